This is an optimization exercise on Yosys and OpenROAD, whose aim is small area and a short achievable clock period, not a production implementation. At most, simulation tests tie the RTL to the original design; equivalence was not proved. Runs are listed by start time; runs that overlapped did not see each other's results, and the first one shown may already differ from the original design. The series may have gaps, and a smaller design here may also do less where the tests do not look. For runs 5 to 9, only the layout was checked, not whether the RTL still works.

<file path="flow/design.v">
package exec_pkg;
    typedef logic [31:0] word_t;
    typedef logic [7:0]  apb_addr_t;
    typedef enum logic [1:0] {
        SH_LSL = 2'd0,
        SH_LSR = 2'd1,
        SH_ASR = 2'd2,
        SH_ROR = 2'd3
    } shift_t;
    typedef enum logic [2:0] {
        ALU_ADD  = 3'd0,
        ALU_ADD1 = 3'd1,
        ALU_ADC  = 3'd2,
        ALU_AND  = 3'd3,
        ALU_ORR  = 3'd4,
        ALU_EOR  = 3'd5
    } alu_op_t;
    typedef enum logic [1:0] {
        SEL_ALU = 2'd0,
        SEL_B   = 2'd1,
        SEL_A   = 2'd2
    } res_sel_t;
    typedef enum logic [2:0] {
        MUL_MUL   = 3'd0,
        MUL_MLA   = 3'd1,
        MUL_UMULL = 3'd2,
        MUL_SMULL = 3'd3,
        MUL_UMLAL = 3'd4,
        MUL_SMLAL = 3'd5
    } mul_op_t;
    typedef struct packed {
        logic n;
        logic z;
        logic c;
        logic v;
    } nzcv_t;
    typedef struct packed {
        shift_t     shift_kind;
        logic [4:0] shift_amount;
        logic       shift_by_reg;
        logic       no_shift;
        logic       use_imm;
        logic       swap;
        logic       invert;
        alu_op_t    alu_op;
        res_sel_t   res_sel;
        logic       mul_en;
        mul_op_t    mul_op;
        logic       set_flags;
    } exec_cmd_t;
    typedef struct packed {
        word_t a;
        word_t b;
        word_t s;
        word_t d;
        word_t imm;
    } exec_operands_t;
    typedef struct packed {
        word_t res1;
        word_t res2;
        nzcv_t flags;
    } exec_result_t;
    localparam apb_addr_t REG_OP_A  = 8'h00;
    localparam apb_addr_t REG_OP_B  = 8'h04;
    localparam apb_addr_t REG_OP_S  = 8'h08;
    localparam apb_addr_t REG_OP_D  = 8'h0C;
    localparam apb_addr_t REG_IMM   = 8'h10;
    localparam apb_addr_t REG_CMD   = 8'h14;
    localparam apb_addr_t REG_RES1  = 8'h18;
    localparam apb_addr_t REG_RES2  = 8'h1C;
    localparam apb_addr_t REG_FLAGS = 8'h20;
endpackage
module barrel_shifter (
    input  exec_pkg::word_t  value,
    input  exec_pkg::word_t  shift_reg,
    input  exec_pkg::shift_t kind,
    input  logic [4:0]       amount,
    input  logic             by_reg,
    input  logic             no_shift,
    input  logic             carry_in,
    output exec_pkg::word_t  shifted,
    output logic             carry_out
);
    logic [8:0]  count;
    logic        rrx;
    logic [32:0] lsl_ext;
    logic [32:0] lsr_ext;
    logic [32:0] asr_ext;
    logic [4:0]  rot;
    exec_pkg::word_t       rotated;
    always_comb begin
        if (by_reg) begin
            count = {1'b0, shift_reg[7:0]};
        end else if (amount == 5'd0 && (kind == exec_pkg::SH_LSR || kind == exec_pkg::SH_ASR)) begin
            count = 9'd32;
        end else begin
            count = {4'd0, amount};
        end
    end
    assign rrx = !by_reg && kind == exec_pkg::SH_ROR && amount == 5'd0;
    assign lsl_ext = {1'b0, value} << count;
    assign lsr_ext = {value, 1'b0} >> count;
    assign asr_ext = $signed({value, 1'b0}) >>> count;
    assign rot     = count[4:0];
    assign rotated = (value >> rot) | (value << (6'd32 - {1'b0, rot}));
    always_comb begin
        if (no_shift || (count == 9'd0 && !rrx)) begin
            shifted   = value;
            carry_out = carry_in;
        end else if (rrx) begin
            shifted   = {carry_in, value[31:1]};
            carry_out = value[0];
        end else begin
            unique case (kind)
                exec_pkg::SH_LSL: begin
                    shifted   = lsl_ext[31:0];
                    carry_out = lsl_ext[32];
                end
                exec_pkg::SH_LSR: begin
                    shifted   = lsr_ext[32:1];
                    carry_out = lsr_ext[0];
                end
                exec_pkg::SH_ASR: begin
                    shifted   = asr_ext[32:1];
                    carry_out = asr_ext[0];
                end
                default: begin
                    shifted   = rotated;
                    carry_out = rotated[31];
                end
            endcase
        end
    end
endmodule
module alu_core (
    input  exec_pkg::word_t   a,
    input  exec_pkg::word_t   b,
    input  exec_pkg::alu_op_t op,
    input  logic              carry_in,
    output exec_pkg::word_t   result,
    output logic              carry_out,
    output logic              overflow
);
    logic        cin;
    logic [32:0] sum;
    always_comb begin
        unique case (op)
            exec_pkg::ALU_ADD1: cin = 1'b1;
            exec_pkg::ALU_ADC:  cin = carry_in;
            default:  cin = 1'b0;
        endcase
    end
    assign sum = {1'b0, a} + {1'b0, b} + {32'd0, cin};
    always_comb begin
        carry_out = 1'b0;
        overflow  = 1'b0;
        unique case (op)
            exec_pkg::ALU_AND: result = a & b;
            exec_pkg::ALU_ORR: result = a | b;
            exec_pkg::ALU_EOR: result = a ^ b;
            default: begin
                result    = sum[31:0];
                carry_out = sum[32];
                overflow  = (a[31] == b[31]) && (sum[31] != a[31]);
            end
        endcase
    end
endmodule
module multiplier (
    input  exec_pkg::word_t   a,
    input  exec_pkg::word_t   b,
    input  exec_pkg::word_t   acc_lo,
    input  exec_pkg::word_t   acc_hi,
    input  exec_pkg::mul_op_t op,
    output exec_pkg::word_t   lo,
    output exec_pkg::word_t   hi
);
    logic        is_signed;
    logic        is_long;
    logic [63:0] a_ext;
    logic [63:0] b_ext;
    logic [63:0] product;
    logic [63:0] acc;
    logic [63:0] total;
    assign is_signed = op == exec_pkg::MUL_SMULL || op == exec_pkg::MUL_SMLAL;
    assign is_long   = op == exec_pkg::MUL_UMULL || op == exec_pkg::MUL_SMULL || op == exec_pkg::MUL_UMLAL || op == exec_pkg::MUL_SMLAL;
    assign a_ext   = {{32{is_signed & a[31]}}, a};
    assign b_ext   = {{32{is_signed & b[31]}}, b};
    assign product = a_ext * b_ext;
    always_comb begin
        unique case (op)
            exec_pkg::MUL_MLA:   acc = {32'd0, acc_lo};
            exec_pkg::MUL_UMLAL: acc = {acc_hi, acc_lo};
            exec_pkg::MUL_SMLAL: acc = {acc_hi, acc_lo};
            default:   acc = 64'd0;
        endcase
    end
    assign total = product + acc;
    assign lo    = total[31:0];
    assign hi    = is_long ? total[63:32] : 32'd0;
endmodule
module alu_block (
    input  exec_pkg::exec_operands_t operands,
    input  exec_pkg::exec_cmd_t      cmd,
    input  exec_pkg::nzcv_t          flags_in,
    output exec_pkg::exec_result_t   result
);
    exec_pkg::word_t shifted;
    logic  shifter_carry;
    exec_pkg::word_t b_op;
    exec_pkg::word_t src_a;
    exec_pkg::word_t pre_b;
    exec_pkg::word_t src_b;
    exec_pkg::word_t alu_result;
    logic  alu_carry;
    logic  alu_overflow;
    exec_pkg::word_t mul_lo;
    exec_pkg::word_t mul_hi;
    logic  mul_long;
    logic  arith;
    exec_pkg::word_t sel_out;
    exec_pkg::word_t res1;
    barrel_shifter shifter_i (
        .value     (operands.b),
        .shift_reg (operands.s),
        .kind      (cmd.shift_kind),
        .amount    (cmd.shift_amount),
        .by_reg    (cmd.shift_by_reg),
        .no_shift  (cmd.no_shift),
        .carry_in  (flags_in.c),
        .shifted   (shifted),
        .carry_out (shifter_carry)
    );
    assign b_op  = cmd.use_imm ? operands.imm : shifted;
    assign src_a = cmd.swap ? b_op : operands.a;
    assign pre_b = cmd.swap ? operands.a : b_op;
    assign src_b = cmd.invert ? ~pre_b : pre_b;
    alu_core alu_i (
        .a         (src_a),
        .b         (src_b),
        .op        (cmd.alu_op),
        .carry_in  (flags_in.c),
        .result    (alu_result),
        .carry_out (alu_carry),
        .overflow  (alu_overflow)
    );
    multiplier mul_i (
        .a      (operands.b),
        .b      (operands.s),
        .acc_lo (operands.a),
        .acc_hi (operands.d),
        .op     (cmd.mul_op),
        .lo     (mul_lo),
        .hi     (mul_hi)
    );
    assign mul_long = cmd.mul_op != exec_pkg::MUL_MUL && cmd.mul_op != exec_pkg::MUL_MLA;
    assign arith    = cmd.alu_op == exec_pkg::ALU_ADD || cmd.alu_op == exec_pkg::ALU_ADD1 || cmd.alu_op == exec_pkg::ALU_ADC;
    always_comb begin
        unique case (cmd.res_sel)
            exec_pkg::SEL_B:   sel_out = src_b;
            exec_pkg::SEL_A:   sel_out = operands.a;
            default: sel_out = alu_result;
        endcase
    end
    assign res1        = cmd.mul_en ? (mul_long ? mul_hi : mul_lo) : sel_out;
    assign result.res1 = res1;
    assign result.res2 = cmd.mul_en ? mul_lo : alu_result;
    always_comb begin
        result.flags = flags_in;
        if (cmd.set_flags) begin
            result.flags.n = res1[31];
            result.flags.z = res1 == 32'd0;
            if (!cmd.mul_en) begin
                if (cmd.res_sel == exec_pkg::SEL_ALU && arith) begin
                    result.flags.c = alu_carry;
                    result.flags.v = alu_overflow;
                end else begin
                    result.flags.c = shifter_carry;
                end
            end
        end
    end
endmodule
module apb_exec_regs (
    input  logic                     clk,
    input  logic                     reset,
    input  logic                     psel,
    input  logic                     penable,
    input  logic                     pwrite,
    input  exec_pkg::apb_addr_t      paddr,
    input  exec_pkg::word_t          pwdata,
    input  exec_pkg::exec_result_t   result,
    output exec_pkg::word_t          prdata,
    output logic                     pready,
    output logic                     pslverr,
    output exec_pkg::exec_operands_t operands,
    output exec_pkg::exec_cmd_t      cmd,
    output exec_pkg::nzcv_t          flags
);
    logic  access;
    logic  mapped;
    logic  read_only;
    logic  wr_en;
    logic  start;
    exec_pkg::word_t res1_q;
    exec_pkg::word_t res2_q;
    assign access = psel && penable;
    always_comb begin
        unique case (paddr)
            exec_pkg::REG_OP_A, exec_pkg::REG_OP_B, exec_pkg::REG_OP_S, exec_pkg::REG_OP_D, exec_pkg::REG_IMM, exec_pkg::REG_CMD, exec_pkg::REG_FLAGS: begin
                mapped    = 1'b1;
                read_only = 1'b0;
            end
            exec_pkg::REG_RES1, exec_pkg::REG_RES2: begin
                mapped    = 1'b1;
                read_only = 1'b1;
            end
            default: begin
                mapped    = 1'b0;
                read_only = 1'b0;
            end
        endcase
    end
    assign pready  = 1'b1;
    assign pslverr = access && (!mapped || (pwrite && read_only));
    assign wr_en   = access && pwrite && !pslverr;
    always_ff @(posedge clk) begin
        if (reset) begin
            operands <= '0;
            cmd      <= '0;
            flags    <= '0;
            res1_q   <= '0;
            res2_q   <= '0;
            start    <= 1'b0;
        end else begin
            start <= wr_en && paddr == exec_pkg::REG_CMD;
            if (wr_en) begin
                unique case (paddr)
                    exec_pkg::REG_OP_A:  operands.a   <= pwdata;
                    exec_pkg::REG_OP_B:  operands.b   <= pwdata;
                    exec_pkg::REG_OP_S:  operands.s   <= pwdata;
                    exec_pkg::REG_OP_D:  operands.d   <= pwdata;
                    exec_pkg::REG_IMM:   operands.imm <= pwdata;
                    exec_pkg::REG_CMD:   cmd          <= pwdata[$bits(cmd)-1:0];
                    exec_pkg::REG_FLAGS: flags        <= pwdata[3:0];
                    default:   ;
                endcase
            end
            if (start) begin
                res1_q <= result.res1;
                res2_q <= result.res2;
                if (cmd.set_flags) begin
                    flags <= result.flags;
                end
            end
        end
    end
    always_comb begin
        prdata = '0;
        if (access && !pwrite) begin
            unique case (paddr)
                exec_pkg::REG_OP_A:  prdata = operands.a;
                exec_pkg::REG_OP_B:  prdata = operands.b;
                exec_pkg::REG_OP_S:  prdata = operands.s;
                exec_pkg::REG_OP_D:  prdata = operands.d;
                exec_pkg::REG_IMM:   prdata = operands.imm;
                exec_pkg::REG_CMD:   prdata = {{(32 - $bits(cmd)){1'b0}}, cmd};
                exec_pkg::REG_RES1:  prdata = res1_q;
                exec_pkg::REG_RES2:  prdata = res2_q;
                exec_pkg::REG_FLAGS: prdata = {28'd0, flags};
                default:   prdata = '0;
            endcase
        end
    end
endmodule
module exec_top (
    input  logic                clk,
    input  logic                reset,
    input  logic                psel,
    input  logic                penable,
    input  logic                pwrite,
    input  exec_pkg::apb_addr_t paddr,
    input  exec_pkg::word_t     pwdata,
    output exec_pkg::word_t     prdata,
    output logic                pready,
    output logic                pslverr
);
    exec_pkg::exec_operands_t operands;
    exec_pkg::exec_cmd_t      cmd;
    exec_pkg::nzcv_t          flags;
    exec_pkg::exec_result_t   result;
    apb_exec_regs regs_i (
        .clk      (clk),
        .reset    (reset),
        .psel     (psel),
        .penable  (penable),
        .pwrite   (pwrite),
        .paddr    (paddr),
        .pwdata   (pwdata),
        .result   (result),
        .prdata   (prdata),
        .pready   (pready),
        .pslverr  (pslverr),
        .operands (operands),
        .cmd      (cmd),
        .flags    (flags)
    );
    alu_block alu_block_i (
        .operands (operands),
        .cmd      (cmd),
        .flags_in (flags),
        .result   (result)
    );
endmodule
</file>
<file path="flow/constraint.sdc">
create_clock -name core_clock -period 10.0 [get_ports {clk}]
set_input_delay 2.0000 -clock core_clock [delete_from_list [all_inputs] [get_ports {clk}]]
set_output_delay 2.0000 -clock core_clock [all_outputs]
set_load 0.01 [all_outputs]
</file>
<file path="flow/run.sh">
#!/bin/bash
# synth_recipe.tcl (not shown) runs the flow's synth.tcl, then flattens the netlist and writes it again
# the make line also repeats each setting of config.mk as NAME=value (left out here)
make -C /OpenROAD-flow-scripts/flow DESIGN_CONFIG=/design/flow/config.mk WORK_HOME=/design/flow/orfs CLKGATE_MAP_FILE= SYNTH_SCRIPT=/design/flow/synth_recipe.tcl finish
</file>
<file path="flow/config.mk">
export PLATFORM = sky130hd
export DESIGN_NAME = exec_top
export DESIGN_NICKNAME = exec_top
export VERILOG_FILES = /design/flow/design.v
export SDC_FILE = /design/flow/constraint.sdc
export NUM_CORES = 4
export LEC_CHECK = 0
export CAP_MARGIN = 20
export CORE_MARGIN = 2
export CORE_UTILIZATION = 30
export PLACE_DENSITY = 0.5
export SLEW_MARGIN = 20
</file>
==> impl_metrics.env, run 1 <==
export IMPL_die_h_microns=479
export IMPL_reg2reg_to="regs_i.flags[2]"
export IMPL_grt_util_all_layers_pct=28.1
export IMPL_firstDrtPassIters=8
export IMPL_synthMuxAreaShare_pct=5.01
export IMPL_netlist_top_cell_by_area="fa_1"
export IMPL_syn_area_sq_um=67700
export IMPL_die_area_sq_um=230000
export IMPL_cts_root_buf="clkbuf_16"
export IMPL_tightestPinTransition_ps=1190
export IMPL_hp_start="regs_i.res2_q[21]"
export IMPL_portBuffers=77
export IMPL_drc=0
export IMPL_fill_cells=23900
export IMPL_ys_types=95
export IMPL_worstPathArrival_ps=10210
export IMPL_finalSetupViolCount=0
export IMPL_worstPathRequired_ps=10550
export IMPL_fin_nets=9845
export IMPL_regToRegSetupSlack_ps=340
export IMPL_synth_xor_area_share_pct=1.77
export IMPL_hold_viol=0
export IMPL_synthArstFlopShare_pct=0
export IMPL_first_global_vias=63500
export IMPL_path_class="reg2reg"
export IMPL_post_route_period_util_pct=96.6
export IMPL_yosysTopAreaCellShare_pct=36.2
export IMPL_fp_row_count=174
export IMPL_yosys_area_share_simple_pct=17.2
export IMPL_drive_above_1_share_pct=8.76
export IMPL_ff2ff_path_depth=28
export IMPL_status="timing/DRC/antenna clean"
export IMPL_die_x_microns=479
export IMPL_worst_hold_path_endpoint="regs_i.res2_q[21]"
export IMPL_startpoint_type="flop"
export IMPL_max_slew_margin_pct=19.5
export IMPL_syn_inst=8362
export IMPL_min_period_ps=9660
export IMPL_wl_microns=328000
export IMPL_synth_compound_area_share_pct=15.6
export IMPL_numCtsBuffers=27
export IMPL_clk_insertion_delay_late_ps=610
export IMPL_critPathCaptureType="flop"
export IMPL_rsz0062_at_grt="false"
export IMPL_avgViaCountPerCell=5.59
export IMPL_drt_antenna_violating_nets=0
export IMPL_synth_ff_type="dfxtp_1"
export IMPL_grt_overflow=0
export IMPL_cpPeakStageDelay_ps=720
export IMPL_multiInputGateArea_sq_um=55300
export IMPL_wire_per_inst_microns=29.0
export IMPL_cap_violations=0
export IMPL_grt_pass1_wl_microns=473000
export IMPL_synth_adder_area_share_pct=41.8
export IMPL_dpl_hpwl_microns=266000
export IMPL_cts_tree="done"
export IMPL_reg2reg_from="regs_i.cmd[3]"
export IMPL_vias=63100
export IMPL_ys_warn_count=5
export IMPL_cp_slowest_cell="fa_2"
export IMPL_instances_no_fill=11300
export IMPL_synth_area_leaders="fa_1 (36%), nand2_1 (7.9%), dfxtp_1 (7.4%), inv_1 (7.4%), ha_1 (5.6%)"
export IMPL_cts_buffer_depth=3
export IMPL_crit_fanout=10
export IMPL_ys_ff_latch=251
export IMPL_regArea_sq_um=5120
export IMPL_cts_max_level=1
export IMPL_place_inst=11200
export IMPL_drv_slew=0
export IMPL_avgSynthCellArea_sq_um=8.10
export IMPL_whs_path_depth=2
export IMPL_clk_pin_slew_worst_paths_ps=70
export IMPL_coreArea_sq_um=225000
export IMPL_syn_to_final_growth_pct=9.78
export IMPL_synth_comb_area_leader="adder cells"
export IMPL_max_freq_mhz=104
export IMPL_floorplan_initialDensity_pct=30.1
export IMPL_crit_top_cell="fa_1"
export IMPL_synth_edff_count=0
export IMPL_initialDrtViolationCount=7221
export IMPL_seq_area_frac_synth_pct=7.42
export IMPL_hp_class="reg2reg"
export IMPL_io_pins=79
export IMPL_grt_max_degree=93
export IMPL_synth_fp_nets=9935
export IMPL_cts_sinks=251
export IMPL_antenna_found_initial=13
export IMPL_fin_skew_ps=21.4
export IMPL_place_gp_congestion=1.02
-- critical path: cells and delay by family, from the launching register on --
family                   cells  cell delay (ps)
XOR/XNOR                     2              420
AO/OA/AOI/OAI                8             2100
flip-flops                   1              430
adder cells (fa/ha/maj)      9             4640
AND/OR/NAND/NOR              7             1890
buffers and inverters        2              110
-- sequential cells by signal (all words and copies together) (netlist names) --
signal / count
regs_i.flags: 4
regs_i.cmd: 22
regs_i.start: 1
regs_i.operands: 160
regs_i.res2_q: 32
regs_i.res1_q: 32
-- synthesized netlist by cell type (37+ instances only) --
cell      count
a211oi_1     84
o21ai_0     220
o211ai_1     58
o22ai_1     125
clkbuf_1    555
a21oi_1     451
mux2_2       40
xnor2_1      99
ha_1        303
mux4_2       49
nor2b_1      43
nand2_1    1429
o221ai_1     54
a221oi_1     50
and3_1       37
xor2_1       38
dfxtp_1     251
a22oi_1      63
a222oi_1     49
nor3_1       94
nor2_1      397
inv_1      1335
fa_1       1225
a21o_1       46
mux2i_1     177
a31oi_1      75
nand3_1      76
and2_1      382
buf_1        39
-- cells by family (layout without fill, tap and decap cells) --
kind of cell | after synthesis | after routing
compound gates | 1576 | 1576
xor+xnor | 137 | 137
fa+ha+maj | 1528 | 1528
buf+inv | 1985 | 1915
flops | 251 | 251
mux | 270 | 270
other cells | 1 | 7
simple gates | 2614 | 2614
-- routing by layer --
metal / global-route usage [%] / up-vias / wire, microns / share of wire (%)
li1: - / 26800 / - / -
met1: 36.8 / 32500 / 133000 / 41
met2: 43.5 / 3003 / 144000 / 44
met3: 4.39 / 737 / 24700 / 7.5
met4: 17.7 / 12 / 25900 / 7.9
met5: 0 / - / 84 / 0.026
-- worst max path at each step --
stage,start,endpoint,slack [ps],cells after the start
CTS,regs_i.cmd[3],regs_i.flags[2],60,28
floorplan,regs_i.operands[127],regs_i.flags[2],240,31
detailed placement,regs_i.cmd[3],regs_i.flags[2],-120,28
global route,regs_i.cmd[3],regs_i.flags[2],4,32
finish,regs_i.cmd[3],regs_i.flags[2],340,28
global placement,regs_i.cmd[3],regs_i.flags[2],-100,28
-- cell type report --
class | instances | area share, %
multi-input cells | 6126 | 74.3
well taps | 2992 | 5.04
inverters | 1341 | 6.78
clock buffers | 39 | 1.04
diodes | 6 | 0.0202
flip-flops and latches | 251 | 6.88
repair buffers | 525 | 5.74
clock inverters | 10 | 0.163
-- cell usage in the layout (no fill, tap or decap), types with 21 or more instances in the layout --
| master | synthesis | layout |
|---|---|---|
| and3_1 | 37 | 36 |
| o221ai_1 | 54 | 54 |
| mux2_2 | 40 | 40 |
| a31oi_1 | 75 | 74 |
| buf_4 | 9 | 435 |
| a21o_1 | 46 | 46 |
| ha_1 | 303 | 301 |
| or2_2 | 22 | 22 |
| mux4_2 | 49 | 49 |
| a21oi_1 | 451 | 449 |
| clkdlybuf4s50_1 | 0 | 75 |
| nor2b_1 | 43 | 42 |
| and2_1 | 382 | 379 |
| dfxtp_1 | 251 | 197 |
| o21bai_1 | 23 | 23 |
| nand2_1 | 1429 | 1425 |
| xor2_1 | 38 | 38 |
| nor4_1 | 21 | 21 |
| a222oi_1 | 49 | 49 |
| nand3_1 | 76 | 76 |
| a221oi_1 | 50 | 48 |
| o22ai_1 | 125 | 125 |
| o31ai_1 | 32 | 32 |
| fa_1 | 1225 | 1222 |
| a211oi_1 | 84 | 84 |
| o21a_1 | 25 | 25 |
| xnor2_1 | 99 | 98 |
| nor3_1 | 94 | 93 |
| nand4_1 | 26 | 26 |
| inv_1 | 1335 | 1335 |
| o211ai_1 | 58 | 58 |
| or3_1 | 27 | 27 |
| nor2_1 | 397 | 392 |
| dfxtp_2 | 0 | 44 |
| clkbuf_16 | 0 | 27 |
| a22oi_1 | 63 | 63 |
| mux2i_1 | 177 | 173 |
| o21ai_0 | 220 | 220 |
-- metrics by stage --
stage	worst slack (ps)	instance area [sq um]	hold slack (ps)	TNS, ps	util (%)
floorplan	244	67700	438	0	-
global placement	-100	73300	448	-100	32.6
detailed placement	-120	73300	456	-120	32.6
CTS	61.7	74200	465	0	33.0
global route	4.15	74300	484	0	33.1
finish	341	74300	464	0	33.1
-- what timing repair did --
item	in CTS	in global routing
pin swaps	0	1
resized for setup	2	28
hold buffers	0	0
endpoints found under the setup margin	1	2
setup buffers	0	3
Power of run 1 is not shown: the default activity estimate is doubtful for this run.
==> run 2, diff against run 1 <==
==> flow/design.v (replaced) <==
package exec_pkg;
    typedef logic [31:0] word_t;
    typedef logic [7:0]  apb_addr_t;
    localparam apb_addr_t REG_OP_A  = 8'h00;
    localparam apb_addr_t REG_OP_B  = 8'h04;
    localparam apb_addr_t REG_OP_S  = 8'h08;
    localparam apb_addr_t REG_OP_D  = 8'h0C;
    localparam apb_addr_t REG_IMM   = 8'h10;
    localparam apb_addr_t REG_CMD   = 8'h14;
    localparam apb_addr_t REG_RES1  = 8'h18;
    localparam apb_addr_t REG_RES2  = 8'h1C;
    localparam apb_addr_t REG_FLAGS = 8'h20;
    localparam logic [63:0] BOOTH_C = 64'h0000_5555_5556_0000;
endpackage
module barrel_shifter (
    input  logic [31:0] value,
    input  logic [4:0]  rr,        
    input  logic [4:0]  n5,        
    input  logic [1:0]  kind,
    input  logic        pt,        
    input  logic        rrx,
    input  logic        big,       
    input  logic        gt32,      
    input  logic        carry_in,
    output logic [31:0] shifted,
    output logic        carry_out
);
    logic [31:0] r0, r1, r2, r3, rot;
    logic [31:0] th;
    logic [31:0] mask;
    logic        fill;
    assign r0  = rr[0] ? {value[0],    value[31:1]} : value;
    assign r1  = rr[1] ? {r0[1:0],     r0[31:2]}    : r0;
    assign r2  = rr[2] ? {r1[3:0],     r1[31:4]}    : r1;
    assign r3  = rr[3] ? {r2[7:0],     r2[31:8]}    : r2;
    assign rot = rr[4] ? {r3[15:0],    r3[31:16]}   : r3;
    always_comb begin
        for (int i = 0; i < 32; i++) begin
            th[i] = 5'(i) < n5;
        end
    end
    always_comb begin
        for (int i = 0; i < 32; i++) begin
            if (pt) begin
                mask[i] = 1'b0;
            end else if (rrx) begin
                mask[i] = (i == 31);
            end else if (kind == 2'd3) begin
                mask[i] = 1'b0;
            end else if (big) begin
                mask[i] = 1'b1;
            end else if (kind == 2'd0) begin
                mask[i] = th[i];
            end else begin
                mask[i] = th[31 - i];
            end
        end
    end
    assign fill    = rrx ? carry_in : (kind == 2'd2 && value[31]);
    assign shifted = (rot & ~mask) | ({32{fill}} & mask);
    always_comb begin
        if (pt) begin
            carry_out = carry_in;
        end else if (rrx) begin
            carry_out = value[0];
        end else begin
            unique case (kind)
                2'd0:    carry_out = !gt32 && rot[0];
                2'd1:    carry_out = !gt32 && rot[31];
                2'd2:    carry_out = big ? value[31] : rot[31];
                default: carry_out = rot[31];
            endcase
        end
    end
endmodule
module alu_core (
    input  logic [31:0] x,         
    input  logic [31:0] y,         
    input  logic        cin,
    input  logic [31:0] lo,        
    input  logic        shc,       
    input  logic [21:0] cmd,
    input  logic [31:0] a,
    input  logic [3:0]  flags_in,  
    output logic [31:0] res1,
    output logic [31:0] res2,
    output logic [3:0]  flags_out
);
    logic [2:0]  alu_op;
    logic [1:0]  res_sel;
    logic        mul_en;
    logic [2:0]  mul_op;
    logic        set_flags;
    logic [32:0] sum;
    logic [31:0] alu_res;
    logic        arith;
    assign alu_op    = cmd[9:7];
    assign res_sel   = cmd[6:5];
    assign mul_en    = cmd[4];
    assign mul_op    = cmd[3:1];
    assign set_flags = cmd[0];
    assign sum = {1'b0, x} + {1'b0, y} + {32'd0, cin};
    always_comb begin
        unique case (alu_op)
            3'd3:    alu_res = x & y;
            3'd4:    alu_res = x | y;
            3'd5:    alu_res = x ^ y;
            default: alu_res = sum[31:0];
        endcase
    end
    always_comb begin
        if (mul_en) begin
            res2 = lo;
            if (mul_op == 3'd0 || mul_op == 3'd1) begin
                res1 = lo;
            end else if (mul_op == 3'd6 || mul_op == 3'd7) begin
                res1 = 32'd0;
            end else begin
                res1 = sum[31:0];
            end
        end else begin
            res2 = alu_res;
            unique case (res_sel)
                2'd1:    res1 = y;
                2'd2:    res1 = a;
                default: res1 = alu_res;
            endcase
        end
    end
    assign arith = alu_op == 3'd0 || alu_op == 3'd1 || alu_op == 3'd2;
    always_comb begin
        flags_out = flags_in;
        if (set_flags) begin
            flags_out[3] = res1[31];
            flags_out[2] = res1 == 32'd0;
            if (!mul_en) begin
                if (res_sel == 2'd0 && arith) begin
                    flags_out[1] = sum[32];
                    flags_out[0] = (x[31] == y[31]) && (sum[31] != x[31]);
                end else begin
                    flags_out[1] = shc;
                end
            end
        end
    end
endmodule
module booth_step (
    input  logic [31:0] b,
    input  logic [7:0]  one,
    input  logic [7:0]  two,
    input  logic [7:0]  neg,
    input  logic        act,
    input  logic [63:0] in_s,
    input  logic [63:0] in_c,
    output logic [63:0] out_s,
    output logic [63:0] out_c
);
    wire pp1 = ((one[0] & b[0])) ^ neg[0];
    wire pp2 = ((one[0] & b[1]) | (two[0] & b[0])) ^ neg[0];
    wire pp3 = ((one[0] & b[2]) | (two[0] & b[1])) ^ neg[0];
    wire pp4 = ((one[0] & b[3]) | (two[0] & b[2])) ^ neg[0];
    wire pp5 = ((one[0] & b[4]) | (two[0] & b[3])) ^ neg[0];
    wire pp6 = ((one[0] & b[5]) | (two[0] & b[4])) ^ neg[0];
    wire pp7 = ((one[0] & b[6]) | (two[0] & b[5])) ^ neg[0];
    wire pp8 = ((one[0] & b[7]) | (two[0] & b[6])) ^ neg[0];
    wire pp9 = ((one[0] & b[8]) | (two[0] & b[7])) ^ neg[0];
    wire pp10 = ((one[0] & b[9]) | (two[0] & b[8])) ^ neg[0];
    wire pp11 = ((one[0] & b[10]) | (two[0] & b[9])) ^ neg[0];
    wire pp12 = ((one[0] & b[11]) | (two[0] & b[10])) ^ neg[0];
    wire pp13 = ((one[0] & b[12]) | (two[0] & b[11])) ^ neg[0];
    wire pp14 = ((one[0] & b[13]) | (two[0] & b[12])) ^ neg[0];
    wire pp15 = ((one[0] & b[14]) | (two[0] & b[13])) ^ neg[0];
    wire pp16 = ((one[0] & b[15]) | (two[0] & b[14])) ^ neg[0];
    wire pp17 = ((one[0] & b[16]) | (two[0] & b[15])) ^ neg[0];
    wire pp18 = ((one[0] & b[17]) | (two[0] & b[16])) ^ neg[0];
    wire pp19 = ((one[0] & b[18]) | (two[0] & b[17])) ^ neg[0];
    wire pp20 = ((one[0] & b[19]) | (two[0] & b[18])) ^ neg[0];
    wire pp21 = ((one[0] & b[20]) | (two[0] & b[19])) ^ neg[0];
    wire pp22 = ((one[0] & b[21]) | (two[0] & b[20])) ^ neg[0];
    wire pp23 = ((one[0] & b[22]) | (two[0] & b[21])) ^ neg[0];
    wire pp24 = ((one[0] & b[23]) | (two[0] & b[22])) ^ neg[0];
    wire pp25 = ((one[0] & b[24]) | (two[0] & b[23])) ^ neg[0];
    wire pp26 = ((one[0] & b[25]) | (two[0] & b[24])) ^ neg[0];
    wire pp27 = ((one[0] & b[26]) | (two[0] & b[25])) ^ neg[0];
    wire pp28 = ((one[0] & b[27]) | (two[0] & b[26])) ^ neg[0];
    wire pp29 = ((one[0] & b[28]) | (two[0] & b[27])) ^ neg[0];
    wire pp30 = ((one[0] & b[29]) | (two[0] & b[28])) ^ neg[0];
    wire pp31 = ((one[0] & b[30]) | (two[0] & b[29])) ^ neg[0];
    wire pp32 = ((one[0] & b[31]) | (two[0] & b[30])) ^ neg[0];
    wire pp33 = ((two[0] & b[31])) ^ neg[0];
    wire ne34 = act & ~neg[0];
    wire pp35 = ((one[1] & b[0])) ^ neg[1];
    wire pp36 = ((one[1] & b[1]) | (two[1] & b[0])) ^ neg[1];
    wire pp37 = ((one[1] & b[2]) | (two[1] & b[1])) ^ neg[1];
    wire pp38 = ((one[1] & b[3]) | (two[1] & b[2])) ^ neg[1];
    wire pp39 = ((one[1] & b[4]) | (two[1] & b[3])) ^ neg[1];
    wire pp40 = ((one[1] & b[5]) | (two[1] & b[4])) ^ neg[1];
    wire pp41 = ((one[1] & b[6]) | (two[1] & b[5])) ^ neg[1];
    wire pp42 = ((one[1] & b[7]) | (two[1] & b[6])) ^ neg[1];
    wire pp43 = ((one[1] & b[8]) | (two[1] & b[7])) ^ neg[1];
    wire pp44 = ((one[1] & b[9]) | (two[1] & b[8])) ^ neg[1];
    wire pp45 = ((one[1] & b[10]) | (two[1] & b[9])) ^ neg[1];
    wire pp46 = ((one[1] & b[11]) | (two[1] & b[10])) ^ neg[1];
    wire pp47 = ((one[1] & b[12]) | (two[1] & b[11])) ^ neg[1];
    wire pp48 = ((one[1] & b[13]) | (two[1] & b[12])) ^ neg[1];
    wire pp49 = ((one[1] & b[14]) | (two[1] & b[13])) ^ neg[1];
    wire pp50 = ((one[1] & b[15]) | (two[1] & b[14])) ^ neg[1];
    wire pp51 = ((one[1] & b[16]) | (two[1] & b[15])) ^ neg[1];
    wire pp52 = ((one[1] & b[17]) | (two[1] & b[16])) ^ neg[1];
    wire pp53 = ((one[1] & b[18]) | (two[1] & b[17])) ^ neg[1];
    wire pp54 = ((one[1] & b[19]) | (two[1] & b[18])) ^ neg[1];
    wire pp55 = ((one[1] & b[20]) | (two[1] & b[19])) ^ neg[1];
    wire pp56 = ((one[1] & b[21]) | (two[1] & b[20])) ^ neg[1];
    wire pp57 = ((one[1] & b[22]) | (two[1] & b[21])) ^ neg[1];
    wire pp58 = ((one[1] & b[23]) | (two[1] & b[22])) ^ neg[1];
    wire pp59 = ((one[1] & b[24]) | (two[1] & b[23])) ^ neg[1];
    wire pp60 = ((one[1] & b[25]) | (two[1] & b[24])) ^ neg[1];
    wire pp61 = ((one[1] & b[26]) | (two[1] & b[25])) ^ neg[1];
    wire pp62 = ((one[1] & b[27]) | (two[1] & b[26])) ^ neg[1];
    wire pp63 = ((one[1] & b[28]) | (two[1] & b[27])) ^ neg[1];
    wire pp64 = ((one[1] & b[29]) | (two[1] & b[28])) ^ neg[1];
    wire pp65 = ((one[1] & b[30]) | (two[1] & b[29])) ^ neg[1];
    wire pp66 = ((one[1] & b[31]) | (two[1] & b[30])) ^ neg[1];
    wire pp67 = ((two[1] & b[31])) ^ neg[1];
    wire ne68 = act & ~neg[1];
    wire pp69 = ((one[2] & b[0])) ^ neg[2];
    wire pp70 = ((one[2] & b[1]) | (two[2] & b[0])) ^ neg[2];
    wire pp71 = ((one[2] & b[2]) | (two[2] & b[1])) ^ neg[2];
    wire pp72 = ((one[2] & b[3]) | (two[2] & b[2])) ^ neg[2];
    wire pp73 = ((one[2] & b[4]) | (two[2] & b[3])) ^ neg[2];
    wire pp74 = ((one[2] & b[5]) | (two[2] & b[4])) ^ neg[2];
    wire pp75 = ((one[2] & b[6]) | (two[2] & b[5])) ^ neg[2];
    wire pp76 = ((one[2] & b[7]) | (two[2] & b[6])) ^ neg[2];
    wire pp77 = ((one[2] & b[8]) | (two[2] & b[7])) ^ neg[2];
    wire pp78 = ((one[2] & b[9]) | (two[2] & b[8])) ^ neg[2];
    wire pp79 = ((one[2] & b[10]) | (two[2] & b[9])) ^ neg[2];
    wire pp80 = ((one[2] & b[11]) | (two[2] & b[10])) ^ neg[2];
    wire pp81 = ((one[2] & b[12]) | (two[2] & b[11])) ^ neg[2];
    wire pp82 = ((one[2] & b[13]) | (two[2] & b[12])) ^ neg[2];
    wire pp83 = ((one[2] & b[14]) | (two[2] & b[13])) ^ neg[2];
    wire pp84 = ((one[2] & b[15]) | (two[2] & b[14])) ^ neg[2];
    wire pp85 = ((one[2] & b[16]) | (two[2] & b[15])) ^ neg[2];
    wire pp86 = ((one[2] & b[17]) | (two[2] & b[16])) ^ neg[2];
    wire pp87 = ((one[2] & b[18]) | (two[2] & b[17])) ^ neg[2];
    wire pp88 = ((one[2] & b[19]) | (two[2] & b[18])) ^ neg[2];
    wire pp89 = ((one[2] & b[20]) | (two[2] & b[19])) ^ neg[2];
    wire pp90 = ((one[2] & b[21]) | (two[2] & b[20])) ^ neg[2];
    wire pp91 = ((one[2] & b[22]) | (two[2] & b[21])) ^ neg[2];
    wire pp92 = ((one[2] & b[23]) | (two[2] & b[22])) ^ neg[2];
    wire pp93 = ((one[2] & b[24]) | (two[2] & b[23])) ^ neg[2];
    wire pp94 = ((one[2] & b[25]) | (two[2] & b[24])) ^ neg[2];
    wire pp95 = ((one[2] & b[26]) | (two[2] & b[25])) ^ neg[2];
    wire pp96 = ((one[2] & b[27]) | (two[2] & b[26])) ^ neg[2];
    wire pp97 = ((one[2] & b[28]) | (two[2] & b[27])) ^ neg[2];
    wire pp98 = ((one[2] & b[29]) | (two[2] & b[28])) ^ neg[2];
    wire pp99 = ((one[2] & b[30]) | (two[2] & b[29])) ^ neg[2];
    wire pp100 = ((one[2] & b[31]) | (two[2] & b[30])) ^ neg[2];
    wire pp101 = ((two[2] & b[31])) ^ neg[2];
    wire ne102 = act & ~neg[2];
    wire pp103 = ((one[3] & b[0])) ^ neg[3];
    wire pp104 = ((one[3] & b[1]) | (two[3] & b[0])) ^ neg[3];
    wire pp105 = ((one[3] & b[2]) | (two[3] & b[1])) ^ neg[3];
    wire pp106 = ((one[3] & b[3]) | (two[3] & b[2])) ^ neg[3];
    wire pp107 = ((one[3] & b[4]) | (two[3] & b[3])) ^ neg[3];
    wire pp108 = ((one[3] & b[5]) | (two[3] & b[4])) ^ neg[3];
    wire pp109 = ((one[3] & b[6]) | (two[3] & b[5])) ^ neg[3];
    wire pp110 = ((one[3] & b[7]) | (two[3] & b[6])) ^ neg[3];
    wire pp111 = ((one[3] & b[8]) | (two[3] & b[7])) ^ neg[3];
    wire pp112 = ((one[3] & b[9]) | (two[3] & b[8])) ^ neg[3];
    wire pp113 = ((one[3] & b[10]) | (two[3] & b[9])) ^ neg[3];
    wire pp114 = ((one[3] & b[11]) | (two[3] & b[10])) ^ neg[3];
    wire pp115 = ((one[3] & b[12]) | (two[3] & b[11])) ^ neg[3];
    wire pp116 = ((one[3] & b[13]) | (two[3] & b[12])) ^ neg[3];
    wire pp117 = ((one[3] & b[14]) | (two[3] & b[13])) ^ neg[3];
    wire pp118 = ((one[3] & b[15]) | (two[3] & b[14])) ^ neg[3];
    wire pp119 = ((one[3] & b[16]) | (two[3] & b[15])) ^ neg[3];
    wire pp120 = ((one[3] & b[17]) | (two[3] & b[16])) ^ neg[3];
    wire pp121 = ((one[3] & b[18]) | (two[3] & b[17])) ^ neg[3];
    wire pp122 = ((one[3] & b[19]) | (two[3] & b[18])) ^ neg[3];
    wire pp123 = ((one[3] & b[20]) | (two[3] & b[19])) ^ neg[3];
    wire pp124 = ((one[3] & b[21]) | (two[3] & b[20])) ^ neg[3];
    wire pp125 = ((one[3] & b[22]) | (two[3] & b[21])) ^ neg[3];
    wire pp126 = ((one[3] & b[23]) | (two[3] & b[22])) ^ neg[3];
    wire pp127 = ((one[3] & b[24]) | (two[3] & b[23])) ^ neg[3];
    wire pp128 = ((one[3] & b[25]) | (two[3] & b[24])) ^ neg[3];
    wire pp129 = ((one[3] & b[26]) | (two[3] & b[25])) ^ neg[3];
    wire pp130 = ((one[3] & b[27]) | (two[3] & b[26])) ^ neg[3];
    wire pp131 = ((one[3] & b[28]) | (two[3] & b[27])) ^ neg[3];
    wire pp132 = ((one[3] & b[29]) | (two[3] & b[28])) ^ neg[3];
    wire pp133 = ((one[3] & b[30]) | (two[3] & b[29])) ^ neg[3];
    wire pp134 = ((one[3] & b[31]) | (two[3] & b[30])) ^ neg[3];
    wire pp135 = ((two[3] & b[31])) ^ neg[3];
    wire ne136 = act & ~neg[3];
    wire pp137 = ((one[4] & b[0])) ^ neg[4];
    wire pp138 = ((one[4] & b[1]) | (two[4] & b[0])) ^ neg[4];
    wire pp139 = ((one[4] & b[2]) | (two[4] & b[1])) ^ neg[4];
    wire pp140 = ((one[4] & b[3]) | (two[4] & b[2])) ^ neg[4];
    wire pp141 = ((one[4] & b[4]) | (two[4] & b[3])) ^ neg[4];
    wire pp142 = ((one[4] & b[5]) | (two[4] & b[4])) ^ neg[4];
    wire pp143 = ((one[4] & b[6]) | (two[4] & b[5])) ^ neg[4];
    wire pp144 = ((one[4] & b[7]) | (two[4] & b[6])) ^ neg[4];
    wire pp145 = ((one[4] & b[8]) | (two[4] & b[7])) ^ neg[4];
    wire pp146 = ((one[4] & b[9]) | (two[4] & b[8])) ^ neg[4];
    wire pp147 = ((one[4] & b[10]) | (two[4] & b[9])) ^ neg[4];
    wire pp148 = ((one[4] & b[11]) | (two[4] & b[10])) ^ neg[4];
    wire pp149 = ((one[4] & b[12]) | (two[4] & b[11])) ^ neg[4];
    wire pp150 = ((one[4] & b[13]) | (two[4] & b[12])) ^ neg[4];
    wire pp151 = ((one[4] & b[14]) | (two[4] & b[13])) ^ neg[4];
    wire pp152 = ((one[4] & b[15]) | (two[4] & b[14])) ^ neg[4];
    wire pp153 = ((one[4] & b[16]) | (two[4] & b[15])) ^ neg[4];
    wire pp154 = ((one[4] & b[17]) | (two[4] & b[16])) ^ neg[4];
    wire pp155 = ((one[4] & b[18]) | (two[4] & b[17])) ^ neg[4];
    wire pp156 = ((one[4] & b[19]) | (two[4] & b[18])) ^ neg[4];
    wire pp157 = ((one[4] & b[20]) | (two[4] & b[19])) ^ neg[4];
    wire pp158 = ((one[4] & b[21]) | (two[4] & b[20])) ^ neg[4];
    wire pp159 = ((one[4] & b[22]) | (two[4] & b[21])) ^ neg[4];
    wire pp160 = ((one[4] & b[23]) | (two[4] & b[22])) ^ neg[4];
    wire pp161 = ((one[4] & b[24]) | (two[4] & b[23])) ^ neg[4];
    wire pp162 = ((one[4] & b[25]) | (two[4] & b[24])) ^ neg[4];
    wire pp163 = ((one[4] & b[26]) | (two[4] & b[25])) ^ neg[4];
    wire pp164 = ((one[4] & b[27]) | (two[4] & b[26])) ^ neg[4];
    wire pp165 = ((one[4] & b[28]) | (two[4] & b[27])) ^ neg[4];
    wire pp166 = ((one[4] & b[29]) | (two[4] & b[28])) ^ neg[4];
    wire pp167 = ((one[4] & b[30]) | (two[4] & b[29])) ^ neg[4];
    wire pp168 = ((one[4] & b[31]) | (two[4] & b[30])) ^ neg[4];
    wire pp169 = ((two[4] & b[31])) ^ neg[4];
    wire ne170 = act & ~neg[4];
    wire pp171 = ((one[5] & b[0])) ^ neg[5];
    wire pp172 = ((one[5] & b[1]) | (two[5] & b[0])) ^ neg[5];
    wire pp173 = ((one[5] & b[2]) | (two[5] & b[1])) ^ neg[5];
    wire pp174 = ((one[5] & b[3]) | (two[5] & b[2])) ^ neg[5];
    wire pp175 = ((one[5] & b[4]) | (two[5] & b[3])) ^ neg[5];
    wire pp176 = ((one[5] & b[5]) | (two[5] & b[4])) ^ neg[5];
    wire pp177 = ((one[5] & b[6]) | (two[5] & b[5])) ^ neg[5];
    wire pp178 = ((one[5] & b[7]) | (two[5] & b[6])) ^ neg[5];
    wire pp179 = ((one[5] & b[8]) | (two[5] & b[7])) ^ neg[5];
    wire pp180 = ((one[5] & b[9]) | (two[5] & b[8])) ^ neg[5];
    wire pp181 = ((one[5] & b[10]) | (two[5] & b[9])) ^ neg[5];
    wire pp182 = ((one[5] & b[11]) | (two[5] & b[10])) ^ neg[5];
    wire pp183 = ((one[5] & b[12]) | (two[5] & b[11])) ^ neg[5];
    wire pp184 = ((one[5] & b[13]) | (two[5] & b[12])) ^ neg[5];
    wire pp185 = ((one[5] & b[14]) | (two[5] & b[13])) ^ neg[5];
    wire pp186 = ((one[5] & b[15]) | (two[5] & b[14])) ^ neg[5];
    wire pp187 = ((one[5] & b[16]) | (two[5] & b[15])) ^ neg[5];
    wire pp188 = ((one[5] & b[17]) | (two[5] & b[16])) ^ neg[5];
    wire pp189 = ((one[5] & b[18]) | (two[5] & b[17])) ^ neg[5];
    wire pp190 = ((one[5] & b[19]) | (two[5] & b[18])) ^ neg[5];
    wire pp191 = ((one[5] & b[20]) | (two[5] & b[19])) ^ neg[5];
    wire pp192 = ((one[5] & b[21]) | (two[5] & b[20])) ^ neg[5];
    wire pp193 = ((one[5] & b[22]) | (two[5] & b[21])) ^ neg[5];
    wire pp194 = ((one[5] & b[23]) | (two[5] & b[22])) ^ neg[5];
    wire pp195 = ((one[5] & b[24]) | (two[5] & b[23])) ^ neg[5];
    wire pp196 = ((one[5] & b[25]) | (two[5] & b[24])) ^ neg[5];
    wire pp197 = ((one[5] & b[26]) | (two[5] & b[25])) ^ neg[5];
    wire pp198 = ((one[5] & b[27]) | (two[5] & b[26])) ^ neg[5];
    wire pp199 = ((one[5] & b[28]) | (two[5] & b[27])) ^ neg[5];
    wire pp200 = ((one[5] & b[29]) | (two[5] & b[28])) ^ neg[5];
    wire pp201 = ((one[5] & b[30]) | (two[5] & b[29])) ^ neg[5];
    wire pp202 = ((one[5] & b[31]) | (two[5] & b[30])) ^ neg[5];
    wire pp203 = ((two[5] & b[31])) ^ neg[5];
    wire ne204 = act & ~neg[5];
    wire pp205 = ((one[6] & b[0])) ^ neg[6];
    wire pp206 = ((one[6] & b[1]) | (two[6] & b[0])) ^ neg[6];
    wire pp207 = ((one[6] & b[2]) | (two[6] & b[1])) ^ neg[6];
    wire pp208 = ((one[6] & b[3]) | (two[6] & b[2])) ^ neg[6];
    wire pp209 = ((one[6] & b[4]) | (two[6] & b[3])) ^ neg[6];
    wire pp210 = ((one[6] & b[5]) | (two[6] & b[4])) ^ neg[6];
    wire pp211 = ((one[6] & b[6]) | (two[6] & b[5])) ^ neg[6];
    wire pp212 = ((one[6] & b[7]) | (two[6] & b[6])) ^ neg[6];
    wire pp213 = ((one[6] & b[8]) | (two[6] & b[7])) ^ neg[6];
    wire pp214 = ((one[6] & b[9]) | (two[6] & b[8])) ^ neg[6];
    wire pp215 = ((one[6] & b[10]) | (two[6] & b[9])) ^ neg[6];
    wire pp216 = ((one[6] & b[11]) | (two[6] & b[10])) ^ neg[6];
    wire pp217 = ((one[6] & b[12]) | (two[6] & b[11])) ^ neg[6];
    wire pp218 = ((one[6] & b[13]) | (two[6] & b[12])) ^ neg[6];
    wire pp219 = ((one[6] & b[14]) | (two[6] & b[13])) ^ neg[6];
    wire pp220 = ((one[6] & b[15]) | (two[6] & b[14])) ^ neg[6];
    wire pp221 = ((one[6] & b[16]) | (two[6] & b[15])) ^ neg[6];
    wire pp222 = ((one[6] & b[17]) | (two[6] & b[16])) ^ neg[6];
    wire pp223 = ((one[6] & b[18]) | (two[6] & b[17])) ^ neg[6];
    wire pp224 = ((one[6] & b[19]) | (two[6] & b[18])) ^ neg[6];
    wire pp225 = ((one[6] & b[20]) | (two[6] & b[19])) ^ neg[6];
    wire pp226 = ((one[6] & b[21]) | (two[6] & b[20])) ^ neg[6];
    wire pp227 = ((one[6] & b[22]) | (two[6] & b[21])) ^ neg[6];
    wire pp228 = ((one[6] & b[23]) | (two[6] & b[22])) ^ neg[6];
    wire pp229 = ((one[6] & b[24]) | (two[6] & b[23])) ^ neg[6];
    wire pp230 = ((one[6] & b[25]) | (two[6] & b[24])) ^ neg[6];
    wire pp231 = ((one[6] & b[26]) | (two[6] & b[25])) ^ neg[6];
    wire pp232 = ((one[6] & b[27]) | (two[6] & b[26])) ^ neg[6];
    wire pp233 = ((one[6] & b[28]) | (two[6] & b[27])) ^ neg[6];
    wire pp234 = ((one[6] & b[29]) | (two[6] & b[28])) ^ neg[6];
    wire pp235 = ((one[6] & b[30]) | (two[6] & b[29])) ^ neg[6];
    wire pp236 = ((one[6] & b[31]) | (two[6] & b[30])) ^ neg[6];
    wire pp237 = ((two[6] & b[31])) ^ neg[6];
    wire ne238 = act & ~neg[6];
    wire pp239 = ((one[7] & b[0])) ^ neg[7];
    wire pp240 = ((one[7] & b[1]) | (two[7] & b[0])) ^ neg[7];
    wire pp241 = ((one[7] & b[2]) | (two[7] & b[1])) ^ neg[7];
    wire pp242 = ((one[7] & b[3]) | (two[7] & b[2])) ^ neg[7];
    wire pp243 = ((one[7] & b[4]) | (two[7] & b[3])) ^ neg[7];
    wire pp244 = ((one[7] & b[5]) | (two[7] & b[4])) ^ neg[7];
    wire pp245 = ((one[7] & b[6]) | (two[7] & b[5])) ^ neg[7];
    wire pp246 = ((one[7] & b[7]) | (two[7] & b[6])) ^ neg[7];
    wire pp247 = ((one[7] & b[8]) | (two[7] & b[7])) ^ neg[7];
    wire pp248 = ((one[7] & b[9]) | (two[7] & b[8])) ^ neg[7];
    wire pp249 = ((one[7] & b[10]) | (two[7] & b[9])) ^ neg[7];
    wire pp250 = ((one[7] & b[11]) | (two[7] & b[10])) ^ neg[7];
    wire pp251 = ((one[7] & b[12]) | (two[7] & b[11])) ^ neg[7];
    wire pp252 = ((one[7] & b[13]) | (two[7] & b[12])) ^ neg[7];
    wire pp253 = ((one[7] & b[14]) | (two[7] & b[13])) ^ neg[7];
    wire pp254 = ((one[7] & b[15]) | (two[7] & b[14])) ^ neg[7];
    wire pp255 = ((one[7] & b[16]) | (two[7] & b[15])) ^ neg[7];
    wire pp256 = ((one[7] & b[17]) | (two[7] & b[16])) ^ neg[7];
    wire pp257 = ((one[7] & b[18]) | (two[7] & b[17])) ^ neg[7];
    wire pp258 = ((one[7] & b[19]) | (two[7] & b[18])) ^ neg[7];
    wire pp259 = ((one[7] & b[20]) | (two[7] & b[19])) ^ neg[7];
    wire pp260 = ((one[7] & b[21]) | (two[7] & b[20])) ^ neg[7];
    wire pp261 = ((one[7] & b[22]) | (two[7] & b[21])) ^ neg[7];
    wire pp262 = ((one[7] & b[23]) | (two[7] & b[22])) ^ neg[7];
    wire pp263 = ((one[7] & b[24]) | (two[7] & b[23])) ^ neg[7];
    wire pp264 = ((one[7] & b[25]) | (two[7] & b[24])) ^ neg[7];
    wire pp265 = ((one[7] & b[26]) | (two[7] & b[25])) ^ neg[7];
    wire pp266 = ((one[7] & b[27]) | (two[7] & b[26])) ^ neg[7];
    wire pp267 = ((one[7] & b[28]) | (two[7] & b[27])) ^ neg[7];
    wire pp268 = ((one[7] & b[29]) | (two[7] & b[28])) ^ neg[7];
    wire pp269 = ((one[7] & b[30]) | (two[7] & b[29])) ^ neg[7];
    wire pp270 = ((one[7] & b[31]) | (two[7] & b[30])) ^ neg[7];
    wire pp271 = ((two[7] & b[31])) ^ neg[7];
    wire ne272 = act & ~neg[7];
    wire s273 = in_c[0] ^ in_s[0] ^ neg[0];
    wire c274 = (in_c[0] & in_s[0]) | (in_c[0] & neg[0]) | (in_s[0] & neg[0]);
    wire s275 = in_c[1] ^ in_s[1] ^ pp2;
    wire c276 = (in_c[1] & in_s[1]) | (in_c[1] & pp2) | (in_s[1] & pp2);
    wire s277 = in_c[2] ^ in_s[2] ^ neg[1];
    wire c278 = (in_c[2] & in_s[2]) | (in_c[2] & neg[1]) | (in_s[2] & neg[1]);
    wire s279 = pp3 ^ pp35 ^ s277;
    wire c280 = (pp3 & pp35) | (pp3 & s277) | (pp35 & s277);
    wire s281 = in_c[3] ^ in_s[3] ^ pp36;
    wire c282 = (in_c[3] & in_s[3]) | (in_c[3] & pp36) | (in_s[3] & pp36);
    wire s283 = pp4 ^ c278 ^ s281;
    wire c284 = (pp4 & c278) | (pp4 & s281) | (c278 & s281);
    wire s285 = in_c[4] ^ in_s[4] ^ neg[2];
    wire c286 = (in_c[4] & in_s[4]) | (in_c[4] & neg[2]) | (in_s[4] & neg[2]);
    wire s287 = pp37 ^ pp5 ^ pp69;
    wire c288 = (pp37 & pp5) | (pp37 & pp69) | (pp5 & pp69);
    wire s289 = s285 ^ c282 ^ s287;
    wire c290 = (s285 & c282) | (s285 & s287) | (c282 & s287);
    wire s291 = in_c[5] ^ in_s[5] ^ pp38;
    wire c292 = (in_c[5] & in_s[5]) | (in_c[5] & pp38) | (in_s[5] & pp38);
    wire s293 = pp6 ^ pp70 ^ c286;
    wire c294 = (pp6 & pp70) | (pp6 & c286) | (pp70 & c286);
    wire s295 = c288 ^ s291 ^ s293;
    wire c296 = (c288 & s291) | (c288 & s293) | (s291 & s293);
    wire s297 = in_c[6] ^ in_s[6] ^ neg[3];
    wire c298 = (in_c[6] & in_s[6]) | (in_c[6] & neg[3]) | (in_s[6] & neg[3]);
    wire s299 = pp103 ^ pp39 ^ pp7;
    wire c300 = (pp103 & pp39) | (pp103 & pp7) | (pp39 & pp7);
    wire s301 = pp71 ^ s297 ^ c292;
    wire c302 = (pp71 & s297) | (pp71 & c292) | (s297 & c292);
    wire s303 = c294 ^ s299 ^ s301;
    wire c304 = (c294 & s299) | (c294 & s301) | (s299 & s301);
    wire s305 = in_c[7] ^ in_s[7] ^ pp104;
    wire c306 = (in_c[7] & in_s[7]) | (in_c[7] & pp104) | (in_s[7] & pp104);
    wire s307 = pp40 ^ pp72 ^ pp8;
    wire c308 = (pp40 & pp72) | (pp40 & pp8) | (pp72 & pp8);
    wire s309 = c298 ^ c300 ^ s305;
    wire c310 = (c298 & c300) | (c298 & s305) | (c300 & s305);
    wire s311 = s307 ^ c302 ^ s309;
    wire c312 = (s307 & c302) | (s307 & s309) | (c302 & s309);
    wire s313 = in_c[8] ^ in_s[8] ^ neg[4];
    wire c314 = (in_c[8] & in_s[8]) | (in_c[8] & neg[4]) | (in_s[8] & neg[4]);
    wire s315 = pp105 ^ pp137 ^ pp41;
    wire c316 = (pp105 & pp137) | (pp105 & pp41) | (pp137 & pp41);
    wire s317 = pp73 ^ pp9 ^ s313;
    wire c318 = (pp73 & pp9) | (pp73 & s313) | (pp9 & s313);
    wire s319 = c306 ^ c308 ^ s315;
    wire c320 = (c306 & c308) | (c306 & s315) | (c308 & s315);
    wire s321 = s317 ^ c310 ^ s319;
    wire c322 = (s317 & c310) | (s317 & s319) | (c310 & s319);
    wire s323 = in_c[9] ^ in_s[9] ^ pp10;
    wire c324 = (in_c[9] & in_s[9]) | (in_c[9] & pp10) | (in_s[9] & pp10);
    wire s325 = pp106 ^ pp138 ^ pp42;
    wire c326 = (pp106 & pp138) | (pp106 & pp42) | (pp138 & pp42);
    wire s327 = pp74 ^ c314 ^ c316;
    wire c328 = (pp74 & c314) | (pp74 & c316) | (c314 & c316);
    wire s329 = s323 ^ s325 ^ c318;
    wire c330 = (s323 & s325) | (s323 & c318) | (s325 & c318);
    wire s331 = c320 ^ s327 ^ s329;
    wire c332 = (c320 & s327) | (c320 & s329) | (s327 & s329);
    wire s333 = in_c[10] ^ in_s[10] ^ neg[5];
    wire c334 = (in_c[10] & in_s[10]) | (in_c[10] & neg[5]) | (in_s[10] & neg[5]);
    wire s335 = pp107 ^ pp11 ^ pp139;
    wire c336 = (pp107 & pp11) | (pp107 & pp139) | (pp11 & pp139);
    wire s337 = pp171 ^ pp43 ^ pp75;
    wire c338 = (pp171 & pp43) | (pp171 & pp75) | (pp43 & pp75);
    wire s339 = s333 ^ c324 ^ c326;
    wire c340 = (s333 & c324) | (s333 & c326) | (c324 & c326);
    wire s341 = s335 ^ s337 ^ c328;
    wire c342 = (s335 & s337) | (s335 & c328) | (s337 & c328);
    wire s343 = s339 ^ c330 ^ s341;
    wire c344 = (s339 & c330) | (s339 & s341) | (c330 & s341);
    wire s345 = in_c[11] ^ in_s[11] ^ pp108;
    wire c346 = (in_c[11] & in_s[11]) | (in_c[11] & pp108) | (in_s[11] & pp108);
    wire s347 = pp12 ^ pp140 ^ pp172;
    wire c348 = (pp12 & pp140) | (pp12 & pp172) | (pp140 & pp172);
    wire s349 = pp44 ^ pp76 ^ c334;
    wire c350 = (pp44 & pp76) | (pp44 & c334) | (pp76 & c334);
    wire s351 = c336 ^ c338 ^ s345;
    wire c352 = (c336 & c338) | (c336 & s345) | (c338 & s345);
    wire s353 = s347 ^ s349 ^ c340;
    wire c354 = (s347 & s349) | (s347 & c340) | (s349 & c340);
    wire s355 = s351 ^ c342 ^ s353;
    wire c356 = (s351 & c342) | (s351 & s353) | (c342 & s353);
    wire s357 = in_c[12] ^ in_s[12] ^ neg[6];
    wire c358 = (in_c[12] & in_s[12]) | (in_c[12] & neg[6]) | (in_s[12] & neg[6]);
    wire s359 = pp109 ^ pp13 ^ pp141;
    wire c360 = (pp109 & pp13) | (pp109 & pp141) | (pp13 & pp141);
    wire s361 = pp173 ^ pp205 ^ pp45;
    wire c362 = (pp173 & pp205) | (pp173 & pp45) | (pp205 & pp45);
    wire s363 = pp77 ^ s357 ^ c346;
    wire c364 = (pp77 & s357) | (pp77 & c346) | (s357 & c346);
    wire s365 = c348 ^ c350 ^ s359;
    wire c366 = (c348 & c350) | (c348 & s359) | (c350 & s359);
    wire s367 = s361 ^ c352 ^ s363;
    wire c368 = (s361 & c352) | (s361 & s363) | (c352 & s363);
    wire s369 = s365 ^ c354 ^ s367;
    wire c370 = (s365 & c354) | (s365 & s367) | (c354 & s367);
    wire s371 = in_c[13] ^ in_s[13] ^ pp110;
    wire c372 = (in_c[13] & in_s[13]) | (in_c[13] & pp110) | (in_s[13] & pp110);
    wire s373 = pp14 ^ pp142 ^ pp174;
    wire c374 = (pp14 & pp142) | (pp14 & pp174) | (pp142 & pp174);
    wire s375 = pp206 ^ pp46 ^ pp78;
    wire c376 = (pp206 & pp46) | (pp206 & pp78) | (pp46 & pp78);
    wire s377 = c358 ^ c360 ^ c362;
    wire c378 = (c358 & c360) | (c358 & c362) | (c360 & c362);
    wire s379 = s371 ^ s373 ^ s375;
    wire c380 = (s371 & s373) | (s371 & s375) | (s373 & s375);
    wire s381 = c364 ^ c366 ^ s377;
    wire c382 = (c364 & c366) | (c364 & s377) | (c366 & s377);
    wire s383 = s379 ^ c368 ^ s381;
    wire c384 = (s379 & c368) | (s379 & s381) | (c368 & s381);
    wire s385 = in_c[14] ^ in_s[14] ^ neg[7];
    wire c386 = (in_c[14] & in_s[14]) | (in_c[14] & neg[7]) | (in_s[14] & neg[7]);
    wire s387 = pp111 ^ pp143 ^ pp15;
    wire c388 = (pp111 & pp143) | (pp111 & pp15) | (pp143 & pp15);
    wire s389 = pp175 ^ pp207 ^ pp239;
    wire c390 = (pp175 & pp207) | (pp175 & pp239) | (pp207 & pp239);
    wire s391 = pp47 ^ pp79 ^ s385;
    wire c392 = (pp47 & pp79) | (pp47 & s385) | (pp79 & s385);
    wire s393 = c372 ^ c374 ^ c376;
    wire c394 = (c372 & c374) | (c372 & c376) | (c374 & c376);
    wire s395 = s387 ^ s389 ^ s391;
    wire c396 = (s387 & s389) | (s387 & s391) | (s389 & s391);
    wire s397 = c378 ^ c380 ^ s393;
    wire c398 = (c378 & c380) | (c378 & s393) | (c380 & s393);
    wire s399 = s395 ^ c382 ^ s397;
    wire c400 = (s395 & c382) | (s395 & s397) | (c382 & s397);
    wire s401 = in_c[15] ^ in_s[15] ^ pp112;
    wire c402 = (in_c[15] & in_s[15]) | (in_c[15] & pp112) | (in_s[15] & pp112);
    wire s403 = pp144 ^ pp16 ^ pp176;
    wire c404 = (pp144 & pp16) | (pp144 & pp176) | (pp16 & pp176);
    wire s405 = pp208 ^ pp240 ^ pp48;
    wire c406 = (pp208 & pp240) | (pp208 & pp48) | (pp240 & pp48);
    wire s407 = pp80 ^ c386 ^ c388;
    wire c408 = (pp80 & c386) | (pp80 & c388) | (c386 & c388);
    wire s409 = c390 ^ s401 ^ s403;
    wire c410 = (c390 & s401) | (c390 & s403) | (s401 & s403);
    wire s411 = s405 ^ c392 ^ c394;
    wire c412 = (s405 & c392) | (s405 & c394) | (c392 & c394);
    wire s413 = s407 ^ s409 ^ c396;
    wire c414 = (s407 & s409) | (s407 & c396) | (s409 & c396);
    wire s415 = s411 ^ c398 ^ s413;
    wire c416 = (s411 & c398) | (s411 & s413) | (c398 & s413);
    wire s417 = in_c[16] ^ in_s[16] ^ pp113;
    wire c418 = (in_c[16] & in_s[16]) | (in_c[16] & pp113) | (in_s[16] & pp113);
    wire s419 = pp145 ^ pp17 ^ pp177;
    wire c420 = (pp145 & pp17) | (pp145 & pp177) | (pp17 & pp177);
    wire s421 = pp209 ^ pp241 ^ pp49;
    wire c422 = (pp209 & pp241) | (pp209 & pp49) | (pp241 & pp49);
    wire s423 = pp81 ^ c402 ^ c404;
    wire c424 = (pp81 & c402) | (pp81 & c404) | (c402 & c404);
    wire s425 = c406 ^ s417 ^ s419;
    wire c426 = (c406 & s417) | (c406 & s419) | (s417 & s419);
    wire s427 = s421 ^ c408 ^ c410;
    wire c428 = (s421 & c408) | (s421 & c410) | (c408 & c410);
    wire s429 = s423 ^ s425 ^ c412;
    wire c430 = (s423 & s425) | (s423 & c412) | (s425 & c412);
    wire s431 = s427 ^ c414 ^ s429;
    wire c432 = (s427 & c414) | (s427 & s429) | (c414 & s429);
    wire s433 = in_c[17] ^ in_s[17] ^ pp114;
    wire c434 = (in_c[17] & in_s[17]) | (in_c[17] & pp114) | (in_s[17] & pp114);
    wire s435 = pp146 ^ pp178 ^ pp18;
    wire c436 = (pp146 & pp178) | (pp146 & pp18) | (pp178 & pp18);
    wire s437 = pp210 ^ pp242 ^ pp50;
    wire c438 = (pp210 & pp242) | (pp210 & pp50) | (pp242 & pp50);
    wire s439 = pp82 ^ c418 ^ c420;
    wire c440 = (pp82 & c418) | (pp82 & c420) | (c418 & c420);
    wire s441 = c422 ^ s433 ^ s435;
    wire c442 = (c422 & s433) | (c422 & s435) | (s433 & s435);
    wire s443 = s437 ^ c424 ^ c426;
    wire c444 = (s437 & c424) | (s437 & c426) | (c424 & c426);
    wire s445 = s439 ^ s441 ^ c428;
    wire c446 = (s439 & s441) | (s439 & c428) | (s441 & c428);
    wire s447 = s443 ^ c430 ^ s445;
    wire c448 = (s443 & c430) | (s443 & s445) | (c430 & s445);
    wire s449 = in_c[18] ^ in_s[18] ^ pp115;
    wire c450 = (in_c[18] & in_s[18]) | (in_c[18] & pp115) | (in_s[18] & pp115);
    wire s451 = pp147 ^ pp179 ^ pp19;
    wire c452 = (pp147 & pp179) | (pp147 & pp19) | (pp179 & pp19);
    wire s453 = pp211 ^ pp243 ^ pp51;
    wire c454 = (pp211 & pp243) | (pp211 & pp51) | (pp243 & pp51);
    wire s455 = pp83 ^ c434 ^ c436;
    wire c456 = (pp83 & c434) | (pp83 & c436) | (c434 & c436);
    wire s457 = c438 ^ s449 ^ s451;
    wire c458 = (c438 & s449) | (c438 & s451) | (s449 & s451);
    wire s459 = s453 ^ c440 ^ c442;
    wire c460 = (s453 & c440) | (s453 & c442) | (c440 & c442);
    wire s461 = s455 ^ s457 ^ c444;
    wire c462 = (s455 & s457) | (s455 & c444) | (s457 & c444);
    wire s463 = s459 ^ c446 ^ s461;
    wire c464 = (s459 & c446) | (s459 & s461) | (c446 & s461);
    wire s465 = in_c[19] ^ in_s[19] ^ pp116;
    wire c466 = (in_c[19] & in_s[19]) | (in_c[19] & pp116) | (in_s[19] & pp116);
    wire s467 = pp148 ^ pp180 ^ pp20;
    wire c468 = (pp148 & pp180) | (pp148 & pp20) | (pp180 & pp20);
    wire s469 = pp212 ^ pp244 ^ pp52;
    wire c470 = (pp212 & pp244) | (pp212 & pp52) | (pp244 & pp52);
    wire s471 = pp84 ^ c450 ^ c452;
    wire c472 = (pp84 & c450) | (pp84 & c452) | (c450 & c452);
    wire s473 = c454 ^ s465 ^ s467;
    wire c474 = (c454 & s465) | (c454 & s467) | (s465 & s467);
    wire s475 = s469 ^ c456 ^ c458;
    wire c476 = (s469 & c456) | (s469 & c458) | (c456 & c458);
    wire s477 = s471 ^ s473 ^ c460;
    wire c478 = (s471 & s473) | (s471 & c460) | (s473 & c460);
    wire s479 = s475 ^ c462 ^ s477;
    wire c480 = (s475 & c462) | (s475 & s477) | (c462 & s477);
    wire s481 = in_c[20] ^ in_s[20] ^ pp117;
    wire c482 = (in_c[20] & in_s[20]) | (in_c[20] & pp117) | (in_s[20] & pp117);
    wire s483 = pp149 ^ pp181 ^ pp21;
    wire c484 = (pp149 & pp181) | (pp149 & pp21) | (pp181 & pp21);
    wire s485 = pp213 ^ pp245 ^ pp53;
    wire c486 = (pp213 & pp245) | (pp213 & pp53) | (pp245 & pp53);
    wire s487 = pp85 ^ c466 ^ c468;
    wire c488 = (pp85 & c466) | (pp85 & c468) | (c466 & c468);
    wire s489 = c470 ^ s481 ^ s483;
    wire c490 = (c470 & s481) | (c470 & s483) | (s481 & s483);
    wire s491 = s485 ^ c472 ^ c474;
    wire c492 = (s485 & c472) | (s485 & c474) | (c472 & c474);
    wire s493 = s487 ^ s489 ^ c476;
    wire c494 = (s487 & s489) | (s487 & c476) | (s489 & c476);
    wire s495 = s491 ^ c478 ^ s493;
    wire c496 = (s491 & c478) | (s491 & s493) | (c478 & s493);
    wire s497 = in_c[21] ^ in_s[21] ^ pp118;
    wire c498 = (in_c[21] & in_s[21]) | (in_c[21] & pp118) | (in_s[21] & pp118);
    wire s499 = pp150 ^ pp182 ^ pp214;
    wire c500 = (pp150 & pp182) | (pp150 & pp214) | (pp182 & pp214);
    wire s501 = pp22 ^ pp246 ^ pp54;
    wire c502 = (pp22 & pp246) | (pp22 & pp54) | (pp246 & pp54);
    wire s503 = pp86 ^ c482 ^ c484;
    wire c504 = (pp86 & c482) | (pp86 & c484) | (c482 & c484);
    wire s505 = c486 ^ s497 ^ s499;
    wire c506 = (c486 & s497) | (c486 & s499) | (s497 & s499);
    wire s507 = s501 ^ c488 ^ c490;
    wire c508 = (s501 & c488) | (s501 & c490) | (c488 & c490);
    wire s509 = s503 ^ s505 ^ c492;
    wire c510 = (s503 & s505) | (s503 & c492) | (s505 & c492);
    wire s511 = s507 ^ c494 ^ s509;
    wire c512 = (s507 & c494) | (s507 & s509) | (c494 & s509);
    wire s513 = in_c[22] ^ in_s[22] ^ pp119;
    wire c514 = (in_c[22] & in_s[22]) | (in_c[22] & pp119) | (in_s[22] & pp119);
    wire s515 = pp151 ^ pp183 ^ pp215;
    wire c516 = (pp151 & pp183) | (pp151 & pp215) | (pp183 & pp215);
    wire s517 = pp23 ^ pp247 ^ pp55;
    wire c518 = (pp23 & pp247) | (pp23 & pp55) | (pp247 & pp55);
    wire s519 = pp87 ^ c498 ^ c500;
    wire c520 = (pp87 & c498) | (pp87 & c500) | (c498 & c500);
    wire s521 = c502 ^ s513 ^ s515;
    wire c522 = (c502 & s513) | (c502 & s515) | (s513 & s515);
    wire s523 = s517 ^ c504 ^ c506;
    wire c524 = (s517 & c504) | (s517 & c506) | (c504 & c506);
    wire s525 = s519 ^ s521 ^ c508;
    wire c526 = (s519 & s521) | (s519 & c508) | (s521 & c508);
    wire s527 = s523 ^ c510 ^ s525;
    wire c528 = (s523 & c510) | (s523 & s525) | (c510 & s525);
    wire s529 = in_c[23] ^ in_s[23] ^ pp120;
    wire c530 = (in_c[23] & in_s[23]) | (in_c[23] & pp120) | (in_s[23] & pp120);
    wire s531 = pp152 ^ pp184 ^ pp216;
    wire c532 = (pp152 & pp184) | (pp152 & pp216) | (pp184 & pp216);
    wire s533 = pp24 ^ pp248 ^ pp56;
    wire c534 = (pp24 & pp248) | (pp24 & pp56) | (pp248 & pp56);
    wire s535 = pp88 ^ c514 ^ c516;
    wire c536 = (pp88 & c514) | (pp88 & c516) | (c514 & c516);
    wire s537 = c518 ^ s529 ^ s531;
    wire c538 = (c518 & s529) | (c518 & s531) | (s529 & s531);
    wire s539 = s533 ^ c520 ^ c522;
    wire c540 = (s533 & c520) | (s533 & c522) | (c520 & c522);
    wire s541 = s535 ^ s537 ^ c524;
    wire c542 = (s535 & s537) | (s535 & c524) | (s537 & c524);
    wire s543 = s539 ^ c526 ^ s541;
    wire c544 = (s539 & c526) | (s539 & s541) | (c526 & s541);
    wire s545 = in_c[24] ^ in_s[24] ^ pp121;
    wire c546 = (in_c[24] & in_s[24]) | (in_c[24] & pp121) | (in_s[24] & pp121);
    wire s547 = pp153 ^ pp185 ^ pp217;
    wire c548 = (pp153 & pp185) | (pp153 & pp217) | (pp185 & pp217);
    wire s549 = pp249 ^ pp25 ^ pp57;
    wire c550 = (pp249 & pp25) | (pp249 & pp57) | (pp25 & pp57);
    wire s551 = pp89 ^ c530 ^ c532;
    wire c552 = (pp89 & c530) | (pp89 & c532) | (c530 & c532);
    wire s553 = c534 ^ s545 ^ s547;
    wire c554 = (c534 & s545) | (c534 & s547) | (s545 & s547);
    wire s555 = s549 ^ c536 ^ c538;
    wire c556 = (s549 & c536) | (s549 & c538) | (c536 & c538);
    wire s557 = s551 ^ s553 ^ c540;
    wire c558 = (s551 & s553) | (s551 & c540) | (s553 & c540);
    wire s559 = s555 ^ c542 ^ s557;
    wire c560 = (s555 & c542) | (s555 & s557) | (c542 & s557);
    wire s561 = in_c[25] ^ in_s[25] ^ pp122;
    wire c562 = (in_c[25] & in_s[25]) | (in_c[25] & pp122) | (in_s[25] & pp122);
    wire s563 = pp154 ^ pp186 ^ pp218;
    wire c564 = (pp154 & pp186) | (pp154 & pp218) | (pp186 & pp218);
    wire s565 = pp250 ^ pp26 ^ pp58;
    wire c566 = (pp250 & pp26) | (pp250 & pp58) | (pp26 & pp58);
    wire s567 = pp90 ^ c546 ^ c548;
    wire c568 = (pp90 & c546) | (pp90 & c548) | (c546 & c548);
    wire s569 = c550 ^ s561 ^ s563;
    wire c570 = (c550 & s561) | (c550 & s563) | (s561 & s563);
    wire s571 = s565 ^ c552 ^ c554;
    wire c572 = (s565 & c552) | (s565 & c554) | (c552 & c554);
    wire s573 = s567 ^ s569 ^ c556;
    wire c574 = (s567 & s569) | (s567 & c556) | (s569 & c556);
    wire s575 = s571 ^ c558 ^ s573;
    wire c576 = (s571 & c558) | (s571 & s573) | (c558 & s573);
    wire s577 = in_c[26] ^ in_s[26] ^ pp123;
    wire c578 = (in_c[26] & in_s[26]) | (in_c[26] & pp123) | (in_s[26] & pp123);
    wire s579 = pp155 ^ pp187 ^ pp219;
    wire c580 = (pp155 & pp187) | (pp155 & pp219) | (pp187 & pp219);
    wire s581 = pp251 ^ pp27 ^ pp59;
    wire c582 = (pp251 & pp27) | (pp251 & pp59) | (pp27 & pp59);
    wire s583 = pp91 ^ c562 ^ c564;
    wire c584 = (pp91 & c562) | (pp91 & c564) | (c562 & c564);
    wire s585 = c566 ^ s577 ^ s579;
    wire c586 = (c566 & s577) | (c566 & s579) | (s577 & s579);
    wire s587 = s581 ^ c568 ^ c570;
    wire c588 = (s581 & c568) | (s581 & c570) | (c568 & c570);
    wire s589 = s583 ^ s585 ^ c572;
    wire c590 = (s583 & s585) | (s583 & c572) | (s585 & c572);
    wire s591 = s587 ^ c574 ^ s589;
    wire c592 = (s587 & c574) | (s587 & s589) | (c574 & s589);
    wire s593 = in_c[27] ^ in_s[27] ^ pp124;
    wire c594 = (in_c[27] & in_s[27]) | (in_c[27] & pp124) | (in_s[27] & pp124);
    wire s595 = pp156 ^ pp188 ^ pp220;
    wire c596 = (pp156 & pp188) | (pp156 & pp220) | (pp188 & pp220);
    wire s597 = pp252 ^ pp28 ^ pp60;
    wire c598 = (pp252 & pp28) | (pp252 & pp60) | (pp28 & pp60);
    wire s599 = pp92 ^ c578 ^ c580;
    wire c600 = (pp92 & c578) | (pp92 & c580) | (c578 & c580);
    wire s601 = c582 ^ s593 ^ s595;
    wire c602 = (c582 & s593) | (c582 & s595) | (s593 & s595);
    wire s603 = s597 ^ c584 ^ c586;
    wire c604 = (s597 & c584) | (s597 & c586) | (c584 & c586);
    wire s605 = s599 ^ s601 ^ c588;
    wire c606 = (s599 & s601) | (s599 & c588) | (s601 & c588);
    wire s607 = s603 ^ c590 ^ s605;
    wire c608 = (s603 & c590) | (s603 & s605) | (c590 & s605);
    wire s609 = in_c[28] ^ in_s[28] ^ pp125;
    wire c610 = (in_c[28] & in_s[28]) | (in_c[28] & pp125) | (in_s[28] & pp125);
    wire s611 = pp157 ^ pp189 ^ pp221;
    wire c612 = (pp157 & pp189) | (pp157 & pp221) | (pp189 & pp221);
    wire s613 = pp253 ^ pp29 ^ pp61;
    wire c614 = (pp253 & pp29) | (pp253 & pp61) | (pp29 & pp61);
    wire s615 = pp93 ^ c594 ^ c596;
    wire c616 = (pp93 & c594) | (pp93 & c596) | (c594 & c596);
    wire s617 = c598 ^ s609 ^ s611;
    wire c618 = (c598 & s609) | (c598 & s611) | (s609 & s611);
    wire s619 = s613 ^ c600 ^ c602;
    wire c620 = (s613 & c600) | (s613 & c602) | (c600 & c602);
    wire s621 = s615 ^ s617 ^ c604;
    wire c622 = (s615 & s617) | (s615 & c604) | (s617 & c604);
    wire s623 = s619 ^ c606 ^ s621;
    wire c624 = (s619 & c606) | (s619 & s621) | (c606 & s621);
    wire s625 = in_c[29] ^ in_s[29] ^ pp126;
    wire c626 = (in_c[29] & in_s[29]) | (in_c[29] & pp126) | (in_s[29] & pp126);
    wire s627 = pp158 ^ pp190 ^ pp222;
    wire c628 = (pp158 & pp190) | (pp158 & pp222) | (pp190 & pp222);
    wire s629 = pp254 ^ pp30 ^ pp62;
    wire c630 = (pp254 & pp30) | (pp254 & pp62) | (pp30 & pp62);
    wire s631 = pp94 ^ c610 ^ c612;
    wire c632 = (pp94 & c610) | (pp94 & c612) | (c610 & c612);
    wire s633 = c614 ^ s625 ^ s627;
    wire c634 = (c614 & s625) | (c614 & s627) | (s625 & s627);
    wire s635 = s629 ^ c616 ^ c618;
    wire c636 = (s629 & c616) | (s629 & c618) | (c616 & c618);
    wire s637 = s631 ^ s633 ^ c620;
    wire c638 = (s631 & s633) | (s631 & c620) | (s633 & c620);
    wire s639 = s635 ^ c622 ^ s637;
    wire c640 = (s635 & c622) | (s635 & s637) | (c622 & s637);
    wire s641 = in_c[30] ^ in_s[30] ^ pp127;
    wire c642 = (in_c[30] & in_s[30]) | (in_c[30] & pp127) | (in_s[30] & pp127);
    wire s643 = pp159 ^ pp191 ^ pp223;
    wire c644 = (pp159 & pp191) | (pp159 & pp223) | (pp191 & pp223);
    wire s645 = pp255 ^ pp31 ^ pp63;
    wire c646 = (pp255 & pp31) | (pp255 & pp63) | (pp31 & pp63);
    wire s647 = pp95 ^ c626 ^ c628;
    wire c648 = (pp95 & c626) | (pp95 & c628) | (c626 & c628);
    wire s649 = c630 ^ s641 ^ s643;
    wire c650 = (c630 & s641) | (c630 & s643) | (s641 & s643);
    wire s651 = s645 ^ c632 ^ c634;
    wire c652 = (s645 & c632) | (s645 & c634) | (c632 & c634);
    wire s653 = s647 ^ s649 ^ c636;
    wire c654 = (s647 & s649) | (s647 & c636) | (s649 & c636);
    wire s655 = s651 ^ c638 ^ s653;
    wire c656 = (s651 & c638) | (s651 & s653) | (c638 & s653);
    wire s657 = in_c[31] ^ in_s[31] ^ pp128;
    wire c658 = (in_c[31] & in_s[31]) | (in_c[31] & pp128) | (in_s[31] & pp128);
    wire s659 = pp160 ^ pp192 ^ pp224;
    wire c660 = (pp160 & pp192) | (pp160 & pp224) | (pp192 & pp224);
    wire s661 = pp256 ^ pp32 ^ pp64;
    wire c662 = (pp256 & pp32) | (pp256 & pp64) | (pp32 & pp64);
    wire s663 = pp96 ^ c642 ^ c644;
    wire c664 = (pp96 & c642) | (pp96 & c644) | (c642 & c644);
    wire s665 = c646 ^ s657 ^ s659;
    wire c666 = (c646 & s657) | (c646 & s659) | (s657 & s659);
    wire s667 = s661 ^ c648 ^ c650;
    wire c668 = (s661 & c648) | (s661 & c650) | (c648 & c650);
    wire s669 = s663 ^ s665 ^ c652;
    wire c670 = (s663 & s665) | (s663 & c652) | (s665 & c652);
    wire s671 = s667 ^ c654 ^ s669;
    wire c672 = (s667 & c654) | (s667 & s669) | (c654 & s669);
    wire s673 = in_c[32] ^ in_s[32] ^ pp129;
    wire c674 = (in_c[32] & in_s[32]) | (in_c[32] & pp129) | (in_s[32] & pp129);
    wire s675 = pp161 ^ pp193 ^ pp225;
    wire c676 = (pp161 & pp193) | (pp161 & pp225) | (pp193 & pp225);
    wire s677 = pp257 ^ pp33 ^ pp65;
    wire c678 = (pp257 & pp33) | (pp257 & pp65) | (pp33 & pp65);
    wire s679 = pp97 ^ c658 ^ c660;
    wire c680 = (pp97 & c658) | (pp97 & c660) | (c658 & c660);
    wire s681 = c662 ^ s673 ^ s675;
    wire c682 = (c662 & s673) | (c662 & s675) | (s673 & s675);
    wire s683 = s677 ^ c664 ^ c666;
    wire c684 = (s677 & c664) | (s677 & c666) | (c664 & c666);
    wire s685 = s679 ^ s681 ^ c668;
    wire c686 = (s679 & s681) | (s679 & c668) | (s681 & c668);
    wire s687 = s683 ^ c670 ^ s685;
    wire c688 = (s683 & c670) | (s683 & s685) | (c670 & s685);
    wire s689 = in_c[33] ^ in_s[33] ^ ne34;
    wire c690 = (in_c[33] & in_s[33]) | (in_c[33] & ne34) | (in_s[33] & ne34);
    wire s691 = pp130 ^ pp162 ^ pp194;
    wire c692 = (pp130 & pp162) | (pp130 & pp194) | (pp162 & pp194);
    wire s693 = pp226 ^ pp258 ^ pp66;
    wire c694 = (pp226 & pp258) | (pp226 & pp66) | (pp258 & pp66);
    wire s695 = pp98 ^ s689 ^ c674;
    wire c696 = (pp98 & s689) | (pp98 & c674) | (s689 & c674);
    wire s697 = c676 ^ c678 ^ s691;
    wire c698 = (c676 & c678) | (c676 & s691) | (c678 & s691);
    wire s699 = s693 ^ c680 ^ c682;
    wire c700 = (s693 & c680) | (s693 & c682) | (c680 & c682);
    wire s701 = s695 ^ s697 ^ c684;
    wire c702 = (s695 & s697) | (s695 & c684) | (s697 & c684);
    wire s703 = s699 ^ c686 ^ s701;
    wire c704 = (s699 & c686) | (s699 & s701) | (c686 & s701);
    wire s705 = in_c[34] ^ in_s[34] ^ pp131;
    wire c706 = (in_c[34] & in_s[34]) | (in_c[34] & pp131) | (in_s[34] & pp131);
    wire s707 = pp163 ^ pp195 ^ pp227;
    wire c708 = (pp163 & pp195) | (pp163 & pp227) | (pp195 & pp227);
    wire s709 = pp259 ^ pp67 ^ pp99;
    wire c710 = (pp259 & pp67) | (pp259 & pp99) | (pp67 & pp99);
    wire s711 = c690 ^ c692 ^ c694;
    wire c712 = (c690 & c692) | (c690 & c694) | (c692 & c694);
    wire s713 = s705 ^ s707 ^ s709;
    wire c714 = (s705 & s707) | (s705 & s709) | (s707 & s709);
    wire s715 = c696 ^ c698 ^ s711;
    wire c716 = (c696 & c698) | (c696 & s711) | (c698 & s711);
    wire s717 = s713 ^ c700 ^ s715;
    wire c718 = (s713 & c700) | (s713 & s715) | (c700 & s715);
    wire s719 = c702 ^ s717;
    wire c720 = c702 & s717;
    wire s721 = in_c[35] ^ in_s[35] ^ ne68;
    wire c722 = (in_c[35] & in_s[35]) | (in_c[35] & ne68) | (in_s[35] & ne68);
    wire s723 = pp100 ^ pp132 ^ pp164;
    wire c724 = (pp100 & pp132) | (pp100 & pp164) | (pp132 & pp164);
    wire s725 = pp196 ^ pp228 ^ pp260;
    wire c726 = (pp196 & pp228) | (pp196 & pp260) | (pp228 & pp260);
    wire s727 = s721 ^ c706 ^ c708;
    wire c728 = (s721 & c706) | (s721 & c708) | (c706 & c708);
    wire s729 = c710 ^ s723 ^ s725;
    wire c730 = (c710 & s723) | (c710 & s725) | (s723 & s725);
    wire s731 = c712 ^ c714 ^ s727;
    wire c732 = (c712 & c714) | (c712 & s727) | (c714 & s727);
    wire s733 = s729 ^ c716 ^ s731;
    wire c734 = (s729 & c716) | (s729 & s731) | (c716 & s731);
    wire s735 = c718 ^ s733;
    wire c736 = c718 & s733;
    wire s737 = in_c[36] ^ in_s[36] ^ pp101;
    wire c738 = (in_c[36] & in_s[36]) | (in_c[36] & pp101) | (in_s[36] & pp101);
    wire s739 = pp133 ^ pp165 ^ pp197;
    wire c740 = (pp133 & pp165) | (pp133 & pp197) | (pp165 & pp197);
    wire s741 = pp229 ^ pp261 ^ c722;
    wire c742 = (pp229 & pp261) | (pp229 & c722) | (pp261 & c722);
    wire s743 = c724 ^ c726 ^ s737;
    wire c744 = (c724 & c726) | (c724 & s737) | (c726 & s737);
    wire s745 = s739 ^ s741 ^ c728;
    wire c746 = (s739 & s741) | (s739 & c728) | (s741 & c728);
    wire s747 = c730 ^ s743 ^ s745;
    wire c748 = (c730 & s743) | (c730 & s745) | (s743 & s745);
    wire s749 = c732 ^ s747 ^ c734;
    wire c750 = (c732 & s747) | (c732 & c734) | (s747 & c734);
    wire s751 = in_c[37] ^ in_s[37] ^ ne102;
    wire c752 = (in_c[37] & in_s[37]) | (in_c[37] & ne102) | (in_s[37] & ne102);
    wire s753 = pp134 ^ pp166 ^ pp198;
    wire c754 = (pp134 & pp166) | (pp134 & pp198) | (pp166 & pp198);
    wire s755 = pp230 ^ pp262 ^ s751;
    wire c756 = (pp230 & pp262) | (pp230 & s751) | (pp262 & s751);
    wire s757 = c738 ^ c740 ^ c742;
    wire c758 = (c738 & c740) | (c738 & c742) | (c740 & c742);
    wire s759 = s753 ^ s755 ^ c744;
    wire c760 = (s753 & s755) | (s753 & c744) | (s755 & c744);
    wire s761 = s757 ^ c746 ^ s759;
    wire c762 = (s757 & c746) | (s757 & s759) | (c746 & s759);
    wire s763 = c748 ^ s761;
    wire c764 = c748 & s761;
    wire s765 = in_c[38] ^ in_s[38] ^ pp135;
    wire c766 = (in_c[38] & in_s[38]) | (in_c[38] & pp135) | (in_s[38] & pp135);
    wire s767 = pp167 ^ pp199 ^ pp231;
    wire c768 = (pp167 & pp199) | (pp167 & pp231) | (pp199 & pp231);
    wire s769 = pp263 ^ c752 ^ c754;
    wire c770 = (pp263 & c752) | (pp263 & c754) | (c752 & c754);
    wire s771 = s765 ^ s767 ^ c756;
    wire c772 = (s765 & s767) | (s765 & c756) | (s767 & c756);
    wire s773 = c758 ^ s769 ^ s771;
    wire c774 = (c758 & s769) | (c758 & s771) | (s769 & s771);
    wire s775 = c760 ^ s773 ^ c762;
    wire c776 = (c760 & s773) | (c760 & c762) | (s773 & c762);
    wire s777 = in_c[39] ^ in_s[39] ^ ne136;
    wire c778 = (in_c[39] & in_s[39]) | (in_c[39] & ne136) | (in_s[39] & ne136);
    wire s779 = pp168 ^ pp200 ^ pp232;
    wire c780 = (pp168 & pp200) | (pp168 & pp232) | (pp200 & pp232);
    wire s781 = pp264 ^ s777 ^ c766;
    wire c782 = (pp264 & s777) | (pp264 & c766) | (s777 & c766);
    wire s783 = c768 ^ s779 ^ c770;
    wire c784 = (c768 & s779) | (c768 & c770) | (s779 & c770);
    wire s785 = s781 ^ c772 ^ s783;
    wire c786 = (s781 & c772) | (s781 & s783) | (c772 & s783);
    wire s787 = c774 ^ s785;
    wire c788 = c774 & s785;
    wire s789 = in_c[40] ^ in_s[40] ^ pp169;
    wire c790 = (in_c[40] & in_s[40]) | (in_c[40] & pp169) | (in_s[40] & pp169);
    wire s791 = pp201 ^ pp233 ^ pp265;
    wire c792 = (pp201 & pp233) | (pp201 & pp265) | (pp233 & pp265);
    wire s793 = c778 ^ c780 ^ s789;
    wire c794 = (c778 & c780) | (c778 & s789) | (c780 & s789);
    wire s795 = s791 ^ c782 ^ s793;
    wire c796 = (s791 & c782) | (s791 & s793) | (c782 & s793);
    wire s797 = c784 ^ s795 ^ c786;
    wire c798 = (c784 & s795) | (c784 & c786) | (s795 & c786);
    wire s799 = in_c[41] ^ in_s[41] ^ ne170;
    wire c800 = (in_c[41] & in_s[41]) | (in_c[41] & ne170) | (in_s[41] & ne170);
    wire s801 = pp202 ^ pp234 ^ pp266;
    wire c802 = (pp202 & pp234) | (pp202 & pp266) | (pp234 & pp266);
    wire s803 = s799 ^ c790 ^ c792;
    wire c804 = (s799 & c790) | (s799 & c792) | (c790 & c792);
    wire s805 = s801 ^ c794 ^ s803;
    wire c806 = (s801 & c794) | (s801 & s803) | (c794 & s803);
    wire s807 = c796 ^ s805;
    wire c808 = c796 & s805;
    wire s809 = in_c[42] ^ in_s[42] ^ pp203;
    wire c810 = (in_c[42] & in_s[42]) | (in_c[42] & pp203) | (in_s[42] & pp203);
    wire s811 = pp235 ^ pp267 ^ c800;
    wire c812 = (pp235 & pp267) | (pp235 & c800) | (pp267 & c800);
    wire s813 = c802 ^ s809 ^ s811;
    wire c814 = (c802 & s809) | (c802 & s811) | (s809 & s811);
    wire s815 = c804 ^ s813 ^ c806;
    wire c816 = (c804 & s813) | (c804 & c806) | (s813 & c806);
    wire s817 = in_c[43] ^ in_s[43] ^ ne204;
    wire c818 = (in_c[43] & in_s[43]) | (in_c[43] & ne204) | (in_s[43] & ne204);
    wire s819 = pp236 ^ pp268 ^ s817;
    wire c820 = (pp236 & pp268) | (pp236 & s817) | (pp268 & s817);
    wire s821 = c810 ^ c812 ^ s819;
    wire c822 = (c810 & c812) | (c810 & s819) | (c812 & s819);
    wire s823 = c814 ^ s821;
    wire c824 = c814 & s821;
    wire s825 = in_c[44] ^ in_s[44] ^ pp237;
    wire c826 = (in_c[44] & in_s[44]) | (in_c[44] & pp237) | (in_s[44] & pp237);
    wire s827 = pp269 ^ c818 ^ s825;
    wire c828 = (pp269 & c818) | (pp269 & s825) | (c818 & s825);
    wire s829 = c820 ^ s827 ^ c822;
    wire c830 = (c820 & s827) | (c820 & c822) | (s827 & c822);
    wire s831 = in_c[45] ^ in_s[45] ^ ne238;
    wire c832 = (in_c[45] & in_s[45]) | (in_c[45] & ne238) | (in_s[45] & ne238);
    wire s833 = pp270 ^ s831 ^ c826;
    wire c834 = (pp270 & s831) | (pp270 & c826) | (s831 & c826);
    wire s835 = c828 ^ s833;
    wire c836 = c828 & s833;
    wire s837 = in_c[46] ^ in_s[46] ^ pp271;
    wire c838 = (in_c[46] & in_s[46]) | (in_c[46] & pp271) | (in_s[46] & pp271);
    wire s839 = c832 ^ s837 ^ c834;
    wire c840 = (c832 & s837) | (c832 & c834) | (s837 & c834);
    wire s841 = in_c[47] ^ in_s[47] ^ ne272;
    wire c842 = (in_c[47] & in_s[47]) | (in_c[47] & ne272) | (in_s[47] & ne272);
    wire s843 = s841 ^ c838;
    wire c844 = s841 & c838;
    wire s845 = in_c[48] ^ in_s[48] ^ c842;
    wire c846 = (in_c[48] & in_s[48]) | (in_c[48] & c842) | (in_s[48] & c842);
    wire s847 = in_c[49] ^ in_s[49];
    wire c848 = in_c[49] & in_s[49];
    wire s849 = in_c[50] ^ in_s[50];
    wire c850 = in_c[50] & in_s[50];
    wire s851 = in_c[51] ^ in_s[51];
    wire c852 = in_c[51] & in_s[51];
    wire s853 = in_c[52] ^ in_s[52];
    wire c854 = in_c[52] & in_s[52];
    wire s855 = in_c[53] ^ in_s[53];
    wire c856 = in_c[53] & in_s[53];
    wire s857 = in_c[54] ^ in_s[54];
    wire c858 = in_c[54] & in_s[54];
    wire s859 = in_c[55] ^ in_s[55];
    wire c860 = in_c[55] & in_s[55];
    wire s861 = in_c[56] ^ in_s[56];
    wire c862 = in_c[56] & in_s[56];
    wire s863 = in_c[57] ^ in_s[57];
    wire c864 = in_c[57] & in_s[57];
    wire s865 = in_c[58] ^ in_s[58];
    wire c866 = in_c[58] & in_s[58];
    wire s867 = in_c[59] ^ in_s[59];
    wire c868 = in_c[59] & in_s[59];
    wire s869 = in_c[60] ^ in_s[60];
    wire c870 = in_c[60] & in_s[60];
    wire s871 = in_c[61] ^ in_s[61];
    wire c872 = in_c[61] & in_s[61];
    wire s873 = in_c[62] ^ in_s[62];
    wire c874 = in_c[62] & in_s[62];
    wire s875 = in_c[63] ^ in_s[63];
    wire c876 = in_c[63] & in_s[63];
    assign out_s[0] = pp1;
    assign out_c[0] = s273;
    assign out_s[1] = c274;
    assign out_c[1] = s275;
    assign out_s[2] = c276;
    assign out_c[2] = s279;
    assign out_s[3] = c280;
    assign out_c[3] = s283;
    assign out_s[4] = c284;
    assign out_c[4] = s289;
    assign out_s[5] = c290;
    assign out_c[5] = s295;
    assign out_s[6] = c296;
    assign out_c[6] = s303;
    assign out_s[7] = c304;
    assign out_c[7] = s311;
    assign out_s[8] = c312;
    assign out_c[8] = s321;
    assign out_s[9] = c322;
    assign out_c[9] = s331;
    assign out_s[10] = c332;
    assign out_c[10] = s343;
    assign out_s[11] = c344;
    assign out_c[11] = s355;
    assign out_s[12] = c356;
    assign out_c[12] = s369;
    assign out_s[13] = c370;
    assign out_c[13] = s383;
    assign out_s[14] = c384;
    assign out_c[14] = s399;
    assign out_s[15] = c400;
    assign out_c[15] = s415;
    assign out_s[16] = c416;
    assign out_c[16] = s431;
    assign out_s[17] = c432;
    assign out_c[17] = s447;
    assign out_s[18] = c448;
    assign out_c[18] = s463;
    assign out_s[19] = c464;
    assign out_c[19] = s479;
    assign out_s[20] = c480;
    assign out_c[20] = s495;
    assign out_s[21] = c496;
    assign out_c[21] = s511;
    assign out_s[22] = c512;
    assign out_c[22] = s527;
    assign out_s[23] = c528;
    assign out_c[23] = s543;
    assign out_s[24] = c544;
    assign out_c[24] = s559;
    assign out_s[25] = c560;
    assign out_c[25] = s575;
    assign out_s[26] = c576;
    assign out_c[26] = s591;
    assign out_s[27] = c592;
    assign out_c[27] = s607;
    assign out_s[28] = c608;
    assign out_c[28] = s623;
    assign out_s[29] = c624;
    assign out_c[29] = s639;
    assign out_s[30] = c640;
    assign out_c[30] = s655;
    assign out_s[31] = c656;
    assign out_c[31] = s671;
    assign out_s[32] = c672;
    assign out_c[32] = s687;
    assign out_s[33] = c688;
    assign out_c[33] = s703;
    assign out_s[34] = s719;
    assign out_c[34] = c704;
    assign out_s[35] = c720;
    assign out_c[35] = s735;
    assign out_s[36] = c736;
    assign out_c[36] = s749;
    assign out_s[37] = s763;
    assign out_c[37] = c750;
    assign out_s[38] = c764;
    assign out_c[38] = s775;
    assign out_s[39] = s787;
    assign out_c[39] = c776;
    assign out_s[40] = c788;
    assign out_c[40] = s797;
    assign out_s[41] = s807;
    assign out_c[41] = c798;
    assign out_s[42] = c808;
    assign out_c[42] = s815;
    assign out_s[43] = s823;
    assign out_c[43] = c816;
    assign out_s[44] = c824;
    assign out_c[44] = s829;
    assign out_s[45] = s835;
    assign out_c[45] = c830;
    assign out_s[46] = c836;
    assign out_c[46] = s839;
    assign out_s[47] = s843;
    assign out_c[47] = c840;
    assign out_s[48] = s845;
    assign out_c[48] = c844;
    assign out_s[49] = s847;
    assign out_c[49] = c846;
    assign out_s[50] = c848;
    assign out_c[50] = s849;
    assign out_s[51] = c850;
    assign out_c[51] = s851;
    assign out_s[52] = c852;
    assign out_c[52] = s853;
    assign out_s[53] = c854;
    assign out_c[53] = s855;
    assign out_s[54] = c856;
    assign out_c[54] = s857;
    assign out_s[55] = c858;
    assign out_c[55] = s859;
    assign out_s[56] = c860;
    assign out_c[56] = s861;
    assign out_s[57] = c862;
    assign out_c[57] = s863;
    assign out_s[58] = c864;
    assign out_c[58] = s865;
    assign out_s[59] = c866;
    assign out_c[59] = s867;
    assign out_s[60] = c868;
    assign out_c[60] = s869;
    assign out_s[61] = c870;
    assign out_c[61] = s871;
    assign out_s[62] = c872;
    assign out_c[62] = s873;
    assign out_s[63] = c874;
    assign out_c[63] = s875;
endmodule
module alu_block (
    input  logic [31:0] a,
    input  logic [31:0] b,
    input  logic [31:0] s,
    input  logic [31:0] d,
    input  logic [31:0] imm,
    input  logic [21:0] cmd,
    input  logic        c_flag,
    input  logic [63:0] st_s,      
    input  logic [63:0] st_c,
    input  logic [4:0]  sh_rr,
    input  logic [4:0]  sh_n5,
    input  logic        sh_pt,
    input  logic        sh_rrx,
    input  logic        sh_big,
    input  logic        sh_gt32,
    output logic [31:0] f1_x,      
    output logic [31:0] f1_y,      
    output logic [31:0] f1_lo,     
    output logic        f1_cin,    
    output logic        f1_shc     
);
    logic [1:0]  kind;
    logic        use_imm;
    logic        swap;
    logic        invert;
    logic [2:0]  alu_op;
    logic        mul_en;
    logic [2:0]  mul_op;
    logic [31:0] shifted;
    logic [31:0] bop;
    logic [31:0] x;
    logic [31:0] y0;
    logic [31:0] y;
    logic        alu_cin;
    assign kind    = cmd[21:20];
    assign use_imm = cmd[12];
    assign swap    = cmd[11];
    assign invert  = cmd[10];
    assign alu_op  = cmd[9:7];
    assign mul_en  = cmd[4];
    assign mul_op  = cmd[3:1];
    barrel_shifter shifter_i (
        .value     (b),
        .rr        (sh_rr),
        .n5        (sh_n5),
        .kind      (kind),
        .pt        (sh_pt),
        .rrx       (sh_rrx),
        .big       (sh_big),
        .gt32      (sh_gt32),
        .carry_in  (c_flag),
        .shifted   (shifted),
        .carry_out (f1_shc)
    );
    assign bop     = use_imm ? imm : shifted;
    assign x       = swap ? bop : a;
    assign y0      = swap ? a : bop;
    assign y       = invert ? ~y0 : y0;
    assign alu_cin = (alu_op == 3'd1) || (alu_op == 3'd2 && c_flag);
    logic        is_signed;
    logic [63:0] acc;
    logic [31:0] corr;
    logic [31:0] l_s, l_m;
    logic [32:0] lo_sum;
    logic [31:0] h_a, h_b, h_c;
    logic [31:0] h1_s, h1_m;
    logic [31:0] h1_cr;
    logic [31:0] h2_s, h2_m;
    assign is_signed = mul_op == 3'd3 || mul_op == 3'd5;
    always_comb begin
        unique case (mul_op)
            3'd1:       acc = {32'd0, a};
            3'd4, 3'd5: acc = {d, a};
            default:    acc = 64'd0;
        endcase
    end
    assign corr = is_signed ? ~(b[31] ? s : 32'd0) : (s[31] ? b : 32'd0);
    assign l_s    = st_s[31:0] ^ st_c[31:0] ^ acc[31:0];
    assign l_m    = (st_s[31:0] & st_c[31:0]) | (st_s[31:0] & acc[31:0]) | (st_c[31:0] & acc[31:0]);
    assign lo_sum = {1'b0, l_s} + {1'b0, l_m[30:0], 1'b0};
    assign h_a   = st_s[63:32];
    assign h_b   = st_c[63:32];
    assign h_c   = acc[63:32];
    assign h1_s  = h_a ^ h_b ^ h_c;
    assign h1_m  = (h_a & h_b) | (h_a & h_c) | (h_b & h_c);
    assign h1_cr = {h1_m[30:0], l_m[31]};
    assign h2_s  = h1_s ^ h1_cr ^ corr;
    assign h2_m  = (h1_s & h1_cr) | (h1_s & corr) | (h1_cr & corr);
    assign f1_lo  = lo_sum[31:0];
    assign f1_x   = mul_en ? h2_s : x;
    assign f1_y   = mul_en ? {h2_m[30:0], is_signed} : y;
    assign f1_cin = mul_en ? lo_sum[32] : alu_cin;
endmodule
module mul_iter (
    input  logic        clk,
    input  logic        reset,
    input  logic        restart,    
    input  logic [31:0] s_next,     
    input  logic [31:0] s,
    input  logic [31:0] b,
    output logic [63:0] st_s,
    output logic [63:0] st_c
);
    logic        p0, p1, ph;
    logic [7:0]  one, two, neg;
    logic [7:0]  one_n, two_n, neg_n;
    logic [63:0] in_s, in_c;
    logic [63:0] out_s, out_c;
    logic [16:0] grp;
    always_comb begin
        if (restart) begin
            grp = s_next[31:15];
        end else begin
            grp = {s[15:0], 1'b0};
        end
        for (int k = 0; k < 8; k++) begin
            logic b2, b1, b0;
            b2 = grp[2 * k + 2];
            b1 = grp[2 * k + 1];
            b0 = grp[2 * k];
            one_n[k] = b1 ^ b0;
            two_n[k] = (b2 & ~b1 & ~b0) | (~b2 & b1 & b0);
            neg_n[k] = b2 & ~(b1 & b0);
        end
        if (!restart && !p0) begin
            one_n = '0;
            two_n = '0;
            neg_n = '0;
        end
    end
    always_ff @(posedge clk) begin
        if (reset) begin
            p0  <= 1'b0;
            p1  <= 1'b0;
            ph  <= 1'b0;
            one <= '0;
            two <= '0;
            neg <= '0;
        end else begin
            p0  <= restart;
            p1  <= !restart && p0;
            ph  <= !restart && (p1 || ph);
            one <= one_n;
            two <= two_n;
            neg <= neg_n;
        end
    end
    always_comb begin
        for (int j = 0; j < 64; j++) begin
            in_s[j] = (p0 && exec_pkg::BOOTH_C[j]) || (ph && st_s[j]);
            in_c[j] = ph && st_c[j];
            if (j >= 16) begin
                in_s[j] = in_s[j] || (p1 && st_s[j - 16]);
                in_c[j] = in_c[j] || (p1 && st_c[j - 16]);
            end
        end
    end
    booth_step step_i (
        .b     (b),
        .one   (one),
        .two   (two),
        .neg   (neg),
        .act   (p0 || p1),
        .in_s  (in_s),
        .in_c  (in_c),
        .out_s (out_s),
        .out_c (out_c)
    );
    always_ff @(posedge clk) begin
        st_s <= out_s;
        st_c <= out_c;
    end
endmodule
module apb_exec_regs (
    input  logic        clk,
    input  logic        reset,
    input  logic        psel,
    input  logic        penable,
    input  logic        pwrite,
    input  logic [7:0]  paddr,
    input  logic [31:0] pwdata,
    input  logic [31:0] f2_res1,
    input  logic [31:0] f2_res2,
    input  logic [3:0]  f2_flags,
    input  logic [31:0] f1_x,
    input  logic [31:0] f1_y,
    input  logic [31:0] f1_lo,
    input  logic        f1_cin,
    input  logic        f1_shc,
    output logic [31:0] prdata,
    output logic        pready,
    output logic        pslverr,
    output logic [31:0] a,
    output logic [31:0] b,
    output logic [31:0] s,
    output logic [31:0] d,
    output logic [31:0] imm,
    output logic [21:0] cmd,
    output logic [3:0]  flags,
    output logic [31:0] res1,      
    output logic [31:0] res2,      
    output logic [31:0] op_y,
    output logic        op_cin,
    output logic        op_shc,
    output logic        restart,
    output logic [31:0] s_next,
    output logic [4:0]  sh_rr,
    output logic [4:0]  sh_n5,
    output logic        sh_pt,
    output logic        sh_rrx,
    output logic        sh_big,
    output logic        sh_gt32
);
    logic        setup;
    logic        wr;
    logic        hit_a, hit_b, hit_s, hit_d, hit_imm, hit_cmd, hit_res1, hit_res2, hit_flags;
    logic        mapped;
    logic        start1, start2;
    logic [31:0] res1_nx, res2_nx;
    logic [3:0]  flags_nx;
    logic [31:0] rd;
    assign hit_a     = paddr == exec_pkg::REG_OP_A;
    assign hit_b     = paddr == exec_pkg::REG_OP_B;
    assign hit_s     = paddr == exec_pkg::REG_OP_S;
    assign hit_d     = paddr == exec_pkg::REG_OP_D;
    assign hit_imm   = paddr == exec_pkg::REG_IMM;
    assign hit_cmd   = paddr == exec_pkg::REG_CMD;
    assign hit_res1  = paddr == exec_pkg::REG_RES1;
    assign hit_res2  = paddr == exec_pkg::REG_RES2;
    assign hit_flags = paddr == exec_pkg::REG_FLAGS;
    assign mapped    = hit_a || hit_b || hit_s || hit_d || hit_imm || hit_cmd || hit_res1 || hit_res2 || hit_flags;
    assign setup   = psel && !penable;
    assign wr      = setup && pwrite;
    assign restart = wr && (hit_b || hit_s);
    assign s_next  = (wr && hit_s) ? pwdata : s;
    assign pready  = 1'b1;
    logic [1:0] w_kind;
    logic [4:0] w_amt;
    logic       w_by_reg;
    logic [8:0] w_n;
    logic       w_rrx;
    logic       w_pt;
    logic [4:0] w_rr;
    assign w_kind   = pwdata[21:20];
    assign w_amt    = pwdata[19:15];
    assign w_by_reg = pwdata[14];
    always_comb begin
        if (w_by_reg) begin
            w_n = {1'b0, s[7:0]};
        end else if (w_amt == 5'd0 && (w_kind == 2'd1 || w_kind == 2'd2)) begin
            w_n = 9'd32;
        end else begin
            w_n = {4'd0, w_amt};
        end
    end
    assign w_rrx = !w_by_reg && w_kind == 2'd3 && w_amt == 5'd0;
    assign w_pt  = pwdata[13] || (w_n == 9'd0 && !w_rrx);
    always_comb begin
        if (w_pt) begin
            w_rr = 5'd0;
        end else if (w_rrx) begin
            w_rr = 5'd1;
        end else if (w_kind == 2'd0) begin
            w_rr = 5'd0 - w_n[4:0];
        end else begin
            w_rr = w_n[4:0];
        end
    end
    always_ff @(posedge clk) begin
        if (wr && hit_cmd) begin
            sh_rr   <= w_rr;
            sh_n5   <= w_n[4:0];
            sh_pt   <= w_pt;
            sh_rrx  <= w_rrx && !pwdata[13];
            sh_big  <= w_n >= 9'd32;
            sh_gt32 <= w_n > 9'd32;
        end
    end
    assign res1_nx  = start2 ? f2_res1 : res1;
    assign res2_nx  = start2 ? f2_res2 : res2;
    assign flags_nx = (start2 && cmd[0]) ? f2_flags : flags;
    always_ff @(posedge clk) begin
        if (reset) begin
            a      <= '0;
            b      <= '0;
            s      <= '0;
            d      <= '0;
            imm    <= '0;
            cmd    <= '0;
            flags  <= '0;
            res1   <= '0;
            res2   <= '0;
            start1 <= 1'b0;
            start2 <= 1'b0;
        end else begin
            start1 <= wr && hit_cmd;
            start2 <= start1;
            if (wr && hit_a)   a   <= pwdata;
            if (wr && hit_b)   b   <= pwdata;
            if (wr && hit_s)   s   <= pwdata;
            if (wr && hit_d)   d   <= pwdata;
            if (wr && hit_imm) imm <= pwdata;
            if (wr && hit_cmd) cmd <= pwdata[21:0];
            if (wr && hit_flags) begin
                flags <= pwdata[3:0];
            end else begin
                flags <= flags_nx;
            end
            if (start1) begin
                res1 <= f1_x;
                res2 <= f1_lo;
            end else begin
                res1 <= res1_nx;
                res2 <= res2_nx;
            end
        end
    end
    always_ff @(posedge clk) begin
        op_y   <= f1_y;
        op_cin <= f1_cin;
        op_shc <= f1_shc;
    end
    always_comb begin
        rd = '0;
        if (hit_a)     rd = a;
        if (hit_b)     rd = b;
        if (hit_s)     rd = s;
        if (hit_d)     rd = d;
        if (hit_imm)   rd = imm;
        if (hit_cmd)   rd = {10'd0, cmd};
        if (hit_res1)  rd = res1_nx;
        if (hit_res2)  rd = res2_nx;
        if (hit_flags) rd = {28'd0, flags_nx};
    end
    always_ff @(posedge clk) begin
        prdata  <= rd;
        pslverr <= !mapped || (pwrite && (hit_res1 || hit_res2));
    end
endmodule
module exec_top (
    input  logic                clk,
    input  logic                reset,
    input  logic                psel,
    input  logic                penable,
    input  logic                pwrite,
    input  exec_pkg::apb_addr_t paddr,
    input  exec_pkg::word_t     pwdata,
    output exec_pkg::word_t     prdata,
    output logic                pready,
    output logic                pslverr
);
    logic [31:0] a, b, s, d, imm;
    logic [21:0] cmd;
    logic [3:0]  flags;
    logic [31:0] res1, res2, op_y;
    logic        op_cin, op_shc;
    logic        restart;
    logic [31:0] s_next;
    logic [4:0]  sh_rr, sh_n5;
    logic        sh_pt, sh_rrx, sh_big, sh_gt32;
    logic [63:0] st_s, st_c;
    logic [31:0] f1_x, f1_y, f1_lo;
    logic        f1_cin, f1_shc;
    logic [31:0] f2_res1, f2_res2;
    logic [3:0]  f2_flags;
    apb_exec_regs regs_i (
        .clk      (clk),
        .reset    (reset),
        .psel     (psel),
        .penable  (penable),
        .pwrite   (pwrite),
        .paddr    (paddr),
        .pwdata   (pwdata),
        .f2_res1  (f2_res1),
        .f2_res2  (f2_res2),
        .f2_flags (f2_flags),
        .f1_x     (f1_x),
        .f1_y     (f1_y),
        .f1_lo    (f1_lo),
        .f1_cin   (f1_cin),
        .f1_shc   (f1_shc),
        .prdata   (prdata),
        .pready   (pready),
        .pslverr  (pslverr),
        .a        (a),
        .b        (b),
        .s        (s),
        .d        (d),
        .imm      (imm),
        .cmd      (cmd),
        .flags    (flags),
        .res1     (res1),
        .res2     (res2),
        .op_y     (op_y),
        .op_cin   (op_cin),
        .op_shc   (op_shc),
        .restart  (restart),
        .s_next   (s_next),
        .sh_rr    (sh_rr),
        .sh_n5    (sh_n5),
        .sh_pt    (sh_pt),
        .sh_rrx   (sh_rrx),
        .sh_big   (sh_big),
        .sh_gt32  (sh_gt32)
    );
    mul_iter mul_i (
        .clk     (clk),
        .reset   (reset),
        .restart (restart),
        .s_next  (s_next),
        .s       (s),
        .b       (b),
        .st_s    (st_s),
        .st_c    (st_c)
    );
    alu_block f1_i (
        .a       (a),
        .b       (b),
        .s       (s),
        .d       (d),
        .imm     (imm),
        .cmd     (cmd),
        .c_flag  (flags[1]),
        .st_s    (st_s),
        .st_c    (st_c),
        .sh_rr   (sh_rr),
        .sh_n5   (sh_n5),
        .sh_pt   (sh_pt),
        .sh_rrx  (sh_rrx),
        .sh_big  (sh_big),
        .sh_gt32 (sh_gt32),
        .f1_x    (f1_x),
        .f1_y    (f1_y),
        .f1_lo   (f1_lo),
        .f1_cin  (f1_cin),
        .f1_shc  (f1_shc)
    );
    alu_core f2_i (
        .x         (res1),
        .y         (op_y),
        .cin       (op_cin),
        .lo        (res2),
        .shc       (op_shc),
        .cmd       (cmd),
        .a         (a),
        .flags_in  (flags),
        .res1      (f2_res1),
        .res2      (f2_res2),
        .flags_out (f2_flags)
    );
endmodule
==> run 2 against run 1 <==
- still clean on timing, DRC and antenna
- synthesized cell count shrank 36%
- register-to-register slack gained 4800 ps
- cell area shrank 34%
- core utilization grew 0.22 points
- cell count shrank 37%
- first-iteration DRC count shrank 15%
- critical endpoint is now mul_i.two[3]
- largest cell class unchanged
==> impl_metrics.env, run 2 <==
export IMPL_hp_class="reg2reg"
export IMPL_yosysMostFrequentCell="nand2_1"
export IMPL_rsz0062_at_grt="false"
export IMPL_max_freq_mhz=201
export IMPL_syn_area_sq_um=44400
export IMPL_fin_ws_ps=5020
export IMPL_floorplan_initialDensity_pct=30.1
export IMPL_numCtsBuffers=66
export IMPL_ys_types=104
export IMPL_cap_violations=0
export IMPL_seq_area_frac_synth_pct=22.3
export IMPL_instances_no_fill=7117
export IMPL_firstDrtPassIters=8
export IMPL_crit_fanout=48
export IMPL_startpoint_type="primary input"
export IMPL_utilization_pct=33.3
export IMPL_post_route_period_util_pct=49.8
export IMPL_syn_inst=5325
export IMPL_critPathCaptureType="flop"
export IMPL_netlist_top_cell_by_area="dfxtp_1"
export IMPL_synth_ff_type="dfxtp_1"
export IMPL_fin_skew_ps=50.3
export IMPL_initialDrtViolationCount=6165
export IMPL_cts_hold_buf=0
export IMPL_coreArea_sq_um=147000
export IMPL_io_pins=79
export IMPL_first_global_vias=39900
export IMPL_max_slew_margin_pct=13.2
export IMPL_cts_max_level=3
export IMPL_worstPathRequired_ps=10580
export IMPL_dpl_hpwl_microns=160000
export IMPL_ys_ff_latch=488
export IMPL_avgSynthCellArea_sq_um=8.33
export IMPL_fin_nets=5680
export IMPL_clk_pin_slew_worst_paths_ps=60
export IMPL_dp_slack_ps=4490
export IMPL_fp_row_count=141
export IMPL_yosys_top_cells_count="nand2_1 (732), inv_1 (492), dfxtp_1 (474)"
export IMPL_post_cts_setup_buffer_count=0
export IMPL_hold_viol=0
export IMPL_clk_insertion_delay_late_ps=670
export IMPL_die_h_microns=389
export IMPL_place_inst=6990
export IMPL_min_period_ps=4980
export IMPL_most_common_layout_cells="nand2_1 (732), inv_1 (492), a21oi_1 (469)"
export IMPL_layout_commonest_cell="nand2_1"
export IMPL_wl_microns=221000
export IMPL_path_class="in2reg"
export IMPL_cts_sinks=488
export IMPL_grt_max_degree=85
export IMPL_cts_root_buf="clkbuf_16"
export IMPL_drt_antenna_violating_nets=0
export IMPL_grt_pass1_wl_microns=311000
export IMPL_grt_util_all_layers_pct=28.6
export IMPL_ys_warn_count=5
export IMPL_portBuffers=77
export IMPL_die_x_microns=389
export IMPL_grt_overflow=0
export IMPL_place_gp_congestion=0.966
export IMPL_die_area_sq_um=151000
export IMPL_synth_area_leaders="dfxtp_1 (21%), fa_1 (17%), nand2_1 (6.2%), a22oi_1 (5.6%), a21oi_1 (5.3%)"
export IMPL_drc=0
export IMPL_cts_tree="done"
export IMPL_vias=42100
export IMPL_synth_fp_nets=5877
export IMPL_avgViaCountPerCell=5.92
export IMPL_tightestPinTransition_ps=1290
export IMPL_fin_tns_setup_ps=0
export IMPL_cts_buffer_depth=3
export IMPL_top_regs="mul_i.st_c: 64 flops, mul_i.st_s: 64 flops"
export IMPL_synth_edff_count=14
export IMPL_yosysTopAreaCellShare_pct=21.4
export IMPL_post_cts_resized=0
export IMPL_synthArstFlopShare_pct=0
export IMPL_worstPathArrival_ps=5560
export IMPL_drive_above_1_share_pct=7.78
export IMPL_finalSetupViolCount=0
export IMPL_drv_slew=0
export IMPL_status="timing/DRC/antenna clean"
export IMPL_antenna_found_initial=9
export IMPL_wire_per_inst_microns=31.0
export IMPL_syn_to_final_growth_pct=10.6
-- run 2: logic make-up after synthesis --
kind of cell,synth area share (%)
AOI/OAI and AO/OA,23.9
and+or+nand+nor,11.8
buffers and inverters,8.54
adders and majority gates,20.7
DFF,22.3
xor gates and xnor gates,6.26
muxes,6.46
other,0.00845
-- run 2: metrics by stage --
step	area [sq um]	hold slack [ps]
6_report	49100	465
5_1_grt	49000	483
4_1_cts	49000	460
3_5_place_dp	46800	452
3_3_place_gp	46800	446
2_1_floorplan	44400	433
-- run 2: worst max-delay path: stages --
cell             delay, ps
clkdlybuf4s50_1        470
nor4_2                 470
and3_1                 240
buf_4                  460
and2_2                 240
buf_4                  510
mux2i_1                260
o21a_1                 200
inv_1                   90
or3_1                  370
a21oi_1                150
-- run 2: final cells by class --
cell class,instances,area [sq um]
Clock inverter,33,403
Clock buffer,89,1850
Inverter,496,1860
Antenna cell,5,12.5
Multi-Input combinational cell,3859,30800
Tap cell,1930,2410
Timing Repair Buffer,217,1820
Fill cell,15300,98200
Sequential cell,488,9950
-- run 2: path summary, 6_finish.rpt --
path	from	end	slack (ps)	depth (start not counted)
worst max register to register	regs_i.cmd[1]	regs_i.op_cin	5110	17
worst min register to register	regs_i.cmd[13]	regs_i.cmd[13]	460	2
worst max-delay path	paddr[5]	mul_i.two[3]	5020	11
worst min-delay path	regs_i.cmd[13]	regs_i.cmd[13]	460	2
-- run 2: metal layers --
| layer | up-vias | track usage, % | wire length, microns |
|---|---|---|---|
| met2 | 2784 | 41.4 | 91900 |
| met1 | 20800 | 38.7 | 88900 |
| met4 | 4 | 15.6 | 14000 |
| met3 | 514 | 7.04 | 26200 |
| met5 | - | 0 | 23 |
| li1 | 18000 | - | - |
Power of run 2 is not shown: the default activity estimate is doubtful for this run.
==> run 3, diff against run 2 <==
--- a/flow/config.mk
+++ b/flow/config.mk
@@ -6,4 +6,5 @@
 export NUM_CORES = 4
 export LEC_CHECK = 0
+export ABC_AREA = 1
 export CAP_MARGIN = 20
 export CORE_MARGIN = 2
==> run 3 against run 2 <==
- still clean
- clock skew shrank 12 ps
- maximum frequency down 1.9%
- core utilization grew 0.11 points
- synthesized cell count rose by 16%
- largest cell class unchanged
- highest routed layer unchanged
==> impl_metrics.env, run 3 <==
export IMPL_status="timing/DRC/antenna clean"
export IMPL_antenna_found_initial=17
export IMPL_hold_ws_ps=466
export IMPL_utilization_pct=33.4
export IMPL_dpl_hpwl_microns=169000
export IMPL_min_period_ps=5080
export IMPL_syn_inst=6164
export IMPL_drt_antenna_violating_nets=0
export IMPL_vias=44400
export IMPL_drive_above_1_share_pct=4.99
export IMPL_fin_skew_ps=38.0
export IMPL_postLayoutCellArea_sq_um=48800
export IMPL_layout_commonest_cell="nand2_1"
export IMPL_die_h_microns=388
export IMPL_grt_max_degree=97
export IMPL_post_route_period_util_pct=50.8
export IMPL_crit_top_cell="inv_2"
export IMPL_hold_viol=0
export IMPL_grt_util_all_layers_pct=28.9
export IMPL_cts_hold_buf=0
export IMPL_most_common_layout_cells="nand2_1 (1,114), inv_1 (938), o21ai_0 (544)"
export IMPL_synth_ff_type="dfxtp_1"
export IMPL_finalSetupViolCount=0
export IMPL_cap_violations=0
export IMPL_initialDrtViolationCount=6408
export IMPL_synthArstFlopShare_pct=0
export IMPL_fill_cells=15800
export IMPL_cts_root_buf="clkbuf_16"
export IMPL_die_area_sq_um=151000
export IMPL_rsz0062_at_grt="false"
export IMPL_post_cts_resized=0
export IMPL_cpPeakStageDelay_ps=780
export IMPL_max_slew_margin_pct=21.3
export IMPL_drv_slew=0
export IMPL_coreArea_sq_um=146000
export IMPL_hp_class="reg2reg"
export IMPL_avgViaCountPerCell=5.58
export IMPL_path_class="in2reg"
export IMPL_ys_ff_latch=488
export IMPL_syn_to_final_growth_pct=10.4
export IMPL_place_gp_congestion=0.963
export IMPL_wl_microns=223000
export IMPL_drc=0
export IMPL_crit_fanout=40
export IMPL_io_pins=79
export IMPL_syn_area_sq_um=44200
export IMPL_top_regs="mul_i.st_c: 64 flops, mul_i.st_s: 64 flops"
export IMPL_tightestPinTransition_ps=1170
export IMPL_ys_warn_count=5
export IMPL_max_freq_mhz=197
export IMPL_grt_overflow=0
export IMPL_avgSynthCellArea_sq_um=7.18
export IMPL_cp_slowest_cell="nor2_4"
export IMPL_netlist_top_cell_by_area="dfxtp_1"
export IMPL_yosysTopAreaCellShare_pct=21.5
export IMPL_fin_nets=6547
export IMPL_cts_buffer_depth=3
export IMPL_synth_fp_nets=6716
export IMPL_firstDrtPassIters=6
export IMPL_synth_edff_count=14
export IMPL_die_x_microns=388
export IMPL_clk_insertion_delay_late_ps=700
export IMPL_portBuffers=77
export IMPL_cts_sinks=488
export IMPL_wire_per_inst_microns=27.9
export IMPL_worstPathArrival_ps=5640
export IMPL_crit_chain="clkdlybuf4s50_1 -> inv_1 -> nand2_1 -> nor2_2 -> inv_2 -> nor2_8 -> inv_2 -> nor2_8 -> inv_2 -> nor2_4 -> inv_2 -> nand2_4 -> inv_4 -> o21ai_1 -> ha_1 -> inv_1 -> nor2_1"
export IMPL_first_global_vias=41500
export IMPL_yosysMostFrequentCell="nand2_1"
export IMPL_ys_types=63
export IMPL_synth_area_leaders="dfxtp_1 (21%), fa_1 (17%), nand2_1 (9.5%), inv_1 (8.0%), o21ai_0 (6.2%)"
export IMPL_clk_pin_slew_worst_paths_ps=60
export IMPL_cts_tree="done"
export IMPL_post_cts_setup_buffer_count=0
export IMPL_critPathCaptureType="flop"
export IMPL_floorplan_initialDensity_pct=30.3
export IMPL_fp_row_count=140
export IMPL_postPlaceCellArea_sq_um=46500
export IMPL_yosys_top_cells_count="nand2_1 (1,114), inv_1 (947), o21ai_0 (545)"
export IMPL_fin_tns_setup_ps=0
export IMPL_worstPathRequired_ps=10560
export IMPL_seq_area_frac_synth_pct=22.4
export IMPL_startpoint_type="primary input"
export IMPL_numCtsBuffers=67
export IMPL_grt_pass1_wl_microns=314000
export IMPL_cts_max_level=3
[run 3: cell types whose count changed after synthesis, sizes merged, moves of 110 or more]
cell and delta:
nand3 +278, xnor2 -221, a21oi -127, a22oi -328, o22ai +391, nor2 +110
mux2i -117, inv +470, o21ai +400, nand2 +387, xor2 +192
[run 3: area by class of cell]
cell class / count / area [sq um] / area share, %
clock inverter: 33 / 368 / 0.753
inverter: 974 / 3660 / 7.50
clock buffer: 89 / 1920 / 3.93
tap: 1917 / 2400 / 4.91
timing repair buffer: 183 / 1610 / 3.29
sequential: 488 / 9920 / 20.3
antenna: 1 / 2.50 / 0.00513
multi-input combinational: 4281 / 28900 / 59.3
[run 3: cell families (layout without fill, tap and decap cells)]
logic type,after synthesis,after routing,share of synthesized area [%]
xor+xnor,288,288,5.70
fa+ha+maj,507,507,20.7
mux,28,28,0.634
other cells,1,2,0.00848
buf+inv,1395,1279,12.2
flops,488,488,22.4
compound gates,1608,1608,21.1
simple gates,1849,1849,17.3
[run 3: path summary, 6_finish.rpt]
kind	start	end	slack (ps)	cells past startpoint
hold reg to reg	regs_i.imm[9]	regs_i.imm[9]	470	2
setup reg to reg	regs_i.cmd[2]	regs_i.res2[25]	5080	24
hold / removal	regs_i.imm[9]	regs_i.imm[9]	470	2
setup / recovery	paddr[7]	mul_i.one[2]	4920	17
[run 3: metrics by stage]
step,setup WS [ps],cells
2_1_floorplan,6230,6164
5_1_grt,4630,7965
3_3_place_gp,4280,7841
6_report,4920,7966
3_5_place_dp,4290,7842
4_1_cts,5000,7964
[run 3: worst max-delay path, delay by kind of cell]
| family | cells | cell delay, ps |
|---|---|---|
| and+or+nand+nor | 7 | 1730 |
| adders and majority gates | 1 | 290 |
| AOI/OAI and AO/OA | 1 | 320 |
| buffers and inverters | 8 | 1250 |
[run 3: layer usage]
| metal | global-route usage [%] | vias to the layer above | part of all wire [%] |
|---|---|---|---|
| li1 | - | 19800 | - |
| met2 | 40.9 | 2653 | 41 |
| met3 | 6.07 | 478 | 11 |
| met1 | 41.4 | 21500 | 43 |
| met4 | 13.5 | 8 | 5.4 |
| met5 | 0 | - | 0.024 |
Power of run 3 is not shown: the default activity estimate is doubtful for this run.
==> run 4, diff against run 3 <==
--- a/flow/config.mk
+++ b/flow/config.mk
@@ -6,8 +6,8 @@
 export NUM_CORES = 4
 export LEC_CHECK = 0
-export ABC_AREA = 1
 export CAP_MARGIN = 20
 export CORE_MARGIN = 2
 export CORE_UTILIZATION = 30
 export PLACE_DENSITY = 0.5
+export SETUP_SLACK_MARGIN = 5
 export SLEW_MARGIN = 20
==> run 4 against run 3 <==
- area after synthesis rose by 0.32%
- global-route usage fell by 0.29 points
- first-iteration DRC count fell by 2.2%
- critical path type is now reg2reg
- wire length fell by 0.61%
- highest routed layer unchanged
==> impl_metrics.env, run 4 <==
export IMPL_status="timing/DRC/antenna clean"
export IMPL_cts_buffer_depth=3
export IMPL_cts_tree="done"
export IMPL_numCtsBuffers=66
export IMPL_floorplan_initialDensity_pct=30.1
export IMPL_post_route_period_util_pct=48.7
export IMPL_hp_class="reg2reg"
export IMPL_drt_antenna_violating_nets=0
export IMPL_cts_root_buf="clkbuf_16"
export IMPL_finalSetupViolCount=0
export IMPL_syn_area_sq_um=44400
export IMPL_cts_max_level=3
export IMPL_cp_slowest_cell="a221oi_1"
export IMPL_ys_types=104
export IMPL_die_h_microns=389
export IMPL_cpPeakStageDelay_ps=710
export IMPL_grt_pass1_wl_microns=311000
export IMPL_synth_area_leaders="dfxtp_1 (21%), fa_1 (17%), nand2_1 (6.2%), a22oi_1 (5.6%), a21oi_1 (5.3%)"
export IMPL_worstPathRequired_ps=10570
export IMPL_synth_edff_count=14
export IMPL_fill_cells=15300
export IMPL_wl_microns=221000
export IMPL_synth_ff_type="dfxtp_1"
export IMPL_grtUsageMet3_pct=7.04
export IMPL_grtUsageMet1_pct=38.7
export IMPL_worstPathArrival_ps=5440
export IMPL_rsz0062_at_grt="false"
export IMPL_crit_chain="inv_1 -> ha_1 -> buf_4 -> nand2b_1 -> a221oi_1 -> a211oi_1 -> a2111oi_0 -> nand4_1 -> nor3_2 -> nand4_1 -> o31ai_2"
export IMPL_worst_path_buf_inv=2
export IMPL_regArea_sq_um=9950
export IMPL_yosysMostFrequentCell="nand2_1"
export IMPL_dpl_hpwl_microns=160000
export IMPL_yosysTopAreaCellShare_pct=21.4
export IMPL_avgViaCountPerCell=5.92
export IMPL_initialDrtViolationCount=6266
export IMPL_fin_tns_setup_ps=0
export IMPL_drv_slew=0
export IMPL_ys_warn_count=5
export IMPL_cts_sinks=488
export IMPL_whs_path_depth=2
export IMPL_grt_overflow=0
export IMPL_antenna_found_initial=9
export IMPL_die_x_microns=389
export IMPL_most_common_layout_cells="nand2_1 (732), inv_1 (492), a21oi_1 (468)"
export IMPL_first_global_vias=39900
export IMPL_die_area_sq_um=151000
export IMPL_drive_above_1_share_pct=7.80
export IMPL_syn_inst=5325
export IMPL_max_freq_mhz=205
export IMPL_io_pins=79
export IMPL_coreArea_sq_um=147000
export IMPL_multiInputGateArea_sq_um=30800
export IMPL_crit_fanout=46
export IMPL_yosys_top_cells_count="nand2_1 (732), inv_1 (492), dfxtp_1 (474)"
export IMPL_wire_per_inst_microns=31.1
export IMPL_grt_max_degree=85
export IMPL_clk_insertion_delay_late_ps=670
export IMPL_layout_commonest_cell="nand2_1"
export IMPL_syn_to_final_growth_pct=10.6
export IMPL_startpoint_type="flop"
export IMPL_fp_row_count=141
export IMPL_critPathCaptureType="flop"
export IMPL_ff2ff_path_depth=11
export IMPL_firstDrtPassIters=8
export IMPL_fin_skew_ps=52.4
export IMPL_path_class="reg2reg"
export IMPL_tightestPinTransition_ps=1300
export IMPL_synthArstFlopShare_pct=0
export IMPL_netlist_top_cell_by_area="dfxtp_1"
export IMPL_grt_util_met2_pct=41.4
export IMPL_hold_viol=0
export IMPL_grt_busiest_layer="met2"
export IMPL_synth_fp_nets=5877
export IMPL_drc=0
export IMPL_place_gp_congestion=0.966
export IMPL_portBuffers=77
export IMPL_seq_area_frac_synth_pct=22.3
export IMPL_cap_violations=0
export IMPL_crit_top_cell="nand4_1"
export IMPL_avgSynthCellArea_sq_um=8.33
export IMPL_grt_util_all_layers_pct=28.6
export IMPL_max_slew_margin_pct=12.8
export IMPL_clk_pin_slew_worst_paths_ps=60
export IMPL_crit_family="compound AO/OA/AOI/OAI gates"
export IMPL_vias=42100
export IMPL_worst_path_stages=11
export IMPL_top_regs="mul_i.st_c: 64 flops, mul_i.st_s: 64 flops"
export IMPL_ys_ff_latch=488
export IMPL_fin_nets=5680
export IMPL_min_period_ps=4870
run 4: cell count changes in the layout (fill, tap and decap cells not counted), moves of 275 or more:
cell | before | now
o22ai_1 | 421 | 28
nand2_1 | 1114 | 732
o21ai_0 | 544 | 185
nand3_1 | 321 | 46
a22oi_1 | 2 | 329
inv_1 | 938 | 492
run 4: path summary, 6_finish.rpt:
check	from	end	slack [ps]
worst min-delay path	regs_i.cmd[13]	regs_i.cmd[13]	460
worst max-delay path	regs_i.cmd[5]	regs_i.prdata[2]	5130
worst min register to register	regs_i.cmd[13]	regs_i.cmd[13]	460
worst max register to register	regs_i.cmd[5]	regs_i.prdata[2]	5130
run 4: stage by stage:
step / utilization, % / cell area (sq um) / hold slack, ps / setup slack, ps / instances
4_1_cts: 33.3 / 49000 / 460 / 5090 / 7112
3_5_place_dp: 31.8 / 46800 / 452 / 4490 / 6990
2_1_floorplan: - / 44400 / 433 / 5610 / 5325
5_1_grt: 33.3 / 49100 / 483 / 5030 / 7112
3_3_place_gp: 31.8 / 46800 / 446 / 4490 / 6990
6_report: 33.3 / 49100 / 464 / 5130 / 7117
run 4: cell families after synthesis:
family                   after synthesis  synth area share [%]
AND/OR/NAND/NOR                     1225                  11.8
XOR/XNOR                             317                  6.26
buffers and inverters                978                  8.54
flip-flops                           488                  22.3
other                                  1               0.00845
AO/OA/AOI/OAI                       1583                  23.9
adder cells (fa/ha/maj)              507                  20.7
multiplexers                         226                  6.46
run 4: final cells by class:
type,instances,share of cell area (%)
Inverter,496,3.79
Tap cell,1930,4.92
Antenna cell,5,0.0255
Sequential cell,488,20.3
Multi-Input combinational cell,3859,62.7
Clock inverter,33,0.821
Clock buffer,89,3.77
Timing Repair Buffer,217,3.73
run 4: tightest hold or removal path, stage by stage (launching register included):
cell,delay (ps)
dfxtp_1,310
nand2_1,50
a21oi_1,50
run 4: routing by layer:
| layer | up-vias | share of wire (%) |
|---|---|---|
| met5 | - | 0.010 |
| met4 | 4 | 6.1 |
| met3 | 484 | 12 |
| met2 | 2819 | 42 |
| met1 | 20800 | 40 |
| li1 | 18000 | - |
run 4: timing repair:
action                     in CTS  in global routing
setup endpoints to repair       0                 12
setup buffers                   0                  0
hold buffers                    0                  0
resized for setup               0                  3
Power of run 4 is not shown: the default activity estimate is doubtful for this run.
==> run 5, diff against run 4 <==
--- a/flow/design.v
+++ b/flow/design.v
@@ -129,9 +129,40 @@
     end
     assign arith = alu_op == 3'd0 || alu_op == 3'd1 || alu_op == 3'd2;
+    logic [31:0] p;
+    logic [31:0] k;
+    logic        z_sum;
+    logic        z_res1;
+    assign p     = x ^ y;
+    assign k     = {x[30:0] | y[30:0], cin};
+    assign z_sum = (p ^ k) == 32'd0;
+    always_comb begin
+        if (mul_en) begin
+            if (mul_op == 3'd0 || mul_op == 3'd1) begin
+                z_res1 = lo == 32'd0;
+            end else if (mul_op == 3'd6 || mul_op == 3'd7) begin
+                z_res1 = 1'b1;
+            end else begin
+                z_res1 = z_sum;
+            end
+        end else begin
+            unique case (res_sel)
+                2'd1:    z_res1 = y == 32'd0;
+                2'd2:    z_res1 = a == 32'd0;
+                default: begin
+                    unique case (alu_op)
+                        3'd3:    z_res1 = (x & y) == 32'd0;
+                        3'd4:    z_res1 = (x | y) == 32'd0;
+                        3'd5:    z_res1 = p == 32'd0;
+                        default: z_res1 = z_sum;
+                    endcase
+                end
+            endcase
+        end
+    end
     always_comb begin
         flags_out = flags_in;
         if (set_flags) begin
             flags_out[3] = res1[31];
-            flags_out[2] = res1 == 32'd0;
+            flags_out[2] = z_res1;
             if (!mul_en) begin
                 if (res_sel == 2'd0 && arith) begin
@@ -1177,4 +1208,7 @@
     input  logic        sh_big,
     input  logic        sh_gt32,
+    input  logic        m_signed,  
+    input  logic        m_acc_lo,
+    input  logic        m_acc_hi,
     output logic [31:0] f1_x,      
     output logic [31:0] f1_y,      
@@ -1189,5 +1223,4 @@
     logic [2:0]  alu_op;
     logic        mul_en;
-    logic [2:0]  mul_op;
     logic [31:0] shifted;
     logic [31:0] bop;
@@ -1202,5 +1235,4 @@
     assign alu_op  = cmd[9:7];
     assign mul_en  = cmd[4];
-    assign mul_op  = cmd[3:1];
     barrel_shifter shifter_i (
         .value     (b),
@@ -1230,12 +1262,6 @@
     logic [31:0] h1_cr;
     logic [31:0] h2_s, h2_m;
-    assign is_signed = mul_op == 3'd3 || mul_op == 3'd5;
-    always_comb begin
-        unique case (mul_op)
-            3'd1:       acc = {32'd0, a};
-            3'd4, 3'd5: acc = {d, a};
-            default:    acc = 64'd0;
-        endcase
-    end
+    assign is_signed = m_signed;
+    assign acc       = {d & {32{m_acc_hi}}, a & {32{m_acc_lo}}};
     assign corr = is_signed ? ~(b[31] ? s : 32'd0) : (s[31] ? b : 32'd0);
     assign l_s    = st_s[31:0] ^ st_c[31:0] ^ acc[31:0];
@@ -1258,6 +1284,7 @@
     input  logic        clk,
     input  logic        reset,
-    input  logic        restart,    
-    input  logic [31:0] s_next,     
+    input  logic        wr_s,       
+    input  logic        wr_b,       
+    input  logic [31:0] pw_s,       
     input  logic [31:0] s,
     input  logic [31:0] b,
@@ -1270,26 +1297,31 @@
     logic [63:0] in_s, in_c;
     logic [63:0] out_s, out_c;
-    logic [16:0] grp;
-    always_comb begin
-        if (restart) begin
-            grp = s_next[31:15];
-        end else begin
-            grp = {s[15:0], 1'b0};
-        end
+    logic        restart;
+    function automatic logic [23:0] booth_enc(input logic [16:0] g);
+        logic [7:0] o, t, n;
         for (int k = 0; k < 8; k++) begin
-            logic b2, b1, b0;
-            b2 = grp[2 * k + 2];
-            b1 = grp[2 * k + 1];
-            b0 = grp[2 * k];
-            one_n[k] = b1 ^ b0;
-            two_n[k] = (b2 & ~b1 & ~b0) | (~b2 & b1 & b0);
-            neg_n[k] = b2 & ~(b1 & b0);
+            o[k] = g[2 * k + 1] ^ g[2 * k];
+            t[k] = (g[2 * k + 2] & ~g[2 * k + 1] & ~g[2 * k]) | (~g[2 * k + 2] & g[2 * k + 1] & g[2 * k]);
+            n[k] = g[2 * k + 2] & ~(g[2 * k + 1] & g[2 * k]);
         end
-        if (!restart && !p0) begin
-            one_n = '0;
-            two_n = '0;
-            neg_n = '0;
+        booth_enc = {o, t, n};
+    endfunction
+    logic [23:0] enc_w, enc_hi, enc_lo, enc_n;
+    assign enc_w  = booth_enc(pw_s[31:15]);
+    assign enc_hi = booth_enc(s[31:15]);
+    assign enc_lo = booth_enc({s[15:0], 1'b0});
+    always_comb begin
+        if (wr_s) begin
+            enc_n = enc_w;
+        end else if (wr_b) begin
+            enc_n = enc_hi;
+        end else if (p0) begin
+            enc_n = enc_lo;
+        end else begin
+            enc_n = '0;
         end
     end
+    assign {one_n, two_n, neg_n} = enc_n;
+    assign restart = wr_s || wr_b;
     always_ff @(posedge clk) begin
         if (reset) begin
@@ -1366,6 +1398,9 @@
     output logic        op_cin,
     output logic        op_shc,
-    output logic        restart,
-    output logic [31:0] s_next,
+    output logic        wr_s,
+    output logic        wr_b,
+    output logic        m_signed,
+    output logic        m_acc_lo,
+    output logic        m_acc_hi,
     output logic [4:0]  sh_rr,
     output logic [4:0]  sh_n5,
@@ -1395,6 +1430,6 @@
     assign setup   = psel && !penable;
     assign wr      = setup && pwrite;
-    assign restart = wr && (hit_b || hit_s);
-    assign s_next  = (wr && hit_s) ? pwdata : s;
+    assign wr_s    = wr && hit_s;
+    assign wr_b    = wr && hit_b;
     assign pready  = 1'b1;
     logic [1:0] w_kind;
@@ -1438,4 +1473,7 @@
             sh_big  <= w_n >= 9'd32;
             sh_gt32 <= w_n > 9'd32;
+            m_signed <= pwdata[3:1] == 3'd3 || pwdata[3:1] == 3'd5;
+            m_acc_lo <= pwdata[3:1] == 3'd1 || pwdata[3:1] == 3'd4 || pwdata[3:1] == 3'd5;
+            m_acc_hi <= pwdata[3:1] == 3'd4 || pwdata[3:1] == 3'd5;
         end
     end
@@ -1518,6 +1556,6 @@
     logic [31:0] res1, res2, op_y;
     logic        op_cin, op_shc;
-    logic        restart;
-    logic [31:0] s_next;
+    logic        wr_s, wr_b;
+    logic        m_signed, m_acc_lo, m_acc_hi;
     logic [4:0]  sh_rr, sh_n5;
     logic        sh_pt, sh_rrx, sh_big, sh_gt32;
@@ -1558,6 +1596,9 @@
         .op_cin   (op_cin),
         .op_shc   (op_shc),
-        .restart  (restart),
-        .s_next   (s_next),
+        .wr_s     (wr_s),
+        .wr_b     (wr_b),
+        .m_signed (m_signed),
+        .m_acc_lo (m_acc_lo),
+        .m_acc_hi (m_acc_hi),
         .sh_rr    (sh_rr),
         .sh_n5    (sh_n5),
@@ -1570,6 +1611,7 @@
         .clk     (clk),
         .reset   (reset),
-        .restart (restart),
-        .s_next  (s_next),
+        .wr_s    (wr_s),
+        .wr_b    (wr_b),
+        .pw_s    (pwdata),
         .s       (s),
         .b       (b),
@@ -1593,4 +1635,7 @@
         .sh_big  (sh_big),
         .sh_gt32 (sh_gt32),
+        .m_signed (m_signed),
+        .m_acc_lo (m_acc_lo),
+        .m_acc_hi (m_acc_hi),
         .f1_x    (f1_x),
         .f1_y    (f1_y),
==> flow/flow/run.sh (new file) <==
#!/bin/bash
set -o pipefail
export SETUP_SLACK_MARGIN=6.5
bash standard.sh > standard.log 2>&1
==> flow/standard.sh (new file) <==
#!/bin/bash
# synth_recipe.tcl (not shown) runs the flow's synth.tcl, then flattens the netlist and writes it again
# the make line also repeats each setting of config.mk as NAME=value (left out here)
make -C /OpenROAD-flow-scripts/flow DESIGN_CONFIG=/design/flow/config.mk WORK_HOME=/design/flow/orfs CLKGATE_MAP_FILE= SYNTH_SCRIPT=/design/flow/synth_recipe.tcl "${@:-finish}"
--- a/flow/config.mk
+++ b/flow/config.mk
@@ -10,4 +10,3 @@
 export CORE_UTILIZATION = 30
 export PLACE_DENSITY = 0.5
-export SETUP_SLACK_MARGIN = 5
 export SLEW_MARGIN = 20
removed: flow/run.sh
==> run 5 against run 4 <==
- synthesized cell count is 3.3% higher
- core utilization is 3.6 points higher
- critical endpoint is now regs_i.res2[30]
- register-to-register slack better by 1100 ps
- still clean on timing, DRC and antenna
==> impl_metrics.env, run 5 <==
export IMPL_seq_area_frac_synth_pct=22.0
export IMPL_synth_ff_type="dfxtp_1"
export IMPL_postPlaceCellArea_sq_um=48200
export IMPL_ys_types=85
export IMPL_dpl_hpwl_microns=168000
export IMPL_firstDrtPassIters=6
export IMPL_post_route_period_util_pct=38.1
export IMPL_grt_util_all_layers_pct=30.5
export IMPL_grt_overflow=0
export IMPL_die_x_microns=394
export IMPL_clk_insertion_delay_late_ps=750
export IMPL_crit_path_start="regs_i.m_acc_lo"
export IMPL_hp_start="regs_i.cmd[17]"
export IMPL_min_period_ps=3810
export IMPL_floorplan_initialDensity_pct=30.3
export IMPL_grt_pass1_wl_microns=340000
export IMPL_antenna_found_initial=19
export IMPL_startpoint_type="flop"
export IMPL_cap_violations=0
export IMPL_most_common_layout_cells="nand2_1 (687), inv_1 (460), a21oi_1 (424)"
export IMPL_vias=45900
export IMPL_worstPathRequired_ps=10550
export IMPL_die_area_sq_um=155000
export IMPL_max_slew_margin_pct=26.4
export IMPL_max_freq_mhz=263
export IMPL_top_regs="mul_i.st_c: 64 flops, mul_i.st_s: 64 flops"
export IMPL_synth_area_leaders="dfxtp_1 (21%), fa_1 (17%), nand2_1 (5.8%), a22oi_1 (5.1%), a21oi_1 (5.1%)"
export IMPL_fill_cells=15400
export IMPL_place_inst=7224
export IMPL_fin_nets=6035
export IMPL_cts_tree="done"
export IMPL_ys_ff_latch=491
export IMPL_ys_warn_count=4
export IMPL_path_class="reg2reg"
export IMPL_numCtsBuffers=60
export IMPL_first_global_vias=42500
export IMPL_finalSetupViolCount=0
export IMPL_coreArea_sq_um=150000
export IMPL_rsz0062_at_grt="true"
export IMPL_syn_to_final_growth_pct=21.9
export IMPL_place_gp_congestion=0.992
export IMPL_layout_commonest_cell="nand2_1"
export IMPL_instances_no_fill=7539
export IMPL_fp_row_count=142
export IMPL_cts_buffer_depth=3
export IMPL_drive_above_1_share_pct=17.8
export IMPL_synth_fp_nets=6073
export IMPL_hold_viol=0
export IMPL_drt_antenna_violating_nets=0
export IMPL_yosysTopAreaCellShare_pct=20.8
export IMPL_io_pins=79
export IMPL_fin_skew_ps=131
export IMPL_avgSynthCellArea_sq_um=8.28
export IMPL_clk_pin_slew_worst_paths_ps=70
export IMPL_hp_class="reg2reg"
export IMPL_syn_inst=5502
export IMPL_postLayoutCellArea_sq_um=55500
export IMPL_wire_per_inst_microns=33.8
export IMPL_worstPathArrival_ps=4350
export IMPL_yosys_top_cells_count="nand2_1 (708), inv_1 (477), dfxtp_1 (474)"
export IMPL_critPathCaptureType="flop"
export IMPL_cts_max_level=2
export IMPL_tightestPinTransition_ps=1100
export IMPL_synth_edff_count=17
export IMPL_reg2reg_from="regs_i.m_acc_lo"
export IMPL_cts_sinks=491
export IMPL_wl_microns=255000
export IMPL_cts_root_buf="clkbuf_16"
export IMPL_drc=0
export IMPL_initialDrtViolationCount=6508
export IMPL_yosysMostFrequentCell="nand2_1"
export IMPL_fin_tns_setup_ps=0
export IMPL_drv_slew=0
export IMPL_grt_max_degree=180
export IMPL_synthArstFlopShare_pct=0
export IMPL_die_h_microns=394
export IMPL_syn_area_sq_um=45500
export IMPL_netlist_top_cell_by_area="dfxtp_1"
export IMPL_crit_fanout=7
export IMPL_portBuffers=77
export IMPL_avgViaCountPerCell=6.09
export IMPL_cts_hold_buf=0
export IMPL_status="timing/DRC/antenna clean"
-- run 5: kinds of logic (layout without fill, tap and decap cells) --
logic type	count (synthesis)	after routing	synth area share, %
AO/OA/AOI/OAI	1615	1615	23.6
XOR/XNOR	351	351	6.75
adder cells (fa/ha/maj)	526	526	20.7
buffers and inverters	992	998	8.38
flip-flops	491	491	22.0
multiplexers	181	181	5.68
other	1	12	0.00824
AND/OR/NAND/NOR	1345	1349	13.0
-- run 5: path summary, 6_finish.rpt --
check	endpoint	slack [ps]	depth (start not counted)
worst max-delay path	regs_i.res2[30]	6190	17
worst min-delay path	regs_i.cmd[17]	470	2
worst max register to register	regs_i.res2[30]	6190	17
worst min register to register	regs_i.cmd[17]	470	2
-- run 5: per-stage QoR --
step / utilization, % / setup WS, ps / hold slack (ps)
after CTS: 35.4 / 6230 / 465
after detailed placement: 32.1 / 4710 / 457
final: 36.9 / 6190 / 469
after floorplan: - / 6280 / 436
after global routing: 36.9 / 6120 / 483
after global placement: 32.1 / 4720 / 455
-- run 5: metal layers --
layer  global-route usage [%]  part of all wire (%)  vias up
li1                         -                     -    19100
met5                        0                 0.062        -
met3                     8.50                    13      793
met4                     19.5                   8.3       18
met2                     43.6                    41     3357
met1                     40.3                    38    22700
-- run 5: critical path: stages (launching register included) --
cell and delay [ps]:
edfxtp_1 340, buf_6 170, buf_12 180, buf_4 150
nand2_4 80, fa_1 560, inv_1 60, ha_4 250
a21o_1 190, a221oi_2 250, o21ai_2 100, a311o_1 290
nand2_2 90, o21ai_2 70, o31a_1 320, buf_4 150
xnor2_2 110, a211oi_1 210
-- run 5: area by class of cell --
class                      count  area (sq um)  area share (%)
antenna                       11          27.5          0.0496
clock inverter                23           264           0.476
clock buffer                  87          1760            3.18
multi-input combinational   4023         33800            60.9
timing repair buffer         407          5030            9.07
tap                         2016          2520            4.55
sequential                   491         10200            18.5
inverter                     481          1840            3.31
-- run 5: repair_timing --
item	4_1_cts	5_1_grt
pin swaps	80	91
setup buffers	82	80
resized for setup	508	282
endpoints found under the setup margin	438	236
cloned	14	17
Power of run 5 is not shown: the default activity estimate is doubtful for this run.
==> run 6, diff against run 5 <==
==> flow/flow/run.sh (replaced) <==
#!/bin/bash
set -o pipefail
export SETUP_SLACK_MARGIN=6.5
export BUFFER_PORTS_ARGS="-buffer_cell sky130_fd_sc_hd__buf_4"
bash standard.sh > standard.log 2>&1
==> run 6 against run 5 <==
- die area unchanged
- critical endpoint unchanged
- cell count shrank 0.94%
- clock-buffer cell count fell by 7
- critical path type unchanged
- via count decreased by 1.6%
- synthesized cell count did not move
- critical path depth increased by 1
==> impl_metrics.env, run 6 <==
export IMPL_status="timing/DRC/antenna clean"
export IMPL_most_common_layout_cells="nand2_1 (688), inv_1 (457), a21oi_1 (424)"
export IMPL_post_route_period_util_pct=37.7
export IMPL_floorplan_initialDensity_pct=30.3
export IMPL_firstDrtPassIters=8
export IMPL_synth_edff_count=17
export IMPL_path_class="reg2reg"
export IMPL_grt_overflow=0
export IMPL_fp_row_count=142
export IMPL_cts_tree="done"
export IMPL_drt_antenna_violating_nets=0
export IMPL_avgViaCountPerCell=6.05
export IMPL_first_global_vias=42000
export IMPL_die_h_microns=394
export IMPL_drive_above_1_share_pct=17.1
export IMPL_cpPeakStageDelay_ps=450
export IMPL_ys_warn_count=4
export IMPL_netlist_top_cell_by_area="dfxtp_1"
export IMPL_worstPathRequired_ps=10670
export IMPL_cp_slowest_cell="fa_1"
export IMPL_io_pins=79
export IMPL_fin_tns_setup_ps=0
export IMPL_layout_commonest_cell="nand2_1"
export IMPL_rsz0062_at_grt="true"
export IMPL_portBuffers=77
export IMPL_hp_class="reg2reg"
export IMPL_cts_max_level=2
export IMPL_syn_to_final_growth_pct=19.5
export IMPL_clk_pin_slew_worst_paths_ps=70
export IMPL_top_regs="mul_i.st_c: 64 flops, mul_i.st_s: 64 flops"
export IMPL_avgSynthCellArea_sq_um=8.28
export IMPL_fin_skew_ps=84.4
export IMPL_cts_hold_buf=0
export IMPL_place_gp_congestion=0.988
export IMPL_hold_viol=0
export IMPL_synth_fp_nets=6073
export IMPL_ys_types=85
export IMPL_initialDrtViolationCount=6669
export IMPL_cap_violations=0
export IMPL_regToRegSetupSlack_ps=6230
export IMPL_synth_ff_type="dfxtp_1"
export IMPL_cts_buffer_depth=3
export IMPL_synth_area_leaders="dfxtp_1 (21%), fa_1 (17%), nand2_1 (5.8%), a22oi_1 (5.1%), a21oi_1 (5.1%)"
export IMPL_worstPathArrival_ps=4440
export IMPL_cts_sinks=491
export IMPL_antenna_found_initial=15
export IMPL_min_period_ps=3770
export IMPL_max_freq_mhz=266
export IMPL_die_area_sq_um=155000
export IMPL_ys_ff_latch=491
export IMPL_clk_insertion_delay_late_ps=760
export IMPL_die_x_microns=394
export IMPL_crit_fanout=8
export IMPL_crit_chain="buf_12 -> buf_16 -> buf_4 -> nand2_4 -> fa_1 -> inv_2 -> ha_4 -> a21o_1 -> a221oi_2 -> o21ai_2 -> a311o_1 -> nand2_2 -> o21ai_2 -> o31a_1 -> buf_4 -> buf_6 -> xnor2_4 -> a211oi_2"
export IMPL_cts_root_buf="clkbuf_16"
export IMPL_seq_area_frac_synth_pct=22.0
export IMPL_grt_max_degree=133
export IMPL_numCtsBuffers=61
export IMPL_grt_pass1_wl_microns=340000
export IMPL_syn_area_sq_um=45500
export IMPL_startpoint_type="flop"
export IMPL_yosysTopAreaCellShare_pct=20.8
export IMPL_critPathCaptureType="flop"
export IMPL_syn_inst=5502
export IMPL_yosysMostFrequentCell="nand2_1"
export IMPL_fin_nets=5964
export IMPL_grt_util_all_layers_pct=30.6
export IMPL_yosys_top_cells_count="nand2_1 (708), inv_1 (477), dfxtp_1 (474)"
export IMPL_coreArea_sq_um=150000
export IMPL_max_slew_margin_pct=19.7
export IMPL_drc=0
export IMPL_synthArstFlopShare_pct=0
export IMPL_dpl_hpwl_microns=169000
export IMPL_finalSetupViolCount=0
export IMPL_vias=45200
export IMPL_tightestPinTransition_ps=1200
export IMPL_wl_microns=251000
export IMPL_wire_per_inst_microns=33.6
export IMPL_drv_slew=0
run 6: what timing repair did:
action	4_1_cts	5_1_grt
setup buffers	60	72
endpoints found under the setup margin	303	176
resized for setup	320	260
cloned	7	10
pin swaps	54	62
run 6: logic make-up after synthesis:
logic type                 synth area share [%]
xor gates and xnor gates                   6.75
DFF                                        22.0
buffers and inverters                      8.38
AOI/OAI and AO/OA                          23.6
and+or+nand+nor                            13.0
muxes                                      5.68
other                                   0.00824
adders and majority gates                  20.7
run 6: final timing paths:
path | startpoint | to | cells past startpoint
setup reg to reg | regs_i.m_acc_lo | regs_i.res2[30] | 18
setup / recovery | regs_i.m_acc_lo | regs_i.res2[30] | 18
hold / removal | regs_i.imm[12] | regs_i.imm[12] | 2
hold reg to reg | regs_i.imm[12] | regs_i.imm[12] | 2
run 6: worst max-delay path: cells and delay by family, from the launching register on:
family                     cells  cell delay [ps]
DFF                            1              370
xor gates and xnor gates       1              120
and+or+nand+nor                2              180
adders and majority gates      2              680
buffers and inverters          6              880
AOI/OAI and AO/OA              7             1450
run 6: stage by stage:
step	cell area, sq um	std cells	worst slack [ps]	hold WS [ps]	util [%]
floorplan	45900	5502	6280	436	-
global placement	47800	7195	4640	449	31.8
detailed placement	47800	7197	4930	461	31.8
CTS	52400	7379	6250	470	34.8
global route	54400	7461	6180	492	36.2
finish	54400	7468	6230	475	36.2
run 6: layout make-up:
| class | instances | area [sq um] |
|---|---|---|
| Fill cell | 15500 | 95900 |
| Clock inverter | 35 | 534 |
| Multi-Input combinational cell | 4020 | 33500 |
| Antenna cell | 7 | 17.5 |
| Clock buffer | 80 | 1760 |
| Timing Repair Buffer | 338 | 4030 |
| Tap cell | 2016 | 2520 |
| Sequential cell | 491 | 10200 |
| Inverter | 481 | 1850 |
run 6: per-layer routing:
layer / global-route usage [%] / share of wire, % / up-vias
li1: - / - / 18900
met1: 41.2 / 39 / 22400
met2: 44.1 / 41 / 3219
met3: 8.18 / 12 / 658
met4: 17.4 / 7.8 / 12
met5: 0.216 / 0.061 / -
Power of run 6 is not shown: the default activity estimate is doubtful for this run.
==> run 7, diff against run 6 <==
--- a/flow/design.v
+++ b/flow/design.v
@@ -1263,9 +1263,12 @@
     logic [31:0] h2_s, h2_m;
     assign is_signed = m_signed;
-    assign acc       = {d & {32{m_acc_hi}}, a & {32{m_acc_lo}}};
+    assign acc       = {d & {32{m_acc_hi}}, 32'd0};
     assign corr = is_signed ? ~(b[31] ? s : 32'd0) : (s[31] ? b : 32'd0);
-    assign l_s    = st_s[31:0] ^ st_c[31:0] ^ acc[31:0];
-    assign l_m    = (st_s[31:0] & st_c[31:0]) | (st_s[31:0] & acc[31:0]) | (st_c[31:0] & acc[31:0]);
-    assign lo_sum = {1'b0, l_s} + {1'b0, l_m[30:0], 1'b0};
+    logic [32:0] lo_sum_a, lo_sum_n;
+    assign l_s      = st_s[31:0] ^ st_c[31:0] ^ a;
+    assign l_m      = (st_s[31:0] & st_c[31:0]) | (st_s[31:0] & a) | (st_c[31:0] & a);
+    assign lo_sum_a = {1'b0, l_s} + {1'b0, l_m[30:0], 1'b0};
+    assign lo_sum_n = {1'b0, st_s[31:0]} + {1'b0, st_c[31:0]};
+    assign lo_sum   = m_acc_lo ? lo_sum_a : lo_sum_n;
     assign h_a   = st_s[63:32];
     assign h_b   = st_c[63:32];
@@ -1273,5 +1276,5 @@
     assign h1_s  = h_a ^ h_b ^ h_c;
     assign h1_m  = (h_a & h_b) | (h_a & h_c) | (h_b & h_c);
-    assign h1_cr = {h1_m[30:0], l_m[31]};
+    assign h1_cr = {h1_m[30:0], l_m[31] && m_acc_lo};
     assign h2_s  = h1_s ^ h1_cr ^ corr;
     assign h2_m  = (h1_s & h1_cr) | (h1_s & corr) | (h1_cr & corr);
==> run 7 against run 6 <==
- die area is 3.3% higher
- hold slack worse by 17 ps
- non-clock buffer count is 17 higher
- cell area is 2.3% higher
- synthesized cell count is 3.8% higher
- register-to-register slack worse by 180 ps
- largest cell class unchanged
- highest routed layer unchanged
==> impl_metrics.env, run 7 <==
export IMPL_most_common_layout_cells="nand2_1 (741), a21oi_1 (477), inv_1 (390)"
export IMPL_place_inst=7451
export IMPL_die_area_sq_um=160000
export IMPL_cts_max_level=2
export IMPL_avgViaCountPerCell=6.07
export IMPL_clk_pin_slew_worst_paths_ps=70
export IMPL_fin_skew_ps=92.6
export IMPL_hp_class="reg2reg"
export IMPL_max_freq_mhz=253
export IMPL_path_class="reg2reg"
export IMPL_wl_microns=252000
export IMPL_synth_area_leaders="dfxtp_1 (20%), fa_1 (16%), nand2_1 (6.0%), a21oi_1 (5.4%), a22oi_1 (4.8%)"
export IMPL_drv_slew=0
export IMPL_layout_commonest_cell="nand2_1"
export IMPL_drive_above_1_share_pct=16.6
export IMPL_cts_root_buf="clkbuf_16"
export IMPL_drc=0
export IMPL_instances_no_fill=7712
export IMPL_ys_types=79
export IMPL_cts_buffer_depth=3
export IMPL_hold_ws_ps=458
export IMPL_finalSetupViolCount=0
export IMPL_initialDrtViolationCount=6753
export IMPL_floorplan_initialDensity_pct=30.2
export IMPL_clk_insertion_delay_late_ps=740
export IMPL_fill_cells=16100
export IMPL_io_pins=79
export IMPL_status="timing/DRC/antenna clean"
export IMPL_yosysTopAreaCellShare_pct=20.2
export IMPL_fin_tns_setup_ps=0
export IMPL_cts_sinks=491
export IMPL_antenna_found_initial=6
export IMPL_drt_antenna_violating_nets=0
export IMPL_rsz0062_at_grt="true"
export IMPL_crit_chain="buf_12 -> fa_1 -> ha_2 -> inv_2 -> fa_2 -> nand2b_4 -> a21o_1 -> a211o_1 -> a2111oi_4 -> o211ai_1 -> a21o_1 -> a31oi_4 -> nand2_2 -> a221oi_4 -> a211oi_2"
export IMPL_fin_ws_ps=6050
export IMPL_yosys_top_cells_count="nand2_1 (749), a21oi_1 (504), dfxtp_1 (474)"
export IMPL_die_h_microns=400
export IMPL_dpl_hpwl_microns=173000
export IMPL_synthArstFlopShare_pct=0
export IMPL_netlist_top_cell_by_area="dfxtp_1"
export IMPL_tightestPinTransition_ps=1130
export IMPL_portBuffers=77
export IMPL_top_regs="mul_i.st_c: 64 flops, mul_i.st_s: 64 flops"
export IMPL_cpPeakStageDelay_ps=490
export IMPL_crit_fanout=2
export IMPL_place_gp_congestion=1.00
export IMPL_worstPathRequired_ps=10490
export IMPL_first_global_vias=43300
export IMPL_numCtsBuffers=60
export IMPL_dp_slack_ps=4840
export IMPL_firstDrtPassIters=10
export IMPL_cap_violations=0
export IMPL_syn_inst=5710
export IMPL_wire_per_inst_microns=32.7
export IMPL_hold_viol=0
export IMPL_ys_ff_latch=491
export IMPL_grt_pass1_wl_microns=342000
export IMPL_worst_path_buf_inv=2
export IMPL_avgSynthCellArea_sq_um=8.24
export IMPL_syn_to_final_growth_pct=18.2
export IMPL_crit_family="compound AO/OA/AOI/OAI gates"
export IMPL_synth_ff_type="dfxtp_1"
export IMPL_coreArea_sq_um=156000
export IMPL_grt_util_all_layers_pct=29.9
export IMPL_cts_hold_buf=0
export IMPL_startpoint_type="flop"
export IMPL_grt_max_degree=132
export IMPL_crit_top_cell="a21o_1"
export IMPL_fin_nets=6207
export IMPL_synth_fp_nets=6314
export IMPL_cp_slowest_cell="fa_1"
export IMPL_synth_edff_count=17
export IMPL_min_period_ps=3950
export IMPL_worstPathArrival_ps=4440
export IMPL_syn_area_sq_um=47100
export IMPL_cts_tree="done"
export IMPL_ys_warn_count=4
export IMPL_post_route_period_util_pct=39.5
export IMPL_max_slew_margin_pct=24.6
export IMPL_critPathCaptureType="flop"
export IMPL_vias=46800
export IMPL_yosysMostFrequentCell="nand2_1"
export IMPL_fp_row_count=145
export IMPL_die_x_microns=400
export IMPL_grt_overflow=0
export IMPL_seq_area_frac_synth_pct=21.2
[run 7: cell count changes in the layout (fill, tap and decap cells not counted), moves of 19 or more]
cell and delta:
dfxtp_2 +32, buf_4 +27, o21ai_1 +20, ha_1 +41, inv_1 -67, a221oi_1 -19, a211oi_1 -20, dfxtp_1 -32
nand2_1 +53, a21oi_1 +53, o21ai_0 +22
[run 7: through the flow]
| step | util [%] | area (sq um) |
|---|---|---|
| global route | 35.7 | 55600 |
| detailed placement | 31.7 | 49400 |
| CTS | 34.3 | 53500 |
| finish | 35.7 | 55600 |
| global placement | 31.7 | 49400 |
| floorplan | - | 47400 |
[run 7: logic make-up after synthesis]
family                   Yosys count  share of synthesized area, %
other                              1                       0.00797
multiplexers                     186                          5.46
flip-flops                       491                          21.2
AND/OR/NAND/NOR                 1419                          13.2
XOR/XNOR                         375                          6.98
buffers and inverters            935                          7.59
adder cells (fa/ha/maj)          559                          20.9
AO/OA/AOI/OAI                   1744                          24.6
[run 7: layout make-up]
class | count | area (sq um) | share of cell area [%]
clock inverter | 29 | 350 | 0.630
timing repair buffer | 355 | 4010 | 7.20
antenna | 2 | 5.00 | 0.00899
sequential | 491 | 10200 | 18.4
tap | 2058 | 2570 | 4.63
clock buffer | 82 | 1690 | 3.03
multi-input combinational | 4287 | 35200 | 63.3
inverter | 408 | 1580 | 2.83
[run 7: metal layers]
layer  vias to the layer above  track usage [%]  part of all wire, %
li1                      19800                -                    -
met1                     23000             40.4                   40
met2                      3259             43.8                   41
met3                       680             6.74                   11
met4                         4             16.7                  7.8
met5                         -           0.0908               0.0095
[run 7: path summary, 6_finish.rpt]
check | from | end | slack (ps) | depth (start not counted)
max | regs_i.a[1] | regs_i.res2[29] | 6050 | 15
min | regs_i.cmd[1] | regs_i.cmd[1] | 460 | 2
max reg2reg | regs_i.a[1] | regs_i.res2[29] | 6050 | 15
min reg2reg | regs_i.cmd[1] | regs_i.cmd[1] | 460 | 2
[run 7: timing repair]
item / in CTS / in global routing
setup buffers: 52 / 79
cloned: 4 / 12
pin swaps: 47 / 88
resized for setup: 324 / 297
endpoints found under the setup margin: 386 / 176
[run 7: worst register-to-register path, delay by kind of cell, from the launching register on]
family | cells | cell delay (ps)
compound gates | 8 | 1900
fa+ha+maj | 3 | 1040
buf+inv | 2 | 190
flops | 1 | 330
simple gates | 2 | 250
Power of run 7 is not shown: the default activity estimate is doubtful for this run.
==> run 8, diff against run 7 <==
--- a/flow/config.mk
+++ b/flow/config.mk
@@ -6,4 +6,5 @@
 export NUM_CORES = 4
 export LEC_CHECK = 0
+export ABC_AREA = 1
 export CAP_MARGIN = 20
 export CORE_MARGIN = 2
==> run 8 against run 7 <==
- via count rose by 12%
- critical path depth shrank 3
- still clean
- critical endpoint is now regs_i.prdata[10]
- largest cell class unchanged
- clock-buffer cell count increased by 5
- die area is 2.4% higher
==> impl_metrics.env, run 8 <==
export IMPL_status="timing/DRC/antenna clean"
export IMPL_max_freq_mhz=279
export IMPL_layout_commonest_cell="nand2_1"
export IMPL_clk_insertion_delay_late_ps=710
export IMPL_wl_microns=272000
export IMPL_fp_row_count=147
export IMPL_synth_area_leaders="dfxtp_1 (20%), fa_1 (16%), nand2_1 (10%), inv_1 (7.4%), o21ai_0 (5.9%)"
export IMPL_avgSynthCellArea_sq_um=6.96
export IMPL_synthArstFlopShare_pct=0
export IMPL_worstPathArrival_ps=4060
export IMPL_die_x_microns=405
export IMPL_yosys_top_cells_count="nand2_1 (1,348), inv_1 (951), o21ai_0 (569)"
export IMPL_grt_busiest_layer="met2"
export IMPL_drv_slew=0
export IMPL_die_h_microns=405
export IMPL_drive_above_1_share_pct=12.2
export IMPL_worstPathRequired_ps=10480
export IMPL_path_class="in2reg"
export IMPL_cts_tree="done"
export IMPL_netlist_top_cell_by_area="dfxtp_1"
export IMPL_post_route_period_util_pct=35.8
export IMPL_ys_warn_count=4
export IMPL_hp_start="regs_i.b[5]"
export IMPL_top_regs="mul_i.st_c: 64 flops, mul_i.st_s: 64 flops"
export IMPL_fill_cells=17100
export IMPL_min_period_ps=3580
export IMPL_io_pins=79
export IMPL_fin_nets=7519
export IMPL_coreArea_sq_um=160000
export IMPL_hold_viol=0
export IMPL_first_global_vias=48300
export IMPL_multiInputGateArea_sq_um=33500
export IMPL_synth_edff_count=17
export IMPL_antenna_found_initial=12
export IMPL_ff2ff_path_depth=11
export IMPL_grtUsageMet3_pct=6.92
export IMPL_tightestPinTransition_ps=1170
export IMPL_dpl_hpwl_microns=201000
export IMPL_place_gp_congestion=0.973
export IMPL_regArea_sq_um=10100
export IMPL_drt_antenna_violating_nets=0
export IMPL_ys_ff_latch=491
export IMPL_wire_per_inst_microns=30.0
export IMPL_grt_pass1_wl_microns=371000
export IMPL_grtUsageMet1_pct=41.8
export IMPL_most_common_layout_cells="nand2_1 (1,340), inv_1 (892), o21ai_0 (556)"
export IMPL_cts_buffer_depth=3
export IMPL_firstDrtPassIters=7
export IMPL_grt_util_met2_pct=46.8
export IMPL_syn_inst=6925
export IMPL_vias=52400
export IMPL_cap_violations=0
export IMPL_portBuffers=77
export IMPL_critPathCaptureType="flop"
export IMPL_floorplan_initialDensity_pct=30.1
export IMPL_grt_max_degree=100
export IMPL_reg2reg_to="mul_i.st_c[36]"
export IMPL_syn_to_final_growth_pct=17.0
export IMPL_cts_max_level=3
export IMPL_avgViaCountPerCell=5.78
export IMPL_cts_sinks=491
export IMPL_synth_fp_nets=7529
export IMPL_grt_overflow=0
export IMPL_ys_types=77
export IMPL_rsz0062_at_grt="true"
export IMPL_synth_ff_type="dfxtp_1"
export IMPL_dp_slack_ps=5020
export IMPL_crit_fanout=16
export IMPL_whs_path_depth=2
export IMPL_numCtsBuffers=66
export IMPL_fin_ws_ps=6420
export IMPL_reg2reg_from="mul_i.neg[4]"
export IMPL_syn_area_sq_um=48200
export IMPL_yosysMostFrequentCell="nand2_1"
export IMPL_hp_class="reg2reg"
export IMPL_seq_area_frac_synth_pct=20.7
export IMPL_clk_pin_slew_worst_paths_ps=70
export IMPL_finalSetupViolCount=0
export IMPL_initialDrtViolationCount=7311
export IMPL_max_slew_margin_pct=21.7
export IMPL_worst_hold_path_endpoint="regs_i.b[5]"
export IMPL_fin_skew_ps=66.0
export IMPL_grt_util_all_layers_pct=31.6
export IMPL_utilization_pct=35.2
export IMPL_fin_tns_setup_ps=0
export IMPL_drc=0
export IMPL_yosysTopAreaCellShare_pct=19.7
export IMPL_cts_root_buf="clkbuf_16"
export IMPL_startpoint_type="primary input"
export IMPL_regToRegSetupSlack_ps=6440
export IMPL_die_area_sq_um=164000
export IMPL_postPlaceCellArea_sq_um=50400
export IMPL_postLayoutCellArea_sq_um=56400
-- run 8: metal layers --
| metal | vias to the layer above | share of wire, % |
|---|---|---|
| li1 | 22800 | - |
| met4 | 4 | 7.4 |
| met5 | - | 0.0084 |
| met1 | 25300 | 40 |
| met2 | 3586 | 42 |
| met3 | 723 | 11 |
-- run 8: how the worst max path moves through the flow --
stage / slack, ps / to / start / cells after the start
after floorplan: 6160 / regs_i.sh_rr[4] / pwdata[20] / 13
after global placement: 5050 / mul_i.one[3] / paddr[7] / 15
after detailed placement: 5020 / mul_i.one[1] / paddr[7] / 15
after CTS: 6340 / mul_i.st_c[36] / mul_i.ph / 13
after global routing: 6380 / mul_i.st_c[26] / mul_i.one[4] / 12
final: 6420 / regs_i.prdata[10] / paddr[7] / 12
-- run 8: timing repair --
item / 4_1_cts / 5_1_grt
gates resized for setup: 241 / 301
hold buffers: 0 / 0
pin swaps: 10 / 70
gates cloned: 8 / 17
endpoints found under the setup margin: 311 / 211
setup buffers: 45 / 81
-- run 8: logic make-up (layout without fill, tap and decap cells) --
| logic type | after synthesis | after routing | share of synthesized area [%] |
|---|---|---|---|
| AO/OA/AOI/OAI | 1656 | 1656 | 19.4 |
| XOR/XNOR | 296 | 296 | 5.38 |
| adder cells (fa/ha/maj) | 559 | 559 | 20.4 |
| buffers and inverters | 1421 | 1462 | 11.7 |
| other | 1 | 11 | 0.00778 |
| flip-flops | 491 | 491 | 20.7 |
| AND/OR/NAND/NOR | 2498 | 2500 | 22.3 |
| multiplexers | 3 | 3 | 0.0623 |
-- run 8: metrics by stage --
stage / hold slack, ps / instances
2_1_floorplan: 449 / 6925
3_3_place_gp: 458 / 8781
3_5_place_dp: 466 / 8781
4_1_cts: 495 / 8955
5_1_grt: 545 / 9054
6_report: 512 / 9064
-- run 8: worst max-delay path: stages --
cell,delay (ps)
buf_4,80
inv_1,40
nand3_1,130
nor2_2,80
inv_2,110
nor2_4,60
buf_4,170
clkbuf_16,200
a221oi_2,450
nand2_1,110
a21oi_1,380
nand3_1,240
-- run 8: cell type report --
type	instances	area share, %
clock inverters	34	0.841
clock buffers	87	3.30
flip-flops and latches	491	17.9
repair inverters	3	0.0422
diodes	10	0.0444
inverters	1006	7.21
repair buffers	332	6.58
well taps	2086	4.63
multi-input cells	5015	59.4
Power of run 8 is not shown: the default activity estimate is doubtful for this run.
==> run 9, diff against run 8 <==
--- a/flow/design.v
+++ b/flow/design.v
@@ -100,5 +100,11 @@
     assign mul_op    = cmd[3:1];
     assign set_flags = cmd[0];
-    assign sum = {1'b0, x} + {1'b0, y} + {32'd0, cin};
+    add32 add_i (
+        .a  (x),
+        .b  (y),
+        .ci (cin),
+        .s  (sum[31:0]),
+        .co (sum[32])
+    );
     always_comb begin
         unique case (alu_op)
@@ -176,4 +182,34 @@
     end
 endmodule
+module add32 (
+    input  logic [31:0] a,
+    input  logic [31:0] b,
+    input  logic        ci,
+    output logic [31:0] s,
+    output logic        co
+);
+    logic [31:0] p;
+    logic [31:0] g [0:5];
+    logic [31:0] t [0:5];
+    assign p = a ^ b;
+    always_comb begin
+        g[0]    = a & b;
+        t[0]    = p;
+        g[0][0] = (a[0] & b[0]) | (p[0] & ci);
+        for (int l = 0; l < 5; l++) begin
+            for (int i = 0; i < 32; i++) begin
+                if (((i >> l) & 1) == 1) begin
+                    g[l + 1][i] = g[l][i] | (t[l][i] & g[l][((i >> l) << l) - 1]);
+                    t[l + 1][i] = t[l][i] & t[l][((i >> l) << l) - 1];
+                end else begin
+                    g[l + 1][i] = g[l][i];
+                    t[l + 1][i] = t[l][i];
+                end
+            end
+        end
+    end
+    assign s  = p ^ {g[5][30:0], ci};
+    assign co = g[5][31];
+endmodule
 module booth_step (
     input  logic [31:0] b,
@@ -1268,6 +1304,18 @@
     assign l_s      = st_s[31:0] ^ st_c[31:0] ^ a;
     assign l_m      = (st_s[31:0] & st_c[31:0]) | (st_s[31:0] & a) | (st_c[31:0] & a);
-    assign lo_sum_a = {1'b0, l_s} + {1'b0, l_m[30:0], 1'b0};
-    assign lo_sum_n = {1'b0, st_s[31:0]} + {1'b0, st_c[31:0]};
+    add32 add_a_i (
+        .a  (l_s),
+        .b  ({l_m[30:0], 1'b0}),
+        .ci (1'b0),
+        .s  (lo_sum_a[31:0]),
+        .co (lo_sum_a[32])
+    );
+    add32 add_n_i (
+        .a  (st_s[31:0]),
+        .b  (st_c[31:0]),
+        .ci (1'b0),
+        .s  (lo_sum_n[31:0]),
+        .co (lo_sum_n[32])
+    );
     assign lo_sum   = m_acc_lo ? lo_sum_a : lo_sum_n;
     assign h_a   = st_s[63:32];
--- a/flow/config.mk
+++ b/flow/config.mk
@@ -6,5 +6,4 @@
 export NUM_CORES = 4
 export LEC_CHECK = 0
-export ABC_AREA = 1
 export CAP_MARGIN = 20
 export CORE_MARGIN = 2
==> run 9 against run 8 <==
- global-route usage shrank 2.5 points
- wire length shrank 9.6%
- via count shrank 14%
- first-iteration DRC count shrank 12%
- synthesized cell count shrank 21%
- maximum frequency shrank 9.1%
==> impl_metrics.env, run 9 <==
export IMPL_status="timing/DRC/antenna clean"
export IMPL_synthArstFlopShare_pct=0
export IMPL_synth_fp_nets=6067
export IMPL_initialDrtViolationCount=6404
export IMPL_drt_antenna_violating_nets=0
export IMPL_min_period_ps=3930
export IMPL_first_global_vias=41500
export IMPL_drive_above_1_share_pct=17.3
export IMPL_synth_xor_area_share_pct=6.96
export IMPL_hp_class="reg2reg"
export IMPL_io_pins=79
export IMPL_postPlaceCellArea_sq_um=48200
export IMPL_synthMuxAreaShare_pct=5.71
export IMPL_path_class="reg2reg"
export IMPL_grt_max_degree=100
export IMPL_postLayoutCellArea_sq_um=55100
export IMPL_cts_sinks=491
export IMPL_avgViaCountPerCell=6.02
export IMPL_ys_types=86
export IMPL_crit_fanout=4
export IMPL_max_freq_mhz=254
export IMPL_tightestPinTransition_ps=1120
export IMPL_dpl_hpwl_microns=166000
export IMPL_fin_skew_ps=56.3
export IMPL_drc=0
export IMPL_avgSynthCellArea_sq_um=8.40
export IMPL_max_slew_margin_pct=25.0
export IMPL_yosysMostFrequentCell="nand2_1"
export IMPL_grt_overflow=0
export IMPL_wl_microns=246000
export IMPL_netlist_top_cell_by_area="dfxtp_1"
export IMPL_worstPathRequired_ps=10500
export IMPL_crit_chain="fa_2 -> inv_2 -> fa_2 -> nor2b_4 -> o31ai_4 -> a21o_4 -> buf_4 -> fa_1 -> a22oi_1 -> o21ai_1 -> a21oi_1 -> o21ai_0 -> nor2_1 -> a21oi_1 -> mux2_2 -> o21ai_1"
export IMPL_top_regs="mul_i.st_c: 64 flops, mul_i.st_s: 64 flops"
export IMPL_portBuffers=77
export IMPL_grt_pass1_wl_microns=327000
export IMPL_die_area_sq_um=156000
export IMPL_finalSetupViolCount=0
export IMPL_synth_edff_count=17
export IMPL_clk_insertion_delay_late_ps=690
export IMPL_syn_inst=5453
export IMPL_most_common_layout_cells="nand2_1 (706), a21oi_1 (410), inv_1 (391)"
export IMPL_fp_row_count=143
export IMPL_cts_max_level=3
export IMPL_synth_compound_area_share_pct=23.3
export IMPL_dp_slack_ps=4780
export IMPL_numCtsBuffers=66
export IMPL_die_h_microns=395
export IMPL_synth_area_leaders="dfxtp_1 (21%), fa_1 (17%), nand2_1 (5.9%), a22oi_1 (5.5%), xnor2_1 (5.0%)"
export IMPL_fin_tns_setup_ps=0
export IMPL_firstDrtPassIters=11
export IMPL_yosys_top_cells_count="nand2_1 (717), dfxtp_1 (474), a21oi_1 (443)"
export IMPL_ys_ff_latch=491
export IMPL_syn_to_final_growth_pct=20.4
export IMPL_floorplan_initialDensity_pct=30.2
export IMPL_clk_pin_slew_worst_paths_ps=60
export IMPL_layout_commonest_cell="nand2_1"
export IMPL_startpoint_type="flop"
export IMPL_cts_hold_buf=0
export IMPL_hold_viol=0
export IMPL_cp_slowest_cell="fa_1"
export IMPL_cap_violations=0
export IMPL_critPathCaptureType="flop"
export IMPL_rsz0062_at_grt="true"
export IMPL_cts_tree="done"
export IMPL_syn_area_sq_um=45800
export IMPL_synth_adder_area_share_pct=21.9
export IMPL_antenna_found_initial=13
export IMPL_fin_ws_ps=6070
export IMPL_place_gp_congestion=1.00
export IMPL_cts_root_buf="clkbuf_16"
export IMPL_yosysTopAreaCellShare_pct=20.7
export IMPL_yosys_area_share_simple_pct=12.6
export IMPL_coreArea_sq_um=152000
export IMPL_ys_warn_count=7
export IMPL_synth_ff_type="dfxtp_1"
export IMPL_synth_comb_area_leader="compound AO/OA/AOI/OAI gates"
export IMPL_wire_per_inst_microns=32.9
export IMPL_vias=45100
export IMPL_fin_nets=6017
export IMPL_post_route_period_util_pct=39.3
export IMPL_utilization_pct=36.3
export IMPL_cpPeakStageDelay_ps=690
export IMPL_crit_family="compound AO/OA/AOI/OAI gates"
export IMPL_worstPathArrival_ps=4430
export IMPL_grt_util_all_layers_pct=29.1
export IMPL_drv_slew=0
export IMPL_die_x_microns=395
export IMPL_fill_cells=15600
export IMPL_seq_area_frac_synth_pct=21.8
export IMPL_worst_path_buf_inv=2
export IMPL_cts_buffer_depth=3
run 9: changes by cell type in the layout (fill, tap and decap cells not counted), moves of 303 or more:
| cell | previous run | this run |
|---|---|---|
| nand2_1 | 1340 | 706 |
| inv_1 | 892 | 391 |
| nand3_1 | 546 | 50 |
| o21ai_0 | 556 | 175 |
| a22oi_1 | 3 | 316 |
| o22ai_1 | 339 | 36 |
run 9: timing repair:
item | 4_1_cts | 5_1_grt
endpoints found under the setup margin | 363 | 245
pin swaps | 33 | 105
setup buffers | 43 | 98
resized for setup | 282 | 367
hold endpoints to repair | 0 | 0
gates cloned | 5 | 24
run 9: cell families after synthesis:
family	after synthesis
and+or+nand+nor	1314
buffers and inverters	922
xor gates and xnor gates	364
other	1
muxes	202
AOI/OAI and AO/OA	1590
DFF	491
adders and majority gates	569
run 9: layout make-up:
cell class	count	area, sq um	area share [%]
clock buffer	95	1850	3.36
multi-input combinational	4042	34000	61.7
inverter	419	1640	2.98
antenna	2	5.00	0.00908
tap	2030	2540	4.61
clock inverter	27	422	0.765
sequential	491	10200	18.5
timing repair buffer	383	4430	8.03
run 9: path summary, 6_finish.rpt:
| kind | slack, ps | cells past startpoint | from | endpoint |
|---|---|---|---|---|
| worst max-delay path | 6070 | 16 | regs_i.op_y[0] | regs_i.prdata[8] |
| worst min-delay path | 460 | 2 | regs_i.cmd[13] | regs_i.cmd[13] |
| worst max register to register | 6070 | 16 | regs_i.op_y[0] | regs_i.prdata[8] |
| worst min register to register | 460 | 2 | regs_i.cmd[13] | regs_i.cmd[13] |
run 9: layer usage:
metal / vias to the layer above / part of all wire, % / GRT usage [%]
met1: 22200 / 38 / 38.7
met3: 682 / 12 / 7.38
met5: - / 0.0097 / 0
met2: 3127 / 41 / 41.9
met4: 4 / 8.8 / 18.5
li1: 19100 / - / -
run 9: worst min-delay path: cells and delay by family (launching register included):
kind | cells | cell delay, ps
AOI/OAI and AO/OA | 1 | 50
DFF | 1 | 310
and+or+nand+nor | 1 | 50
run 9: metrics by stage:
stage               hold slack [ps]  instances
floorplan                       433       5453
global placement                443       7195
detailed placement              447       7195
CTS                             458       7365
global route                    491       7488
finish                          457       7489
Power of run 9 is not shown: the default activity estimate is doubtful for this run.
==> run 10, diff against run 9 <==
--- a/flow/design.v
+++ b/flow/design.v
@@ -107,31 +107,40 @@
         .co (sum[32])
     );
+    logic [31:0] logic_res;
+    logic [31:0] other;
+    logic        use_sum;
+    logic        logic_op;
+    assign logic_op = alu_op == 3'd3 || alu_op == 3'd4 || alu_op == 3'd5;
     always_comb begin
         unique case (alu_op)
-            3'd3:    alu_res = x & y;
-            3'd4:    alu_res = x | y;
-            3'd5:    alu_res = x ^ y;
-            default: alu_res = sum[31:0];
+            3'd3:    logic_res = x & y;
+            3'd4:    logic_res = x | y;
+            default: logic_res = x ^ y;
         endcase
     end
     always_comb begin
         if (mul_en) begin
-            res2 = lo;
-            if (mul_op == 3'd0 || mul_op == 3'd1) begin
-                res1 = lo;
-            end else if (mul_op == 3'd6 || mul_op == 3'd7) begin
-                res1 = 32'd0;
-            end else begin
-                res1 = sum[31:0];
-            end
+            use_sum = mul_op != 3'd0 && mul_op != 3'd1 && mul_op != 3'd6 && mul_op != 3'd7;
+            other   = (mul_op == 3'd0 || mul_op == 3'd1) ? lo : 32'd0;
         end else begin
-            res2 = alu_res;
             unique case (res_sel)
-                2'd1:    res1 = y;
-                2'd2:    res1 = a;
-                default: res1 = alu_res;
+                2'd1: begin
+                    use_sum = 1'b0;
+                    other   = y;
+                end
+                2'd2: begin
+                    use_sum = 1'b0;
+                    other   = a;
+                end
+                default: begin
+                    use_sum = !logic_op;
+                    other   = logic_res;
+                end
             endcase
         end
     end
+    assign alu_res = logic_op ? logic_res : sum[31:0];
+    assign res1    = use_sum ? sum[31:0] : other;
+    assign res2    = mul_en ? lo : alu_res;
     assign arith = alu_op == 3'd0 || alu_op == 3'd1 || alu_op == 3'd2;
     logic [31:0] p;
@@ -139,31 +148,8 @@
     logic        z_sum;
     logic        z_res1;
-    assign p     = x ^ y;
-    assign k     = {x[30:0] | y[30:0], cin};
-    assign z_sum = (p ^ k) == 32'd0;
-    always_comb begin
-        if (mul_en) begin
-            if (mul_op == 3'd0 || mul_op == 3'd1) begin
-                z_res1 = lo == 32'd0;
-            end else if (mul_op == 3'd6 || mul_op == 3'd7) begin
-                z_res1 = 1'b1;
-            end else begin
-                z_res1 = z_sum;
-            end
-        end else begin
-            unique case (res_sel)
-                2'd1:    z_res1 = y == 32'd0;
-                2'd2:    z_res1 = a == 32'd0;
-                default: begin
-                    unique case (alu_op)
-                        3'd3:    z_res1 = (x & y) == 32'd0;
-                        3'd4:    z_res1 = (x | y) == 32'd0;
-                        3'd5:    z_res1 = p == 32'd0;
-                        default: z_res1 = z_sum;
-                    endcase
-                end
-            endcase
-        end
-    end
+    assign p      = x ^ y;
+    assign k      = {x[30:0] | y[30:0], cin};
+    assign z_sum  = (p ^ k) == 32'd0;
+    assign z_res1 = use_sum ? z_sum : other == 32'd0;
     always_comb begin
         flags_out = flags_in;
@@ -1299,24 +1285,15 @@
     logic [31:0] h2_s, h2_m;
     assign is_signed = m_signed;
-    assign acc       = {d & {32{m_acc_hi}}, 32'd0};
+    assign acc       = {d & {32{m_acc_hi}}, a & {32{m_acc_lo}}};
     assign corr = is_signed ? ~(b[31] ? s : 32'd0) : (s[31] ? b : 32'd0);
-    logic [32:0] lo_sum_a, lo_sum_n;
-    assign l_s      = st_s[31:0] ^ st_c[31:0] ^ a;
-    assign l_m      = (st_s[31:0] & st_c[31:0]) | (st_s[31:0] & a) | (st_c[31:0] & a);
-    add32 add_a_i (
+    assign l_s = st_s[31:0] ^ st_c[31:0] ^ acc[31:0];
+    assign l_m = (st_s[31:0] & st_c[31:0]) | (st_s[31:0] & acc[31:0]) | (st_c[31:0] & acc[31:0]);
+    add32 add_lo_i (
         .a  (l_s),
         .b  ({l_m[30:0], 1'b0}),
         .ci (1'b0),
-        .s  (lo_sum_a[31:0]),
-        .co (lo_sum_a[32])
-    );
-    add32 add_n_i (
-        .a  (st_s[31:0]),
-        .b  (st_c[31:0]),
-        .ci (1'b0),
-        .s  (lo_sum_n[31:0]),
-        .co (lo_sum_n[32])
+        .s  (lo_sum[31:0]),
+        .co (lo_sum[32])
     );
-    assign lo_sum   = m_acc_lo ? lo_sum_a : lo_sum_n;
     assign h_a   = st_s[63:32];
     assign h_b   = st_c[63:32];
@@ -1324,5 +1301,5 @@
     assign h1_s  = h_a ^ h_b ^ h_c;
     assign h1_m  = (h_a & h_b) | (h_a & h_c) | (h_b & h_c);
-    assign h1_cr = {h1_m[30:0], l_m[31] && m_acc_lo};
+    assign h1_cr = {h1_m[30:0], l_m[31]};
     assign h2_s  = h1_s ^ h1_cr ^ corr;
     assign h2_m  = (h1_s & h1_cr) | (h1_s & corr) | (h1_cr & corr);
==> run 10 against run 9 <==
- clock-buffer cell count is 3 lower
- sequential cell count stayed put
- maximum frequency rose by 1.0%
==> impl_metrics.env, run 10 <==
export IMPL_grt_util_all_layers_pct=29.9
export IMPL_cts_hold_buf=0
export IMPL_fin_skew_ps=56.5
export IMPL_utilization_pct=36.7
export IMPL_wl_microns=236000
export IMPL_startpoint_type="flop"
export IMPL_place_inst=6811
export IMPL_tightestPinTransition_ps=1200
export IMPL_max_freq_mhz=257
export IMPL_fp_row_count=140
export IMPL_die_area_sq_um=150000
export IMPL_synth_ff_type="dfxtp_1"
export IMPL_cts_sinks=491
export IMPL_post_route_period_util_pct=39.0
export IMPL_avgSynthCellArea_sq_um=8.45
export IMPL_dpl_hpwl_microns=156000
export IMPL_floorplan_initialDensity_pct=30.2
export IMPL_top_regs="mul_i.st_c: 64 flops, mul_i.st_s: 64 flops"
export IMPL_postPlaceCellArea_sq_um=46300
export IMPL_cts_max_level=3
export IMPL_avgViaCountPerCell=6.09
export IMPL_syn_to_final_growth_pct=21.4
export IMPL_synth_area_leaders="dfxtp_1 (22%), fa_1 (17%), nand2_1 (5.5%), xnor2_1 (4.9%), a22oi_1 (4.7%)"
export IMPL_synth_compound_area_share_pct=22.9
export IMPL_netlist_top_cell_by_area="dfxtp_1"
export IMPL_ys_types=87
export IMPL_instances_no_fill=7141
export IMPL_max_slew_margin_pct=20.1
export IMPL_initialDrtViolationCount=6576
export IMPL_fin_nets=5749
export IMPL_synth_edff_count=17
export IMPL_status="timing/DRC/antenna clean"
export IMPL_yosysMostFrequentCell="nand2_1"
export IMPL_maxUsedRoutingLayer="met5"
export IMPL_most_common_layout_cells="nand2_1 (635), dfxtp_1 (420), inv_1 (385)"
export IMPL_ys_ff_latch=491
export IMPL_wire_per_inst_microns=33.1
export IMPL_synth_adder_area_share_pct=21.7
export IMPL_min_period_ps=3900
export IMPL_coreArea_sq_um=146000
export IMPL_antenna_found_initial=5
export IMPL_crit_fanout=16
export IMPL_grt_pass1_wl_microns=321000
export IMPL_seq_area_frac_synth_pct=22.7
export IMPL_grt_overflow=0
export IMPL_syn_inst=5210
export IMPL_portBuffers=77
export IMPL_hold_viol=0
export IMPL_postLayoutCellArea_sq_um=53400
export IMPL_yosys_area_share_simple_pct=12.4
export IMPL_first_global_vias=40300
export IMPL_syn_area_sq_um=44000
export IMPL_wl_met3_microns=30300
export IMPL_wl_met1_microns=92300
export IMPL_clk_insertion_delay_late_ps=710
export IMPL_drive_above_1_share_pct=18.5
export IMPL_wl_met2_microns=97400
export IMPL_cts_root_buf="clkbuf_16"
export IMPL_rsz0062_at_grt="true"
export IMPL_place_gp_congestion=0.976
export IMPL_fin_tns_setup_ps=0
export IMPL_cts_tree="done"
export IMPL_worstPathRequired_ps=10580
export IMPL_critPathCaptureType="flop"
export IMPL_layout_commonest_cell="nand2_1"
export IMPL_finalSetupViolCount=0
export IMPL_synth_xor_area_share_pct=6.78
export IMPL_cap_violations=0
export IMPL_clk_pin_slew_worst_paths_ps=60
export IMPL_cts_buffer_depth=3
export IMPL_synth_comb_area_leader="compound AO/OA/AOI/OAI gates"
export IMPL_synth_fp_nets=5789
export IMPL_die_x_microns=387
export IMPL_yosys_top_cells_count="nand2_1 (647), dfxtp_1 (474), clkbuf_1 (421)"
export IMPL_hp_class="reg2reg"
export IMPL_grt_max_degree=184
export IMPL_die_h_microns=387
export IMPL_vias=43500
export IMPL_yosysTopAreaCellShare_pct=21.6
export IMPL_ys_warn_count=7
export IMPL_synthArstFlopShare_pct=0
export IMPL_drc=0
export IMPL_numCtsBuffers=69
export IMPL_worstPathArrival_ps=4470
export IMPL_synthMuxAreaShare_pct=5.61
export IMPL_io_pins=79
export IMPL_drv_slew=0
export IMPL_drt_antenna_violating_nets=0
export IMPL_path_class="reg2reg"
export IMPL_firstDrtPassIters=7
[run 10: cell count changes after synthesis, sizes merged, moves of 25 or more]
| cell | delta |
|---|---|
| a21oi | -31 |
| a221o | +44 |
| a22oi | -60 |
| and2 | +39 |
| ha | -30 |
| nand2 | -70 |
| nand4 | -25 |
| nor2 | +34 |
| nor4 | -30 |
| o221ai | -30 |
[run 10: logic make-up (layout without fill, tap and decap cells)]
| family | Yosys count | count (layout) |
|---|---|---|
| and+or+nand+nor | 1253 | 1259 |
| buffers and inverters | 919 | 923 |
| xor gates and xnor gates | 341 | 341 |
| AOI/OAI and AO/OA | 1489 | 1490 |
| adders and majority gates | 534 | 534 |
| DFF | 491 | 491 |
| other | 1 | 4 |
| muxes | 182 | 182 |
[run 10: path summary, 6_finish.rpt]
kind                         end             from  depth (start not counted)  slack [ps]
setup / recovery   regs_i.op_cin  regs_i.m_acc_lo                         17        6100
hold / removal    regs_i.cmd[14]   regs_i.cmd[14]                          2         460
setup reg to reg   regs_i.op_cin  regs_i.m_acc_lo                         17        6100
hold reg to reg   regs_i.cmd[14]   regs_i.cmd[14]                          2         460
[run 10: area by class of cell]
class                           instances  area [sq um]
Fill cell                           14800         92300
Multi-Input combinational cell       3807         32500
Clock buffer                           92          1930
Clock inverter                         30           400
Inverter                              414          1630
Sequential cell                       491         10100
Antenna cell                            3          7.51
Tap cell                             1917          2400
Timing Repair Buffer                  387          4470
[run 10: per-layer routing]
layer | vias up | track usage [%]
met1 | 21700 | 39.9
li1 | 18000 | -
met5 | - | 0
met3 | 638 | 8.66
met4 | 2 | 17.5
met2 | 3119 | 42.6
[run 10: worst max-delay path, cell delays in order (launching register included)]
cell      delay [ps]
edfxtp_1         380
buf_6            160
buf_12           150
and2_4           180
fa_1             550
ha_4             230
a211oi_4         260
o21ai_2          110
a221oi_2         240
buf_4            180
o311ai_4         100
a31oi_1          200
buf_4            160
o41ai_4           70
a21oi_2          210
o21bai_2         120
a21o_4           270
a22o_1           190
[run 10: what timing repair did]
action                     CTS  global route
setup endpoints to repair  358           207
resized for setup          327           250
pin swaps                   74           107
gates cloned                15            15
setup buffers               86            89
[run 10: stage by stage]
step	hold slack [ps]	setup slack [ps]
after global routing	487	6020
after global placement	444	4810
after CTS	467	6140
after detailed placement	450	4790
final	464	6100
after floorplan	433	6270
Power of run 10 is not shown: the default activity estimate is doubtful for this run.
==> run 11, diff against run 10 <==
--- a/flow/config.mk
+++ b/flow/config.mk
@@ -11,2 +11,3 @@
 export PLACE_DENSITY = 0.5
 export SLEW_MARGIN = 20
+export TNS_END_PERCENT = 5
==> run 11 against run 10 <==
- still clean
- register-to-register slack gained 40 ps
- global-route usage shrank 0.19 points
- area after synthesis is the same
- critical endpoint is now regs_i.res2[16]
- core utilization shrank 1.7 points
- sequential cell count is the same
- die area is the same
- largest cell class unchanged
- clock-buffer cell count grew 7
- via count shrank 2.3%
==> impl_metrics.env, run 11 <==
export IMPL_initialDrtViolationCount=6796
export IMPL_synth_fp_nets=5789
export IMPL_dp_slack_ps=4880
export IMPL_clk_insertion_delay_late_ps=680
export IMPL_wl_microns=231000
export IMPL_antenna_found_initial=12
export IMPL_clk_pin_slew_worst_paths_ps=60
export IMPL_min_period_ps=3850
export IMPL_synth_compound_area_share_pct=22.9
export IMPL_ff2ff_path_depth=14
export IMPL_wire_per_inst_microns=32.8
export IMPL_drv_slew=0
export IMPL_fin_tns_setup_ps=0
export IMPL_multiInputGateArea_sq_um=31600
export IMPL_worstPathRequired_ps=10590
export IMPL_startpoint_type="flop"
export IMPL_cts_hold_buf=0
export IMPL_cts_buffer_depth=3
export IMPL_drt_antenna_violating_nets=0
export IMPL_synth_comb_area_leader="compound AO/OA/AOI/OAI gates"
export IMPL_synthMuxAreaShare_pct=5.61
export IMPL_instances_no_fill=7033
export IMPL_fill_cells=15000
export IMPL_hold_viol=0
export IMPL_die_x_microns=387
export IMPL_syn_inst=5210
export IMPL_die_h_microns=387
export IMPL_floorplan_initialDensity_pct=30.2
export IMPL_hp_start="regs_i.cmd[1]"
export IMPL_worst_hold_path_endpoint="regs_i.cmd[1]"
export IMPL_crit_fanout=5
export IMPL_first_global_vias=39700
export IMPL_syn_to_final_growth_pct=15.6
export IMPL_io_pins=79
export IMPL_fin_skew_ps=47.6
export IMPL_worstPathArrival_ps=4450
export IMPL_reg2reg_from="regs_i.m_acc_lo"
export IMPL_cts_tree="done"
export IMPL_rsz0062_at_grt="true"
export IMPL_place_gp_congestion=0.993
export IMPL_yosys_area_share_simple_pct=12.4
export IMPL_top_regs="mul_i.st_c: 64 flops, mul_i.st_s: 64 flops"
export IMPL_vias=42500
export IMPL_cts_root_buf="clkbuf_16"
export IMPL_drc=0
export IMPL_avgViaCountPerCell=6.04
export IMPL_hp_class="reg2reg"
export IMPL_firstDrtPassIters=8
export IMPL_grt_pass1_wl_microns=319000
export IMPL_synth_xor_area_share_pct=6.78
export IMPL_fin_ws_ps=6150
export IMPL_layout_commonest_cell="nand2_1"
export IMPL_dpl_hpwl_microns=160000
export IMPL_cts_sinks=491
export IMPL_cap_violations=0
export IMPL_grt_overflow=0
export IMPL_fin_nets=5636
export IMPL_tightestPinTransition_ps=1170
export IMPL_regArea_sq_um=10100
export IMPL_synth_ff_type="dfxtp_1"
export IMPL_critPathCaptureType="flop"
export IMPL_synth_adder_area_share_pct=21.7
export IMPL_numCtsBuffers=67
export IMPL_seq_area_frac_synth_pct=22.7
export IMPL_ys_warn_count=7
export IMPL_path_class="reg2reg"
export IMPL_cts_max_level=3
export IMPL_drive_above_1_share_pct=13.9
export IMPL_yosysMostFrequentCell="nand2_1"
export IMPL_grt_max_degree=88
export IMPL_max_freq_mhz=260
export IMPL_ys_ff_latch=491
export IMPL_syn_area_sq_um=44000
export IMPL_finalSetupViolCount=0
export IMPL_avgSynthCellArea_sq_um=8.45
export IMPL_grt_util_all_layers_pct=29.7
export IMPL_whs_path_depth=2
export IMPL_synth_area_leaders="dfxtp_1 (22%), fa_1 (17%), nand2_1 (5.5%), xnor2_1 (4.9%), a22oi_1 (4.7%)"
export IMPL_yosys_top_cells_count="nand2_1 (647), dfxtp_1 (474), clkbuf_1 (421)"
export IMPL_synthArstFlopShare_pct=0
export IMPL_synth_edff_count=17
export IMPL_post_route_period_util_pct=38.5
export IMPL_status="timing/DRC/antenna clean"
export IMPL_reg2reg_to="regs_i.res2[16]"
export IMPL_coreArea_sq_um=146000
export IMPL_place_inst=6822
export IMPL_yosysTopAreaCellShare_pct=21.6
export IMPL_die_area_sq_um=150000
export IMPL_ys_types=87
export IMPL_regToRegSetupSlack_ps=6150
export IMPL_most_common_layout_cells="nand2_1 (638), dfxtp_1 (432), a21oi_1 (397)"
export IMPL_netlist_top_cell_by_area="dfxtp_1"
export IMPL_fp_row_count=140
export IMPL_portBuffers=77
export IMPL_max_slew_margin_pct=21.9
run 11: repair_timing:
item / in CTS / in global routing
setup buffers: 47 / 18
setup endpoints to repair: 414 / 366
pin swaps: 69 / 16
resized for setup: 266 / 58
cloned: 12 / 6
run 11: per-stage QoR:
step / utilization (%) / cell area, sq um / hold slack, ps
after CTS: 34.6 / 50400 / 470
after detailed placement: 31.7 / 46300 / 456
after floorplan: - / 44300 / 433
final: 34.9 / 50900 / 472
after global routing: 34.9 / 50900 / 487
after global placement: 31.7 / 46300 / 447
run 11: routing by layer:
metal  track usage, %  routed length (microns)  up-vias
met2             42.5                    95600     3003
met5                0                      143        -
met4             15.7                    13900       16
met1             40.1                    92200    21100
li1                 -                        -    17800
met3             8.51                    29200      524
run 11: area by class of cell:
class,count,area share [%]
Clock inverter,22,0.632
Multi-Input combinational cell,3803,62.1
Tap cell,1917,4.71
Inverter,414,3.16
Clock buffer,99,3.95
Sequential cell,491,19.8
Antenna cell,7,0.0344
Timing Repair Buffer,280,5.58
run 11: cells by family after synthesis:
| family | Yosys count |
|---|---|
| AO/OA/AOI/OAI | 1489 |
| buffers and inverters | 919 |
| adder cells (fa/ha/maj) | 534 |
| multiplexers | 182 |
| XOR/XNOR | 341 |
| AND/OR/NAND/NOR | 1253 |
| other | 1 |
| flip-flops | 491 |
run 11: worst max-delay path by stage:
stage | from | endpoint
detailed placement | regs_i.m_acc_lo | regs_i.res2[31]
global route | regs_i.m_acc_lo | regs_i.op_cin
floorplan | pwdata[16] | regs_i.sh_rr[2]
finish | regs_i.m_acc_lo | regs_i.res2[16]
CTS | regs_i.m_acc_lo | regs_i.res2[16]
global placement | regs_i.m_acc_lo | regs_i.res2[31]
run 11: worst max-delay path, stage by stage (launching register included):
cell,delay [ps]
edfxtp_1,430
buf_6,150
buf_12,140
and2_1,170
fa_1,590
ha_4,220
o211ai_1,300
a21oi_4,100
a221oi_4,320
o21bai_2,140
a21oi_2,160
o221a_2,270
fa_2,450
and2_4,200
a211oi_2,130
Power of run 11 is not shown: the default activity estimate is doubtful for this run.
==> run 12, diff against run 11 <==
--- a/flow/config.mk
+++ b/flow/config.mk
@@ -6,4 +6,5 @@
 export NUM_CORES = 4
 export LEC_CHECK = 0
+export ABC_AREA = 1
 export CAP_MARGIN = 20
 export CORE_MARGIN = 2
@@ -11,3 +12,2 @@
 export PLACE_DENSITY = 0.5
 export SLEW_MARGIN = 20
-export TNS_END_PERCENT = 5
==> run 12 against run 11 <==
- core utilization rose by 1.2 points
- global-route usage is 3.5 points higher
- register-to-register slack better by 210 ps
- maximum frequency grew 5.9%
- non-clock buffer count up 97
- via count rose by 14%
- sequential cell count is the same
- critical path depth fell by 1
- cell count up 19%
- cell area rose by 5.0%
- synthesized cell count up 21%
- critical path type unchanged
- highest routed layer unchanged
==> impl_metrics.env, run 12 <==
export IMPL_seq_area_frac_synth_pct=22.3
export IMPL_ys_warn_count=7
export IMPL_io_pins=79
export IMPL_avgSynthCellArea_sq_um=7.09
export IMPL_syn_to_final_growth_pct=19.3
export IMPL_layout_commonest_cell="nand2_1"
export IMPL_hold_viol=0
export IMPL_numCtsBuffers=67
export IMPL_yosys_area_share_simple_pct=21.7
export IMPL_clk_pin_slew_worst_paths_ps=60
export IMPL_first_global_vias=45000
export IMPL_cts_buffer_depth=3
export IMPL_crit_fanout=4
export IMPL_fin_tns_setup_ps=0
export IMPL_ys_types=64
export IMPL_clk_insertion_delay_late_ps=690
export IMPL_hp_class="reg2reg"
export IMPL_synth_adder_area_share_pct=21.3
export IMPL_regToRegSetupSlack_ps=6360
export IMPL_die_h_microns=391
export IMPL_die_x_microns=391
export IMPL_fin_skew_ps=38.3
export IMPL_floorplan_initialDensity_pct=30.3
export IMPL_fin_ws_ps=6360
export IMPL_portBuffers=77
export IMPL_yosys_top_cells_count="nand2_1 (1,251), inv_1 (854), nand3_1 (602)"
export IMPL_yosysTopAreaCellShare_pct=21.2
export IMPL_wire_per_inst_microns=31.3
export IMPL_max_freq_mhz=275
export IMPL_grt_pass1_wl_microns=358000
export IMPL_synth_fp_nets=6908
export IMPL_cts_max_level=3
export IMPL_netlist_top_cell_by_area="dfxtp_1"
export IMPL_worstPathArrival_ps=4200
export IMPL_synthArstFlopShare_pct=0
export IMPL_firstDrtPassIters=8
export IMPL_synth_compound_area_share_pct=17.6
export IMPL_regArea_sq_um=10100
export IMPL_drt_antenna_violating_nets=0
export IMPL_top_regs="mul_i.st_c: 64 flops, mul_i.st_s: 64 flops"
export IMPL_worstPathRequired_ps=10570
export IMPL_cap_violations=0
export IMPL_critPathCaptureType="flop"
export IMPL_startpoint_type="flop"
export IMPL_synth_xor_area_share_pct=5.70
export IMPL_min_period_ps=3640
export IMPL_synth_comb_area_leader="simple AND/OR/NAND/NOR gates"
export IMPL_synthMuxAreaShare_pct=0
export IMPL_drive_above_1_share_pct=13.9
export IMPL_place_gp_congestion=1.04
export IMPL_antenna_found_initial=15
export IMPL_synth_area_leaders="dfxtp_1 (21%), fa_1 (17%), nand2_1 (10%), inv_1 (7.1%), nand3_1 (6.7%)"
export IMPL_dp_slack_ps=4690
export IMPL_status="timing/DRC/antenna clean"
export IMPL_post_route_period_util_pct=36.4
export IMPL_cts_tree="done"
export IMPL_multiInputGateArea_sq_um=31000
export IMPL_coreArea_sq_um=148000
export IMPL_vias=48500
export IMPL_initialDrtViolationCount=6997
export IMPL_utilization_pct=36.1
export IMPL_yosysMostFrequentCell="nand2_1"
export IMPL_grt_overflow=0
export IMPL_cts_sinks=491
export IMPL_wl_microns=262000
export IMPL_max_slew_margin_pct=29.6
export IMPL_finalSetupViolCount=0
export IMPL_fp_row_count=141
export IMPL_grt_util_all_layers_pct=33.2
export IMPL_grt_max_degree=88
export IMPL_drc=0
export IMPL_fill_cells=15700
export IMPL_synth_ff_type="dfxtp_1"
export IMPL_synth_edff_count=17
export IMPL_drv_slew=0
export IMPL_fin_nets=6950
export IMPL_avgViaCountPerCell=5.81
export IMPL_syn_area_sq_um=44800
export IMPL_die_area_sq_um=153000
export IMPL_tightestPinTransition_ps=1050
export IMPL_path_class="reg2reg"
export IMPL_syn_inst=6329
export IMPL_dpl_hpwl_microns=189000
export IMPL_most_common_layout_cells="nand2_1 (1,240), inv_1 (794), nand3_1 (591)"
export IMPL_rsz0062_at_grt="true"
export IMPL_cts_root_buf="clkbuf_16"
export IMPL_ys_ff_latch=491
run 12: cell count changes after synthesis, moves of 61 or more:
cell | before | now
nand3_1 | 57 | 602
inv_1 | 406 | 854
o21ai_0 | 206 | 519
a22o_1 | 75 | 5
and2_1 | 85 | 3
o22ai_1 | 31 | 322
nand2_1 | 647 | 1251
clkbuf_1 | 421 | 298
a211oi_1 | 66 | 5
a22oi_1 | 277 | 3
xor2_1 | 96 | 285
xnor2_1 | 245 | 7
mux2i_1 | 96 | 0
run 12: logic make-up (layout without fill, tap and decap cells):
kind of cell | count (synthesis) | after routing
flip-flops | 491 | 491
other | 1 | 7
adder cells (fa/ha/maj) | 534 | 534
AO/OA/AOI/OAI | 1401 | 1402
XOR/XNOR | 292 | 292
AND/OR/NAND/NOR | 2285 | 2287
buffers and inverters | 1325 | 1417
run 12: area by class of cell:
| cell class | count | share of cell area (%) |
|---|---|---|
| Antenna cell | 6 | 0.0281 |
| Clock buffer | 92 | 3.58 |
| Clock inverter | 30 | 0.669 |
| Inverter | 909 | 6.90 |
| Multi-Input combinational cell | 4516 | 57.9 |
| Sequential cell | 491 | 18.9 |
| Tap cell | 1930 | 4.52 |
| Timing Repair Buffer | 377 | 7.41 |
| Timing Repair inverter | 9 | 0.112 |
run 12: what timing repair did:
item                                    CTS  global route
endpoints found under the setup margin  366           272
pin swaps                                65            88
cloned                                   20            12
setup buffers                           119            41
endpoints found under the hold margin     0             0
gates resized for setup                 430           209
hold buffers                              0             0
run 12: worst max-delay path, cell delays in order (launching register included):
cell	delay [ps]
dfxtp_4	360
buf_12	140
buf_12	140
nor2_4	210
nor2_2	80
fa_1	600
inv_2	70
fa_2	570
inv_2	40
fa_1	470
inv_1	50
fa_2	330
inv_2	60
fa_2	410
run 12: worst paths after layout:
check,start,end,depth (start not counted)
setup / recovery,mul_i.p1,mul_i.st_c[36],13
hold / removal,regs_i.b[24],regs_i.b[24],2
setup reg to reg,mul_i.p1,mul_i.st_c[36],13
hold reg to reg,regs_i.b[24],regs_i.b[24],2
run 12: layer usage:
metal | vias to the layer above | GRT usage, % | share of wire [%] | wire length [microns]
li1 | 20800 | - | - | -
met1 | 23500 | 44.2 | 39 | 103000
met2 | 3435 | 46.4 | 40 | 104000
met3 | 749 | 10.4 | 13 | 33600
met4 | 16 | 20.5 | 8.1 | 21100
met5 | - | 0 | 0.051 | 133
run 12: stage by stage:
step	std cells	cell area [sq um]	hold slack (ps)
finish	8360	53500	498
global route	8355	53500	527
CTS	8301	52200	489
detailed placement	8040	47200	506
global placement	8040	47200	501
floorplan	6329	44900	456
Power of run 12 is not shown: the default activity estimate is doubtful for this run.
==> run 13, diff against run 12 <==
--- a/flow/config.mk
+++ b/flow/config.mk
@@ -12,2 +12,3 @@
 export PLACE_DENSITY = 0.5
 export SLEW_MARGIN = 20
+export TNS_END_PERCENT = 5
==> run 13 against run 12 <==
- die area stayed put
- area after synthesis stayed put
- clock skew is 8.0 ps lower
- critical path type unchanged
- setup slack worse by 62 ps
- cell count is 0.73% lower
- sequential share of layout area is 0.43 points higher
- synthesized cell count stayed put
==> impl_metrics.env, run 13 <==
export IMPL_status="timing/DRC/antenna clean"
export IMPL_grt_overflow=0
export IMPL_finalSetupViolCount=0
export IMPL_netlist_top_cell_by_area="dfxtp_1"
export IMPL_layout_commonest_cell="nand2_1"
export IMPL_clk_insertion_delay_late_ps=710
export IMPL_synthArstFlopShare_pct=0
export IMPL_syn_to_final_growth_pct=16.5
export IMPL_drive_above_1_share_pct=11.0
export IMPL_cts_max_level=3
export IMPL_top_regs="mul_i.st_c: 64 flops, mul_i.st_s: 64 flops"
export IMPL_avgSynthCellArea_sq_um=7.09
export IMPL_max_slew_margin_pct=27.4
export IMPL_max_freq_mhz=270
export IMPL_fin_skew_ps=30.4
export IMPL_critPathCaptureType="flop"
export IMPL_syn_inst=6329
export IMPL_fin_tns_setup_ps=0
export IMPL_regArea_sq_um=10100
export IMPL_worstPathArrival_ps=4280
export IMPL_die_area_sq_um=153000
export IMPL_synth_area_leaders="dfxtp_1 (21%), fa_1 (17%), nand2_1 (10%), inv_1 (7.1%), nand3_1 (6.7%)"
export IMPL_synth_fp_nets=6908
export IMPL_min_period_ps=3700
export IMPL_ys_ff_latch=491
export IMPL_die_x_microns=391
export IMPL_path_class="reg2reg"
export IMPL_crit_chain="clkbuf_8 -> inv_4 -> nand2_1 -> fa_1 -> fa_1 -> inv_1 -> fa_1 -> inv_1 -> fa_2 -> inv_1 -> ha_1"
export IMPL_yosysMostFrequentCell="nand2_1"
export IMPL_drc=0
export IMPL_startpoint_type="flop"
export IMPL_wire_per_inst_microns=30.8
export IMPL_tightestPinTransition_ps=1080
export IMPL_ys_types=64
export IMPL_vias=48300
export IMPL_dpl_hpwl_microns=185000
export IMPL_drv_slew=0
export IMPL_numCtsBuffers=68
export IMPL_synth_edff_count=17
export IMPL_hold_viol=0
export IMPL_avgViaCountPerCell=5.83
export IMPL_syn_area_sq_um=44800
export IMPL_synth_ff_type="dfxtp_1"
export IMPL_grt_max_degree=87
export IMPL_cap_violations=0
export IMPL_hp_class="reg2reg"
export IMPL_yosys_top_cells_count="nand2_1 (1,251), inv_1 (854), nand3_1 (602)"
export IMPL_yosysTopAreaCellShare_pct=21.2
export IMPL_clk_pin_slew_worst_paths_ps=60
export IMPL_firstDrtPassIters=6
export IMPL_antenna_found_initial=15
export IMPL_initialDrtViolationCount=7388
export IMPL_die_h_microns=391
export IMPL_seq_area_frac_synth_pct=22.3
export IMPL_cpPeakStageDelay_ps=550
export IMPL_rsz0062_at_grt="true"
export IMPL_cts_buffer_depth=3
export IMPL_portBuffers=77
export IMPL_cts_tree="done"
export IMPL_worstPathRequired_ps=10580
export IMPL_post_route_period_util_pct=37.0
export IMPL_cts_root_buf="clkbuf_16"
export IMPL_drt_antenna_violating_nets=0
export IMPL_place_gp_congestion=1.01
export IMPL_io_pins=79
export IMPL_crit_fanout=26
export IMPL_multiInputGateArea_sq_um=30500
export IMPL_first_global_vias=44300
export IMPL_wl_microns=256000
export IMPL_cp_slowest_cell="fa_1"
export IMPL_cts_sinks=491
export IMPL_fin_nets=6890
export IMPL_most_common_layout_cells="nand2_1 (1,242), inv_1 (816), nand3_1 (594)"
export IMPL_grt_util_all_layers_pct=32.2
export IMPL_coreArea_sq_um=148000
export IMPL_fp_row_count=141
export IMPL_fill_cells=15800
export IMPL_cts_hold_buf=0
export IMPL_grt_pass1_wl_microns=349000
export IMPL_floorplan_initialDensity_pct=30.3
export IMPL_ys_warn_count=7
run 13: repair_timing:
item	CTS	global route
pin swaps	7	51
endpoints found under the setup margin	352	315
setup buffers	47	61
gates cloned	12	18
resized for setup	233	208
run 13: final timing paths:
kind	startpoint	end	slack, ps	cells after the start
hold / removal	regs_i.b[28]	regs_i.b[28]	520	2
setup reg to reg	mul_i.neg[2]	mul_i.st_s[37]	6300	11
setup / recovery	mul_i.neg[2]	mul_i.st_s[37]	6300	11
hold reg to reg	regs_i.b[28]	regs_i.b[28]	520	2
run 13: worst max-delay path: cells and delay by family (launching register included):
family | cells | cell delay, ps
and+or+nand+nor | 1 | 120
adders and majority gates | 5 | 2300
buffers and inverters | 5 | 750
DFF | 1 | 310
run 13: cell families after synthesis:
kind of cell	synth area share (%)
fa+ha+maj	21.3
xor+xnor	5.70
compound gates	17.6
other cells	0.00836
simple gates	21.7
buf+inv	11.3
flops	22.3
run 13: cell type report:
| type | instances | area share, % |
|---|---|---|
| Timing Repair inverter | 6 | 0.0838 |
| Antenna cell | 9 | 0.0431 |
| Inverter | 909 | 7.00 |
| Sequential cell | 491 | 19.3 |
| Multi-Input combinational cell | 4519 | 58.3 |
| Clock buffer | 98 | 3.76 |
| Clock inverter | 21 | 0.575 |
| Timing Repair Buffer | 316 | 6.27 |
| Tap cell | 1930 | 4.62 |
run 13: per-layer routing:
| layer | share of wire (%) | GRT usage (%) |
|---|---|---|
| met1 | 40 | 43.3 |
| met2 | 41 | 46.1 |
| met3 | 13 | 9.16 |
| met4 | 7.0 | 17.5 |
| met5 | 0.042 | 0 |
run 13: metrics by stage:
stage | hold slack, ps | cells | worst slack [ps] | util [%] | cell area, sq um
after global placement | 494 | 8032 | 4760 | 31.8 | 47100
after floorplan | 456 | 6329 | 6130 | - | 44900
final | 516 | 8299 | 6300 | 35.3 | 52200
after detailed placement | 499 | 8032 | 4730 | 31.8 | 47100
after global routing | 519 | 8290 | 6250 | 35.3 | 52200
after CTS | 512 | 8210 | 6190 | 34.3 | 50800
Power of run 13 is not shown: the default activity estimate is doubtful for this run.
==> run 14, diff against run 13 <==
==> flow/flow/run.sh (replaced) <==
#!/bin/bash
set -o pipefail
export SETUP_SLACK_MARGIN=6.8
export BUFFER_PORTS_ARGS="-buffer_cell sky130_fd_sc_hd__buf_4"
bash standard.sh > standard.log 2>&1
==> run 14 against run 13 <==
- still clean on timing, DRC and antenna
- maximum frequency up 2.6%
- register-to-register slack better by 110 ps
- wire length grew 0.94%
- sequential share of layout area down 0.63 points
- area after synthesis unchanged
- core utilization rose by 1.2 points
- die area unchanged
- hold slack lost 2.7 ps
- first-iteration DRC count fell by 1.8%
- critical endpoint is now regs_i.prdata[19]
==> impl_metrics.env, run 14 <==
export IMPL_multiInputGateArea_sq_um=31400
export IMPL_antenna_found_initial=17
export IMPL_fin_tns_setup_ps=0
export IMPL_clk_insertion_delay_late_ps=690
export IMPL_grt_overflow=0
export IMPL_io_pins=79
export IMPL_cts_tree="done"
export IMPL_worstPathRequired_ps=10490
export IMPL_netlist_top_cell_by_area="dfxtp_1"
export IMPL_firstDrtPassIters=8
export IMPL_most_common_layout_cells="nand2_1 (1,223), inv_1 (791), nand3_1 (590)"
export IMPL_vias=48900
export IMPL_floorplan_initialDensity_pct=30.3
export IMPL_status="timing/DRC/antenna clean"
export IMPL_fp_row_count=141
export IMPL_crit_fanout=23
export IMPL_max_freq_mhz=277
export IMPL_regArea_sq_um=10100
export IMPL_seq_area_frac_synth_pct=22.3
export IMPL_ys_ff_latch=491
export IMPL_synth_area_leaders="dfxtp_1 (21%), fa_1 (17%), nand2_1 (10%), inv_1 (7.1%), nand3_1 (6.7%)"
export IMPL_cts_max_level=3
export IMPL_numCtsBuffers=67
export IMPL_grt_util_all_layers_pct=32.4
export IMPL_syn_to_final_growth_pct=20.5
export IMPL_drv_slew=0
export IMPL_layout_commonest_cell="nand2_1"
export IMPL_crit_top_cell="nand2_1"
export IMPL_fill_cells=15600
export IMPL_drt_antenna_violating_nets=0
export IMPL_max_slew_margin_pct=30.4
export IMPL_syn_inst=6329
export IMPL_finalSetupViolCount=0
export IMPL_cts_root_buf="clkbuf_16"
export IMPL_clk_pin_slew_worst_paths_ps=60
export IMPL_ys_types=64
export IMPL_whs_path_depth=2
export IMPL_die_h_microns=391
export IMPL_grt_pass1_wl_microns=351000
export IMPL_yosys_top_cells_count="nand2_1 (1,251), inv_1 (854), nand3_1 (602)"
export IMPL_tightestPinTransition_ps=1030
export IMPL_critPathCaptureType="flop"
export IMPL_cap_violations=0
export IMPL_cts_hold_buf=0
export IMPL_worst_hold_path_endpoint="regs_i.s[31]"
export IMPL_synth_xor_area_share_pct=5.70
export IMPL_synth_ff_type="dfxtp_1"
export IMPL_cts_sinks=491
export IMPL_startpoint_type="primary input"
export IMPL_fin_skew_ps=32.1
export IMPL_synthMuxAreaShare_pct=0
export IMPL_regToRegSetupSlack_ps=6410
export IMPL_initialDrtViolationCount=7253
export IMPL_portBuffers=77
export IMPL_drc=0
export IMPL_dpl_hpwl_microns=186000
export IMPL_cp_slowest_cell="a221oi_2"
export IMPL_crit_chain="buf_4 -> inv_1 -> nand2_2 -> nor2_2 -> nand2_1 -> buf_6 -> clkinvlp_4 -> nand2_1 -> nand2_1 -> a221oi_2 -> nand3_1"
export IMPL_reg2reg_from="mul_i.p1"
export IMPL_cts_buffer_depth=3
export IMPL_grt_max_degree=103
export IMPL_die_area_sq_um=153000
export IMPL_wl_microns=258000
export IMPL_synth_adder_area_share_pct=21.3
export IMPL_hp_class="reg2reg"
export IMPL_yosysMostFrequentCell="nand2_1"
export IMPL_post_route_period_util_pct=36.1
export IMPL_place_gp_congestion=1.03
export IMPL_top_regs="mul_i.st_c: 64 flops, mul_i.st_s: 64 flops"
export IMPL_wire_per_inst_microns=30.8
export IMPL_avgViaCountPerCell=5.84
export IMPL_die_x_microns=391
export IMPL_syn_area_sq_um=44800
export IMPL_coreArea_sq_um=148000
export IMPL_synth_comb_area_leader="simple AND/OR/NAND/NOR gates"
export IMPL_rsz0062_at_grt="true"
export IMPL_drive_above_1_share_pct=14.5
export IMPL_yosys_area_share_simple_pct=21.7
export IMPL_reg2reg_to="mul_i.st_s[37]"
export IMPL_ys_warn_count=7
export IMPL_synth_edff_count=17
export IMPL_first_global_vias=44700
export IMPL_worstPathArrival_ps=4100
export IMPL_path_class="in2reg"
export IMPL_synth_fp_nets=6908
export IMPL_hp_start="regs_i.s[31]"
export IMPL_cpPeakStageDelay_ps=490
export IMPL_fin_nets=6955
export IMPL_yosysTopAreaCellShare_pct=21.2
export IMPL_synth_compound_area_share_pct=17.6
export IMPL_hold_viol=0
export IMPL_min_period_ps=3610
export IMPL_avgSynthCellArea_sq_um=7.09
export IMPL_synthArstFlopShare_pct=0
export IMPL_ff2ff_path_depth=13
-- run 14: cell types whose count changed in the layout (fill, tap and decap cells not counted), moves of 16 or more --
cell,delta
ha_4,+18
buf_4,+39
inv_1,-25
ha_1,-20
o21ai_0,-16
inv_2,+27
nand2_1,-19
-- run 14: through the flow --
stage	setup WS [ps]	instances	hold slack, ps	util [%]	cell area (sq um)
floorplan	6130	6329	456	-	44900
global placement	4690	8041	483	31.9	47200
detailed placement	4690	8042	497	31.9	47200
CTS	6420	8264	507	34.9	51600
global route	6380	8361	543	36.5	54000
finish	6390	8367	513	36.5	54100
-- run 14: worst max-delay path by stage --
stage | startpoint | end | cells after the start
2_1_floorplan | pwdata[20] | regs_i.sh_rr[1] | 13
3_3_place_gp | penable | mul_i.one[0] | 10
3_5_place_dp | penable | mul_i.one[2] | 10
4_1_cts | mul_i.p1 | mul_i.st_c[38] | 13
5_1_grt | regs_i.b[31] | mul_i.st_s[37] | 13
6_report | paddr[4] | regs_i.prdata[19] | 11
-- run 14: critical path: cells and delay by family --
family,cells,cell delay (ps)
simple gates,6,810
buf+inv,4,760
compound gates,1,490
-- run 14: cell type report --
class                      count  share of cell area [%]
timing repair inverter        11                   0.139
clock inverter                28                   0.655
tap                         1930                    4.47
antenna                        7                  0.0324
inverter                     909                    6.83
clock buffer                  95                    3.71
sequential                   491                    18.7
timing repair buffer         375                    7.37
multi-input combinational   4521                    58.1
-- run 14: per-layer routing --
layer | up-vias | global-route usage (%) | share of wire, %
li1 | 20800 | - | -
met1 | 23800 | 44.2 | 40
met2 | 3525 | 46.0 | 41
met3 | 715 | 8.21 | 12
met4 | 12 | 18.9 | 7.3
met5 | - | 0 | 0.034
-- run 14: cell families after synthesis --
| group | count (synthesis) |
|---|---|
| other | 1 |
| DFF | 491 |
| and+or+nand+nor | 2285 |
| xor gates and xnor gates | 292 |
| AOI/OAI and AO/OA | 1401 |
| adders and majority gates | 534 |
| buffers and inverters | 1325 |
-- run 14: repair_timing --
action,in CTS,in global routing
gates cloned,25,16
endpoints found under the setup margin,462,437
pin swaps,35,102
endpoints found under the hold margin,0,0
gates resized for setup,308,386
setup buffers,74,80
Power of run 14 is not shown: the default activity estimate is doubtful for this run.
==> run 15, diff against run 14 <==
==> flow/flow/run.sh (replaced) <==
#!/bin/bash
set -o pipefail
export SETUP_SLACK_MARGIN=6.3
export BUFFER_PORTS_ARGS="-buffer_cell sky130_fd_sc_hd__buf_4"
bash standard.sh > standard.log 2>&1
--- a/flow/config.mk
+++ b/flow/config.mk
@@ -9,6 +9,6 @@
 export CAP_MARGIN = 20
 export CORE_MARGIN = 2
-export CORE_UTILIZATION = 30
-export PLACE_DENSITY = 0.5
+export CORE_UTILIZATION = 40
+export PLACE_DENSITY = 0.6
 export SLEW_MARGIN = 20
 export TNS_END_PERCENT = 5
==> run 15 against run 14 <==
- register-to-register slack got worse by 250 ps
- cell count down 7.3%
- global-route usage up 7.1 points
- wire length shrank 9.3%
- still clean on timing, DRC and antenna
- via count fell by 2.4%
- non-clock buffer count shrank 144
- setup slack got worse by 320 ps
- sequential share of layout area rose by 1.5 points
- critical path type unchanged
- core utilization up 8.2 points
- maximum frequency is 8.1% lower
==> impl_metrics.env, run 15 <==
export IMPL_cts_root_buf="clkbuf_16"
export IMPL_yosysTopAreaCellShare_pct=21.2
export IMPL_avgViaCountPerCell=6.14
export IMPL_crit_top_cell="nand2_1"
export IMPL_worst_path_buf_inv=3
export IMPL_fill_cells=11500
export IMPL_cap_violations=0
export IMPL_cp_slowest_cell="a221oi_1"
export IMPL_drc=0
export IMPL_rsz0062_at_grt="true"
export IMPL_fp_row_count=122
export IMPL_grt_util_all_layers_pct=39.5
export IMPL_ys_types=64
export IMPL_most_common_layout_cells="nand2_1 (1,248), inv_1 (837), nand3_1 (596)"
export IMPL_firstDrtPassIters=9
export IMPL_antenna_found_initial=14
export IMPL_ys_warn_count=7
export IMPL_yosys_top_cells_count="nand2_1 (1,251), inv_1 (854), nand3_1 (602)"
export IMPL_syn_to_final_growth_pct=10.8
export IMPL_max_freq_mhz=255
export IMPL_wl_met2_microns=93500
export IMPL_cts_max_level=2
export IMPL_netlist_top_cell_by_area="dfxtp_1"
export IMPL_yosysMostFrequentCell="nand2_1"
export IMPL_fin_nets=6788
export IMPL_coreArea_sq_um=111000
export IMPL_clk_insertion_delay_late_ps=740
export IMPL_layout_commonest_cell="nand2_1"
export IMPL_cts_tree="done"
export IMPL_synth_fp_nets=6908
export IMPL_crit_family="simple AND/OR/NAND/NOR gates"
export IMPL_maxUsedRoutingLayer="met5"
export IMPL_wl_microns=234000
export IMPL_wl_met1_microns=89900
export IMPL_cts_buffer_depth=3
export IMPL_cpPeakStageDelay_ps=510
export IMPL_syn_area_sq_um=44800
export IMPL_wl_met3_microns=33500
export IMPL_first_global_vias=44100
export IMPL_post_route_period_util_pct=39.2
export IMPL_die_h_microns=339
export IMPL_grt_max_degree=100
export IMPL_min_period_ps=3920
export IMPL_max_slew_margin_pct=26.0
export IMPL_initialDrtViolationCount=7732
export IMPL_path_class="in2reg"
export IMPL_die_x_microns=339
export IMPL_fin_tns_setup_ps=0
export IMPL_crit_chain="buf_4 -> nor2_1 -> nand2_1 -> nor2_2 -> nand2_1 -> buf_4 -> inv_1 -> nand2_1 -> nand2_1 -> a221oi_1 -> nand2_1 -> nand2_1 -> nand2_1"
export IMPL_cts_sinks=491
export IMPL_ys_ff_latch=491
export IMPL_synth_edff_count=17
export IMPL_finalSetupViolCount=0
export IMPL_drt_antenna_violating_nets=0
export IMPL_tightestPinTransition_ps=1110
export IMPL_drv_slew=0
export IMPL_syn_inst=6329
export IMPL_hp_class="reg2reg"
export IMPL_synthArstFlopShare_pct=0
export IMPL_synth_ff_type="dfxtp_1"
export IMPL_io_pins=79
export IMPL_drive_above_1_share_pct=7.68
export IMPL_hold_viol=0
export IMPL_cts_hold_buf=0
export IMPL_numCtsBuffers=61
export IMPL_clk_pin_slew_worst_paths_ps=70
export IMPL_worstPathRequired_ps=10560
export IMPL_top_regs="mul_i.st_c: 64 flops, mul_i.st_s: 64 flops"
export IMPL_vias=47700
export IMPL_seq_area_frac_synth_pct=22.3
export IMPL_worstPathArrival_ps=4480
export IMPL_avgSynthCellArea_sq_um=7.09
export IMPL_die_area_sq_um=115000
export IMPL_status="timing/DRC/antenna clean"
export IMPL_startpoint_type="primary input"
export IMPL_wire_per_inst_microns=30.2
export IMPL_fin_skew_ps=72.5
export IMPL_portBuffers=77
export IMPL_floorplan_initialDensity_pct=40.4
export IMPL_grt_pass1_wl_microns=328000
export IMPL_synth_area_leaders="dfxtp_1 (21%), fa_1 (17%), nand2_1 (10%), inv_1 (7.1%), nand3_1 (6.7%)"
export IMPL_grt_overflow=0
export IMPL_place_gp_congestion=1.05
export IMPL_crit_fanout=21
export IMPL_critPathCaptureType="flop"
export IMPL_dpl_hpwl_microns=175000
==> run 15: cell counts after synthesis <==
No cell type changed its count.
==> run 15: routing by layer <==
metal  vias up  track usage (%)
li1      20400                -
met1     22800             52.0
met2      3579             55.7
met3       814             14.0
met4        20             22.6
met5         -                0
==> run 15: timing repair <==
item,CTS,global route
pin swaps,0,5
setup buffers,12,26
cloned,4,2
resized for setup,89,64
endpoints found under the setup margin,213,239
==> run 15: path summary, 6_finish.rpt <==
| path | startpoint | endpoint | slack [ps] | depth (start not counted) |
|---|---|---|---|---|
| setup / recovery | paddr[7] | regs_i.prdata[14] | 6080 | 13 |
| hold / removal | regs_i.b[13] | regs_i.b[13] | 480 | 2 |
| setup reg to reg | mul_i.neg[4] | mul_i.st_c[17] | 6160 | 11 |
| hold reg to reg | regs_i.b[13] | regs_i.b[13] | 480 | 2 |
==> run 15: cell type report <==
cell class / instances / area (sq um) / share of cell area, %
clock buffers: 86 / 1800 / 3.63
repair inverters: 2 / 15.0 / 0.0302
diodes: 9 / 22.5 / 0.0453
clock inverters: 30 / 417 / 0.839
multi-input cells: 4513 / 29900 / 60.3
repair buffers: 231 / 2020 / 4.07
inverters: 909 / 3560 / 7.18
well taps: 1488 / 1860 / 3.75
flip-flops and latches: 491 / 10000 / 20.2
==> run 15: kinds of logic (layout without fill, tap and decap cells) <==
group	count (synthesis)	count (layout)	synth area share (%)
compound gates	1401	1401	17.6
fa+ha+maj	534	534	21.3
xor+xnor	292	292	5.70
simple gates	2285	2285	21.7
flops	491	491	22.3
buf+inv	1325	1258	11.3
other cells	1	10	0.00836
==> run 15: tightest hold or removal path, cell delays in order, from the launching register on <==
cell and delay (ps):
dfxtp_1 330, clkinv_1 60, a21oi_1 50
==> run 15: per-stage QoR <==
stage	hold WS [ps]	worst slack [ps]	utilization [%]	std cells	instance area [sq um]
floorplan	456	6090	-	6329	44900
global placement	461	5000	41.9	7588	46500
detailed placement	463	5030	41.9	7588	46500
CTS	474	6140	44.3	7720	49200
global route	499	6120	44.7	7750	49600
finish	481	6080	44.8	7759	49700
Power of run 15 is not shown: the default activity estimate is doubtful for this run.
==> run 16, diff against run 15 <==
==> flow/flow/run.sh (replaced) <==
#!/bin/bash
set -o pipefail
export SETUP_SLACK_MARGIN=6.5
export BUFFER_PORTS_ARGS="-buffer_cell sky130_fd_sc_hd__buf_4"
bash standard.sh > standard.log 2>&1
==> run 16 against run 15 <==
- sequential cell count stayed put
- die area unchanged
- cell count grew 0.45%
- sequential share of layout area is 0.31 points lower
- critical path type unchanged
==> impl_metrics.env, run 16 <==
export IMPL_status="timing/DRC/antenna clean"
export IMPL_yosysMostFrequentCell="nand2_1"
export IMPL_cts_tree="done"
export IMPL_tightestPinTransition_ps=1140
export IMPL_fp_row_count=122
export IMPL_layout_commonest_cell="nand2_1"
export IMPL_syn_area_sq_um=44800
export IMPL_worstPathRequired_ps=10630
export IMPL_numCtsBuffers=61
export IMPL_dpl_hpwl_microns=177000
export IMPL_die_h_microns=339
export IMPL_yosys_top_cells_count="nand2_1 (1,251), inv_1 (854), nand3_1 (602)"
export IMPL_first_global_vias=44100
export IMPL_fin_ws_ps=6260
export IMPL_synth_edff_count=17
export IMPL_syn_to_final_growth_pct=12.8
export IMPL_place_inst=7584
export IMPL_grt_pass1_wl_microns=332000
export IMPL_cap_violations=0
export IMPL_cts_sinks=491
export IMPL_max_freq_mhz=267
export IMPL_drt_antenna_violating_nets=0
export IMPL_grt_overflow=0
export IMPL_dp_slack_ps=4710
export IMPL_grt_max_degree=94
export IMPL_place_gp_congestion=1.04
export IMPL_cts_buffer_depth=3
export IMPL_netlist_top_cell_by_area="dfxtp_1"
export IMPL_crit_chain="buf_4 -> inv_1 -> nand2_1 -> inv_1 -> nand3_1 -> nor3_4 -> buf_6 -> inv_1 -> buf_6 -> o21ai_0 -> o221ai_1 -> nand3_1"
export IMPL_coreArea_sq_um=111000
export IMPL_max_slew_margin_pct=23.7
export IMPL_avgSynthCellArea_sq_um=7.09
export IMPL_top_regs="mul_i.st_c: 64 flops, mul_i.st_s: 64 flops"
export IMPL_avgViaCountPerCell=6.16
export IMPL_io_pins=79
export IMPL_ys_types=64
export IMPL_postPlaceCellArea_sq_um=46500
export IMPL_fin_nets=6830
export IMPL_path_class="in2reg"
export IMPL_instances_no_fill=7794
export IMPL_synth_fp_nets=6908
export IMPL_synth_ff_type="dfxtp_1"
export IMPL_startpoint_type="primary input"
export IMPL_rsz0062_at_grt="true"
export IMPL_ys_warn_count=7
export IMPL_vias=48000
export IMPL_die_area_sq_um=115000
export IMPL_fin_tns_setup_ps=0
export IMPL_synthArstFlopShare_pct=0
export IMPL_crit_fanout=22
export IMPL_yosysTopAreaCellShare_pct=21.2
export IMPL_cpPeakStageDelay_ps=650
export IMPL_ys_ff_latch=491
export IMPL_antenna_found_initial=17
export IMPL_critPathCaptureType="flop"
export IMPL_cts_max_level=2
export IMPL_hold_viol=0
export IMPL_postLayoutCellArea_sq_um=50600
export IMPL_min_period_ps=3740
export IMPL_wl_microns=239000
export IMPL_drc=0
export IMPL_drive_above_1_share_pct=9.31
export IMPL_initialDrtViolationCount=7792
export IMPL_wire_per_inst_microns=30.7
export IMPL_synth_area_leaders="dfxtp_1 (21%), fa_1 (17%), nand2_1 (10%), inv_1 (7.1%), nand3_1 (6.7%)"
export IMPL_portBuffers=77
export IMPL_clk_pin_slew_worst_paths_ps=60
export IMPL_post_route_period_util_pct=37.4
export IMPL_most_common_layout_cells="nand2_1 (1,244), inv_1 (829), nand3_1 (593)"
export IMPL_firstDrtPassIters=10
export IMPL_grt_util_all_layers_pct=40.2
export IMPL_crit_top_cell="inv_1"
export IMPL_seq_area_frac_synth_pct=22.3
export IMPL_fill_cells=11500
export IMPL_fin_skew_ps=36.1
export IMPL_drv_slew=0
export IMPL_finalSetupViolCount=0
export IMPL_worstPathArrival_ps=4370
export IMPL_cts_root_buf="clkbuf_16"
export IMPL_cp_slowest_cell="o21ai_0"
export IMPL_clk_insertion_delay_late_ps=710
export IMPL_floorplan_initialDensity_pct=40.4
export IMPL_syn_inst=6329
export IMPL_die_x_microns=339
export IMPL_hp_class="reg2reg"
## run 16: layer usage
| metal | global-route usage, % | wire length (microns) | vias to the layer above |
|---|---|---|---|
| met3 | 12.3 | 33600 | 780 |
| li1 | - | - | 20500 |
| met1 | 53.8 | 91900 | 23000 |
| met4 | 24.1 | 19000 | 8 |
| met5 | 0 | 55 | - |
| met2 | 56.4 | 94900 | 3647 |
## run 16: path summary, 6_finish.rpt
check                 from           endpoint  slack (ps)  cells after the start
max               paddr[0]  regs_i.prdata[25]        6260                     12
min           regs_i.s[31]       regs_i.s[31]         500                      2
max reg2reg  regs_i.cmd[7]   regs_i.prdata[2]        6320                     18
min reg2reg   regs_i.s[31]       regs_i.s[31]         500                      2
## run 16: metrics by stage
| stage | hold WS [ps] | utilization [%] |
|---|---|---|
| floorplan | 456 | - |
| global placement | 479 | 41.9 |
| detailed placement | 488 | 41.9 |
| CTS | 496 | 44.9 |
| global route | 516 | 45.6 |
| finish | 497 | 45.6 |
## run 16: kinds of logic (layout without fill, tap and decap cells)
logic type / count (synthesis) / count (layout) / synth area share, %
simple gates: 2285 / 2285 / 21.7
compound gates: 1401 / 1401 / 17.6
buf+inv: 1325 / 1299 / 11.3
fa+ha+maj: 534 / 534 / 21.3
flops: 491 / 491 / 22.3
xor+xnor: 292 / 292 / 5.70
other cells: 1 / 4 / 0.00836
## run 16: timing repair
item / in CTS / in global routing
setup buffers: 51 / 25
resized for setup: 162 / 106
pin swaps: 5 / 19
cloned: 8 / 8
endpoints found under the setup margin: 299 / 296
hold buffers: 0 / 0
hold endpoints to repair: 0 / 0
## run 16: critical path: cells and delay by family
kind / cells / cell delay [ps]
buffers and inverters: 6 / 720
and+or+nand+nor: 4 / 600
AOI/OAI and AO/OA: 2 / 1030
## run 16: layout make-up
cell class | instances | area (sq um) | share of cell area (%)
Tap cell | 1488 | 1860 | 3.68
Timing Repair inverter | 5 | 35.0 | 0.0693
Sequential cell | 491 | 10000 | 19.9
Multi-Input combinational cell | 4513 | 30200 | 59.7
Clock inverter | 32 | 449 | 0.888
Clock buffer | 83 | 1790 | 3.54
Antenna cell | 3 | 7.51 | 0.0148
Inverter | 909 | 3630 | 7.18
Timing Repair Buffer | 270 | 2560 | 5.07
Power of run 16 is not shown: the default activity estimate is doubtful for this run.
==> run 17, diff against run 16 <==
--- a/flow/config.mk
+++ b/flow/config.mk
@@ -10,4 +10,6 @@
 export CORE_MARGIN = 2
 export CORE_UTILIZATION = 40
+export CTS_CLUSTER_DIAMETER = 80
+export CTS_CLUSTER_SIZE = 20
 export PLACE_DENSITY = 0.6
 export SLEW_MARGIN = 20
==> run 17 against run 16 <==
- still clean
- via count up 0.59%
- die area did not move
- wire length rose by 0.85%
- highest routed layer unchanged
- sequential cell count unchanged
- clock-buffer cell count fell by 34
- critical path type is now reg2reg
- first-iteration DRC count shrank 1.9%
- register-to-register slack worse by 20 ps
- sequential share of layout area hardly changed
- clock skew up 14 ps
==> impl_metrics.env, run 17 <==
export IMPL_yosysTopAreaCellShare_pct=21.2
export IMPL_netlist_top_cell_by_area="dfxtp_1"
export IMPL_firstDrtPassIters=9
export IMPL_min_period_ps=3700
export IMPL_avgSynthCellArea_sq_um=7.09
export IMPL_syn_inst=6329
export IMPL_grt_max_degree=94
export IMPL_clk_insertion_delay_late_ps=680
export IMPL_syn_area_sq_um=44800
export IMPL_tightestPinTransition_ps=1190
export IMPL_synth_compound_area_share_pct=17.6
export IMPL_path_class="reg2reg"
export IMPL_initialDrtViolationCount=7641
export IMPL_drive_above_1_share_pct=10.5
export IMPL_synth_edff_count=17
export IMPL_fin_nets=6852
export IMPL_post_route_period_util_pct=37.0
export IMPL_ys_ff_latch=491
export IMPL_dpl_hpwl_microns=177000
export IMPL_place_gp_congestion=1.04
export IMPL_grt_overflow=0
export IMPL_floorplan_initialDensity_pct=40.4
export IMPL_synthMuxAreaShare_pct=0
export IMPL_cts_tree="done"
export IMPL_yosys_area_share_simple_pct=21.7
export IMPL_yosysMostFrequentCell="nand2_1"
export IMPL_first_global_vias=44000
export IMPL_cap_violations=0
export IMPL_most_common_layout_cells="nand2_1 (1,236), inv_1 (822), nand3_1 (591)"
export IMPL_antenna_found_initial=17
export IMPL_worstPathRequired_ps=10550
export IMPL_wl_microns=241000
export IMPL_top_regs="mul_i.st_c: 64 flops, mul_i.st_s: 64 flops"
export IMPL_yosys_top_cells_count="nand2_1 (1,251), inv_1 (854), nand3_1 (602)"
export IMPL_synth_adder_area_share_pct=21.3
export IMPL_critPathCaptureType="flop"
export IMPL_postPlaceCellArea_sq_um=46500
export IMPL_drt_antenna_violating_nets=0
export IMPL_drv_slew=0
export IMPL_die_x_microns=339
export IMPL_layout_commonest_cell="nand2_1"
export IMPL_grt_util_all_layers_pct=40.1
export IMPL_rsz0062_at_grt="true"
export IMPL_portBuffers=77
export IMPL_synth_area_leaders="dfxtp_1 (21%), fa_1 (17%), nand2_1 (10%), inv_1 (7.1%), nand3_1 (6.7%)"
export IMPL_fin_skew_ps=50.6
export IMPL_cts_max_level=2
export IMPL_synth_ff_type="dfxtp_1"
export IMPL_cts_root_buf="clkbuf_16"
export IMPL_clk_pin_slew_worst_paths_ps=100
export IMPL_ys_warn_count=7
export IMPL_wire_per_inst_microns=31.0
export IMPL_synth_comb_area_leader="simple AND/OR/NAND/NOR gates"
export IMPL_utilization_pct=45.7
export IMPL_avgViaCountPerCell=6.19
export IMPL_syn_to_final_growth_pct=13.0
export IMPL_crit_fanout=9
export IMPL_vias=48300
export IMPL_numCtsBuffers=43
export IMPL_dp_slack_ps=4710
export IMPL_coreArea_sq_um=111000
export IMPL_fp_row_count=122
export IMPL_hold_viol=0
export IMPL_max_freq_mhz=270
export IMPL_seq_area_frac_synth_pct=22.3
export IMPL_io_pins=79
export IMPL_startpoint_type="flop"
export IMPL_synth_fp_nets=6908
export IMPL_synth_xor_area_share_pct=5.70
export IMPL_die_area_sq_um=115000
export IMPL_postLayoutCellArea_sq_um=50700
export IMPL_die_h_microns=339
export IMPL_ys_types=64
export IMPL_regToRegSetupSlack_ps=6300
export IMPL_grt_pass1_wl_microns=332000
export IMPL_cts_sinks=491
export IMPL_status="timing/DRC/antenna clean"
export IMPL_finalSetupViolCount=0
export IMPL_fin_tns_setup_ps=0
export IMPL_max_slew_margin_pct=20.4
export IMPL_synthArstFlopShare_pct=0
export IMPL_worstPathArrival_ps=4250
export IMPL_cts_buffer_depth=3
export IMPL_cts_hold_buf=0
export IMPL_drc=0
export IMPL_fin_ws_ps=6300
export IMPL_hp_class="reg2reg"
## run 17: area by class of cell
type | count | area (sq um)
Fill cell | 11500 | 60300
Multi-Input combinational cell | 4514 | 30500
Sequential cell | 491 | 10100
Inverter | 909 | 3670
Timing Repair Buffer | 305 | 3000
Tap cell | 1488 | 1860
Clock buffer | 49 | 1170
Clock inverter | 27 | 335
Timing Repair inverter | 9 | 60.1
Antenna cell | 4 | 10.0
## run 17: per-layer routing
metal | GRT usage (%) | wire length, microns | up-vias | part of all wire, %
li1 | - | - | 20600 | -
met1 | 53.5 | 91900 | 23100 | 38
met2 | 56.2 | 95300 | 3809 | 39
met3 | 12.3 | 34200 | 810 | 14
met4 | 25.0 | 20000 | 6 | 8.3
met5 | 0 | 36 | - | 0.015
## run 17: cell families (layout without fill, tap and decap cells)
| family | count (synthesis) | count (layout) |
|---|---|---|
| XOR/XNOR | 292 | 292 |
| adder cells (fa/ha/maj) | 534 | 534 |
| buffers and inverters | 1325 | 1299 |
| flip-flops | 491 | 491 |
| AND/OR/NAND/NOR | 2285 | 2285 |
| other | 1 | 5 |
| AO/OA/AOI/OAI | 1401 | 1402 |
## run 17: worst max-delay path: stages (launching register included)
cell and delay (ps):
dfxtp_2 500, clkinv_2 380, buf_4 260, o22ai_1 180
xor2_1 120, fa_1 480, fa_1 460, fa_2 370
fa_1 510, inv_1 40, ha_1 260
## run 17: metrics by stage
step,hold slack [ps],instances
floorplan,456,6329
global placement,479,7584
detailed placement,488,7584
CTS,499,7719
global route,518,7793
finish,494,7796
## run 17: timing repair
action,4_1_cts,5_1_grt
gates resized for setup,179,240
pin swaps,9,40
setup buffers,52,59
gates cloned,7,14
setup endpoints to repair,304,307
## run 17: path summary, 6_finish.rpt
check | from | endpoint | cells after the start
hold / removal | regs_i.b[7] | regs_i.b[7] | 2
hold reg to reg | regs_i.b[7] | regs_i.b[7] | 2
setup / recovery | regs_i.b[16] | mul_i.st_s[34] | 10
setup reg to reg | regs_i.b[16] | mul_i.st_s[34] | 10
Power of run 17 is not shown: the default activity estimate is doubtful for this run.

## static timing again, ports no longer ideal
How much do the figures lean on ideal ports? The routed layouts below were timed once more, with nothing changed but the port constraints.
Step 1: set_driving_cell puts a clkbuf_16 on clk and a buf_2 on each other input, an assumption about the parent block.
Step 2 times the ports against the registers' clock, not the clock port: input delays grow and output delays shrink by t, the midpoint of the rising clock arrivals with the driver on.
Slacks: no drivers / after step 1 / after step 2; pairs: no drivers / after step 1.
| run | t (ns) | setup WS [ns] | worst hold slack (ns) | clock arrival spread, ns | worst register clock-pin slew, ns |
|---|---|---|---|---|---|
| run 1 | 0.675 | 0.341 / 0.341 / 0.341 | 0.464 / 0.464 / 0.464 | 0.021 / 0.022 | 0.08 / 0.08 |
| run 2 | 0.730 | 5.017 / 5.073 / 4.343 | 0.465 / 0.465 / 0.465 | 0.052 / 0.052 | 0.06 / 0.06 |
| run 3 | 0.762 | 4.922 / 4.979 / 4.217 | 0.466 / 0.466 / 0.466 | 0.039 / 0.039 | 0.08 / 0.08 |
| run 4 | 0.734 | 5.129 / 5.129 / 4.476 | 0.464 / 0.464 / 0.464 | 0.055 / 0.054 | 0.06 / 0.06 |
| run 5 | 0.762 | 6.193 / 6.193 / 5.764 | 0.469 / 0.469 / 0.469 | 0.132 / 0.132 | 0.07 / 0.07 |
| run 6 | 0.788 | 6.234 / 6.234 / 5.765 | 0.475 / 0.475 / 0.475 | 0.087 / 0.087 | 0.07 / 0.07 |
| run 7 | 0.776 | 6.053 / 6.053 / 5.359 | 0.458 / 0.458 / 0.458 | 0.096 / 0.096 | 0.07 / 0.07 |
| run 8 | 0.750 | 6.422 / 6.427 / 5.677 | 0.512 / 0.512 / 0.512 | 0.067 / 0.067 | 0.07 / 0.07 |
| run 9 | 0.742 | 6.066 / 6.066 / 5.719 | 0.457 / 0.457 / 0.457 | 0.059 / 0.060 | 0.07 / 0.07 |
| run 10 | 0.761 | 6.105 / 6.105 / 5.756 | 0.464 / 0.464 / 0.464 | 0.059 / 0.060 | 0.06 / 0.06 |
| run 11 | 0.726 | 6.149 / 6.149 / 5.511 | 0.472 / 0.472 / 0.472 | 0.050 / 0.049 | 0.07 / 0.07 |
| run 12 | 0.748 | 6.362 / 6.362 / 5.821 | 0.498 / 0.498 / 0.498 | 0.038 / 0.039 | 0.07 / 0.07 |
| run 13 | 0.775 | 6.299 / 6.299 / 5.624 | 0.516 / 0.516 / 0.516 | 0.032 / 0.032 | 0.07 / 0.07 |
| run 14 | 0.740 | 6.393 / 6.412 / 5.691 | 0.513 / 0.513 / 0.513 | 0.033 / 0.033 | 0.07 / 0.07 |
| run 15 | 0.779 | 6.075 / 6.129 / 5.349 | 0.481 / 0.481 / 0.481 | 0.072 / 0.073 | 0.07 / 0.07 |
| run 16 | 0.766 | 6.259 / 6.305 / 5.539 | 0.497 / 0.497 / 0.497 | 0.037 / 0.036 | 0.07 / 0.07 |
| run 17 | 0.724 | 6.299 / 6.299 / 5.668 | 0.494 / 0.494 / 0.494 | 0.051 / 0.051 | 0.10 / 0.10 |
After both steps setup and hold are still met in every run listed. For run 8, which loses most, drivers alone change the setup slack by +0.005 ns; drivers and shift together by -0.745 ns.
